Source: an optimization exercise on an open RTL-to-GDS flow (aim: small area). Production flows keep margins and buffers that such runs may drop. Where RTL was checked, it was by simulation tests only, not by an equivalence proof against the original. The runs stand in the order in which they began. Some may have run side by side, so a run need not build on the results above it, and the first need not be the original design. The series may have gaps, and a smaller design here may also do less where the tests do not look. The RTL of runs 6 and 7 was laid out without a check of its function. Power figures rest on the tool's default switching activity, not on a simulated workload.

## flow/run.sh

```bash
#!/bin/bash
# synth_recipe.tcl (not shown) runs the flow's synth.tcl, then flattens the netlist and writes it again
# the make line also repeats each setting of config.mk as NAME=value (left out here)
make -C /OpenROAD-flow-scripts/flow DESIGN_CONFIG=/design/flow/config.mk WORK_HOME=/design/flow/orfs CLKGATE_MAP_FILE= SYNTH_SCRIPT=/design/flow/synth_recipe.tcl finish
```

## flow/config.mk

```make
export PLATFORM = sky130hd
export DESIGN_NAME = gpio_top
export DESIGN_NICKNAME = gpio_top
export VERILOG_FILES = /design/flow/design.v
export SDC_FILE = /design/flow/constraint.sdc
export NUM_CORES = 4
export LEC_CHECK = 0
export ABC_AREA = 1
export CAP_MARGIN = 20
export CORE_MARGIN = 2
export CORE_UTILIZATION = 55
export CTS_BUF_LIST = sky130_fd_sc_hd__clkbuf_2 sky130_fd_sc_hd__clkbuf_4
export SLEW_MARGIN = 20
```

## flow/constraint.sdc

```tcl
create_clock -name core_clock -period 10.0 [get_ports {PCLK}]
set_input_delay 2.0000 -clock core_clock [delete_from_list [all_inputs] [get_ports {PCLK}]]
set_output_delay 2.0000 -clock core_clock [all_outputs]
set_load 0.01 [all_outputs]
```

## flow/design.v

```verilog
package gpio_pkg;
   localparam int NUM_PINS = 32;
   localparam int DATA_W   = 32;
   localparam int ADDR_W   = 8;
   typedef logic [NUM_PINS-1:0] pins_t;
   function automatic logic [2:0] type_enc(input logic [2:0] t);
      case (t)
         3'd0:    type_enc = 3'b000;
         3'd1:    type_enc = 3'b001;
         3'd2:    type_enc = 3'b100;
         3'd3:    type_enc = 3'b010;
         3'd4:    type_enc = 3'b110;
         3'd5:    type_enc = 3'b101;
         3'd6:    type_enc = 3'b011;
         default: type_enc = 3'b111;
      endcase
   endfunction
   function automatic logic [2:0] type_dec(input logic [2:0] e);
      case (e)
         3'b000:  type_dec = 3'd0;
         3'b001:  type_dec = 3'd1;
         3'b100:  type_dec = 3'd2;
         3'b010:  type_dec = 3'd3;
         3'b110:  type_dec = 3'd4;
         3'b101:  type_dec = 3'd5;
         3'b011:  type_dec = 3'd6;
         default: type_dec = 3'd7;
      endcase
   endfunction
endpackage
`timescale 1ns/1ps
module gpio_in_sync
(
   input  logic        PCLK,
   input  logic        PRESETN,
   input  logic [31:0] gpio_in_i,
   output logic [31:0] s2_o,
   output logic [31:0] s3_o
);
   logic [31:0] stage1_q;
   logic [31:0] stage2_q;
   logic [31:0] stage3_q;
   always_ff @(posedge PCLK or negedge PRESETN)
   begin
      if (!PRESETN)
      begin
         stage1_q <= '0;
         stage2_q <= '0;
         stage3_q <= '0;
      end
      else
      begin
         stage1_q <= gpio_in_i;
         stage2_q <= stage1_q;
         stage3_q <= stage2_q;
      end
   end
   assign s2_o = stage2_q;
   assign s3_o = stage3_q;
endmodule
`timescale 1ns/1ps
module gpio_top
(
   input  logic                          PCLK,
   input  logic                          PRESETN,
   input  logic                          psel_i,
   input  logic                          penable_i,
   input  logic                          pwrite_i,
   input  logic [gpio_pkg::ADDR_W-1:0]   paddr_i,
   input  logic [gpio_pkg::DATA_W-1:0]   pwdata_i,
   input  gpio_pkg::pins_t               gpio_in_i,
   output logic [gpio_pkg::DATA_W-1:0]   prdata_o,
   output logic                          pready_o,
   output logic                          pslverr_o,
   output gpio_pkg::pins_t               gpio_out_o,
   output gpio_pkg::pins_t               gpio_oe_o,
   output gpio_pkg::pins_t               int_o,
   output logic                          int_or_o
);
   logic [7:0]   cfg_q [32];
   logic [31:0]  gpout_q;
   logic [31:0]  irq_q;
   logic [31:0]  flag_q;
   logic [31:0]  s2;
   logic [31:0]  s3;
   logic         wr_en;
   logic         cfg_hit;
   logic [31:0]  pin_sel;
   logic [31:0]  cfg_we;
   logic [7:0]   wcfg;
   logic [7:0]   cfg_rd;
   logic         type_chg;
   logic         irq_wr;
   logic         irq_clr_any;
   logic [31:0]  lvl_int;
   logic [31:0]  set;
   logic [31:0]  gpin;
   assign pready_o  = 1'b1;
   assign pslverr_o = 1'b0;
   gpio_in_sync i_gpio_in_sync
   (
      .PCLK       (PCLK),
      .PRESETN    (PRESETN),
      .gpio_in_i  (gpio_in_i),
      .s2_o       (s2),
      .s3_o       (s3)
   );
   assign wr_en   = psel_i & penable_i & pwrite_i;
   assign cfg_hit = (paddr_i <= 8'h7C);
   always_comb
      for (int i = 0; i < 32; i++)
      begin
         pin_sel[i] = cfg_hit & (paddr_i[6:2] == 5'(i));
         cfg_we[i]  = wr_en & pin_sel[i];
      end
   assign wcfg = {gpio_pkg::type_enc(pwdata_i[7:5]), pwdata_i[4:0]};
   always_ff @(posedge PCLK or negedge PRESETN)
      if (!PRESETN)
         for (int i = 0; i < 32; i++)
            cfg_q[i] <= '0;
      else
         for (int i = 0; i < 32; i++)
            if (cfg_we[i])
               cfg_q[i] <= wcfg;
   always_ff @(posedge PCLK or negedge PRESETN)
      if (!PRESETN)
         gpout_q <= '0;
      else if (wr_en && (paddr_i == 8'hA0))
         gpout_q <= pwdata_i;
   always_comb
   begin
      cfg_rd = '0;
      for (int i = 0; i < 32; i++)
         cfg_rd = cfg_rd | (pin_sel[i] ? cfg_q[i] : 8'h00);
   end
   assign type_chg = ~wcfg[3] | (wcfg[7:5] != cfg_rd[7:5]);
   assign irq_wr      = wr_en & (paddr_i == 8'h80);
   assign irq_clr_any = irq_wr & (|pwdata_i);
   always_comb
      for (int i = 0; i < 32; i++)
      begin
         lvl_int[i] = cfg_q[i][3] & ~cfg_q[i][7] & ~cfg_q[i][6] & (s3[i] ^ cfg_q[i][5]);
         set[i]     = cfg_q[i][3] & ~cfg_q[i][5] &
                      ((cfg_q[i][7] & s2[i] & ~s3[i]) | (cfg_q[i][6] & ~s2[i] & s3[i]));
         int_o[i]   = flag_q[i] | lvl_int[i];
         gpio_out_o[i] = gpout_q[i] & cfg_q[i][0];
         gpio_oe_o[i]  = cfg_q[i][2] & cfg_q[i][0];
         gpin[i]       = s3[i] & cfg_q[i][1];
      end
   assign int_or_o = |int_o;
   always_ff @(posedge PCLK or negedge PRESETN)
      if (!PRESETN)
         flag_q <= '0;
      else
         for (int i = 0; i < 32; i++)
            flag_q[i] <= ~(cfg_we[i] & type_chg) &
                         (set[i] | (flag_q[i] & ~(irq_wr & pwdata_i[i])));
   always_ff @(posedge PCLK or negedge PRESETN)
      if (!PRESETN)
         irq_q <= '0;
      else if (irq_clr_any)
         irq_q <= irq_q & ~pwdata_i;
      else
         irq_q <= int_o;
   always_comb
   begin
      prdata_o = {24'h0, cfg_rd[4:0]} | {24'h0, gpio_pkg::type_dec(cfg_rd[7:5]), 5'h0};
      case (paddr_i)
         8'h80:   prdata_o = irq_q;
         8'h90:   prdata_o = gpin;
         8'hA0:   prdata_o = gpout_q;
         default: ;
      endcase
   end
endmodule
```

==> impl_results.md, run 1 <==
- Clock buffer depth: 3
- Tcrit/Tclk final: 81.7%
- TritonCTS Buffers: 111
- CTS tree: built
- Final WS setup: 1.83 ns
- Crit end category: output pin
- #FFs+latches synth: between 400 and 500
- Synth warn: 3
- DRT antenna net count: 0
- Post-CTS Hold Buffers: 0
- GR Util All Layers: 41.1%
- Starting DRC count in detailed routing: between 2000 and 2500
- Synth Net Count: 2578
- Setup TNS: 0 ns
- WL/cell: about 24 um
- Type of the worst min-delay path: reg2reg
- VDD IR max: 109 uV
- Crit-path max FO: 52
- HPWL Detailed: 56300 um
- CTS clk-pin slew, worst paths: 0.06 ns
- Number of global-route vias before repair: 19112
- H-tree Lvls: 3
- Worst skew pair latency: 0.88 ns
- Status: timing/DRC/antenna clean
- Global-route wire length before repair: about 120000 um
- Filler cell count in the final layout: 3194
- Die ar.: around 0.040 mm2
- Worst Max-Slew Pin Slew: 1.16 ns
- Postcts setup bufs: 0
- Post-layout util: 66.3%
- Initial antenna violation count: 2
- Worst setup SP type: input port
- Grt ovf: 0
- Sequential cell area fraction in the yosys report: a little over half
- Via density: 5.97
- Io pins: 208
- Initial core utilization: between 50 and 60%
- Min-Delay Path Depth: 0
- Clk sinks: 448
- DRC violation count after routing: 0
- Mapped Area: around 0.021 mm2
- Area delta synth->final: 19.0%
- Nets@finish: 2830
- Port Buf Inserts: 205
- Final setup fails: 0
- CTS Root Cell: clkbuf_4
- Via count: 20028
- Core area: 0.0375 mm2
- Pwr/cell area: 171 mW/mm2
- Max_cap viols: 0
- Mapped Avg Cell Area: ~8.4 um2
- Cells after synthesis: 2501
- Rows: 71
- Post-cts sizing count: 0
- Slew margin rel.: 22.3%
- Hold Violations, Final: 0
- Share of cells above drive strength 1: 9.09%
- Kind of critical path: in2out
- Dpl ws: 1.79 ns
- Horiz. Die Dim: 199 um
- Pleak: 12.0 nW
- Unrepaired setup endpoints after global routing: no
- Chip height: just under 200 um
- Ys flop type: dfrtp_1
- Minimum clock period: 8.17 ns
- Post-synth EDFFs: 0
- Required @ worst endpoint: 8.00 ns
- Final wirelength: 79300 um
- Final Slew Violations: 0
- Clock Skew: approximately 0.063 ns
- Worst reg-to-reg path cell count: 12
- Netlist cell types: 50
- Ys async rst share: 100%
- Pre-antenna DRT Iters: 6
- Fmax: between 100 and 150 MHz
- Largest net degree at the start of global routing: 172
- Routability cong.: approximately 1.1
- CP arrival: 6.17 ns
==> synthesized netlist by cell type, drive strengths merged, types with 11 or more instances <==
master    n  share of area [%]
xor2     31                1.3
nand3b   12               0.43
clkbuf   64                1.2
a221oi   13               0.55
a41oi    15               0.63
nor3     14               0.39
nand2   679                 12
o22ai    28               0.84
o311ai   11               0.46
dfrtp   448                 54
inv     321                5.8
buf      27               0.84
o21ai   360                8.6
a32oi    12               0.50
nor2    151                3.0
nand4    70                2.1
a41o     15               0.72
a21oi    91                2.7
nand3    71                1.8
nor4     17               0.54
==> final cells by class <==
cell class                      instances  area [um2]  share of cell area (%)
Sequential cell                       448       11200                    45.1
Multi-Input combinational cell       1631        8070                    32.5
Timing Repair Buffer                  230        2280                    9.18
Inverter                              331        1240                    5.00
Clock buffer                          154        1160                    4.65
Tap cell                              511         639                    2.57
Clock inverter                         45         256                    1.03
Antenna cell                            2        5.00                  0.0201
==> flip-flops by register name, indices dropped and copies added, names as in the netlist <==
register	flops
cfg_q	256
flag_q	32
gpout_q	32
i_gpio_in_sync.stage1_q	32
i_gpio_in_sync.stage2_q	32
i_gpio_in_sync.stage3_q	32
irq_q	32
==> final timing paths <==
check	start	end	slack [ns]
worst max-delay path	paddr_i[5]	prdata_o[2]	1.83
worst min-delay path	i_gpio_in_sync.stage1_q[23]	i_gpio_in_sync.stage2_q[23]	0.34
worst max register to register	cfg_q[13][5]	flag_q[28]	7.03
worst min register to register	i_gpio_in_sync.stage1_q[23]	i_gpio_in_sync.stage2_q[23]	0.34
max in group asynchronous	PRESETN	i_gpio_in_sync.stage1_q[30]	7.26
min in group asynchronous	PRESETN	cfg_q[11][6]	1.23
==> metrics by stage <==
step	cells	power, mW	area (um2)	hold WS [ns]
after global routing	3351	4.43	24900	0.351
after floorplan	2501	2.38	20900	0.331
after detailed placement	3150	2.72	23400	0.336
after CTS	3349	4.26	24800	0.343
final	3352	4.26	24900	0.342
after global placement	3150	2.70	23400	0.332
==> power by group <==
part           internal (mW)  total [mW]  leakage, nW  switching, mW
Combinational          0.233       0.613         5.93          0.379
Sequential              1.97        2.09         5.25          0.125
Clock                  0.787        1.55        0.829          0.765
Total                   2.99        4.26         12.0           1.27
==> per-layer routing <==
layer / part of all wire (%) / vias to the layer above / global-route usage, % / wire, um
met3: 12 / 253 / 9.70 / 9610
met4: 5.3 / 0 / 20.6 / 4230
met1: 40 / 9650 / 58.0 / 31800
li1: - / 8831 / - / -
met2: 42 / 1294 / 59.4 / 33600
met5: 0 / - / 0 / 0
==> critical path, cell delays in order <==
cell and delay [ns]:
clkdlybuf4s50_1 0.60, nand2_1 0.19, nor2_2 0.23, nand3_4 0.50, nand2_2 0.38, inv_2 0.18, nand2_1 0.24, o21ai_0 0.13
a2111oi_1 0.83, nand3b_1 0.32, clkdlybuf4s50_1 0.57
==> logic make-up after synthesis <==
family / after synthesis / share of synthesized area [%]
buffers and inverters: 422 / 7.94
flip-flops: 448 / 53.7
AO/OA/AOI/OAI: 580 / 16.4
AND/OR/NAND/NOR: 1017 / 20.6
XOR/XNOR: 32 / 1.34
other: 2 / 0.0360
==> cells in the final DEF (no fill, tap or decap), types with 16 or more instances in the layout <==
| cell | count |
|---|---|
| xor2_1 | 31 |
| o21ai_0 | 350 |
| nor2_2 | 16 |
| nand4_1 | 70 |
| clkbuf_4 | 154 |
| nand3_1 | 70 |
| buf_4 | 20 |
| clkdlybuf4s50_1 | 204 |
| nor4_1 | 16 |
| clkinv_1 | 47 |
| a21oi_2 | 31 |
| inv_1 | 316 |
| dfrtp_1 | 448 |
| o22ai_1 | 28 |
| nor2_1 | 131 |
| a21oi_1 | 60 |
| nand2_1 | 672 |
==> run 2: changes to the inputs <==
--- a/flow/config.mk
+++ b/flow/config.mk
@@ -8,6 +8,6 @@
 export ABC_AREA = 1
 export CAP_MARGIN = 20
 export CORE_MARGIN = 2
-export CORE_UTILIZATION = 55
-export CTS_BUF_LIST = sky130_fd_sc_hd__clkbuf_2 sky130_fd_sc_hd__clkbuf_4
+export CORE_UTILIZATION = 40
+export CTS_BUF_LIST = sky130_fd_sc_hd__clkbuf_4
 export SLEW_MARGIN = 20
==> impl_results.md, run 2 <==
- Status: timing/DRC/antenna clean (unchanged)
- Core area: 0.0515 mm2 (was 0.0375 mm2)
- Initial core utilization: 40.5% (was 55.7%)
- CTS tree: built (unchanged)
- Final setup fails: 0 (unchanged)
- Rows: 83 (was 71)
- Postcts setup bufs: 0 (unchanged)
- Post-cts sizing count: 0 (unchanged)
- Io pins: 208 (unchanged)
- Sequential cell area fraction in the yosys report: 53.7% (unchanged)
- Required @ worst endpoint: 8.00 ns (about the same)
- Clk sinks: 448 (unchanged)
- Mapped Area: 0.0209 mm2 (unchanged)
- Sequential power share: 47.3% (was 49.1%)
- Tcrit/Tclk final: 86.1% (was 81.7%)
- Largest cells by area after synthesis: dfrtp_1, nand2_1, o21ai_0 (unchanged)
- Number of global-route vias before repair: 19141 (was 19112)
- VDD IR max: 95.6 uV (was 109 uV)
- Synth warn: 3 (unchanged)
- Unrepaired setup endpoints after global routing: no (unchanged)
- Area delta synth->final: 21.0% (was 19.0%)
- Via count: 19878 (was 20028)
- Setup TNS: 0 ns (unchanged)
- HPWL Detailed: 61800 um (was 56300 um)
- Final Slew Violations: 0 (unchanged)
- GR Util All Layers: 32.0% (was 41.1%)
- WL/cell: 24.2 um (was 23.6 um)
- CTS Root Cell: clkbuf_4 (unchanged)
- Synth area leader: dfrtp_1 (unchanged)
- CTS clk-pin slew, worst paths: 0.08 ns (was 0.06 ns)
- Mapped Avg Cell Area: 8.35 um2 (unchanged)
- Pwr/cell area: 175 mW/mm2 (was 171 mW/mm2)
- Grt ovf: 0 (unchanged)
- Pre-antenna DRT Iters: 6 (unchanged)
- Minimum clock period: 8.61 ns (was 8.17 ns)
- #FFs+latches synth: 448 (unchanged)
- Synth Net Count: 2578 (unchanged)
- Pleak: 12.2 nW (was 12.0 nW)
- Power Internal: 3.12 mW (was 2.99 mW)
- Comb pwr share: 14.0% (was 14.4%)
- Hold Violations, Final: 0 (unchanged)
- Crit end category: output pin (unchanged)
- DRC violation count after routing: 0 (unchanged)
- Kind of critical path: in2out (unchanged)
- Most frequent cells in the layout: nand2_1, dfrtp_1, o21ai_0 (unchanged)
- Switching power: 1.31 mW (was 1.27 mW)
- Max FFs per register: 256 (unchanged)
- Clock buffer depth: 3 (unchanged)
- Nets@finish: 2841 (was 2830)
- Global-route wire length before repair: 126000 um (was 118000 um)
- Starting DRC count in detailed routing: 2355 (was 2458)
- Clock Skew: 0.0850 ns (was 0.0631 ns)
- Chip height: 233 um (was 199 um)
- Share of cells above drive strength 1: 10.3% (was 9.09%)
- Most common cell in the netlist: nand2_1 (unchanged)
- Initial antenna violation count: 4 (was 2)
- Cells after synthesis: 2501 (unchanged)
- DRT antenna net count: 0 (unchanged)
- Largest reg by FF count: cfg_q (unchanged)
- Ys async rst share: 100% (unchanged)
- Largest net degree at the start of global routing: 83 (was 172)
- Post-synth EDFFs: 0 (unchanged)
- Final wirelength: 85900 um (was 79300 um)
- Ys flop type: dfrtp_1 (unchanged)
- Switching share of total power: 29.6% (was 29.8%)
- Yosys top cell area share: 53.7% (unchanged)
- Port Buf Inserts: 205 (unchanged)
- Fmax: 116 MHz (was 122 MHz)
- Via density: 5.61 (was 5.97)
- Worst Max-Slew Pin Slew: 1.24 ns (was 1.16 ns)
- Post-synth top cells: nand2_1, dfrtp_1, o21ai_0 (unchanged)
- Crit-path max FO: 52 (unchanged)
- Filler cell count in the final layout: 5005 (was 3194)
- CP arrival: 6.61 ns (was 6.17 ns)
- H-tree Lvls: 3 (unchanged)
- Worst setup SP type: input port (unchanged)
- Type of the worst min-delay path: reg2reg (unchanged)
- Post-CTS Hold Buffers: 0 (unchanged)
- Netlist cell types: 50 (unchanged)
- Die ar.: 0.0541 mm2 (was 0.0395 mm2)
- Commonest non-fill, non-tap cell in the layout: nand2_1 (unchanged)
- Worst skew pair latency: 0.94 ns (was 0.88 ns)
- Horiz. Die Dim: 233 um (was 199 um)
- Max_cap viols: 0 (unchanged)
- Clock power share: 38.7% (was 36.5%)
- TritonCTS Buffers: 120 (was 111)
- Post-layout util: 49.1% (was 66.3%)
- Seq. cell area: 0.0112 mm2 (unchanged)
- Routability cong.: 1.03 (was 1.05)
- Multi-input logic area: 0.00809 mm2 (was 0.00807 mm2)
- Slew margin rel.: 15.4% (was 22.3%)
[run 2: cell counts after synthesis]
No cell type changed its count.
[run 2: cell families (layout without fill, tap and decap cells)]
logic type             count (synthesis)  in the layout  share of synthesized area, %
flip-flops                           448            448                          53.7
other                                  2              7                        0.0360
buffers and inverters                422            780                          7.94
AO/OA/AOI/OAI                        580            580                          16.4
AND/OR/NAND/NOR                     1017           1017                          20.6
XOR/XNOR                              32             32                          1.34
[run 2: worst max-delay path, cell delays in order]
cell             delay [ns]
clkdlybuf4s50_1        0.61
nand2_1                0.19
nor2_2                 0.26
nand3_4                0.50
nand2_2                0.38
inv_2                  0.20
nand2_1                0.22
inv_1                  0.10
nand2_1                0.09
nand4_1                0.11
a2111oi_0              0.98
nand3b_1               0.38
clkdlybuf4s50_1        0.59
[run 2: power groups by stage]
stage | Sequential, mW | Clock [mW] | Combinational [mW]
floorplan | 2.07 | 0 | 0.308
global placement | 2.12 | 0 | 0.600
detailed placement | 2.12 | 0 | 0.611
CTS | 2.09 | 1.75 | 0.614
global route | 2.11 | 1.85 | 0.672
finish | 2.10 | 1.72 | 0.619
[run 2: metrics by stage]
stage                     area, um2  setup slack [ns]  std cells  power, mW  hold slack (ns)
after CTS                     25300              1.62       3539       4.45            0.346
final                         25300              1.39       3544       4.43            0.342
after global routing          25300              1.36       3543       4.63            0.356
after detailed placement      23700              1.63       3322       2.73            0.335
after global placement        23600              1.73       3321       2.72            0.331
after floorplan               20900              4.42       2501       2.38            0.331
[run 2: worst paths after layout]
| kind | end | from | slack, ns | depth (start not counted) |
|---|---|---|---|---|
| worst max-delay path | prdata_o[2] | paddr_i[5] | 1.39 | 13 |
| worst max register to register | flag_q[26] | cfg_q[13][7] | 7.15 | 11 |
| worst min register to register | i_gpio_in_sync.stage2_q[24] | i_gpio_in_sync.stage1_q[24] | 0.34 | 0 |
| max in group asynchronous | i_gpio_in_sync.stage3_q[22] | PRESETN | 6.86 | 3 |
| min in group asynchronous | cfg_q[7][2] | PRESETN | 1.03 | 1 |
| worst min-delay path | i_gpio_in_sync.stage2_q[24] | i_gpio_in_sync.stage1_q[24] | 0.34 | 0 |
[run 2: layout make-up]
type	instances	area share, %
antenna	5	0.0495
tap	680	3.37
multi-input combinational	1631	32.0
clock buffer	186	5.53
sequential	448	44.4
clock inverter	31	0.807
inverter	331	4.92
timing repair buffer	232	8.95
[run 2: per-layer routing]
metal / vias to the layer above / share of wire [%] / global-route usage (%)
met5: - / 0.016 / 0
met4: 2 / 3.7 / 11.8
met3: 175 / 10 / 7.63
met2: 1114 / 44 / 47.5
met1: 9719 / 43 / 45.5
li1: 8868 / - / -
==> run 3: changes to the inputs <==
==> flow/flow/run.sh (new file) <==
#!/bin/bash
# Standard ORFS layout (standard.sh) with these changes:
#  - synthesis maps the logic with flow/abc_area.script (ABC_AREA=1 picks it up);
#    the rest of synthesis is the standard script, so the registers are the same
#  - ports are buffered with the smallest buffer (buf_1)
#  - clock tree: larger sink clusters, no dummy loads (flow/cts_args)
set -euo pipefail
W=$(pwd)
rm -rf "$W/scripts_alt"
cp -r "$FLOW_HOME/scripts" "$W/scripts_alt"
cp "$W/flow/abc_area.script" "$W/scripts_alt/abc_area.script"
bash standard.sh "SCRIPTS_DIR=$W/scripts_alt" synth > "$W/synth.log" 2>&1
bash standard.sh "BUFFER_PORTS_ARGS=-buffer_cell sky130_fd_sc_hd__buf_1" \
   "CTS_ARGS=$(cat "$W/flow/cts_args")" finish > "$W/layout.log" 2>&1
test -f "$W/out/final.def"
==> flow/flow/abc_area.script (new file) <==
strash
&get -n
&st
&synch2
&if -K 6
&mfs
&st
&dch
&nf -R 1000
&put
topo
stime -c
==> flow/flow/cts_args (new file) <==
-sink_clustering_enable -repair_clock_nets -dont_use_dummy_load -buf_list sky130_fd_sc_hd__clkbuf_16 -sink_clustering_size 30 -sink_clustering_max_diameter 120
==> flow/standard.sh (new file) <==
#!/bin/bash
# synth_recipe.tcl (not shown) runs the flow's synth.tcl, then flattens the netlist and writes it again
# the make line also repeats each setting of config.mk as NAME=value (left out here)
make -C /OpenROAD-flow-scripts/flow DESIGN_CONFIG=/design/flow/config.mk WORK_HOME=/design/flow/orfs CLKGATE_MAP_FILE= SYNTH_SCRIPT=/design/flow/synth_recipe.tcl "${@:-finish}"
--- a/flow/config.mk
+++ b/flow/config.mk
@@ -9,5 +9,4 @@
 export CAP_MARGIN = 20
 export CORE_MARGIN = 2
 export CORE_UTILIZATION = 40
-export CTS_BUF_LIST = sky130_fd_sc_hd__clkbuf_4
 export SLEW_MARGIN = 20
removed: flow/run.sh
==> impl_results.md, run 3 <==
- CP Cell Sequence: buf_1, nor2b_2, buf_4, nand2_1, nor2_1, a22o_1, a221oi_1, nand4_1, or3_1, nor2b_1, xnor2_1, o21ai_0, buf_1 (was clkdlybuf4s50_1, nand2_1, nor2_2, nand3_4, nand2_2, inv_2, nand2_1, inv_1, nand2_1, nand4_1, a2111oi_0, nand3b_1, clkdlybuf4s50_1)
- Top Metal Used: met4 (was met5)
- Area delta synth->final: 12.1% (was 21.0%)
- Startpoint of the worst hold path: i_gpio_in_sync.stage1_q[24] (unchanged)
- Hold worst-path end: i_gpio_in_sync.stage2_q[24] (unchanged)
- Hold Violations, Final: 0 (unchanged)
- DRT met1 WL: 32000 um (was 36600 um)
- Ys flop type: dfrtp_1 (unchanged)
- TritonCTS Buffers: 18 (was 120)
- Rows: 80 (was 83)
- Worst Max-Slew Pin Slew: 1.13 ns (was 1.24 ns)
- Largest cells by area after synthesis: dfrtp_1, mux2_1, a21oi_1 (was dfrtp_1, nand2_1, o21ai_0)
- Min-Delay Path Depth: 0 (unchanged)
- Horiz. Die Dim: 224 um (was 233 um)
- Clock Skew: 0.0410 ns (was 0.0850 ns)
- Metal2 WL: 35400 um (was 37400 um)
- CTS tree: built (unchanged)
- Starting DRC count in detailed routing: 1876 (was 2355)
- Multi-input logic area: 0.00807 mm2 (was 0.00809 mm2)
- Critical Path Most Common Cell: buf_1 (was nand2_1)
- Required @ worst endpoint: 8.00 ns (about the same)
- GR Util All Layers: 29.6% (was 32.0%)
- HPWL Detailed: 53000 um (was 61800 um)
- Grt ovf: 0 (unchanged)
- Number of global-route vias before repair: 15493 (was 19141)
- DRT antenna net count: 0 (unchanged)
- Status: timing/DRC/antenna clean (unchanged)
- Synth area leader: dfrtp_1 (unchanged)
- Tcrit/Tclk final: 71.8% (was 86.1%)
- CTS clk-pin slew, worst paths: 0.12 ns (was 0.08 ns)
- Post-Layout Cell Count: 2604 (was 3544)
- Postcts setup bufs: 0 (unchanged)
- Type of the worst min-delay path: reg2reg (unchanged)
- Global-route wire length before repair: 109000 um (was 126000 um)
- Initial antenna violation count: 3 (was 4)
- Netlist cell types: 36 (was 50)
- Worst reg-to-reg path cell count: 8 (was 11)
- Post-layout util: 45.5% (was 49.1%)
- Via count: 15930 (was 19878)
- Final WS setup: 2.82 ns (was 1.39 ns)
- Routability cong.: 0.964 (was 1.03)
- Yosys top cell area share: 57.9% (was 53.7%)
- Largest reg by FF count: cfg_q (unchanged)
- Slew margin rel.: 24.1% (was 15.4%)
- Unrepaired setup endpoints after global routing: no (unchanged)
- Clock buffer depth: 3 (unchanged)
- Met3 Wirelength: 4970 um (was 8690 um)
- Nets@finish: 2065 (was 2841)
- Core area: 0.0477 mm2 (was 0.0515 mm2)
- H-tree Lvls: 1 (was 3)
- Initial core utilization: 40.5% (about the same)
- Most common cell in the netlist: dfrtp_1 (was nand2_1)
- Final instance area: 0.0217 mm2 (was 0.0253 mm2)
- Die ar.: 0.0502 mm2 (was 0.0541 mm2)
- Ys async rst share: 100% (unchanged)
- Sequential cell area fraction in the yosys report: 57.9% (was 53.7%)
- Slowest stage delay, CP: 0.66 ns (was 0.98 ns)
- Final Slew Violations: 0 (unchanged)
- Most frequent cells in the layout: dfrtp_1, buf_1, nand2_1 (was nand2_1, dfrtp_1, o21ai_0)
- Minimum clock period: 7.18 ns (was 8.61 ns)
- Cells after synthesis: 1727 (was 2501)
- Largest net degree at the start of global routing: 166 (was 83)
- CTS Root Cell: clkbuf_16 (was clkbuf_4)
- CP arrival: 5.18 ns (was 6.61 ns)
- Io pins: 208 (unchanged)
- Reg2Reg Launch Point: cfg_q[21][6] (was cfg_q[13][7])
- Worst setup SP type: input port (unchanged)
- Pwr/cell area: 145 mW/mm2 (was 175 mW/mm2)
- Clk sinks: 448 (unchanged)
- Pre-antenna DRT Iters: 10 (was 6)
- Post-cts sizing count: 0 (unchanged)
- Crit end category: output pin (unchanged)
- Reg-to-Reg End: flag_q[8] (was flag_q[26])
- Seq. cell area: 0.0112 mm2 (unchanged)
- Synth warn: 3 (unchanged)
- Mapped Area: 0.0194 mm2 (was 0.0209 mm2)
- Synth Net Count: 1804 (was 2578)
- Fmax: 139 MHz (was 116 MHz)
- Post-CTS Hold Buffers: 0 (unchanged)
- Chip height: 224 um (was 233 um)
- Delay-heaviest family, CP: simple AND/OR/NAND/NOR gates (unchanged)
- Post-synth EDFFs: 0 (unchanged)
- #FFs+latches synth: 448 (unchanged)
- VDD IR max: 97.4 uV (was 95.6 uV)
- Setup TNS: 0 ns (unchanged)
- Mapped Avg Cell Area: 11.2 um2 (was 8.35 um2)
- Commonest non-fill, non-tap cell in the layout: dfrtp_1 (was nand2_1)
- Placed instance area: 0.0212 mm2 (was 0.0237 mm2)
- Kind of critical path: in2out (unchanged)
- Final setup fails: 0 (unchanged)
- Filler cell count in the final layout: 4500 (was 5005)
- WL/cell: 28.7 um (was 24.2 um)
- Power Total: 3.15 mW (was 4.43 mW)
- CP bufs+invs: 3 (was 4)
- Worst skew pair latency: 0.57 ns (was 0.94 ns)
- Placed cell count: 2583 (was 3322)
- Crit-path max FO: 15 (was 52)
- Post-synth top cells: dfrtp_1, nand2_1, mux2_1 (was nand2_1, dfrtp_1, o21ai_0)
- Max_cap viols: 0 (unchanged)
- Pleak: 9.25 nW (was 12.2 nW)
- Share of cells above drive strength 1: 3.68% (was 10.3%)
- Final wirelength: 74700 um (was 85900 um)
- Hold_ws: 0.342 ns (about the same)
- Via density: 6.12 (was 5.61)
- CP max stage cell: nor2_1 (was a2111oi_0)
- Dpl ws: 2.85 ns (was 1.63 ns)
- DRC violation count after routing: 0 (unchanged)
- Max FFs per register: 256 (unchanged)
- Port Buf Inserts: 205 (unchanged)
- Flop-to-flop setup slack: 6.55 ns (was 7.15 ns)
run 3: cell count changes in the layout (fill, tap and decap cells not counted), moves of 96 or more:
cell             previous run  this run
clkdlybuf4s50_1           203         0
o21ai_0                   350       112
nand2_1                   672       191
inv_1                     316         0
mux2_1                      0       163
a21oi_1                    60       156
buf_1                       0       200
clkbuf_4                  186         1
run 3: layout make-up:
cell class / count / area share (%)
multi-input combinational: 1245 / 37.2
inverter: 32 / 0.553
timing repair buffer: 243 / 4.96
clock buffer: 18 / 2.08
antenna: 3 / 0.0346
tap: 615 / 3.55
sequential: 448 / 51.6
run 3: report_power, final:
part           total (mW)  switching, mW  internal [mW]
Sequential           2.00          0.105           1.89
Clock               0.887          0.558          0.329
Combinational       0.267          0.185         0.0820
Total                3.15          0.849           2.30
run 3: worst max path at each step:
stage | start | endpoint | slack (ns) | cells after the start
floorplan | paddr_i[4] | prdata_o[6] | 3.36 | 10
global placement | paddr_i[4] | prdata_o[6] | 2.88 | 13
detailed placement | paddr_i[4] | prdata_o[6] | 2.85 | 13
CTS | paddr_i[4] | prdata_o[6] | 2.85 | 13
global route | paddr_i[4] | prdata_o[6] | 2.63 | 13
finish | paddr_i[4] | prdata_o[6] | 2.82 | 13
run 3: routing by layer:
metal	GRT usage (%)	vias to the layer above
li1	-	6907
met4	9.05	0
met5	0	-
met2	48.4	742
met3	3.03	120
met1	41.8	8161
run 3: cell families after synthesis:
logic type / count (synthesis) / synth area share [%]
compound gates: 498 / 16.8
other cells: 2 / 0.0388
xor+xnor: 37 / 1.67
mux: 165 / 9.59
buf+inv: 34 / 0.698
simple gates: 543 / 13.3
flops: 448 / 57.9
==> run 4: changes to the inputs <==
==> flow/flow/run.sh (replaced) <==
#!/bin/bash
# Standard ORFS layout (standard.sh) with these changes:
#  - synthesis maps the logic with flow/abc_area.script (ABC_AREA=1 picks it up);
#    the rest of synthesis is the standard script, so the registers are the same
#  - after synthesis, flow/mux_a22o.py rewrites 2:1 muxes that share a select as
#    and-or cells with one shared inverter (combinational cells only)
#  - ports are buffered with the smallest buffer (buf_1)
#  - clock tree: larger sink clusters, no dummy loads (flow/cts_args)
set -euo pipefail
W=$(pwd)
R=$W/orfs/results/sky130hd/gpio_top/base
rm -rf "$W/scripts_alt"
cp -r "$FLOW_HOME/scripts" "$W/scripts_alt"
cp "$W/flow/abc_area.script" "$W/scripts_alt/abc_area.script"
bash standard.sh "SCRIPTS_DIR=$W/scripts_alt" synth > "$W/synth.log" 2>&1
cp "$R/1_2_yosys.v" "$W/1_2_yosys_abc.v"
python3 "$W/flow/mux_a22o.py" "$W/1_2_yosys_abc.v" "$R/1_2_yosys.v" > "$W/mux_a22o.log" 2>&1
rm -f "$R/1_synth.odb" "$R/1_synth.sdc"
bash standard.sh synth > "$W/synth_odb.log" 2>&1
bash standard.sh "BUFFER_PORTS_ARGS=-buffer_cell sky130_fd_sc_hd__buf_1" \
   "CTS_ARGS=$(cat "$W/flow/cts_args")" finish > "$W/layout.log" 2>&1
test -f "$W/out/final.def"
==> flow/flow/cts_args (replaced) <==
-sink_clustering_enable -repair_clock_nets -dont_use_dummy_load -buf_list sky130_fd_sc_hd__clkbuf_16 -sink_clustering_size 24 -sink_clustering_max_diameter 100
==> flow/flow/mux_a22o.py (new file) <==
#!/usr/bin/env python3
"""Rewrite 2:1 muxes in a mapped sky130hd netlist (Yosys -noattr output) as and-or cells.

A mux2 (11.3 um2) becomes an a22o_1 (8.8 um2) and a mux2i an a22oi_1 (7.5 um2), both fed
with the select and its inverse; the inverse comes from one inv_1 per select net (or an
inverter that is already there). A select net is rewritten only when it drives at least
two muxes, so the shared inverter pays off. Registers are left alone.
usage: mux_a22o.py IN.v OUT.v
"""
import re, sys, collections

src = open(sys.argv[1]).read()
inst_re = re.compile(r'^(\s*)(sky130_fd_sc_hd__\w+)\s+(\S+)\s*\((.*?)\);\n', re.S | re.M)
pin_re = re.compile(r'\.(\w+)\(([^()]*)\)')

def pins(body):
    # escaped names (\name) keep the space that ends them
    return {k: v.strip() + (' ' if v.strip().startswith('\\') else '') for k, v in pin_re.findall(body)}

insts = [(m, m.group(2), pins(m.group(4))) for m in inst_re.finditer(src)]
muxes = collections.defaultdict(list)
inv_of = {}
for m, typ, p in insts:
    if re.fullmatch(r'sky130_fd_sc_hd__mux2i?_[124]', typ):
        muxes[p['S']].append(m)
    if re.fullmatch(r'sky130_fd_sc_hd__(clk)?inv_\d+', typ):
        inv_of.setdefault(p['A'], p['Y'])

repl = {}
new_wires = []
new_cells = []
n = 0
for s, ms in muxes.items():
    if len(ms) < 2 and s not in inv_of:
        continue
    if s in inv_of:
        sn = inv_of[s]
    else:
        n += 1
        sn = f'_muxsel_n_{n}_'
        new_wires.append(sn)
        new_cells.append(f'  sky130_fd_sc_hd__inv_1 _muxsel_inv_{n}_ (.A({s}), .Y({sn}));\n')
    for m in ms:
        typ = m.group(2)
        p = pins(m.group(4))
        if 'mux2i' in typ:
            cell, out = 'sky130_fd_sc_hd__a22oi_1', f".Y({p['Y']})"
        else:
            cell, out = 'sky130_fd_sc_hd__a22o_1', f".X({p['X']})"
        repl[m.start()] = (m.end(), f"{m.group(1)}{cell} {m.group(3)} (.A1({s}), .A2({p['A1']}), .B1({sn}), .B2({p['A0']}), {out});\n")

out = []
pos = 0
for start in sorted(repl):
    end, text = repl[start]
    out.append(src[pos:start]); out.append(text); pos = end
out.append(src[pos:])
res = ''.join(out)
# declare the new nets before the first cell, add the inverters at the end of the (single) module
decl = ''.join(f'  wire {w};\n' for w in new_wires)
first = inst_re.search(res).start()
res = res[:first] + decl + res[first:]
res = re.sub(r'(\n\s*endmodule)', '\n' + ''.join(new_cells) + r'\1', res, count=1)
open(sys.argv[2], 'w').write(res)
print(f'mux_a22o: {len(repl)} muxes rewritten, {len(new_cells)} inverters added', file=sys.stderr)
--- a/flow/config.mk
+++ b/flow/config.mk
@@ -6,7 +6,7 @@
 export NUM_CORES = 4
 export LEC_CHECK = 0
 export ABC_AREA = 1
-export CAP_MARGIN = 20
+export CAP_MARGIN = 0
 export CORE_MARGIN = 2
 export CORE_UTILIZATION = 40
-export SLEW_MARGIN = 20
+export SLEW_MARGIN = 0
==> impl_results.md, run 4 <==
- Status: timing/DRC/antenna clean (unchanged)
- Tcrit/Tclk final: 77.6% (was 71.8%)
- DRC violation count after routing: 0 (unchanged)
- Met3 Wirelength: 6640 um (was 4970 um)
- H-tree Lvls: 1 (unchanged)
- Final instance area: 0.0215 mm2 (was 0.0217 mm2)
- CP arrival: 5.76 ns (was 5.18 ns)
- Synth warn: 3 (unchanged)
- CP bufs+invs: 3 (unchanged)
- DRT met1 WL: 32000 um (about the same)
- Post-cts sizing count: 0 (unchanged)
- Comb pwr share: 8.6% (was 8.5%)
- Minimum clock period: 7.76 ns (was 7.18 ns)
- Unrepaired setup endpoints after global routing: no (unchanged)
- Postcts setup bufs: 0 (unchanged)
- Initial antenna violation count: 1 (was 3)
- Fmax: 129 MHz (was 139 MHz)
- Largest reg by FF count: cfg_q (unchanged)
- Via density: 6.32 (was 6.12)
- Critical Path Most Common Cell: buf_1 (unchanged)
- Pwr/cell area: 152 mW/mm2 (was 145 mW/mm2)
- Final setup fails: 0 (unchanged)
- Chip height: 222 um (was 224 um)
- GR Util All Layers: 30.6% (was 29.6%)
- Most frequent cells in the layout: dfrtp_1, buf_1, nand2_1 (unchanged)
- Top Metal Used: met4 (unchanged)
- Pre-antenna DRT Iters: 8 (was 10)
- Core area: 0.0474 mm2 (was 0.0477 mm2)
- Global-route wire length before repair: 112000 um (was 109000 um)
- HPWL Detailed: 53800 um (was 53000 um)
- Filler cell count in the final layout: 4574 (was 4500)
- Slowest stage delay, CP: 0.69 ns (was 0.66 ns)
- Power Internal: 2.38 mW (was 2.30 mW)
- Placed instance area: 0.0210 mm2 (was 0.0212 mm2)
- Placed cell count: 2615 (was 2583)
- Mapped Avg Cell Area: 10.8 um2 (was 11.2 um2)
- Starting DRC count in detailed routing: 1980 (was 1876)
- Crit-path max FO: 30 (was 15)
- Worst skew pair latency: 0.59 ns (was 0.57 ns)
- Max FFs per register: 256 (unchanged)
- Initial core utilization: 40.2% (was 40.5%)
- Clk sinks: 448 (unchanged)
- Dpl ws: 2.40 ns (was 2.85 ns)
- DRT antenna net count: 0 (unchanged)
- Synth Net Count: 1837 (was 1804)
- Io pins: 208 (unchanged)
- Switching power: 0.891 mW (was 0.849 mW)
- Type of the worst min-delay path: reg2reg (unchanged)
- Largest net degree at the start of global routing: 164 (was 166)
- Cells after synthesis: 1760 (was 1727)
- Commonest non-fill, non-tap cell in the layout: dfrtp_1 (unchanged)
- Routability cong.: 0.971 (was 0.964)
- Clock Skew: 0.0419 ns (was 0.0410 ns)
- Mapped Area: 0.0191 mm2 (was 0.0194 mm2)
- Required @ worst endpoint: 8.00 ns (about the same)
- Post-Layout Cell Count: 2638 (was 2604)
- Final wirelength: 76600 um (was 74700 um)
- Die ar.: 0.0494 mm2 (was 0.0502 mm2)
- Hold Violations, Final: 0 (unchanged)
- CP Cell Sequence: buf_1, nor2b_2, buf_4, nand2_1, nor2_1, a22o_1, a221oi_1, nand4_1, or3_1, nor2b_1, xnor2_1, o21ai_0, buf_1 (unchanged)
- Share of cells above drive strength 1: 3.71% (was 3.68%)
- CTS Root Cell: clkbuf_16 (unchanged)
- VDD IR max: 122 uV (was 97.4 uV)
- WL/cell: 29.0 um (was 28.7 um)
- TritonCTS Buffers: 22 (was 18)
- Worst Max-Slew Pin Slew: 1.09 ns (was 1.13 ns)
- Final WS setup: 2.24 ns (was 2.82 ns)
- Max_cap viols: 0 (unchanged)
- CTS tree: built (unchanged)
- Clock power share: 30.2% (was 28.1%)
- Post-CTS Hold Buffers: 0 (unchanged)
- Pleak: 9.01 nW (was 9.25 nW)
- Delay-heaviest family, CP: simple AND/OR/NAND/NOR gates (unchanged)
- Sequential power share: 61.2% (was 63.4%)
- Metal2 WL: 34700 um (was 35400 um)
- Horiz. Die Dim: 222 um (was 224 um)
- Port Buf Inserts: 205 (unchanged)
- CP max stage cell: nor2_1 (unchanged)
- Clock buffer depth: 3 (unchanged)
- Nets@finish: 2101 (was 2065)
- Final Slew Violations: 0 (unchanged)
- CTS clk-pin slew, worst paths: 0.09 ns (was 0.12 ns)
- Rows: 80 (unchanged)
- Switching share of total power: 27.3% (was 26.9%)
- Number of global-route vias before repair: 16368 (was 15493)
- Slew margin rel.: 26.7% (was 24.1%)
- Setup TNS: 0 ns (unchanged)
- Area delta synth->final: 12.9% (was 12.1%)
- Kind of critical path: in2out (unchanged)
- Via count: 16676 (was 15930)
- Grt ovf: 0 (unchanged)
- Crit end category: output pin (unchanged)
- Worst setup SP type: input port (unchanged)
[run 4: worst paths after layout]
check,start,end,slack (ns),depth (start not counted)
min in group asynchronous,PRESETN,gpout_q[22],1.63,2
hold / removal,i_gpio_in_sync.stage1_q[15],i_gpio_in_sync.stage2_q[15],0.34,0
setup / recovery,paddr_i[4],prdata_o[6],2.24,13
max in group asynchronous,PRESETN,irq_q[9],6.81,3
hold reg to reg,i_gpio_in_sync.stage1_q[15],i_gpio_in_sync.stage2_q[15],0.34,0
setup reg to reg,cfg_q[14][6],flag_q[8],7.26,8
[run 4: per-stage QoR]
step	util, %	total power, mW	hold WS, ns
CTS	45.4	3.27	0.346
global placement	44.2	2.30	0.332
finish	45.4	3.27	0.339
floorplan	-	2.11	0.331
global route	45.4	3.36	0.349
detailed placement	44.2	2.31	0.335
[run 4: per-layer routing]
metal	track usage (%)	up-vias
met1	42.6	8485
li1	-	7129
met4	12.1	0
met5	0	-
met3	5.85	171
met2	47.5	891
[run 4: cell type report]
cell class,instances,area [um2],share of cell area [%]
flip-flops and latches,448,11200,52.0
multi-input cells,1245,7680,35.7
repair buffers,242,1080,5.02
well taps,615,769,3.57
clock buffers,22,551,2.56
inverters,65,244,1.13
diodes,1,2.50,0.0116
[run 4: power by group through the flow]
stage | clock, mW | combinational, mW | sequential [mW]
floorplan | 0 | 0.130 | 1.98
detailed placement | 0 | 0.278 | 2.03
CTS | 0.990 | 0.279 | 2.00
finish | 0.986 | 0.281 | 2.00
global placement | 0 | 0.270 | 2.03
global route | 1.05 | 0.306 | 2.01
==> run 5: changes to the inputs <==
--- a/flow/config.mk
+++ b/flow/config.mk
@@ -8,5 +8,5 @@
 export ABC_AREA = 1
 export CAP_MARGIN = 0
 export CORE_MARGIN = 2
-export CORE_UTILIZATION = 40
+export CORE_UTILIZATION = 60
 export SLEW_MARGIN = 0
==> impl_results.md, run 5 <==
- Largest reg by FF count: cfg_q (unchanged)
- Slowest stage delay, CP: 0.86 ns (was 0.69 ns)
- Type of the worst min-delay path: reg2reg (unchanged)
- Core area: 0.0314 mm2 (was 0.0474 mm2)
- Pleak: 8.99 nW (was 9.01 nW)
- Via count: 16896 (was 16676)
- Final setup fails: 0 (unchanged)
- Nets@finish: 2097 (was 2101)
- Startpoint of the worst hold path: i_gpio_in_sync.stage1_q[26] (was i_gpio_in_sync.stage1_q[15])
- Mapped Area: 0.0191 mm2 (unchanged)
- Die ar.: 0.0332 mm2 (was 0.0494 mm2)
- Reg2Reg Launch Point: cfg_q[17][6] (was cfg_q[14][6])
- Sequential power share: 61.9% (was 61.2%)
- Port Buf Inserts: 205 (unchanged)
- CTS clk-pin slew, worst paths: 0.09 ns (about the same)
- DRT antenna net count: 0 (unchanged)
- Slew margin rel.: 11.9% (was 26.7%)
- Post-Layout Cell Count: 2423 (was 2638)
- Clock Skew: 0.0301 ns (was 0.0419 ns)
- CP max stage cell: nor2b_2 (was nor2_1)
- Clock buffer depth: 3 (unchanged)
- Largest net degree at the start of global routing: 172 (was 164)
- Most frequent cells in the layout: dfrtp_1, buf_1, nand2_1 (unchanged)
- Rows: 65 (was 80)
- Grt ovf: 0 (unchanged)
- Routability cong.: 0.995 (was 0.971)
- Crit-path max FO: 18 (was 30)
- CTS tree: built (unchanged)
- Share of cells above drive strength 1: 3.52% (was 3.71%)
- Max_cap viols: 0 (unchanged)
- Switching share of total power: 26.4% (was 27.3%)
- Number of global-route vias before repair: 16323 (was 16368)
- Starting DRC count in detailed routing: 2191 (was 1980)
- Crit end category: output pin (unchanged)
- H-tree Lvls: 1 (unchanged)
- Delay-heaviest family, CP: simple AND/OR/NAND/NOR gates (unchanged)
- Synth warn: 3 (unchanged)
- Minimum clock period: 7.86 ns (was 7.76 ns)
- Power Internal: 2.38 mW (about the same)
- Worst reg-to-reg path cell count: 8 (unchanged)
- Reg-to-Reg End: flag_q[16] (was flag_q[8])
- Cells after synthesis: 1760 (unchanged)
- Pre-antenna DRT Iters: 10 (was 8)
- Horiz. Die Dim: 182 um (was 222 um)
- CP arrival: 5.86 ns (was 5.76 ns)
- Hold Violations, Final: 0 (unchanged)
- Post-layout util: 67.6% (was 45.4%)
- Post-CTS Hold Buffers: 0 (unchanged)
- Initial core utilization: 60.8% (was 40.2%)
- Setup TNS: 0 ns (unchanged)
- Final Slew Violations: 0 (unchanged)
- VDD IR max: 154 uV (was 122 uV)
- Chip height: 182 um (was 222 um)
- Io pins: 208 (unchanged)
- Commonest non-fill, non-tap cell in the layout: dfrtp_1 (unchanged)
- Clk sinks: 448 (unchanged)
- Max FFs per register: 256 (unchanged)
- Hold worst-path end: i_gpio_in_sync.stage2_q[26] (was i_gpio_in_sync.stage2_q[15])
- Placed cell count: 2398 (was 2615)
- GR Util All Layers: 43.0% (was 30.6%)
- Unrepaired setup endpoints after global routing: no (unchanged)
- Via density: 6.97 (was 6.32)
- Switching power: 0.853 mW (was 0.891 mW)
- Critical path origin: paddr_i[4] (unchanged)
- Fmax: 127 MHz (was 129 MHz)
- Required @ worst endpoint: 8.00 ns (about the same)
- Kind of critical path: in2out (unchanged)
- HPWL Detailed: 49100 um (was 53800 um)
- Worst Max-Slew Pin Slew: 1.31 ns (was 1.09 ns)
- CP Cell Sequence: buf_1, nor2b_2, buf_4, nand2_1, nor2_1, a22o_1, a221oi_1, nand4_1, or3_1, nor2b_1, xnor2_1, o21ai_0, buf_1 (unchanged)
- CP bufs+invs: 3 (unchanged)
- Tcrit/Tclk final: 78.6% (was 77.6%)
- Status: timing/DRC/antenna clean (unchanged)
- Clock power share: 29.5% (was 30.2%)
- Worst skew pair latency: 0.57 ns (was 0.59 ns)
- Critical Path Most Common Cell: buf_1 (unchanged)
- Post-cts sizing count: 0 (unchanged)
- Comb pwr share: 8.6% (about the same)
- CTS Root Cell: clkbuf_16 (unchanged)
- Min-Delay Path Depth: 0 (unchanged)
- Initial antenna violation count: 4 (was 1)
- Synth Net Count: 1837 (unchanged)
- Mapped Avg Cell Area: 10.8 um2 (unchanged)
- WL/cell: 29.3 um (was 29.0 um)
- Final wirelength: 71000 um (was 76600 um)
- Area delta synth->final: 11.3% (was 12.9%)
- Global-route wire length before repair: 105000 um (was 112000 um)
- TritonCTS Buffers: 22 (unchanged)
- Worst setup SP type: input port (unchanged)
- Postcts setup bufs: 0 (unchanged)
- Pwr/cell area: 152 mW/mm2 (about the same)
- DRC violation count after routing: 0 (unchanged)
- Flop-to-flop setup slack: 6.89 ns (was 7.26 ns)
run 5: worst max path at each step:
stage             endpoint  cells past startpoint
3_5_place_dp   prdata_o[6]                     13
3_3_place_gp   prdata_o[6]                     13
6_report       prdata_o[6]                     13
2_1_floorplan  prdata_o[6]                     10
4_1_cts        prdata_o[6]                     13
5_1_grt        prdata_o[6]                     13
run 5: per-stage QoR:
step	hold WS (ns)	power [mW]	setup slack (ns)	cell area [um2]
4_1_cts	0.339	3.22	2.30	21200
3_3_place_gp	0.331	2.29	2.40	20700
3_5_place_dp	0.335	2.30	2.28	20700
2_1_floorplan	0.331	2.11	3.36	19100
6_report	0.336	3.23	2.14	21200
5_1_grt	0.343	3.32	2.00	21200
run 5: final cells by class:
class / instances / area, um2
Antenna cell: 3 / 7.51
Inverter: 65 / 244
Clock buffer: 22 / 551
Timing Repair Buffer: 238 / 1050
Sequential cell: 448 / 11200
Tap cell: 402 / 503
Multi-Input combinational cell: 1245 / 7660
Fill cell: 2525 / 10200
run 5: per-layer routing:
| metal | track usage, % | share of wire, % | wire length [um] |
|---|---|---|---|
| met5 | 0 | 0 | 0 |
| met4 | 19.8 | 5.4 | 3830 |
| met3 | 10.0 | 11 | 7870 |
| met2 | 64.6 | 44 | 31300 |
| met1 | 60.0 | 39 | 28000 |
run 5: power groups by stage:
| stage | Clock (mW) | Combinational (mW) | Sequential (mW) |
|---|---|---|---|
| after detailed placement | 0 | 0.270 | 2.03 |
| after CTS | 0.954 | 0.272 | 1.99 |
| after global routing | 1.01 | 0.302 | 2.00 |
| final | 0.954 | 0.278 | 2.00 |
| after global placement | 0 | 0.262 | 2.03 |
| after floorplan | 0 | 0.130 | 1.98 |
==> run 6: changes to the inputs <==
--- a/flow/design.v
+++ b/flow/design.v
@@ -133,7 +133,7 @@
       for (int i = 0; i < 32; i++)
          cfg_rd = cfg_rd | (pin_sel[i] ? cfg_q[i] : 8'h00);
    end
-   assign type_chg = ~wcfg[3] | (wcfg[7:5] != cfg_rd[7:5]);
+   assign type_chg = ~wcfg[3] | wcfg[5] | (wcfg[7:6] != cfg_rd[7:6]);
    assign irq_wr      = wr_en & (paddr_i == 8'h80);
    assign irq_clr_any = irq_wr & (|pwdata_i);
    always_comb
--- a/flow/config.mk
+++ b/flow/config.mk
@@ -8,5 +8,5 @@
 export ABC_AREA = 1
 export CAP_MARGIN = 0
 export CORE_MARGIN = 2
-export CORE_UTILIZATION = 60
+export CORE_UTILIZATION = 70
 export SLEW_MARGIN = 0
==> impl_results.md, run 6 <==
- Synth warn: 3 (unchanged)
- Horiz. Die Dim: 169 um (was 182 um)
- Max_cap viols: 0 (unchanged)
- Status: timing/DRC/antenna clean (unchanged)
- Largest net degree at the start of global routing: 194 (was 172)
- VDD IR max: 170 uV (was 154 uV)
- TritonCTS Buffers: 22 (unchanged)
- Starting DRC count in detailed routing: 3076 (was 2191)
- GR Util All Layers: 51.2% (was 43.0%)
- Reg-to-Reg End: flag_q[2] (was flag_q[16])
- Initial antenna violation count: 5 (was 4)
- Port Buf Inserts: 205 (unchanged)
- Postcts setup bufs: 0 (unchanged)
- Seq. cell area: 0.0112 mm2 (unchanged)
- H-tree Lvls: 1 (unchanged)
- Commonest non-fill, non-tap cell in the layout: dfrtp_1 (unchanged)
- Crit-path max FO: 11 (was 18)
- Clock Skew: 0.0334 ns (was 0.0301 ns)
- Multi-input logic area: 0.00764 mm2 (was 0.00766 mm2)
- Clock power share: 29.6% (was 29.5%)
- DRT antenna net count: 0 (unchanged)
- Slew margin rel.: 20.1% (was 11.9%)
- Pleak: 9.00 nW (was 8.99 nW)
- Initial core utilization: 70.9% (was 60.8%)
- Tcrit/Tclk final: 75.4% (was 78.6%)
- Final setup fails: 0 (unchanged)
- Clock buffer depth: 3 (unchanged)
- Switching power: 0.853 mW (about the same)
- Worst Max-Slew Pin Slew: 1.19 ns (was 1.31 ns)
- DRC violation count after routing: 0 (unchanged)
- Post-Layout Cell Count: 2354 (was 2423)
- Via count: 17904 (was 16896)
- Comb pwr share: 8.6% (about the same)
- Startpoint of the worst hold path: i_gpio_in_sync.stage1_q[8] (was i_gpio_in_sync.stage1_q[26])
- Min-Delay Path Depth: 0 (unchanged)
- Global-route wire length before repair: 108000 um (was 105000 um)
- Most frequent cells in the layout: dfrtp_1, nand2_1, buf_1 (was dfrtp_1, buf_1, nand2_1)
- Via density: 7.61 (was 6.97)
- Fmax: 133 MHz (was 127 MHz)
- Grt ovf: 0 (unchanged)
- Post-CTS Hold Buffers: 0 (unchanged)
- Unrepaired setup endpoints after global routing: no (unchanged)
- Post-layout util: 78.4% (was 67.6%)
- Largest reg by FF count: cfg_q (unchanged)
- Reg2Reg Launch Point: cfg_q[7][6] (was cfg_q[17][6])
- Worst setup SP type: input port (unchanged)
- Placed cell count: 2326 (was 2398)
- Crit end category: output pin (unchanged)
- Minimum clock period: 7.54 ns (was 7.86 ns)
- WL/cell: 31.0 um (was 29.3 um)
- Routability cong.: 1.01 (was 0.995)
- Final wirelength: 73000 um (was 71000 um)
- Mapped Avg Cell Area: 10.9 um2 (was 10.8 um2)
- Worst reg-to-reg path cell count: 8 (unchanged)
- Filler cell count in the final layout: 1573 (was 2525)
- Share of cells above drive strength 1: 3.19% (was 3.52%)
- Max FFs per register: 256 (unchanged)
- CTS clk-pin slew, worst paths: 0.06 ns (was 0.09 ns)
- Core area: 0.0269 mm2 (was 0.0314 mm2)
- Post-cts sizing count: 0 (unchanged)
- Nets@finish: 2086 (was 2097)
- Hold Violations, Final: 0 (unchanged)
- HPWL Detailed: 49300 um (was 49100 um)
- Kind of critical path: in2out (unchanged)
- CTS Root Cell: clkbuf_16 (unchanged)
- Hold worst-path end: i_gpio_in_sync.stage2_q[8] (was i_gpio_in_sync.stage2_q[26])
- Worst skew pair latency: 0.57 ns (about the same)
- Area delta synth->final: 10.6% (was 11.3%)
- Clk sinks: 448 (unchanged)
- Rows: 60 (was 65)
- Final Slew Violations: 0 (unchanged)
- Switching share of total power: 26.5% (was 26.4%)
- Type of the worst min-delay path: reg2reg (unchanged)
- Number of global-route vias before repair: 17276 (was 16323)
- Synth Net Count: 1833 (was 1837)
- Power Internal: 2.37 mW (was 2.38 mW)
- Required @ worst endpoint: 8.00 ns (about the same)
- Pwr/cell area: 153 mW/mm2 (was 152 mW/mm2)
- CP arrival: 5.54 ns (was 5.86 ns)
- Cells after synthesis: 1756 (was 1760)
- Chip height: 169 um (was 182 um)
- Pre-antenna DRT Iters: 13 (was 10)
- Setup TNS: 0 ns (unchanged)
- Mapped Area: 0.0191 mm2 (about the same)
- Hold_ws: 0.350 ns (was 0.336 ns)
- Flop-to-flop setup slack: 6.40 ns (was 6.89 ns)
- CTS tree: built (unchanged)
- Sequential power share: 61.8% (was 61.9%)
- Io pins: 208 (unchanged)
- Die ar.: 0.0286 mm2 (was 0.0332 mm2)
[run 6: cell count changes in the layout (fill, tap and decap cells not counted), moves of 3 or more]
| cell | delta |
|---|---|
| a21oi_1 | -21 |
| a222oi_1 | +7 |
| a22o_1 | -7 |
| a22oi_1 | -3 |
| a31oi_1 | +5 |
| and3_1 | +5 |
| buf_4 | -6 |
| diode_2 | +3 |
| nand2_1 | +22 |
| nor2_1 | -14 |
| nor3_1 | -8 |
| o21ai_0 | +14 |
[run 6: power groups by stage]
stage                     sequential, mW  clock (mW)  combinational [mW]
final                               1.99       0.953               0.277
after global routing                1.99       0.998               0.293
after CTS                           1.98       0.934               0.265
after detailed placement            2.02           0               0.261
after global placement              2.01           0               0.248
after floorplan                     1.97           0               0.124
[run 6: cell type report]
type | instances | share of cell area (%)
timing repair buffer | 231 | 4.69
inverter | 65 | 1.16
antenna | 6 | 0.0713
tap | 341 | 2.02
multi-input combinational | 1241 | 36.2
sequential | 448 | 53.2
clock buffer | 22 | 2.61
[run 6: stage by stage]
| step | worst slack, ns | instance area [um2] | power [mW] |
|---|---|---|---|
| 2_1_floorplan | 3.20 | 19100 | 2.10 |
| 3_3_place_gp | 2.77 | 20500 | 2.26 |
| 3_5_place_dp | 2.68 | 20500 | 2.28 |
| 4_1_cts | 2.69 | 21100 | 3.18 |
| 5_1_grt | 2.44 | 21100 | 3.29 |
| 6_report | 2.46 | 21100 | 3.22 |
[run 6: worst max-delay path by stage]
stage | startpoint | to | slack, ns | cells after the start
global placement | paddr_i[4] | prdata_o[5] | 2.77 | 12
floorplan | paddr_i[5] | irq_q[30] | 3.20 | 6
global route | paddr_i[4] | prdata_o[5] | 2.44 | 12
CTS | paddr_i[4] | prdata_o[5] | 2.69 | 12
finish | paddr_i[4] | prdata_o[5] | 2.46 | 12
detailed placement | paddr_i[4] | prdata_o[5] | 2.68 | 12
[run 6: worst max-delay path: stages]
cell and delay [ns]:
buf_1 0.27, nor2b_2 0.80, nand2_1 0.26, nor2_1 0.71, a22o_1 0.26, a221oi_1 0.09, nand4_1 0.21, or3_1 0.23
nor2b_1 0.18, xnor2_1 0.19, o21ai_0 0.17, buf_1 0.16
[run 6: routing by layer]
layer  wire length [um]  track usage, %  up-vias
li1                   -               -     7097
met1              24300            64.9     8562
met2              31900            76.8     1768
met3              11000            17.3      475
met4               5760            31.8        2
met5                 10               0        -
==> run 7: changes to the inputs <==
==> flow/flow/cts_args (replaced) <==
-sink_clustering_enable -repair_clock_nets -dont_use_dummy_load -buf_list sky130_fd_sc_hd__clkbuf_16 -sink_clustering_size 30 -sink_clustering_max_diameter 80
--- a/flow/config.mk
+++ b/flow/config.mk
@@ -8,5 +8,5 @@
 export ABC_AREA = 1
 export CAP_MARGIN = 0
 export CORE_MARGIN = 2
-export CORE_UTILIZATION = 70
+export CORE_UTILIZATION = 60
 export SLEW_MARGIN = 0
==> impl_results.md, run 7 <==
- Kind of critical path: in2out (unchanged)
- Synth warn: 3 (unchanged)
- Dpl ws: 2.42 ns (was 2.68 ns)
- VDD IR max: 149 uV (was 170 uV)
- CTS Root Cell: clkbuf_16 (unchanged)
- CP bufs+invs: 2 (unchanged)
- Core area: 0.0314 mm2 (was 0.0269 mm2)
- Final Slew Violations: 0 (unchanged)
- Clock Skew: 0.0841 ns (was 0.0334 ns)
- Status: timing/DRC/antenna clean (unchanged)
- Delay-heaviest family, CP: simple AND/OR/NAND/NOR gates (unchanged)
- Most used routing layer: met2 (unchanged)
- TritonCTS Buffers: 22 (unchanged)
- GR Util All Layers: 43.5% (was 51.2%)
- Initial core utilization: 60.7% (was 70.9%)
- Post-layout util: 67.4% (was 78.4%)
- Required @ worst endpoint: 8.00 ns (about the same)
- GR Util met1: 59.2% (was 64.9%)
- Power Total: 3.21 mW (was 3.22 mW)
- Number of global-route vias before repair: 16582 (was 17276)
- Io pins: 208 (unchanged)
- Max_cap viols: 0 (unchanged)
- Mapped Avg Cell Area: 10.9 um2 (unchanged)
- WL/cell: 29.6 um (was 31.0 um)
- Setup TNS: 0 ns (unchanged)
- CP Cell Sequence: buf_1, nor2b_2, nand2_1, nor2_1, a22o_1, a221oi_1, nand4_1, or3_1, nor2b_1, xnor2_1, o21ai_0, buf_1 (unchanged)
- Worst Max-Slew Pin Slew: 1.28 ns (was 1.19 ns)
- Multi-input logic area: 0.00764 mm2 (unchanged)
- Pre-antenna DRT Iters: 9 (was 13)
- Postcts setup bufs: 0 (unchanged)
- Cells after synthesis: 1756 (unchanged)
- Crit end category: output pin (unchanged)
- Rows: 65 (was 60)
- Met3 Usage GRT: 10.5% (was 17.3%)
- Starting DRC count in detailed routing: 2450 (was 3076)
- Final WS setup: 2.23 ns (was 2.46 ns)
- Filler cell count in the final layout: 2408 (was 1573)
- Post-cts sizing count: 0 (unchanged)
- Nets@finish: 2086 (unchanged)
- DRT antenna net count: 0 (unchanged)
- Slew margin rel.: 14.0% (was 20.1%)
- Pleak: 9.01 nW (was 9.00 nW)
- Seq. cell area: 0.0112 mm2 (unchanged)
- Worst skew pair latency: 0.57 ns (about the same)
- CP max stage cell: nor2b_2 (unchanged)
- Global-route wire length before repair: 106000 um (was 108000 um)
- Commonest non-fill, non-tap cell in the layout: dfrtp_1 (unchanged)
- Clk sinks: 448 (unchanged)
- H-tree Lvls: 1 (unchanged)
- Sequential power share: 62.0% (was 61.8%)
- Fmax: 129 MHz (was 133 MHz)
- Largest reg by FF count: cfg_q (unchanged)
- Via count: 16995 (was 17904)
- Clock power share: 29.7% (was 29.6%)
- Switching share of total power: 26.2% (was 26.5%)
- Switching power: 0.840 mW (was 0.853 mW)
- Final wirelength: 71300 um (was 73000 um)
- Horiz. Die Dim: 182 um (was 169 um)
- Post-CTS Hold Buffers: 0 (unchanged)
- Unrepaired setup endpoints after global routing: no (unchanged)
- Worst setup SP type: input port (unchanged)
- Area delta synth->final: 11.0% (was 10.6%)
- Hold_ws: 0.324 ns (was 0.350 ns)
- Final setup fails: 0 (unchanged)
- Chip height: 182 um (was 169 um)
- Largest net degree at the start of global routing: 176 (was 194)
- HPWL Detailed: 50200 um (was 49300 um)
- Clock buffer depth: 3 (unchanged)
- Share of cells above drive strength 1: 3.19% (unchanged)
- Via density: 7.05 (was 7.61)
- Critical Path Most Common Cell: buf_1 (unchanged)
- Synth Net Count: 1833 (unchanged)
- Grt ovf: 0 (unchanged)
- DRC violation count after routing: 0 (unchanged)
- Max FFs per register: 256 (unchanged)
- Type of the worst min-delay path: reg2reg (unchanged)
- Initial antenna violation count: 1 (was 5)
- Port Buf Inserts: 205 (unchanged)
- CTS clk-pin slew, worst paths: 0.10 ns (was 0.06 ns)
- CP arrival: 5.77 ns (was 5.54 ns)
- Hold Violations, Final: 0 (unchanged)
- CTS tree: built (unchanged)
- Crit-path max FO: 16 (was 11)
- Power Internal: 2.37 mW (about the same)
- Tcrit/Tclk final: 77.7% (was 75.4%)
- Minimum clock period: 7.77 ns (was 7.54 ns)
- Mapped Area: 0.0191 mm2 (unchanged)
- Pwr/cell area: 152 mW/mm2 (was 153 mW/mm2)
- Die ar.: 0.0332 mm2 (was 0.0286 mm2)
- Comb pwr share: 8.3% (was 8.6%)
- Most frequent cells in the layout: dfrtp_1, nand2_1, buf_1 (unchanged)
- Met2 Usage GRT: 67.9% (was 76.8%)
- Slowest stage delay, CP: 1.07 ns (was 0.80 ns)
- Routability cong.: 1.03 (was 1.01)
run 7: per-layer routing:
metal  share of wire [%]  up-vias
li1                    -     7096
met1                  37     8344
met2                  45     1280
met3                  13      275
met4                 5.3        0
met5                   0        -
run 7: per-stage QoR:
| stage | area (um2) | instances |
|---|---|---|
| after detailed placement | 20600 | 2387 |
| after global placement | 20600 | 2387 |
| final | 21200 | 2412 |
| after floorplan | 19100 | 1756 |
| after CTS | 21100 | 2409 |
| after global routing | 21100 | 2409 |
run 7: power groups by stage:
| stage | clock network (mW) | registers [mW] | logic [mW] |
|---|---|---|---|
| floorplan | 0 | 1.97 | 0.124 |
| global placement | 0 | 2.02 | 0.252 |
| detailed placement | 0 | 2.02 | 0.261 |
| CTS | 0.952 | 1.98 | 0.262 |
| global route | 1.01 | 2.00 | 0.291 |
| finish | 0.954 | 1.99 | 0.267 |
run 7: path summary, 6_finish.rpt:
path / from / end / slack [ns] / cells past startpoint
min in group asynchronous: PRESETN / irq_q[17] / 1.40 / 1
min reg2reg: i_gpio_in_sync.stage1_q[23] / i_gpio_in_sync.stage2_q[23] / 0.32 / 0
max in group asynchronous: PRESETN / cfg_q[13][1] / 7.23 / 2
max reg2reg: cfg_q[15][7] / flag_q[1] / 6.12 / 8
min: i_gpio_in_sync.stage1_q[23] / i_gpio_in_sync.stage2_q[23] / 0.32 / 0
max: paddr_i[4] / prdata_o[5] / 2.23 / 12
run 7: area by class of cell:
type,instances,share of cell area (%)
Antenna cell,3,0.0355
Sequential cell,448,53.0
Clock buffer,22,2.60
Inverter,65,1.15
Tap cell,402,2.38
Timing Repair Buffer,231,4.73
Multi-Input combinational cell,1241,36.1
==> run 8: changes to the inputs <==
--- a/flow/design.v
+++ b/flow/design.v
@@ -79,8 +79,9 @@
 );
    logic [7:0]   cfg_q [32];
    logic [31:0]  gpout_q;
+   logic [31:0]  irq_n_q;
    logic [31:0]  irq_q;
-   logic [31:0]  flag_q;
+   logic [31:0]  flag_n_q;
    logic [31:0]  s2;
    logic [31:0]  s3;
    logic         wr_en;
@@ -95,6 +96,7 @@
    logic [31:0]  lvl_int;
    logic [31:0]  set;
    logic [31:0]  gpin;
+   assign irq_q = ~irq_n_q;
    assign pready_o  = 1'b1;
    assign pslverr_o = 1'b0;
    gpio_in_sync i_gpio_in_sync
@@ -142,7 +144,7 @@
          lvl_int[i] = cfg_q[i][3] & ~cfg_q[i][7] & ~cfg_q[i][6] & (s3[i] ^ cfg_q[i][5]);
          set[i]     = cfg_q[i][3] & ~cfg_q[i][5] &
                       ((cfg_q[i][7] & s2[i] & ~s3[i]) | (cfg_q[i][6] & ~s2[i] & s3[i]));
-         int_o[i]   = flag_q[i] | lvl_int[i];
+         int_o[i]   = ~flag_n_q[i] | lvl_int[i];
          gpio_out_o[i] = gpout_q[i] & cfg_q[i][0];
          gpio_oe_o[i]  = cfg_q[i][2] & cfg_q[i][0];
          gpin[i]       = s3[i] & cfg_q[i][1];
@@ -150,18 +152,18 @@
    assign int_or_o = |int_o;
    always_ff @(posedge PCLK or negedge PRESETN)
       if (!PRESETN)
-         flag_q <= '0;
+         flag_n_q <= '1;
       else
          for (int i = 0; i < 32; i++)
-            flag_q[i] <= ~(cfg_we[i] & type_chg) &
-                         (set[i] | (flag_q[i] & ~(irq_wr & pwdata_i[i])));
+            flag_n_q[i] <= ~(~(cfg_we[i] & type_chg) &
+                             (set[i] | (~flag_n_q[i] & ~(irq_wr & pwdata_i[i]))));
    always_ff @(posedge PCLK or negedge PRESETN)
       if (!PRESETN)
-         irq_q <= '0;
+         irq_n_q <= '1;
       else if (irq_clr_any)
-         irq_q <= irq_q & ~pwdata_i;
+         irq_n_q <= ~(irq_q & ~pwdata_i);
       else
-         irq_q <= int_o;
+         irq_n_q <= ~int_o;
    always_comb
    begin
       prdata_o = {24'h0, cfg_rd[4:0]} | {24'h0, gpio_pkg::type_dec(cfg_rd[7:5]), 5'h0};
==> flow/flow/cts_args (replaced) <==
-sink_clustering_enable -repair_clock_nets -dont_use_dummy_load -buf_list sky130_fd_sc_hd__clkbuf_16 -sink_clustering_size 24 -sink_clustering_max_diameter 100
==> impl_results.md, run 8 <==
- Status: timing/DRC/antenna clean (unchanged)
- Commonest non-fill, non-tap cell in the layout: dfrtp_1 (unchanged)
- Hold Violations, Final: 0 (unchanged)
- Synth Net Count: 1759 (was 1833)
- CP arrival: 5.31 ns (was 5.77 ns)
- Via density: 7.18 (was 7.05)
- Placed instance area: 0.0204 mm2 (was 0.0206 mm2)
- Cells after synthesis: 1682 (was 1756)
- Io pins: 208 (unchanged)
- Routability cong.: 0.981 (was 1.03)
- Most used routing layer: met2 (unchanged)
- Port Buf Inserts: 205 (unchanged)
- Clock Skew: 0.0271 ns (was 0.0841 ns)
- Number of global-route vias before repair: 15809 (was 16582)
- Chip height: 181 um (was 182 um)
- Final wirelength: 71100 um (was 71300 um)
- Kind of critical path: in2out (unchanged)
- Post-Layout Cell Count: 2343 (was 2412)
- CTS clk-pin slew, worst paths: 0.08 ns (was 0.10 ns)
- HPWL Detailed: 49600 um (was 50200 um)
- Final WS setup: 2.69 ns (was 2.23 ns)
- Setup TNS: 0 ns (unchanged)
- Final instance area: 0.0210 mm2 (was 0.0212 mm2)
- Synth warn: 3 (unchanged)
- Area delta synth->final: 11.6% (was 11.0%)
- Final setup fails: 0 (unchanged)
- Clock buffer depth: 3 (unchanged)
- Clk sinks: 448 (unchanged)
- WL/cell: 30.3 um (was 29.6 um)
- Post-CTS Hold Buffers: 0 (unchanged)
- H-tree Lvls: 1 (unchanged)
- Die ar.: 0.0328 mm2 (was 0.0332 mm2)
- Dpl ws: 2.87 ns (was 2.42 ns)
- Via count: 16815 (was 16995)
- Mapped Area: 0.0188 mm2 (was 0.0191 mm2)
- Worst Max-Slew Pin Slew: 1.31 ns (was 1.28 ns)
- Nets@finish: 2024 (was 2086)
- Fmax: 137 MHz (was 129 MHz)
- DRT antenna net count: 0 (unchanged)
- Worst setup SP type: input port (unchanged)
- Met3 Usage GRT: 11.8% (was 10.5%)
- Initial core utilization: 61.2% (was 60.7%)
- Required @ worst endpoint: 8.00 ns (about the same)
- Post-cts sizing count: 0 (unchanged)
- TritonCTS Buffers: 22 (unchanged)
- Most frequent cells in the layout: dfrtp_1, buf_1, a22o_1 (was dfrtp_1, nand2_1, buf_1)
- Final Slew Violations: 0 (unchanged)
- Pwr/cell area: 152 mW/mm2 (about the same)
- CP Cell Sequence: buf_1, nor2b_1, nand2_1, nor2_1, a22o_1, a221oi_1, nand4_1, or3_1, nor2b_1, xnor2_1, nand3_1, buf_1 (was buf_1, nor2b_2, nand2_1, nor2_1, a22o_1, a221oi_1, nand4_1, or3_1, nor2b_1, xnor2_1, o21ai_0, buf_1)
- Met2 Usage GRT: 63.1% (was 67.9%)
- Largest reg by FF count: cfg_q (unchanged)
- Horiz. Die Dim: 181 um (was 182 um)
- CP max stage cell: nor2_1 (was nor2b_2)
- GR Util All Layers: 43.1% (was 43.5%)
- Crit end category: output pin (unchanged)
- Max_cap viols: 0 (unchanged)
- Slowest stage delay, CP: 0.70 ns (was 1.07 ns)
- Type of the worst min-delay path: reg2reg (unchanged)
- Core area: 0.0307 mm2 (was 0.0314 mm2)
- Initial antenna violation count: 6 (was 1)
- DRC violation count after routing: 0 (unchanged)
- Postcts setup bufs: 0 (unchanged)
- CTS tree: built (unchanged)
- Minimum clock period: 7.31 ns (was 7.77 ns)
- CTS Root Cell: clkbuf_16 (unchanged)
- Crit-path max FO: 11 (was 16)
- Global-route wire length before repair: 104000 um (was 106000 um)
- Rows: 64 (was 65)
- Pleak: 8.83 nW (was 9.01 nW)
- Placed cell count: 2319 (was 2387)
- Starting DRC count in detailed routing: 2791 (was 2450)
- Pre-antenna DRT Iters: 13 (was 9)
- Mapped Avg Cell Area: 11.2 um2 (was 10.9 um2)
- Largest net degree at the start of global routing: 183 (was 176)
- Unrepaired setup endpoints after global routing: no (unchanged)
- Max FFs per register: 256 (unchanged)
- Worst skew pair latency: 0.56 ns (was 0.57 ns)
- Power Total: 3.20 mW (was 3.21 mW)
- VDD IR max: 165 uV (was 149 uV)
- Slew margin rel.: 11.8% (was 14.0%)
- Tcrit/Tclk final: 73.1% (was 77.7%)
- GR Util met1: 60.5% (was 59.2%)
- Share of cells above drive strength 1: 7.15% (was 3.19%)
- Grt ovf: 0 (unchanged)
-- run 8: where the power goes --
group          total [mW]  leakage [nW]  switching, mW  internal [mW]
Combinational       0.246          2.95          0.166         0.0801
Clock               0.964         0.271          0.569          0.395
Sequential           1.99          5.61         0.0982           1.89
-- run 8: final timing paths --
path	start	to	slack, ns	cells after the start
setup reg to reg	cfg_q[17][6]	flag_n_q[29]	6.22	9
max in group asynchronous	PRESETN	cfg_q[20][4]	6.57	3
min in group asynchronous	PRESETN	cfg_q[12][7]	1.33	1
setup / recovery	paddr_i[4]	prdata_o[5]	2.69	12
hold / removal	i_gpio_in_sync.stage1_q[3]	i_gpio_in_sync.stage2_q[3]	0.35	0
hold reg to reg	i_gpio_in_sync.stage1_q[3]	i_gpio_in_sync.stage2_q[3]	0.35	0
-- run 8: final cells by class --
| type | instances | area (um2) |
|---|---|---|
| Inverter | 66 | 248 |
| Tap cell | 396 | 495 |
| Multi-Input combinational cell | 1166 | 7320 |
| Fill cell | 2399 | 9750 |
| Sequential cell | 448 | 11300 |
| Clock buffer | 22 | 551 |
| Timing Repair Buffer | 243 | 1090 |
| Antenna cell | 2 | 5.00 |
-- run 8: worst max-delay path, delay by kind of cell --
kind,cells,cell delay [ns]
simple gates,7,2.29
xor+xnor,1,0.17
buf+inv,2,0.50
compound gates,2,0.34
-- run 8: layer usage --
| layer | wire [um] | up-vias |
|---|---|---|
| li1 | - | 6969 |
| met1 | 27200 | 8368 |
| met2 | 30800 | 1200 |
| met3 | 8760 | 270 |
| met4 | 4180 | 8 |
| met5 | 54 | - |
-- run 8: through the flow --
step	util (%)	hold slack [ns]
after floorplan	-	0.331
after global placement	66.5	0.333
after detailed placement	66.5	0.335
after CTS	68.3	0.353
after global routing	68.3	0.364
final	68.3	0.353
==> run 9: changes to the inputs <==
--- a/flow/config.mk
+++ b/flow/config.mk
@@ -8,5 +8,5 @@
 export ABC_AREA = 1
 export CAP_MARGIN = 0
 export CORE_MARGIN = 2
-export CORE_UTILIZATION = 60
+export CORE_UTILIZATION = 70
 export SLEW_MARGIN = 0
==> impl_results.md, run 9 <==
- Worst Max-Slew Pin Slew: 1.25 ns (was 1.31 ns)
- Grt ovf: 0 (unchanged)
- Slowest stage delay, CP: 0.81 ns (was 0.70 ns)
- CP Cell Sequence: buf_1, nor2b_1, nand2_1, nor2_1, a22oi_1, nand4_1, or3_1, nor2b_1, xnor2_1, nand3_1, buf_1 (was buf_1, nor2b_1, nand2_1, nor2_1, a22o_1, a221oi_1, nand4_1, or3_1, nor2b_1, xnor2_1, nand3_1, buf_1)
- Via count: 17706 (was 16815)
- Final wirelength: 72500 um (was 71100 um)
- Type of the worst min-delay path: reg2reg (unchanged)
- Port Buf Inserts: 205 (unchanged)
- HPWL Detailed: 49400 um (was 49600 um)
- Power Total: 3.20 mW (about the same)
- Core area: 0.0267 mm2 (was 0.0307 mm2)
- CTS Root Cell: clkbuf_16 (unchanged)
- Pwr/cell area: 153 mW/mm2 (was 152 mW/mm2)
- Unrepaired setup endpoints after global routing: no (unchanged)
- Synth Net Count: 1759 (unchanged)
- Largest net degree at the start of global routing: 181 (was 183)
- Crit-path max FO: 11 (unchanged)
- Final Slew Violations: 0 (unchanged)
- Kind of critical path: in2out (unchanged)
- Postcts setup bufs: 0 (unchanged)
- Clock buffer depth: 3 (unchanged)
- Worst setup SP type: input port (unchanged)
- Via density: 7.73 (was 7.18)
- Synth warn: 3 (unchanged)
- Worst skew pair latency: 0.56 ns (about the same)
- DRT antenna net count: 0 (unchanged)
- Most frequent cells in the layout: dfrtp_1, buf_1, a22o_1 (unchanged)
- Slew margin rel.: 15.9% (was 11.8%)
- CP arrival: 5.35 ns (was 5.31 ns)
- Post-CTS Hold Buffers: 0 (unchanged)
- Status: timing/DRC/antenna clean (unchanged)
- Share of cells above drive strength 1: 7.29% (was 7.15%)
- Area delta synth->final: 11.3% (was 11.6%)
- Nets@finish: 2027 (was 2024)
- WL/cell: 31.6 um (was 30.3 um)
- Starting DRC count in detailed routing: 3330 (was 2791)
- Mapped Avg Cell Area: 11.2 um2 (unchanged)
- Placed instance area: 0.0204 mm2 (about the same)
- Number of global-route vias before repair: 16908 (was 15809)
- Switching share of total power: 26.0% (about the same)
- TritonCTS Buffers: 22 (unchanged)
- Max FFs per register: 256 (unchanged)
- Post-cts sizing count: 0 (unchanged)
- Routability cong.: 1.00 (was 0.981)
- Fmax: 136 MHz (was 137 MHz)
- Clock Skew: 0.0298 ns (was 0.0271 ns)
- DRC violation count after routing: 0 (unchanged)
- Pleak: 8.85 nW (was 8.83 nW)
- H-tree Lvls: 1 (unchanged)
- Initial core utilization: 70.6% (was 61.2%)
- Clk sinks: 448 (unchanged)
- GR Util All Layers: 51.2% (was 43.1%)
- Final setup fails: 0 (unchanged)
- Initial antenna violation count: 2 (was 6)
- Sequential power share: 62.3% (was 62.2%)
- Commonest non-fill, non-tap cell in the layout: dfrtp_1 (unchanged)
- Chip height: 168 um (was 181 um)
- Hold Violations, Final: 0 (unchanged)
- Clock power share: 29.8% (was 30.1%)
- CTS tree: built (unchanged)
- Horiz. Die Dim: 168 um (was 181 um)
- Mapped Area: 0.0188 mm2 (unchanged)
- Required @ worst endpoint: 8.00 ns (about the same)
- VDD IR max: 181 uV (was 165 uV)
- Post-layout util: 78.6% (was 68.3%)
- Final instance area: 0.0209 mm2 (was 0.0210 mm2)
- Pre-antenna DRT Iters: 10 (was 13)
- Largest reg by FF count: cfg_q (unchanged)
- Tcrit/Tclk final: 73.5% (was 73.1%)
- Die ar.: 0.0282 mm2 (was 0.0328 mm2)
- Global-route wire length before repair: 107000 um (was 104000 um)
- Power Internal: 2.37 mW (about the same)
- Minimum clock period: 7.35 ns (was 7.31 ns)
- CTS clk-pin slew, worst paths: 0.09 ns (was 0.08 ns)
- Io pins: 208 (unchanged)
- Setup TNS: 0 ns (unchanged)
- Switching power: 0.832 mW (was 0.833 mW)
- Max_cap viols: 0 (unchanged)
- Crit end category: output pin (unchanged)
- CP max stage cell: nor2_1 (unchanged)
- Cells after synthesis: 1682 (unchanged)
- Rows: 60 (was 64)
- Comb pwr share: 7.9% (was 7.7%)
==> run 9: changes by cell type in the layout (fill, tap and decap cells not counted), sizes merged <==
cell / previous run / this run
diode: 2 / 1
buf: 237 / 240
==> run 9: path summary, 6_finish.rpt <==
check / cells past startpoint / to / slack, ns / from
max: 11 / prdata_o[5] / 2.65 / paddr_i[4]
min: 0 / i_gpio_in_sync.stage2_q[15] / 0.36 / i_gpio_in_sync.stage1_q[15]
max reg2reg: 9 / flag_n_q[3] / 6.38 / cfg_q[28][6]
min reg2reg: 0 / i_gpio_in_sync.stage2_q[15] / 0.36 / i_gpio_in_sync.stage1_q[15]
max in group asynchronous: 3 / cfg_q[22][4] / 6.58 / PRESETN
min in group asynchronous: 1 / cfg_q[9][5] / 1.34 / PRESETN
==> run 9: layout make-up <==
class,count,area (um2)
Sequential cell,448,11300
Multi-Input combinational cell,1166,7310
Inverter,66,248
Fill cell,1544,5710
Clock buffer,22,551
Timing Repair Buffer,246,1110
Antenna cell,1,2.50
Tap cell,341,427
==> run 9: worst max-delay path, delay by kind of cell <==
kind | cells | cell delay (ns)
buffers and inverters | 2 | 0.50
AO/OA/AOI/OAI | 1 | 0.35
AND/OR/NAND/NOR | 7 | 2.29
XOR/XNOR | 1 | 0.19
==> run 9: routing by layer <==
layer  GRT usage, %  wire, um  up-vias
met2           75.7     31100     1776
met1           68.7     24200     8492
met3           14.0     11200      482
met5              0         0        -
met4           30.8      5890        0
li1               -         -     6956
==> run 9: metrics by stage <==
step	hold slack (ns)	setup WS [ns]	cells
after floorplan	0.331	3.51	1682
after global placement	0.332	2.98	2267
after detailed placement	0.335	2.93	2267
after CTS	0.356	2.90	2289
after global routing	0.359	2.56	2289
final	0.355	2.65	2290
==> run 9: power groups by stage <==
stage	clock network [mW]	logic [mW]	registers, mW
after detailed placement	0	0.239	2.02
after CTS	0.939	0.242	1.99
after floorplan	0	0.113	1.98
after global placement	0	0.227	2.02
final	0.955	0.251	1.99
after global routing	0.996	0.266	2.00
==> run 10: changes to the inputs <==
==> flow/flow/cts_args (replaced) <==
-sink_clustering_enable -repair_clock_nets -dont_use_dummy_load -buf_list sky130_fd_sc_hd__clkbuf_16 -sink_clustering_size 26 -sink_clustering_max_diameter 100
--- a/flow/config.mk
+++ b/flow/config.mk
@@ -8,5 +8,5 @@
 export ABC_AREA = 1
 export CAP_MARGIN = 0
 export CORE_MARGIN = 2
-export CORE_UTILIZATION = 70
+export CORE_UTILIZATION = 60
 export SLEW_MARGIN = 0
==> impl_results.md, run 10 <==
- H-tree Lvls: 1 (unchanged)
- Core area: 0.0307 mm2 (was 0.0267 mm2)
- Chip height: 181 um (was 168 um)
- Min-Delay Path Depth: 0 (unchanged)
- HPWL Detailed: 49600 um (was 49400 um)
- WL/cell: 30.3 um (was 31.6 um)
- Via density: 7.16 (was 7.73)
- DRT antenna net count: 0 (unchanged)
- Tcrit/Tclk final: 72.9% (was 73.5%)
- Worst Max-Slew Pin Slew: 1.26 ns (was 1.25 ns)
- Initial antenna violation count: 6 (was 2)
- Starting DRC count in detailed routing: 2488 (was 3330)
- Area delta synth->final: 11.5% (was 11.3%)
- Post-layout util: 68.2% (was 78.6%)
- Post-Layout Cell Count: 2342 (was 2290)
- Final Slew Violations: 0 (unchanged)
- Most frequent cells in the layout: dfrtp_1, buf_1, a22o_1 (unchanged)
- Io pins: 208 (unchanged)
- Die ar.: 0.0328 mm2 (was 0.0282 mm2)
- Mapped Area: 0.0188 mm2 (unchanged)
- Hold_ws: 0.346 ns (was 0.355 ns)
- Global-route wire length before repair: 104000 um (was 107000 um)
- Final instance area: 0.0210 mm2 (was 0.0209 mm2)
- CP arrival: 5.29 ns (was 5.35 ns)
- Hold Violations, Final: 0 (unchanged)
- Setup TNS: 0 ns (unchanged)
- Clk sinks: 448 (unchanged)
- Pleak: 8.82 nW (was 8.85 nW)
- Share of cells above drive strength 1: 7.10% (was 7.29%)
- Initial core utilization: 61.2% (was 70.6%)
- Synth warn: 3 (unchanged)
- Minimum clock period: 7.29 ns (was 7.35 ns)
- Pwr/cell area: 151 mW/mm2 (was 153 mW/mm2)
- Horiz. Die Dim: 181 um (was 168 um)
- Max_cap viols: 0 (unchanged)
- Cells after synthesis: 1682 (unchanged)
- Pre-antenna DRT Iters: 7 (was 10)
- Type of the worst min-delay path: reg2reg (unchanged)
- Dpl ws: 2.87 ns (was 2.93 ns)
- Nets@finish: 2023 (was 2027)
- Worst reg-to-reg path cell count: 9 (unchanged)
- Kind of critical path: in2out (unchanged)
- CTS Root Cell: clkbuf_16 (unchanged)
- Port Buf Inserts: 205 (unchanged)
- Required @ worst endpoint: 8.00 ns (about the same)
- Clock Skew: 0.0405 ns (was 0.0298 ns)
- Via count: 16758 (was 17706)
- Fmax: 137 MHz (was 136 MHz)
- CTS clk-pin slew, worst paths: 0.06 ns (was 0.09 ns)
- Worst skew pair latency: 0.56 ns (about the same)
- Number of global-route vias before repair: 15855 (was 16908)
- GR Util All Layers: 43.2% (was 51.2%)
- Critical path origin: paddr_i[4] (unchanged)
- VDD IR max: 152 uV (was 181 uV)
- Reg-to-Reg End: flag_n_q[9] (was flag_n_q[3])
- Flop-to-flop setup slack: 6.31 ns (was 6.38 ns)
- Startpoint of the worst hold path: i_gpio_in_sync.stage1_q[3] (was i_gpio_in_sync.stage1_q[15])
- CTS tree: built (unchanged)
- Final WS setup: 2.71 ns (was 2.65 ns)
- Synth Net Count: 1759 (unchanged)
- Postcts setup bufs: 0 (unchanged)
- Power Total: 3.18 mW (was 3.20 mW)
- Largest net degree at the start of global routing: 183 (was 181)
- Post-CTS Hold Buffers: 0 (unchanged)
- Status: timing/DRC/antenna clean (unchanged)
- Crit end category: output pin (unchanged)
- Mapped Avg Cell Area: 11.2 um2 (unchanged)
- Final wirelength: 70900 um (was 72500 um)
- Routability cong.: 0.981 (was 1.00)
- Rows: 64 (was 60)
- Commonest non-fill, non-tap cell in the layout: dfrtp_1 (unchanged)
- Worst setup SP type: input port (unchanged)
- Hold worst-path end: i_gpio_in_sync.stage2_q[3] (was i_gpio_in_sync.stage2_q[15])
- Max FFs per register: 256 (unchanged)
- Post-cts sizing count: 0 (unchanged)
- DRC violation count after routing: 0 (unchanged)
- Clock buffer depth: 3 (unchanged)
- Unrepaired setup endpoints after global routing: no (unchanged)
- Grt ovf: 0 (unchanged)
- Placed cell count: 2319 (was 2267)
- Placed instance area: 0.0204 mm2 (about the same)
- Largest reg by FF count: cfg_q (unchanged)
- TritonCTS Buffers: 21 (was 22)
- Final setup fails: 0 (unchanged)
- Slew margin rel.: 15.2% (was 15.9%)
- Reg2Reg Launch Point: cfg_q[17][6] (was cfg_q[28][6])
- Crit-path max FO: 11 (unchanged)
## run 10: where the power goes
group	leakage [nW]	switching, mW	internal, mW
logic	2.95	0.165	0.0801
registers	5.61	0.0986	1.89
clock network	0.259	0.562	0.378
total	8.82	0.825	2.35
## run 10: how the worst max path moves through the flow
stage | end | cells after the start
after detailed placement | prdata_o[5] | 12
after global routing | prdata_o[6] | 12
after global placement | prdata_o[5] | 12
final | prdata_o[5] | 12
after floorplan | prdata_o[4] | 7
after CTS | prdata_o[5] | 12
## run 10: cell type report
type | instances | area, um2
multi-input combinational | 1166 | 7320
antenna | 2 | 5.00
clock buffer | 21 | 526
sequential | 448 | 11300
tap | 396 | 495
fill | 2393 | 9770
timing repair buffer | 243 | 1090
inverter | 66 | 248
## run 10: layer usage
metal	global-route usage [%]	part of all wire, %
met5	0	0.093
met4	21.0	5.8
met3	14.9	13
met2	63.0	44
met1	58.3	37
## run 10: worst max-delay path: stages
cell	delay (ns)
buf_1	0.37
nor2b_1	0.49
nand2_1	0.28
nor2_1	0.70
a22o_1	0.26
a221oi_1	0.07
nand4_1	0.22
or3_1	0.28
nor2b_1	0.19
xnor2_1	0.17
nand3_1	0.11
buf_1	0.14
==> run 11: changes to the inputs <==
--- a/flow/design.v
+++ b/flow/design.v
@@ -43,17 +43,14 @@
    always_ff @(posedge PCLK or negedge PRESETN)
    begin
       if (!PRESETN)
-      begin
          stage1_q <= '0;
-         stage2_q <= '0;
-         stage3_q <= '0;
-      end
       else
-      begin
          stage1_q <= gpio_in_i;
-         stage2_q <= stage1_q;
-         stage3_q <= stage2_q;
-      end
+   end
+   always_ff @(posedge PCLK)
+   begin
+      stage2_q <= stage1_q;
+      stage3_q <= stage2_q;
    end
    assign s2_o = stage2_q;
    assign s3_o = stage3_q;
--- a/flow/flow/mux_a22o.py
+++ b/flow/flow/mux_a22o.py
@@ -60,6 +60,7 @@
 decl = ''.join(f'  wire {w};\n' for w in new_wires)
 first = inst_re.search(res).start()
 res = res[:first] + decl + res[first:]
-res = re.sub(r'(\n\s*endmodule)', '\n' + ''.join(new_cells) + r'\1', res, count=1)
+end = re.search(r'\n\s*endmodule', res).start()
+res = res[:end] + '\n' + ''.join(new_cells) + res[end:]
 open(sys.argv[2], 'w').write(res)
 print(f'mux_a22o: {len(repl)} muxes rewritten, {len(new_cells)} inverters added', file=sys.stderr)
==> impl_results.md, run 11 <==
- Postcts setup bufs: 0 (unchanged)
- TritonCTS Buffers: 21 (unchanged)
- DRC violation count after routing: 0 (unchanged)
- Via count: 16723 (was 16758)
- Required @ worst endpoint: 8.00 ns (about the same)
- Pleak: 8.63 nW (was 8.82 nW)
- Most frequent cells in the layout: dfrtp_1, buf_1, a22o_1 (unchanged)
- Switching power: 0.823 mW (was 0.825 mW)
- CP max stage cell: nor2_1 (unchanged)
- Tcrit/Tclk final: 73.3% (was 72.9%)
- Rows: 64 (unchanged)
- Clock Skew: 0.0571 ns (was 0.0405 ns)
- Mapped Avg Cell Area: 11.0 um2 (was 11.2 um2)
- Grt ovf: 0 (unchanged)
- Initial antenna violation count: 2 (was 6)
- Pre-antenna DRT Iters: 7 (unchanged)
- Nets@finish: 2025 (was 2023)
- Sequential power share: 62.8% (was 62.7%)
- Hold Violations, Final: 0 (unchanged)
- Port Buf Inserts: 205 (unchanged)
- Final setup fails: 0 (unchanged)
- Io pins: 208 (unchanged)
- Type of the worst min-delay path: reg2reg (unchanged)
- CTS Root Cell: clkbuf_16 (unchanged)
- Commonest non-fill, non-tap cell in the layout: dfrtp_1 (unchanged)
- VDD IR max: 159 uV (was 152 uV)
- Comb pwr share: 7.6% (was 7.7%)
- Power Total: 3.17 mW (was 3.18 mW)
- Cells after synthesis: 1682 (unchanged)
- Routability cong.: 0.986 (was 0.981)
- Global-route wire length before repair: 104000 um (about the same)
- Post-cts sizing count: 0 (unchanged)
- Pwr/cell area: 153 mW/mm2 (was 151 mW/mm2)
- Via density: 7.14 (was 7.16)
- Synth Net Count: 1759 (unchanged)
- Largest net degree at the start of global routing: 182 (was 183)
- Starting DRC count in detailed routing: 2349 (was 2488)
- Synth warn: 3 (unchanged)
- WL/cell: 30.1 um (was 30.3 um)
- Chip height: 180 um (was 181 um)
- Clk sinks: 448 (unchanged)
- CP arrival: 5.33 ns (was 5.29 ns)
- Worst skew pair latency: 0.57 ns (was 0.56 ns)
- CTS tree: built (unchanged)
- Max FFs per register: 256 (unchanged)
- H-tree Lvls: 1 (unchanged)
- Minimum clock period: 7.33 ns (was 7.29 ns)
- Fmax: 137 MHz (about the same)
- HPWL Detailed: 49500 um (was 49600 um)
- Delay-heaviest family, CP: simple AND/OR/NAND/NOR gates (unchanged)
- CP bufs+invs: 2 (unchanged)
- Max_cap viols: 0 (unchanged)
- Core area: 0.0304 mm2 (was 0.0307 mm2)
- Final Slew Violations: 0 (unchanged)
- CTS clk-pin slew, worst paths: 0.10 ns (was 0.06 ns)
- Status: timing/DRC/antenna clean (unchanged)
- Slew margin rel.: 16.1% (was 15.2%)
- Power Internal: 2.35 mW (about the same)
- Slowest stage delay, CP: 0.76 ns (was 0.70 ns)
- Clock buffer depth: 3 (unchanged)
- Largest reg by FF count: cfg_q (unchanged)
- # diodes: 0 (was 2)
- Horiz. Die Dim: 180 um (was 181 um)
- GR Util All Layers: 43.4% (was 43.2%)
- Area delta synth->final: 11.8% (was 11.5%)
- Share of cells above drive strength 1: 7.19% (was 7.10%)
- Die ar.: 0.0322 mm2 (was 0.0328 mm2)
- Worst Max-Slew Pin Slew: 1.25 ns (was 1.26 ns)
- Kind of critical path: in2out (unchanged)
- Number of global-route vias before repair: 15954 (was 15855)
- Worst setup SP type: input port (unchanged)
- DRT antenna net count: 0 (unchanged)
- Setup TNS: 0 ns (unchanged)
- Initial core utilization: 60.8% (was 61.2%)
- Post-CTS Hold Buffers: 0 (unchanged)
- Clock power share: 29.7% (was 29.6%)
- Crit end category: output pin (unchanged)
- Unrepaired setup endpoints after global routing: no (unchanged)
- CP Cell Sequence: buf_1, nor2b_1, nand2_1, nor2_1, a22o_1, a221oi_1, nand4_1, or3_1, nor2b_1, xnor2_1, nand3_1, buf_1 (unchanged)
- Mapped Area: 0.0185 mm2 (was 0.0188 mm2)
- Switching share of total power: 26.0% (about the same)
- Final wirelength: 70400 um (was 70900 um)
- Crit-path max FO: 11 (unchanged)
[run 11: cell types whose count changed in the layout (fill, tap and decap cells not counted)]
cell | previous run | this run
dfrtp_1 | 384 | 320
dfxtp_1 | 0 | 64
diode_2 | 2 | 0
buf_4 | 36 | 38
[run 11: worst register-to-register path: cells and delay by family, from the launching register on]
family	cells	cell delay [ns]
AND/OR/NAND/NOR	3	1.53
AO/OA/AOI/OAI	5	1.11
buffers and inverters	1	0.53
flip-flops	1	0.45
[run 11: final timing paths]
check	from	end	slack (ns)	cells past startpoint
setup / recovery	paddr_i[4]	prdata_o[5]	2.67	12
hold / removal	i_gpio_in_sync.stage1_q[23]	i_gpio_in_sync.stage2_q[23]	0.35	0
setup reg to reg	cfg_q[17][6]	flag_n_q[3]	6.27	9
hold reg to reg	i_gpio_in_sync.stage1_q[23]	i_gpio_in_sync.stage2_q[23]	0.35	0
max in group asynchronous	PRESETN	i_gpio_in_sync.stage1_q[19]	6.98	2
min in group asynchronous	PRESETN	i_gpio_in_sync.stage1_q[30]	1.49	1
[run 11: routing by layer]
layer | vias to the layer above | GRT usage, % | part of all wire [%]
li1 | 6955 | - | -
met2 | 1214 | 64.7 | 44
met1 | 8305 | 61.0 | 38
met4 | 4 | 19.5 | 5.4
met5 | - | 0 | 0.031
met3 | 245 | 10.4 | 12
[run 11: power groups by stage]
stage | Combinational [mW] | Sequential [mW] | Clock [mW]
final | 0.240 | 1.99 | 0.940
after global routing | 0.261 | 2.00 | 0.993
after CTS | 0.236 | 1.99 | 0.934
after detailed placement | 0.234 | 2.02 | 0
after global placement | 0.227 | 2.02 | 0
after floorplan | 0.113 | 1.97 | 0
[run 11: area by class of cell]
class,count,area (um2)
multi-input combinational,1166,7320
fill,2395,9760
timing repair buffer,245,1100
inverter,66,248
clock buffer,21,526
tap,396,495
sequential,448,11000
[run 11: per-stage QoR]
| step | hold slack [ns] | instance area [um2] | util (%) | std cells | setup WS, ns |
|---|---|---|---|---|---|
| after CTS | 0.350 | 20700 | 67.9 | 2342 | 2.80 |
| after global placement | 0.324 | 20100 | 66.2 | 2321 | 2.94 |
| after global routing | 0.339 | 20700 | 67.9 | 2342 | 2.54 |
| after floorplan | 0.324 | 18500 | - | 1682 | 3.51 |
| after detailed placement | 0.327 | 20100 | 66.2 | 2321 | 2.83 |
| final | 0.348 | 20700 | 67.9 | 2342 | 2.67 |
==> run 12: changes to the inputs <==
--- a/flow/design.v
+++ b/flow/design.v
@@ -138,22 +138,19 @@
    always_comb
       for (int i = 0; i < 32; i++)
       begin
-         lvl_int[i] = cfg_q[i][3] & ~cfg_q[i][7] & ~cfg_q[i][6] & (s3[i] ^ cfg_q[i][5]);
+         lvl_int[i] = ~cfg_q[i][7] & ~cfg_q[i][6] & (s3[i] ^ cfg_q[i][5]);
          set[i]     = cfg_q[i][3] & ~cfg_q[i][5] &
                       ((cfg_q[i][7] & s2[i] & ~s3[i]) | (cfg_q[i][6] & ~s2[i] & s3[i]));
-         int_o[i]   = ~flag_n_q[i] | lvl_int[i];
+         int_o[i]   = cfg_q[i][3] & (~flag_n_q[i] | lvl_int[i]);
          gpio_out_o[i] = gpout_q[i] & cfg_q[i][0];
          gpio_oe_o[i]  = cfg_q[i][2] & cfg_q[i][0];
          gpin[i]       = s3[i] & cfg_q[i][1];
       end
    assign int_or_o = |int_o;
-   always_ff @(posedge PCLK or negedge PRESETN)
-      if (!PRESETN)
-         flag_n_q <= '1;
-      else
-         for (int i = 0; i < 32; i++)
-            flag_n_q[i] <= ~(~(cfg_we[i] & type_chg) &
-                             (set[i] | (~flag_n_q[i] & ~(irq_wr & pwdata_i[i]))));
+   always_ff @(posedge PCLK)
+      for (int i = 0; i < 32; i++)
+         flag_n_q[i] <= ~(cfg_q[i][3] & ~(cfg_we[i] & type_chg) &
+                          (set[i] | (~flag_n_q[i] & ~(irq_wr & pwdata_i[i]))));
    always_ff @(posedge PCLK or negedge PRESETN)
       if (!PRESETN)
          irq_n_q <= '1;
==> impl_results.md, run 12 <==
- Number of global-route vias before repair: 16160 (was 15954)
- Postcts setup bufs: 0 (unchanged)
- Io pins: 208 (unchanged)
- Pleak: 8.56 nW (was 8.63 nW)
- Clk sinks: 448 (unchanged)
- Initial antenna violation count: 1 (was 2)
- CTS Root Cell: clkbuf_16 (unchanged)
- Nets@finish: 2050 (was 2025)
- Mapped Area: 0.0183 mm2 (was 0.0185 mm2)
- DRC violation count after routing: 0 (unchanged)
- Pre-antenna DRT Iters: 10 (was 7)
- Type of the worst min-delay path: reg2reg (unchanged)
- Clock Skew: 0.0532 ns (was 0.0571 ns)
- HPWL Detailed: 49300 um (was 49500 um)
- # diodes: 0 (unchanged)
- Cells after synthesis: 1711 (was 1682)
- Worst skew pair latency: 0.57 ns (about the same)
- DRT antenna net count: 0 (unchanged)
- Slew margin rel.: 18.2% (was 16.1%)
- CP arrival: 5.32 ns (was 5.33 ns)
- Synth warn: 3 (unchanged)
- Hold Violations, Final: 0 (unchanged)
- Required @ worst endpoint: 8.00 ns (about the same)
- Final wirelength: 70900 um (was 70400 um)
- Post-cts sizing count: 0 (unchanged)
- Minimum clock period: 7.32 ns (was 7.33 ns)
- Routability cong.: 1.02 (was 0.986)
- Clock buffer depth: 3 (unchanged)
- Flop-to-flop setup slack: 6.20 ns (was 6.27 ns)
- Tcrit/Tclk final: 73.2% (was 73.3%)
- Via density: 7.25 (was 7.14)
- VDD IR max: 141 uV (was 159 uV)
- Worst Max-Slew Pin Slew: 1.22 ns (was 1.25 ns)
- Chip height: 179 um (was 180 um)
- Commonest non-fill, non-tap cell in the layout: dfrtp_1 (unchanged)
- Crit end category: output pin (unchanged)
- H-tree Lvls: 1 (unchanged)
- Setup TNS: 0 ns (unchanged)
- Synth Net Count: 1788 (was 1759)
- Grt ovf: 0 (unchanged)
- Pwr/cell area: 155 mW/mm2 (was 153 mW/mm2)
- Port Buf Inserts: 205 (unchanged)
- WL/cell: 30.0 um (was 30.1 um)
- Initial core utilization: 61.3% (was 60.8%)
- Status: timing/DRC/antenna clean (unchanged)
- Starting DRC count in detailed routing: 2742 (was 2349)
- Final Slew Violations: 0 (unchanged)
- Filler cell count in the final layout: 2267 (was 2395)
- Share of cells above drive strength 1: 5.12% (was 7.19%)
- Mapped Avg Cell Area: 10.7 um2 (was 11.0 um2)
- Max FFs per register: 256 (unchanged)
- Largest net degree at the start of global routing: 180 (was 182)
- Worst setup SP type: input port (unchanged)
- Most frequent cells in the layout: dfrtp_1, nand2_1, a22o_1 (was dfrtp_1, buf_1, a22o_1)
- GR Util All Layers: 44.5% (was 43.4%)
- Via count: 17109 (was 16723)
- Global-route wire length before repair: 103000 um (was 104000 um)
- Power Total: 3.17 mW (about the same)
- Max_cap viols: 0 (unchanged)
- Rows: 63 (was 64)
- Area delta synth->final: 11.5% (was 11.8%)
- Post-CTS Hold Buffers: 0 (unchanged)
- TritonCTS Buffers: 21 (unchanged)
- Final setup fails: 0 (unchanged)
- Largest reg by FF count: cfg_q (unchanged)
- CTS tree: built (unchanged)
- CTS clk-pin slew, worst paths: 0.09 ns (was 0.10 ns)
- Fmax: 137 MHz (about the same)
- Kind of critical path: in2out (unchanged)
- Crit-path max FO: 9 (was 11)
- Core area: 0.0299 mm2 (was 0.0304 mm2)
- Horiz. Die Dim: 179 um (was 180 um)
- Unrepaired setup endpoints after global routing: no (unchanged)
- Die ar.: 0.0319 mm2 (was 0.0322 mm2)
-- run 12: stage by stage --
step / setup slack, ns / std cells / util [%] / hold WS [ns] / area, um2
after global placement: 2.88 / 2340 / 66.6 / 0.324 / 19900
after detailed placement: 2.79 / 2340 / 66.6 / 0.328 / 19900
after CTS: 2.78 / 2361 / 68.3 / 0.323 / 20400
after global routing: 2.60 / 2361 / 68.3 / 0.324 / 20400
final: 2.68 / 2361 / 68.3 / 0.321 / 20400
after floorplan: 3.77 / 1711 / - / 0.324 / 18300
-- run 12: area by class of cell --
type | count | area (um2) | area share [%]
clock buffers | 21 | 526 | 2.57
inverters | 34 | 128 | 0.625
multi-input cells | 1227 | 7440 | 36.5
flip-flops and latches | 448 | 10800 | 52.7
well taps | 390 | 488 | 2.39
repair buffers | 241 | 1060 | 5.20
-- run 12: final timing paths --
path,cells past startpoint,start,end
max,11,paddr_i[4],prdata_o[6]
min reg2reg,0,i_gpio_in_sync.stage2_q[9],i_gpio_in_sync.stage3_q[9]
min,0,i_gpio_in_sync.stage2_q[9],i_gpio_in_sync.stage3_q[9]
max reg2reg,9,cfg_q[15][6],flag_n_q[20]
max in group asynchronous,3,PRESETN,cfg_q[10][1]
min in group asynchronous,1,PRESETN,i_gpio_in_sync.stage1_q[28]
-- run 12: power breakdown --
part | switching (mW) | internal (mW) | total, mW | leakage, nW
Clock | 0.561 | 0.378 | 0.938 | 0.259
Combinational | 0.164 | 0.0780 | 0.242 | 2.82
Sequential | 0.104 | 1.89 | 1.99 | 5.48
-- run 12: worst max-delay path, stage by stage --
cell and delay (ns):
buf_1 0.31, nor2_1 0.13, nand2_1 0.27, nor2_1 0.25, a22o_1 0.35, a221oi_1 0.37, nand3_1 0.18, or4_1 0.64
nand2b_1 0.20, o21ai_0 0.40, buf_1 0.21
-- run 12: per-layer routing --
metal	vias up	share of wire (%)	global-route usage, %
li1	7053	-	-
met4	2	6.3	21.5
met1	8285	37	60.5
met2	1445	44	68.0
met3	324	13	10.3
met5	-	0.018	0
==> run 13: changes to the inputs <==
--- a/flow/design.v
+++ b/flow/design.v
@@ -76,7 +76,11 @@
 );
    logic [7:0]   cfg_q [32];
    logic [31:0]  gpout_q;
-   logic [31:0]  irq_n_q;
+   logic [31:0]  gpout_d_q;
+   logic         gpout_vld_q;
+   logic         gpout_we;
+   logic [31:0]  irq_d_q;
+   logic         irq_vld_q;
    logic [31:0]  irq_q;
    logic [31:0]  flag_n_q;
    logic [31:0]  s2;
@@ -93,7 +97,7 @@
    logic [31:0]  lvl_int;
    logic [31:0]  set;
    logic [31:0]  gpin;
-   assign irq_q = ~irq_n_q;
+   assign irq_q = irq_d_q & {32{irq_vld_q}};
    assign pready_o  = 1'b1;
    assign pslverr_o = 1'b0;
    gpio_in_sync i_gpio_in_sync
@@ -121,11 +125,15 @@
          for (int i = 0; i < 32; i++)
             if (cfg_we[i])
                cfg_q[i] <= wcfg;
+   always_ff @(posedge PCLK)
+      if (gpout_we)
+         gpout_d_q <= pwdata_i;
    always_ff @(posedge PCLK or negedge PRESETN)
       if (!PRESETN)
-         gpout_q <= '0;
-      else if (wr_en && (paddr_i == 8'hA0))
-         gpout_q <= pwdata_i;
+         gpout_vld_q <= 1'b0;
+      else if (gpout_we)
+         gpout_vld_q <= 1'b1;
+   assign gpout_q = gpout_d_q & {32{gpout_vld_q}};
    always_comb
    begin
       cfg_rd = '0;
@@ -134,6 +142,7 @@
    end
    assign type_chg = ~wcfg[3] | wcfg[5] | (wcfg[7:6] != cfg_rd[7:6]);
    assign irq_wr      = wr_en & (paddr_i == 8'h80);
+   assign gpout_we    = wr_en & (paddr_i == 8'hA0);
    assign irq_clr_any = irq_wr & (|pwdata_i);
    always_comb
       for (int i = 0; i < 32; i++)
@@ -151,13 +160,16 @@
       for (int i = 0; i < 32; i++)
          flag_n_q[i] <= ~(cfg_q[i][3] & ~(cfg_we[i] & type_chg) &
                           (set[i] | (~flag_n_q[i] & ~(irq_wr & pwdata_i[i]))));
+   always_ff @(posedge PCLK)
+      if (irq_clr_any)
+         irq_d_q <= irq_q & ~pwdata_i;
+      else
+         irq_d_q <= int_o;
    always_ff @(posedge PCLK or negedge PRESETN)
       if (!PRESETN)
-         irq_n_q <= '1;
-      else if (irq_clr_any)
-         irq_n_q <= ~(irq_q & ~pwdata_i);
-      else
-         irq_n_q <= ~int_o;
+         irq_vld_q <= 1'b0;
+      else if (!irq_clr_any)
+         irq_vld_q <= 1'b1;
    always_comb
    begin
       prdata_o = {24'h0, cfg_rd[4:0]} | {24'h0, gpio_pkg::type_dec(cfg_rd[7:5]), 5'h0};
==> impl_results.md, run 13 <==
- Status: timing/DRC/antenna clean (unchanged)
- Worst Max-Slew Pin Slew: 1.30 ns (was 1.22 ns)
- Multi-input logic area: 0.00722 mm2 (was 0.00744 mm2)
- Flop-to-flop setup slack: 6.20 ns (about the same)
- Chip height: 178 um (was 179 um)
- Crit end category: output pin (unchanged)
- Final setup fails: 0 (unchanged)
- Die ar.: 0.0317 mm2 (was 0.0319 mm2)
- Number of global-route vias before repair: 15600 (was 16160)
- CP max stage cell: a2111oi_0 (was or4_1)
- Hold Violations, Final: 0 (unchanged)
- WL/cell: 30.2 um (was 30.0 um)
- Worst setup endpoint: prdata_o[2] (was prdata_o[6])
- Nets@finish: 2028 (was 2050)
- Max_cap viols: 0 (unchanged)
- Power Total: 3.20 mW (was 3.17 mW)
- Worst reg-to-reg path cell count: 9 (unchanged)
- Core area: 0.0297 mm2 (was 0.0299 mm2)
- VDD IR max: 136 uV (was 141 uV)
- CTS tree: built (unchanged)
- Clock buffer depth: 3 (unchanged)
- Required @ worst endpoint: 8.00 ns (about the same)
- Seq. cell area: 0.0108 mm2 (about the same)
- Grt ovf: 0 (unchanged)
- Crit. path cell count: 10 (was 11)
- Post-Layout Cell Count: 2342 (was 2361)
- Most frequent cells in the layout: dfrtp_1, nand2_1, buf_1 (was dfrtp_1, nand2_1, a22o_1)
- Slowest stage delay, CP: 0.97 ns (was 0.64 ns)
- Kind of critical path: in2out (unchanged)
- Pwr/cell area: 158 mW/mm2 (was 155 mW/mm2)
- DRC violation count after routing: 0 (unchanged)
- CTS Root Cell: clkbuf_16 (unchanged)
- Routability cong.: 1.05 (was 1.02)
- Clock Skew: 0.0402 ns (was 0.0532 ns)
- Post-CTS Hold Buffers: 0 (unchanged)
- Worst setup SP type: input port (unchanged)
- Via density: 7.18 (was 7.25)
- Via count: 16814 (was 17109)
- Clock power share: 29.7% (was 29.6%)
- TritonCTS Buffers: 21 (unchanged)
- Final Slew Violations: 0 (unchanged)
- Largest net degree at the start of global routing: 142 (was 180)
- Minimum clock period: 7.26 ns (was 7.32 ns)
- Cells after synthesis: 1689 (was 1711)
- Max FFs per register: 256 (unchanged)
- Power Internal: 2.37 mW (was 2.34 mW)
- Io pins: 208 (unchanged)
- Area delta synth->final: 11.7% (was 11.5%)
- Critical path origin: paddr_i[3] (was paddr_i[4])
- Pre-antenna DRT Iters: 7 (was 10)
- Share of cells above drive strength 1: 3.69% (was 5.12%)
- CP bufs+invs: 3 (was 2)
- Commonest non-fill, non-tap cell in the layout: dfrtp_1 (unchanged)
- Switching share of total power: 26.0% (was 26.1%)
- CP Cell Sequence: buf_1, nor2_1, nand3_1, nor2_4, buf_4, a222oi_1, nand4_1, a2111oi_0, nand4_1, buf_1 (was buf_1, nor2_1, nand2_1, nor2_1, a22o_1, a221oi_1, nand3_1, or4_1, nand2b_1, o21ai_0, buf_1)
- Pleak: 8.83 nW (was 8.56 nW)
- Slew margin rel.: 12.8% (was 18.2%)
- Port Buf Inserts: 205 (unchanged)
- Clk sinks: 450 (was 448)
- Largest reg by FF count: cfg_q (unchanged)
- Initial core utilization: 61.2% (was 61.3%)
- Hold_ws: 0.297 ns (was 0.321 ns)
- Crit-path max FO: 17 (was 9)
- Starting DRC count in detailed routing: 2852 (was 2742)
- CP arrival: 5.26 ns (was 5.32 ns)
- Sequential power share: 62.6% (was 62.8%)
- Worst skew pair latency: 0.55 ns (was 0.57 ns)
- Synth Net Count: 1766 (was 1788)
- Reg2Reg Launch Point: cfg_q[26][6] (was cfg_q[15][6])
- Mapped Area: 0.0182 mm2 (was 0.0183 mm2)
- CTS clk-pin slew, worst paths: 0.09 ns (about the same)
- Tcrit/Tclk final: 72.6% (was 73.2%)
- Filler cell count in the final layout: 2326 (was 2267)
- H-tree Lvls: 1 (unchanged)
- GR Util All Layers: 44.5% (about the same)
- Placed cell count: 2318 (was 2340)
- Initial antenna violation count: 4 (was 1)
- Mapped Avg Cell Area: 10.8 um2 (was 10.7 um2)
- Comb pwr share: 7.7% (was 7.6%)
- DRT antenna net count: 0 (unchanged)
- Global-route wire length before repair: 102000 um (was 103000 um)
- Post-cts sizing count: 0 (unchanged)
- Postcts setup bufs: 0 (unchanged)
- Delay-heaviest family, CP: compound AO/OA/AOI/OAI gates (was simple AND/OR/NAND/NOR gates)
- Reg-to-Reg End: flag_n_q[16] (was flag_n_q[20])
- Unrepaired setup endpoints after global routing: no (unchanged)
- Type of the worst min-delay path: reg2reg (unchanged)
- Fmax: 138 MHz (was 137 MHz)
- HPWL Detailed: 48900 um (was 49300 um)
- Rows: 63 (unchanged)
- Synth warn: 3 (unchanged)
- Switching power: 0.833 mW (was 0.829 mW)
- Final wirelength: 70700 um (was 70900 um)
- Setup TNS: 0 ns (unchanged)
- Horiz. Die Dim: 178 um (was 179 um)
run 13: cell count changes in the layout (fill, tap and decap cells not counted), sizes merged, moves of 30 or more:
cell    before  now
a211o        0   31
dfxtp       96  128
o21ai       75  133
a22o       203  173
nor3        49   12
and2        66   33
clkinv       0   33
dfstp       32    0
edfxtp       0   32
nor2       133  100
and3         2   36
a21boi      32    2
dfrtp      320  290
a22oi       84   46
run 13: stage by stage:
stage          utilization (%)  area (um2)  setup slack [ns]
2_1_floorplan                -       18200              3.75
3_3_place_gp              66.6       19800              2.96
3_5_place_dp              66.6       19800              2.86
4_1_cts                   68.4       20300              2.87
5_1_grt                   68.4       20300              2.57
6_report                  68.4       20300              2.74
run 13: how the worst min path moves through the flow:
stage | slack (ns) | end | start | depth (start not counted)
finish | 0.30 | i_gpio_in_sync.stage2_q[5] | i_gpio_in_sync.stage1_q[5] | 0
global placement | 0.32 | i_gpio_in_sync.stage2_q[11] | i_gpio_in_sync.stage1_q[11] | 0
floorplan | 0.32 | i_gpio_in_sync.stage2_q[0] | i_gpio_in_sync.stage1_q[0] | 0
CTS | 0.30 | i_gpio_in_sync.stage2_q[5] | i_gpio_in_sync.stage1_q[5] | 0
global route | 0.29 | i_gpio_in_sync.stage2_q[5] | i_gpio_in_sync.stage1_q[5] | 0
detailed placement | 0.33 | i_gpio_in_sync.stage2_q[3] | i_gpio_in_sync.stage1_q[3] | 0
run 13: power groups by stage:
stage,clock network [mW],logic (mW),registers (mW)
after floorplan,0,0.121,1.99
after global placement,0,0.233,2.03
after detailed placement,0,0.240,2.04
after CTS,0.938,0.241,2.00
after global routing,0.999,0.267,2.01
final,0.951,0.248,2.00
run 13: worst register-to-register path: stages (launching register included):
cell and delay, ns:
dfrtp_1 0.48, a22o_1 0.24, a221oi_1 0.42, nand4_1 0.19
or3_1 0.51, a22oi_1 0.19, o21ai_0 0.12, nor2_2 0.74
buf_4 0.54, o221ai_1 0.22
run 13: metal layers:
layer / share of wire [%] / global-route usage [%] / vias to the layer above
met3: 14 / 12.5 / 287
met1: 37 / 61.1 / 8209
met5: 0 / 0 / -
li1: - / - / 7039
met4: 6.4 / 22.9 / 0
met2: 42 / 64.7 / 1279
run 13: cell type report:
cell class | instances | area share, %
tap | 390 | 2.40
clock buffer | 21 | 2.59
inverter | 65 | 1.20
timing repair buffer | 241 | 5.23
antenna | 3 | 0.0369
multi-input combinational | 1172 | 35.5
sequential | 450 | 53.0
==> run 14: changes to the inputs <==
--- a/flow/config.mk
+++ b/flow/config.mk
@@ -9,4 +9,5 @@
 export CAP_MARGIN = 0
 export CORE_MARGIN = 2
 export CORE_UTILIZATION = 60
+export PLACE_DENSITY = 0.8
 export SLEW_MARGIN = 0
==> impl_results.md, run 14 <==
- Fmax: 131 MHz (was 138 MHz)
- Type of the worst min-delay path: reg2reg (unchanged)
- Port Buf Inserts: 205 (unchanged)
- Rows: 63 (unchanged)
- Horiz. Die Dim: 178 um (unchanged)
- Max_cap viols: 0 (unchanged)
- Initial antenna violation count: 2 (was 4)
- Synth warn: 3 (unchanged)
- Status: timing/DRC/antenna clean (unchanged)
- Worst setup SP type: input port (unchanged)
- TritonCTS Buffers: 21 (unchanged)
- Routability cong.: 1.03 (was 1.05)
- Required @ worst endpoint: 8.00 ns (about the same)
- CTS Root Cell: clkbuf_16 (unchanged)
- Post-CTS Hold Buffers: 0 (unchanged)
- Clk sinks: 450 (unchanged)
- Slowest stage delay, CP: 0.99 ns (was 0.97 ns)
- Pleak: 8.81 nW (was 8.83 nW)
- Post-layout util: 68.3% (was 68.4%)
- H-tree Lvls: 1 (unchanged)
- CP arrival: 5.63 ns (was 5.26 ns)
- Pre-antenna DRT Iters: 7 (unchanged)
- Post-cts sizing count: 0 (unchanged)
- Unrepaired setup endpoints after global routing: no (unchanged)
- CTS clk-pin slew, worst paths: 0.10 ns (was 0.09 ns)
- Final setup fails: 0 (unchanged)
- Global-route wire length before repair: 105000 um (was 102000 um)
- Crit-path max FO: 15 (was 17)
- Mapped Avg Cell Area: 10.8 um2 (unchanged)
- Minimum clock period: 7.63 ns (was 7.26 ns)
- Most frequent cells in the layout: dfrtp_1, nand2_1, buf_1 (unchanged)
- HPWL Detailed: 50900 um (was 48900 um)
- VDD IR max: 193 uV (was 136 uV)
- Die ar.: 0.0317 mm2 (unchanged)
- Area delta synth->final: 11.5% (was 11.7%)
- Largest net degree at the start of global routing: 150 (was 142)
- Clock Skew: 0.0554 ns (was 0.0402 ns)
- Synth Net Count: 1766 (unchanged)
- Final wirelength: 72800 um (was 70700 um)
- Crit end category: output pin (unchanged)
- Filler cell count in the final layout: 2328 (was 2326)
- Setup TNS: 0 ns (unchanged)
- Hold Violations, Final: 0 (unchanged)
- Grt ovf: 0 (unchanged)
- Commonest non-fill, non-tap cell in the layout: dfrtp_1 (unchanged)
- Mapped Area: 0.0182 mm2 (unchanged)
- Placed instance area: 0.0198 mm2 (about the same)
- Power Total: 3.20 mW (about the same)
- Starting DRC count in detailed routing: 2929 (was 2852)
- Cells after synthesis: 1689 (unchanged)
- Max FFs per register: 256 (unchanged)
- Worst Max-Slew Pin Slew: 1.17 ns (was 1.30 ns)
- Postcts setup bufs: 0 (unchanged)
- GR Util All Layers: 46.0% (was 44.5%)
- WL/cell: 31.2 um (was 30.2 um)
- Nets@finish: 2025 (was 2028)
- Worst skew pair latency: 0.57 ns (was 0.55 ns)
- Final Slew Violations: 0 (unchanged)
- Share of cells above drive strength 1: 3.55% (was 3.69%)
- CP Cell Sequence: buf_1, nor4b_1, nand3_1, nor2_2, a222oi_1, nand4_1, a2111oi_0, nand4_1, buf_1 (was buf_1, nor2_1, nand3_1, nor2_4, buf_4, a222oi_1, nand4_1, a2111oi_0, nand4_1, buf_1)
- DRC violation count after routing: 0 (unchanged)
- Io pins: 208 (unchanged)
- Via density: 7.33 (was 7.18)
- CTS tree: built (unchanged)
- Tcrit/Tclk final: 76.3% (was 72.6%)
- Core area: 0.0297 mm2 (unchanged)
- Chip height: 178 um (unchanged)
- Kind of critical path: in2out (unchanged)
- DRT antenna net count: 0 (unchanged)
- Number of global-route vias before repair: 15983 (was 15600)
- Initial core utilization: 61.2% (unchanged)
- CP max stage cell: nor2_2 (was a2111oi_0)
- Clock buffer depth: 3 (unchanged)
- Final instance area: 0.0203 mm2 (about the same)
- Slew margin rel.: 22.0% (was 12.8%)
- Via count: 17138 (was 16814)
- Pwr/cell area: 158 mW/mm2 (about the same)
- Largest reg by FF count: cfg_q (unchanged)
## run 14: cell count changes in the layout (fill, tap and decap cells not counted), sizes merged
| cell | before | now |
|---|---|---|
| buf | 235 | 232 |
| diode | 3 | 1 |
## run 14: path summary, 6_finish.rpt
kind / cells past startpoint / slack [ns] / startpoint / to
worst max-delay path: 9 / 2.37 / paddr_i[1] / prdata_o[2]
worst min-delay path: 0 / 0.35 / i_gpio_in_sync.stage1_q[8] / i_gpio_in_sync.stage2_q[8]
worst max register to register: 9 / 6.67 / cfg_q[26][6] / flag_n_q[28]
worst min register to register: 0 / 0.35 / i_gpio_in_sync.stage1_q[8] / i_gpio_in_sync.stage2_q[8]
max in group asynchronous: 2 / 6.77 / PRESETN / irq_vld_q
min in group asynchronous: 1 / 1.59 / PRESETN / i_gpio_in_sync.stage1_q[6]
## run 14: through the flow
stage,hold slack [ns],instances,worst slack (ns)
4_1_cts,0.352,2336,2.76
6_report,0.349,2337,2.37
2_1_floorplan,0.324,1689,3.75
5_1_grt,0.354,2336,2.56
3_5_place_dp,0.329,2315,2.76
3_3_place_gp,0.324,2315,2.83
## run 14: cell type report
type,count,area [um2],share of cell area (%)
Sequential cell,450,10800,53.1
Multi-Input combinational cell,1172,7210,35.5
Timing Repair Buffer,238,1040,5.12
Clock buffer,21,526,2.59
Tap cell,390,488,2.40
Inverter,65,244,1.20
Antenna cell,1,2.50,0.0123
## run 14: where the power goes
group          total (mW)  internal, mW  switching [mW]  leakage, nW
combinational       0.251        0.0851           0.166         3.29
clock               0.943         0.378           0.565        0.259
sequential           2.01          1.91           0.101         5.26
total                3.20          2.37           0.832         8.81
## run 14: worst max-delay path: cells and delay by family
family / cells / cell delay, ns
and+or+nand+nor: 5 / 2.92
AOI/OAI and AO/OA: 2 / 0.43
buffers and inverters: 2 / 0.26
## run 14: routing by layer
metal	up-vias	wire, um	global-route usage, %
met4	2	4880	23.9
li1	7015	-	-
met2	1490	31200	68.0
met5	-	17	0
met3	316	9690	11.2
met1	8315	27000	63.3
==> run 15: changes to the inputs <==
==> flow/flow/cts_args (replaced) <==
-sink_clustering_enable -repair_clock_nets -dont_use_dummy_load -buf_list sky130_fd_sc_hd__clkbuf_16 -sink_clustering_size 22 -sink_clustering_max_diameter 100
--- a/flow/config.mk
+++ b/flow/config.mk
@@ -9,5 +9,4 @@
 export CAP_MARGIN = 0
 export CORE_MARGIN = 2
 export CORE_UTILIZATION = 60
-export PLACE_DENSITY = 0.8
 export SLEW_MARGIN = 0
==> impl_results.md, run 15 <==
- Required @ worst endpoint: 8.00 ns (about the same)
- Routability cong.: 1.05 (was 1.03)
- Setup TNS: 0 ns (unchanged)
- Crit end category: output pin (unchanged)
- Clock Skew: 0.0432 ns (was 0.0554 ns)
- Slew margin rel.: 10.9% (was 22.0%)
- Max_cap viols: 0 (unchanged)
- CTS Root Cell: clkbuf_16 (unchanged)
- CP Cell Sequence: buf_1, nor2_1, nand3_1, nor2_4, buf_4, a222oi_1, nand4_1, a2111oi_0, nand4_1, buf_1 (was buf_1, nor4b_1, nand3_1, nor2_2, a222oi_1, nand4_1, a2111oi_0, nand4_1, buf_1)
- H-tree Lvls: 1 (unchanged)
- Slowest stage delay, CP: 1.00 ns (was 0.99 ns)
- Clock buffer depth: 3 (unchanged)
- Largest net degree at the start of global routing: 142 (was 150)
- Area delta synth->final: 12.1% (was 11.5%)
- Hold Violations, Final: 0 (unchanged)
- Type of the worst min-delay path: reg2reg (unchanged)
- Via count: 16988 (was 17138)
- Number of global-route vias before repair: 15597 (was 15983)
- Final Slew Violations: 0 (unchanged)
- Mapped Avg Cell Area: 10.8 um2 (unchanged)
- Hold_ws: 0.347 ns (was 0.349 ns)
- Most frequent cells in the layout: dfrtp_1, nand2_1, buf_1 (unchanged)
- Chip height: 178 um (unchanged)
- DRC violation count after routing: 0 (unchanged)
- Horiz. Die Dim: 178 um (unchanged)
- Tcrit/Tclk final: 73.1% (was 76.3%)
- CTS clk-pin slew, worst paths: 0.08 ns (was 0.10 ns)
- Commonest non-fill, non-tap cell in the layout: dfrtp_1 (unchanged)
- Grt ovf: 0 (unchanged)
- Core area: 0.0297 mm2 (unchanged)
- CP arrival: 5.31 ns (was 5.63 ns)
- CTS tree: built (unchanged)
- Global-route wire length before repair: 102000 um (was 105000 um)
- Initial core utilization: 61.2% (unchanged)
- CP bufs+invs: 3 (was 2)
- Filler cell count in the final layout: 2313 (was 2328)
- HPWL Detailed: 48900 um (was 50900 um)
- WL/cell: 30.3 um (was 31.2 um)
- Clk sinks: 450 (unchanged)
- Via density: 7.24 (was 7.33)
- Kind of critical path: in2out (unchanged)
- Largest reg by FF count: cfg_q (unchanged)
- Mapped Area: 0.0182 mm2 (unchanged)
- Synth warn: 3 (unchanged)
- Cells after synthesis: 1689 (unchanged)
- Nets@finish: 2031 (was 2025)
- Rows: 63 (unchanged)
- Share of cells above drive strength 1: 3.84% (was 3.55%)
- Final setup fails: 0 (unchanged)
- Pleak: 8.86 nW (was 8.81 nW)
- Post-CTS Hold Buffers: 0 (unchanged)
- Port Buf Inserts: 205 (unchanged)
- DRT antenna net count: 0 (unchanged)
- CP max stage cell: a2111oi_0 (was nor2_2)
- TritonCTS Buffers: 24 (was 21)
- Post-layout util: 68.7% (was 68.3%)
- Unrepaired setup endpoints after global routing: no (unchanged)
- Post-cts sizing count: 0 (unchanged)
- Post-Layout Cell Count: 2346 (was 2337)
- Minimum clock period: 7.31 ns (was 7.63 ns)
- Fmax: 137 MHz (was 131 MHz)
- Worst Max-Slew Pin Slew: 1.32 ns (was 1.17 ns)
- Delay-heaviest family, CP: compound AO/OA/AOI/OAI gates (was simple AND/OR/NAND/NOR gates)
- Synth Net Count: 1766 (unchanged)
- Die ar.: 0.0317 mm2 (unchanged)
- Worst skew pair latency: 0.58 ns (was 0.57 ns)
- Pwr/cell area: 160 mW/mm2 (was 158 mW/mm2)
- Starting DRC count in detailed routing: 2877 (was 2929)
- Initial antenna violation count: 3 (was 2)
- Pre-antenna DRT Iters: 9 (was 7)
- VDD IR max: 153 uV (was 193 uV)
- Worst setup SP type: input port (unchanged)
- Status: timing/DRC/antenna clean (unchanged)
- Placed cell count: 2318 (was 2315)
- Io pins: 208 (unchanged)
- Postcts setup bufs: 0 (unchanged)
- Max FFs per register: 256 (unchanged)
- Final wirelength: 71000 um (was 72800 um)
- GR Util All Layers: 44.6% (was 46.0%)
- Crit-path max FO: 17 (was 15)
[run 15: worst paths after layout]
path	from	end	slack [ns]	cells past startpoint
min reg2reg	i_gpio_in_sync.stage1_q[2]	i_gpio_in_sync.stage2_q[2]	0.35	0
max reg2reg	cfg_q[26][6]	flag_n_q[14]	6.29	9
min in group asynchronous	PRESETN	cfg_q[13][4]	1.63	1
min	i_gpio_in_sync.stage1_q[2]	i_gpio_in_sync.stage2_q[2]	0.35	0
max in group asynchronous	PRESETN	i_gpio_in_sync.stage1_q[16]	6.69	2
max	paddr_i[2]	prdata_o[2]	2.69	10
[run 15: worst register-to-register path, stage by stage (launching register included)]
cell	delay [ns]
dfrtp_1	0.47
a22o_1	0.24
a221oi_1	0.36
nand4_1	0.18
or3_1	0.51
a22oi_1	0.19
o21ai_0	0.12
nor2_2	0.74
buf_4	0.55
o221ai_1	0.23
[run 15: where the power goes]
part	internal (mW)	total, mW	switching, mW
combinational	0.0853	0.249	0.163
sequential	1.91	2.00	0.0986
clock	0.428	1.01	0.580
[run 15: stage by stage]
| step | instance area (um2) | worst slack, ns | total power, mW |
|---|---|---|---|
| floorplan | 18200 | 3.75 | 2.11 |
| global placement | 19800 | 2.96 | 2.27 |
| detailed placement | 19800 | 2.86 | 2.28 |
| CTS | 20400 | 2.87 | 3.24 |
| global route | 20400 | 2.56 | 3.33 |
| finish | 20400 | 2.69 | 3.26 |
[run 15: final cells by class]
cell class,instances,area [um2],area share [%]
tap,390,488,2.39
multi-input combinational,1172,7220,35.4
antenna,4,10.0,0.0491
sequential,450,10800,52.8
inverter,65,244,1.20
clock buffer,24,601,2.94
timing repair buffer,241,1060,5.21
[run 15: per-layer routing]
| layer | vias to the layer above | GRT usage (%) | wire [um] |
|---|---|---|---|
| met1 | 8199 | 60.9 | 25700 |
| met4 | 0 | 21.2 | 4130 |
| met2 | 1472 | 65.5 | 30500 |
| li1 | 7033 | - | - |
| met3 | 284 | 13.4 | 10700 |
| met5 | - | 0 | 0 |
==> run 16: changes to the inputs <==
--- a/flow/design.v
+++ b/flow/design.v
@@ -162,7 +162,7 @@
                           (set[i] | (~flag_n_q[i] & ~(irq_wr & pwdata_i[i]))));
    always_ff @(posedge PCLK)
       if (irq_clr_any)
-         irq_d_q <= irq_q & ~pwdata_i;
+         irq_d_q <= irq_d_q & ~pwdata_i;
       else
          irq_d_q <= int_o;
    always_ff @(posedge PCLK or negedge PRESETN)
==> flow/flow/cts_args (replaced) <==
-sink_clustering_enable -repair_clock_nets -dont_use_dummy_load -buf_list sky130_fd_sc_hd__clkbuf_16 -sink_clustering_size 26 -sink_clustering_max_diameter 100
--- a/flow/config.mk
+++ b/flow/config.mk
@@ -9,4 +9,5 @@
 export CAP_MARGIN = 0
 export CORE_MARGIN = 2
 export CORE_UTILIZATION = 60
+export PLACE_DENSITY = 0.8
 export SLEW_MARGIN = 0
==> impl_results.md, run 16 <==
- Status: timing/DRC/antenna clean (unchanged)
- Min-Delay Path Depth: 0 (unchanged)
- Metal2 WL: 31300 um (was 30500 um)
- Via count: 16926 (was 16988)
- Cells after synthesis: 1701 (was 1689)
- Initial antenna violation count: 4 (was 3)
- Commonest non-fill, non-tap cell in the layout: dfrtp_1 (unchanged)
- CP max stage cell: or4_1 (was a2111oi_0)
- Final Slew Violations: 0 (unchanged)
- Global-route wire length before repair: 104000 um (was 102000 um)
- Worst setup SP type: input port (unchanged)
- DRT met1 WL: 26600 um (was 25700 um)
- Most frequent cells in the layout: dfrtp_1, nand2_1, buf_1 (unchanged)
- Met3 Wirelength: 9120 um (was 10700 um)
- Setup TNS: 0 ns (unchanged)
- CP Cell Sequence: buf_1, or2_0, nor2_1, a222oi_1, nand3_1, or4_1, a21oi_1, o21ai_0, nand3_1, buf_1 (was buf_1, nor2_1, nand3_1, nor2_4, buf_4, a222oi_1, nand4_1, a2111oi_0, nand4_1, buf_1)
- Kind of critical path: in2out (unchanged)
- Clock buffer depth: 3 (unchanged)
- Reg2Reg Launch Point: cfg_q[19][6] (was cfg_q[26][6])
- Worst Max-Slew Pin Slew: 1.14 ns (was 1.32 ns)
- Post-cts sizing count: 0 (unchanged)
- Worst reg-to-reg path cell count: 9 (unchanged)
- Hold worst-path end: i_gpio_in_sync.stage2_q[20] (was i_gpio_in_sync.stage2_q[2])
- GR Util All Layers: 44.9% (was 44.6%)
- Routability cong.: 1.00 (was 1.05)
- Die ar.: 0.0317 mm2 (about the same)
- Chip height: 178 um (about the same)
- CP arrival: 5.17 ns (was 5.31 ns)
- WL/cell: 30.2 um (was 30.3 um)
- Grt ovf: 0 (unchanged)
- Rows: 63 (unchanged)
- Final WS setup: 2.83 ns (was 2.69 ns)
- Pleak: 8.84 nW (was 8.86 nW)
- HPWL Detailed: 49600 um (was 48900 um)
- Horiz. Die Dim: 178 um (about the same)
- Unrepaired setup endpoints after global routing: no (unchanged)
- Worst skew pair latency: 0.56 ns (was 0.58 ns)
- Top Metal Used: met5 (was met4)
- Tcrit/Tclk final: 71.7% (was 73.1%)
- Fmax: 140 MHz (was 137 MHz)
- Port Buf Inserts: 205 (unchanged)
- Initial core utilization: 61.2% (about the same)
- Share of cells above drive strength 1: 3.47% (was 3.84%)
- Postcts setup bufs: 0 (unchanged)
- Core area: 0.0297 mm2 (unchanged)
- Synth Net Count: 1778 (was 1766)
- Startpoint of the worst hold path: i_gpio_in_sync.stage1_q[20] (was i_gpio_in_sync.stage1_q[2])
- Max FFs per register: 256 (unchanged)
- Post-Layout Cell Count: 2348 (was 2346)
- H-tree Lvls: 1 (unchanged)
- Final wirelength: 71000 um (about the same)
- Minimum clock period: 7.17 ns (was 7.31 ns)
- DRT antenna net count: 0 (unchanged)
- Nets@finish: 2036 (was 2031)
- Pre-antenna DRT Iters: 10 (was 9)
- Type of the worst min-delay path: reg2reg (unchanged)
- Slowest stage delay, CP: 0.63 ns (was 1.00 ns)
- Crit end category: output pin (unchanged)
- Dpl ws: 3.00 ns (was 2.86 ns)
- DRC violation count after routing: 0 (unchanged)
- Pwr/cell area: 157 mW/mm2 (was 160 mW/mm2)
- Clock Skew: 0.0387 ns (was 0.0432 ns)
- Largest net degree at the start of global routing: 153 (was 142)
- Area delta synth->final: 11.4% (was 12.1%)
- Max_cap viols: 0 (unchanged)
- CTS clk-pin slew, worst paths: 0.06 ns (was 0.08 ns)
- Synth warn: 3 (unchanged)
- CTS Root Cell: clkbuf_16 (unchanged)
- Placed cell count: 2326 (was 2318)
- TritonCTS Buffers: 21 (was 24)
- Mapped Avg Cell Area: 10.7 um2 (was 10.8 um2)
- Power Total: 3.19 mW (was 3.26 mW)
- Reg-to-Reg End: flag_n_q[21] (was flag_n_q[14])
- VDD IR max: 141 uV (was 153 uV)
- Hold Violations, Final: 0 (unchanged)
- CTS tree: built (unchanged)
- Starting DRC count in detailed routing: 2721 (was 2877)
- Flop-to-flop setup slack: 6.64 ns (was 6.29 ns)
- Slew margin rel.: 23.9% (was 10.9%)
- Post-CTS Hold Buffers: 0 (unchanged)
- Clk sinks: 450 (unchanged)
- Number of global-route vias before repair: 16109 (was 15597)
- Largest reg by FF count: cfg_q (unchanged)
- Required @ worst endpoint: 8.00 ns (about the same)
- Crit-path max FO: 9 (was 17)
- Via density: 7.21 (was 7.24)
- Final setup fails: 0 (unchanged)
- Io pins: 208 (unchanged)
- Mapped Area: 0.0182 mm2 (about the same)
==> run 16: layer usage <==
metal,vias up,global-route usage (%)
met2,1356,67.8
met1,8265,61.9
met4,6,20.6
li1,7023,-
met5,-,0
met3,276,10.4
==> run 16: worst max path at each step <==
stage	startpoint	end	slack [ns]	cells after the start
6_report	paddr_i[3]	prdata_o[6]	2.83	10
5_1_grt	paddr_i[6]	prdata_o[7]	2.80	11
4_1_cts	paddr_i[3]	prdata_o[6]	2.99	10
3_5_place_dp	paddr_i[3]	prdata_o[6]	3.00	10
3_3_place_gp	paddr_i[3]	prdata_o[6]	3.10	11
2_1_floorplan	paddr_i[6]	prdata_o[7]	4.02	9
==> run 16: layout make-up <==
class | instances | area (um2)
tap | 390 | 488
fill | 2199 | 9450
antenna | 1 | 2.50
sequential | 450 | 10800
multi-input combinational | 1184 | 7200
clock buffer | 21 | 526
inverter | 65 | 244
timing repair buffer | 237 | 1030
==> run 16: power by group <==
part	internal [mW]	switching [mW]
registers	1.91	0.102
logic	0.0823	0.161
clock network	0.378	0.560
==> run 16: metrics by stage <==
step / hold slack [ns] / instance area, um2 / util (%)
2_1_floorplan: 0.324 / 18200 / -
3_3_place_gp: 0.325 / 19700 / 66.4
3_5_place_dp: 0.327 / 19700 / 66.4
4_1_cts: 0.344 / 20300 / 68.2
5_1_grt: 0.344 / 20300 / 68.2
6_report: 0.345 / 20300 / 68.2
==> run 16: critical path: cells and delay by family <==
kind	cells	cell delay (ns)
and+or+nand+nor	5	1.95
buffers and inverters	2	0.32
AOI/OAI and AO/OA	3	0.88
==> run 17: changes to the inputs <==
==> flow/flow/cts_args (replaced) <==
-sink_clustering_enable -repair_clock_nets -dont_use_dummy_load -buf_list sky130_fd_sc_hd__clkbuf_16 -sink_clustering_size 30 -sink_clustering_max_diameter 100
==> impl_results.md, run 17 <==
- Io pins: 208 (unchanged)
- Grt ovf: 0 (unchanged)
- Reg2Reg Launch Point: cfg_q[19][6] (unchanged)
- Mapped Area: 0.0182 mm2 (unchanged)
- WL/cell: 30.3 um (was 30.2 um)
- Flop-to-flop setup slack: 6.62 ns (was 6.64 ns)
- Type of the worst min-delay path: reg2reg (unchanged)
- Via count: 16865 (was 16926)
- Final setup fails: 0 (unchanged)
- Area delta synth->final: 11.0% (was 11.4%)
- Worst setup SP type: input port (unchanged)
- Starting DRC count in detailed routing: 2601 (was 2721)
- Horiz. Die Dim: 178 um (unchanged)
- Cells after synthesis: 1701 (unchanged)
- H-tree Lvls: 1 (unchanged)
- Synth Net Count: 1778 (unchanged)
- Switching power: 0.805 mW (was 0.823 mW)
- Placed instance area: 0.0197 mm2 (unchanged)
- Startpoint of the worst hold path: i_gpio_in_sync.stage1_q[19] (was i_gpio_in_sync.stage1_q[20])
- Chip height: 178 um (unchanged)
- Post-cts sizing count: 0 (unchanged)
- Power Internal: 2.32 mW (was 2.37 mW)
- Comb pwr share: 7.8% (was 7.6%)
- Unrepaired setup endpoints after global routing: no (unchanged)
- Postcts setup bufs: 0 (unchanged)
- Kind of critical path: in2out (unchanged)
- Mapped Avg Cell Area: 10.7 um2 (unchanged)
- Via density: 7.19 (was 7.21)
- Dpl ws: 3.00 ns (unchanged)
- Commonest non-fill, non-tap cell in the layout: dfrtp_1 (unchanged)
- Required @ worst endpoint: 8.00 ns (about the same)
- Largest reg by FF count: cfg_q (unchanged)
- Filler cell count in the final layout: 2239 (was 2199)
- Final WS setup: 2.87 ns (was 2.83 ns)
- CTS Root Cell: clkbuf_16 (unchanged)
- Rows: 63 (unchanged)
- HPWL Detailed: 49600 um (unchanged)
- Pwr/cell area: 155 mW/mm2 (was 157 mW/mm2)
- Post-CTS Hold Buffers: 0 (unchanged)
- Initial core utilization: 61.2% (unchanged)
- Hold_ws: 0.352 ns (was 0.345 ns)
- Placed cell count: 2326 (unchanged)
- Final wirelength: 70900 um (was 71000 um)
- Hold Violations, Final: 0 (unchanged)
- Tcrit/Tclk final: 71.3% (was 71.7%)
- Initial antenna violation count: 4 (unchanged)
- Minimum clock period: 7.13 ns (was 7.17 ns)
- Status: timing/DRC/antenna clean (unchanged)
- CTS tree: built (unchanged)
- Post-layout util: 68.0% (was 68.2%)
- CTS clk-pin slew, worst paths: 0.10 ns (was 0.06 ns)
- Largest net degree at the start of global routing: 153 (unchanged)
- Most frequent cells in the layout: dfrtp_1, nand2_1, buf_1 (unchanged)
- Final instance area: 0.0202 mm2 (was 0.0203 mm2)
- CP arrival: 5.13 ns (was 5.17 ns)
- Clock Skew: 0.0410 ns (was 0.0387 ns)
- Critical path origin: paddr_i[3] (unchanged)
- Worst Max-Slew Pin Slew: 1.15 ns (was 1.14 ns)
- Clk sinks: 450 (unchanged)
- Port Buf Inserts: 205 (unchanged)
- Die ar.: 0.0317 mm2 (unchanged)
- Power Total: 3.12 mW (was 3.19 mW)
- Setup TNS: 0 ns (unchanged)
- GR Util All Layers: 44.9% (about the same)
- Final Slew Violations: 0 (unchanged)
- Crit-path max FO: 9 (unchanged)
- Crit end category: output pin (unchanged)
- VDD IR max: 159 uV (was 141 uV)
- Clock power share: 27.9% (was 29.4%)
- Routability cong.: 1.00 (unchanged)
- TritonCTS Buffers: 18 (was 21)
- Fmax: 140 MHz (about the same)
- Global-route wire length before repair: 104000 um (about the same)
- DRC violation count after routing: 0 (unchanged)
- Max FFs per register: 256 (unchanged)
- Nets@finish: 2033 (was 2036)
- DRT antenna net count: 0 (unchanged)
- Slew margin rel.: 23.4% (was 23.9%)
- Synth warn: 3 (unchanged)
- Max_cap viols: 0 (unchanged)
- Core area: 0.0297 mm2 (unchanged)
- Worst skew pair latency: 0.56 ns (about the same)
- Post-Layout Cell Count: 2345 (was 2348)
- Pleak: 8.80 nW (was 8.84 nW)
- Pre-antenna DRT Iters: 10 (unchanged)
- Sequential power share: 64.4% (was 63.0%)
- Switching share of total power: 25.8% (about the same)
- Share of cells above drive strength 1: 3.33% (was 3.47%)
- Number of global-route vias before repair: 16110 (was 16109)
- Clock buffer depth: 3 (unchanged)
-- run 17: critical path, stage by stage --
cell and delay (ns):
buf_1 0.16, or2_0 0.60, nor2_1 0.37, a222oi_1 0.57
nand3_1 0.19, or4_1 0.62, a21oi_1 0.19, o21ai_0 0.10
nand3_1 0.14, buf_1 0.17
-- run 17: area by class of cell --
type                    count  area [um2]  area share (%)
repair buffers            237        1030            5.11
well taps                 390         488            2.42
diodes                      1        2.50          0.0124
inverters                  65         244            1.21
multi-input cells        1184        7200            35.6
clock buffers              18         450            2.23
flip-flops and latches    450       10800            53.4
-- run 17: power by group through the flow --
stage	logic [mW]	clock network, mW	registers [mW]
6_report	0.243	0.870	2.01
4_1_cts	0.237	0.863	2.00
3_3_place_gp	0.226	0	2.04
5_1_grt	0.261	0.919	2.01
2_1_floorplan	0.116	0	1.99
3_5_place_dp	0.235	0	2.04
-- run 17: final timing paths --
path / end / depth (start not counted)
worst max register to register: flag_n_q[22] / 9
max in group asynchronous: gpout_vld_q / 2
min in group asynchronous: i_gpio_in_sync.stage1_q[24] / 1
worst min-delay path: i_gpio_in_sync.stage2_q[19] / 0
worst max-delay path: prdata_o[6] / 10
worst min register to register: i_gpio_in_sync.stage2_q[19] / 0
-- run 17: metal layers --
metal / GRT usage, % / share of wire [%] / vias up / wire length, um
met4: 19.8 / 5.4 / 6 / 3810
li1: - / - / 7015 / -
met3: 10.6 / 13 / 268 / 8930
met5: 0 / 0.065 / - / 46
met1: 61.7 / 37 / 8258 / 26600
met2: 68.3 / 44 / 1318 / 31600
==> run 18: changes to the inputs <==
==> flow/flow/cts_args (replaced) <==
-sink_clustering_enable -repair_clock_nets -dont_use_dummy_load -buf_list sky130_fd_sc_hd__clkbuf_16 -sink_clustering_size 28 -sink_clustering_max_diameter 100
--- a/flow/config.mk
+++ b/flow/config.mk
@@ -9,5 +9,5 @@
 export CAP_MARGIN = 0
 export CORE_MARGIN = 2
 export CORE_UTILIZATION = 60
-export PLACE_DENSITY = 0.8
+export PLACE_DENSITY = 0.9
 export SLEW_MARGIN = 0
==> impl_results.md, run 18 <==
- Status: timing/DRC/antenna clean (unchanged)
- Final Slew Violations: 0 (unchanged)
- Initial antenna violation count: 3 (was 4)
- Post-CTS Hold Buffers: 0 (unchanged)
- Seq. cell area: 0.0108 mm2 (unchanged)
- HPWL Detailed: 49400 um (was 49600 um)
- Unrepaired setup endpoints after global routing: no (unchanged)
- Area delta synth->final: 11.3% (was 11.0%)
- Cells after synthesis: 1701 (unchanged)
- CTS clk-pin slew, worst paths: 0.11 ns (was 0.10 ns)
- Postcts setup bufs: 0 (unchanged)
- Crit end category: output pin (unchanged)
- Pwr/cell area: 157 mW/mm2 (was 155 mW/mm2)
- Nets@finish: 2038 (was 2033)
- Final instance area: 0.0202 mm2 (about the same)
- Slew margin rel.: 13.8% (was 23.4%)
- Post-cts sizing count: 0 (unchanged)
- Starting DRC count in detailed routing: 2740 (was 2601)
- Power Internal: 2.35 mW (was 2.32 mW)
- DRT antenna net count: 0 (unchanged)
- Worst setup SP type: input port (unchanged)
- Max_cap viols: 0 (unchanged)
- Final setup fails: 0 (unchanged)
- Die ar.: 0.0317 mm2 (unchanged)
- Via count: 17004 (was 16865)
- Type of the worst min-delay path: reg2reg (unchanged)
- VDD IR max: 149 uV (was 159 uV)
- Pleak: 8.83 nW (was 8.80 nW)
- TritonCTS Buffers: 20 (was 18)
- WL/cell: 30.0 um (was 30.3 um)
- Kind of critical path: in2out (unchanged)
- Largest reg by FF count: cfg_q (unchanged)
- Setup TNS: 0 ns (unchanged)
- Synth Net Count: 1778 (unchanged)
- GR Util All Layers: 44.6% (was 44.9%)
- Share of cells above drive strength 1: 3.57% (was 3.33%)
- Chip height: 178 um (unchanged)
- Comb pwr share: 7.6% (was 7.8%)
- H-tree Lvls: 1 (unchanged)
- Grt ovf: 0 (unchanged)
- Routability cong.: 1.06 (was 1.00)
- Hold Violations, Final: 0 (unchanged)
- Global-route wire length before repair: 103000 um (was 104000 um)
- Switching share of total power: 25.9% (was 25.8%)
- Io pins: 208 (unchanged)
- CP arrival: 5.20 ns (was 5.13 ns)
- Initial core utilization: 61.2% (unchanged)
- Mapped Area: 0.0182 mm2 (unchanged)
- Switching power: 0.822 mW (was 0.805 mW)
- Commonest non-fill, non-tap cell in the layout: dfrtp_1 (unchanged)
- Clk sinks: 450 (unchanged)
- Core area: 0.0297 mm2 (unchanged)
- CTS tree: built (unchanged)
- Crit-path max FO: 9 (unchanged)
- Mapped Avg Cell Area: 10.7 um2 (unchanged)
- Synth warn: 3 (unchanged)
- Max FFs per register: 256 (unchanged)
- Clock power share: 29.0% (was 27.9%)
- Number of global-route vias before repair: 16310 (was 16110)
- Port Buf Inserts: 205 (unchanged)
- Most frequent cells in the layout: dfrtp_1, nand2_1, buf_1 (unchanged)
- Sequential power share: 63.3% (was 64.4%)
- Pre-antenna DRT Iters: 10 (unchanged)
- Largest net degree at the start of global routing: 86 (was 153)
- CTS Root Cell: clkbuf_16 (unchanged)
- Multi-input logic area: 0.00718 mm2 (was 0.00720 mm2)
- Worst skew pair latency: 0.55 ns (was 0.56 ns)
- Via density: 7.24 (was 7.19)
- Clock Skew: 0.0666 ns (was 0.0410 ns)
- Horiz. Die Dim: 178 um (unchanged)
- Rows: 63 (unchanged)
- DRC violation count after routing: 0 (unchanged)
- Fmax: 139 MHz (was 140 MHz)
- Required @ worst endpoint: 8.00 ns (about the same)
- Filler cell count in the final layout: 2210 (was 2239)
- Tcrit/Tclk final: 72.0% (was 71.3%)
- Clock buffer depth: 3 (unchanged)
- Placed instance area: 0.0197 mm2 (about the same)
- Minimum clock period: 7.20 ns (was 7.13 ns)
- Worst Max-Slew Pin Slew: 1.27 ns (was 1.15 ns)
- Final wirelength: 70400 um (was 70900 um)
## run 18: cell count changes in the layout (fill, tap and decap cells not counted)
cell       delta
buf_4         +4
nor2_4        -1
mux2i_2       +1
mux2i_4       -1
nor2_2        +1
clkbuf_16     +2
buf_12        -1
## run 18: final timing paths
check,from,endpoint,slack [ns],cells past startpoint
min,i_gpio_in_sync.stage1_q[0],i_gpio_in_sync.stage2_q[0],0.35,0
max reg2reg,cfg_q[18][6],flag_n_q[26],6.21,9
max in group asynchronous,PRESETN,cfg_q[27][3],6.71,3
max,paddr_i[3],prdata_o[6],2.80,11
min reg2reg,i_gpio_in_sync.stage1_q[0],i_gpio_in_sync.stage2_q[0],0.35,0
min in group asynchronous,PRESETN,gpout_vld_q,1.62,2
## run 18: final cells by class
type	instances	area share, %
tap	390	2.41
antenna	1	0.0124
sequential	450	53.3
multi-input combinational	1184	35.5
inverter	65	1.21
clock buffer	20	2.47
timing repair buffer	240	5.15
## run 18: worst max-delay path: stages
cell      delay, ns
buf_1          0.16
or2_0          0.64
nor2_1         0.43
a22o_1         0.30
a221oi_1       0.31
nand4_1        0.17
or3_1          0.54
a21oi_1        0.22
o21ai_0        0.11
nand3_1        0.14
buf_1          0.18
## run 18: layer usage
layer / GRT usage [%] / vias up / wire, um
met5: 0 / - / 25
met4: 25.6 / 4 / 4820
li1: - / 7030 / -
met3: 11.7 / 324 / 9410
met2: 65.9 / 1390 / 30800
met1: 59.9 / 8256 / 25400
## run 18: through the flow
stage | setup WS [ns] | hold slack, ns | power, mW | utilization [%] | std cells
2_1_floorplan | 4.02 | 0.324 | 2.11 | - | 1701
3_3_place_gp | 3.06 | 0.325 | 2.26 | 66.4 | 2329
3_5_place_dp | 2.93 | 0.327 | 2.27 | 66.4 | 2329
4_1_cts | 2.91 | 0.351 | 3.14 | 68.1 | 2349
5_1_grt | 2.68 | 0.345 | 3.24 | 68.1 | 2349
6_report | 2.80 | 0.346 | 3.17 | 68.1 | 2350
## run 18: power groups by stage
stage               Combinational, mW  Sequential [mW]  Clock [mW]
detailed placement              0.233             2.04           0
global route                    0.259             2.01       0.968
floorplan                       0.116             1.99           0
CTS                             0.235             2.00       0.907
finish                          0.242             2.01       0.921
global placement                0.223             2.04           0
==> run 19: changes to the inputs <==
==> flow/flow/cts_args (replaced) <==
-sink_clustering_enable -repair_clock_nets -dont_use_dummy_load -buf_list sky130_fd_sc_hd__clkbuf_16 -sink_clustering_size 30 -sink_clustering_max_diameter 90
==> impl_results.md, run 19 <==
- Clk sinks: 450 (unchanged)
- Horiz. Die Dim: 178 um (unchanged)
- Critical Path Most Common Cell: buf_1 (unchanged)
- WL/cell: 29.9 um (was 30.0 um)
- Core area: 0.0297 mm2 (unchanged)
- Io pins: 208 (unchanged)
- Seq. cell area: 0.0108 mm2 (unchanged)
- Cells after synthesis: 1701 (unchanged)
- Initial antenna violation count: 1 (was 3)
- Hold Violations, Final: 0 (unchanged)
- Most frequent cells in the layout: dfrtp_1, nand2_1, buf_1 (unchanged)
- Power Total: 3.13 mW (was 3.17 mW)
- Starting DRC count in detailed routing: 2752 (was 2740)
- Slowest stage delay, CP: 0.62 ns (was 0.64 ns)
- Final wirelength: 70300 um (was 70400 um)
- CTS tree: built (unchanged)
- Initial core utilization: 61.2% (unchanged)
- Grt ovf: 0 (unchanged)
- Reg2Reg Launch Point: cfg_q[18][6] (unchanged)
- Largest reg by FF count: cfg_q (unchanged)
- Status: timing/DRC/antenna clean (unchanged)
- CP arrival: 5.19 ns (was 5.20 ns)
- Kind of critical path: in2out (unchanged)
- VDD IR max: 139 uV (was 149 uV)
- Pwr/cell area: 155 mW/mm2 (was 157 mW/mm2)
- Clock Skew: 0.0203 ns (was 0.0666 ns)
- Mapped Avg Cell Area: 10.7 um2 (unchanged)
- Final Slew Violations: 0 (unchanged)
- Final setup fails: 0 (unchanged)
- GR Util All Layers: 44.5% (was 44.6%)
- Minimum clock period: 7.19 ns (was 7.20 ns)
- Share of cells above drive strength 1: 3.47% (was 3.57%)
- Setup TNS: 0 ns (unchanged)
- Tcrit/Tclk final: 71.9% (was 72.0%)
- DRT antenna net count: 0 (unchanged)
- Mapped Area: 0.0182 mm2 (unchanged)
- Startpoint of the worst hold path: i_gpio_in_sync.stage1_q[27] (was i_gpio_in_sync.stage1_q[0])
- Multi-input logic area: 0.00718 mm2 (unchanged)
- Slew margin rel.: 14.8% (was 13.8%)
- TritonCTS Buffers: 18 (was 20)
- HPWL Detailed: 49400 um (unchanged)
- Post-cts sizing count: 0 (unchanged)
- Area delta synth->final: 11.0% (was 11.3%)
- Synth Net Count: 1778 (unchanged)
- Type of the worst min-delay path: reg2reg (unchanged)
- Largest net degree at the start of global routing: 86 (unchanged)
- CTS clk-pin slew, worst paths: 0.10 ns (was 0.11 ns)
- # diodes: 0 (was 1)
- Unrepaired setup endpoints after global routing: no (unchanged)
- Via density: 7.24 (about the same)
- Commonest non-fill, non-tap cell in the layout: dfrtp_1 (unchanged)
- GR Util met1: 60.4% (was 59.9%)
- Pleak: 8.81 nW (was 8.83 nW)
- Synth warn: 3 (unchanged)
- Rows: 63 (unchanged)
- Met3 Usage GRT: 11.0% (was 11.7%)
- Worst skew pair latency: 0.55 ns (about the same)
- Worst Max-Slew Pin Slew: 1.25 ns (was 1.27 ns)
- Clock buffer depth: 3 (unchanged)
- Required @ worst endpoint: 8.00 ns (about the same)
- Most used routing layer: met2 (unchanged)
- Crit-path max FO: 9 (unchanged)
- Port Buf Inserts: 205 (unchanged)
- Max_cap viols: 0 (unchanged)
- Routability cong.: 1.06 (unchanged)
- Max FFs per register: 256 (unchanged)
- CTS Root Cell: clkbuf_16 (unchanged)
- Fmax: 139 MHz (about the same)
- Global-route wire length before repair: 103000 um (about the same)
- Via count: 16995 (was 17004)
- Post-CTS Hold Buffers: 0 (unchanged)
- Die ar.: 0.0317 mm2 (unchanged)
- Crit end category: output pin (unchanged)
- Pre-antenna DRT Iters: 10 (unchanged)
- H-tree Lvls: 1 (unchanged)
- Postcts setup bufs: 0 (unchanged)
- Chip height: 178 um (unchanged)
- Number of global-route vias before repair: 16159 (was 16310)
- DRC violation count after routing: 0 (unchanged)
- Met2 Usage GRT: 66.3% (was 65.9%)
- Worst setup SP type: input port (unchanged)
- CP Cell Sequence: buf_1, or2_0, nor2_1, a22o_1, a221oi_1, nand4_1, or3_1, a21oi_1, o21ai_0, nand3_1, buf_1 (unchanged)
- CP max stage cell: or2_0 (unchanged)
- Critical path origin: paddr_i[2] (was paddr_i[3])
- Filler cell count in the final layout: 2217 (was 2210)
- Nets@finish: 2036 (was 2038)
run 19: critical path, delay by kind of cell:
family,cells,cell delay [ns]
simple gates,5,1.90
compound gates,4,0.94
buf+inv,2,0.35
run 19: routing by layer:
metal	part of all wire [%]	vias up	routed length (um)
met3	14	329	9630
met2	44	1415	30700
met4	6.6	2	4640
met5	0.018	-	13
met1	36	8228	25300
li1	-	7021	-
run 19: worst paths after layout:
kind,end,slack (ns),depth (start not counted)
min in group asynchronous,gpout_vld_q,1.63,2
max reg2reg,flag_n_q[7],6.12,9
max,prdata_o[6],2.81,11
max in group asynchronous,cfg_q[19][0],6.74,3
min reg2reg,i_gpio_in_sync.stage2_q[27],0.35,0
min,i_gpio_in_sync.stage2_q[27],0.35,0
run 19: area by class of cell:
| cell class | instances | share of cell area [%] |
|---|---|---|
| timing repair buffer | 240 | 5.16 |
| clock buffer | 18 | 2.23 |
| tap | 390 | 2.42 |
| multi-input combinational | 1184 | 35.6 |
| sequential | 450 | 53.4 |
| inverter | 65 | 1.21 |
run 19: report_power, final:
group	internal, mW	switching [mW]
Sequential	1.91	0.102
Clock	0.328	0.548
Combinational	0.0820	0.159
Total	2.32	0.810
run 19: through the flow:
step / setup WS [ns] / hold slack (ns) / area, um2 / instances / util [%]
finish: 2.81 / 0.352 / 20200 / 2347 / 67.9
CTS: 2.92 / 0.351 / 20200 / 2347 / 67.9
detailed placement: 2.93 / 0.327 / 19700 / 2329 / 66.4
global placement: 3.06 / 0.325 / 19700 / 2329 / 66.4
global route: 2.69 / 0.359 / 20200 / 2347 / 67.9
floorplan: 4.02 / 0.324 / 18200 / 1701 / -

-- what the ideal ports hide --
No port has a modelled driver above. Below, the same layouts with a new extraction and two added sets of constraints. Step 1, drivers: a clkbuf_16 drives PCLK and a buf_2 each remaining input, both assumed. Step 2 moves the port delays by t, midway between the first and last clock arrival at a register: inputs arrive t later, outputs are due t later. That takes back most of the time a late clock gives input paths. Three values: no drivers, after step 1, after step 2; two values: the first two.
| run | t (ns) | slack for setup (ns) | hold WS [ns] | clock arrival spread, ns | pins driven straight from the clock port |
|---|---|---|---|---|---|
| run 1 | 0.900 | 1.832 / 1.799 / 1.799 | 0.342 / 0.342 / 0.342 | 0.064 / 0.064 | 1 |
| run 2 | 0.955 | 1.385 / 1.340 / 1.340 | 0.342 / 0.342 / 0.342 | 0.087 / 0.088 | 1 |
| run 3 | 0.605 | 2.822 / 2.736 / 2.736 | 0.342 / 0.342 / 0.342 | 0.041 / 0.042 | 1 |
| run 4 | 0.630 | 2.237 / 2.198 / 2.198 | 0.339 / 0.339 / 0.339 | 0.044 / 0.044 | 1 |
| run 5 | 0.605 | 2.143 / 2.086 / 2.086 | 0.336 / 0.336 / 0.336 | 0.034 / 0.034 | 1 |
| run 6 | 0.605 | 2.460 / 2.404 / 2.404 | 0.350 / 0.350 / 0.350 | 0.035 / 0.034 | 1 |
| run 7 | 0.579 | 2.225 / 2.162 / 2.162 | 0.324 / 0.324 / 0.324 | 0.084 / 0.084 | 1 |
| run 8 | 0.605 | 2.687 / 2.661 / 2.661 | 0.353 / 0.353 / 0.353 | 0.029 / 0.029 | 1 |
| run 9 | 0.601 | 2.653 / 2.626 / 2.626 | 0.355 / 0.355 / 0.355 | 0.032 / 0.031 | 1 |
| run 10 | 0.598 | 2.710 / 2.680 / 2.680 | 0.346 / 0.346 / 0.346 | 0.041 / 0.040 | 1 |
| run 11 | 0.599 | 2.674 / 2.646 / 2.646 | 0.348 / 0.348 / 0.348 | 0.058 / 0.057 | 1 |
| run 12 | 0.603 | 2.679 / 2.630 / 2.630 | 0.321 / 0.321 / 0.321 | 0.054 / 0.054 | 1 |
| run 13 | 0.595 | 2.741 / 2.645 / 2.645 | 0.297 / 0.297 / 0.297 | 0.071 / 0.071 | 1 |
| run 14 | 0.594 | 2.371 / 2.347 / 2.347 | 0.349 / 0.349 / 0.349 | 0.057 / 0.056 | 1 |
| run 15 | 0.607 | 2.687 / 2.595 / 2.595 | 0.347 / 0.347 / 0.347 | 0.044 / 0.043 | 1 |
| run 16 | 0.595 | 2.835 / 2.773 / 2.773 | 0.345 / 0.345 / 0.345 | 0.040 / 0.040 | 1 |
| run 17 | 0.599 | 2.874 / 2.808 / 2.808 | 0.352 / 0.352 / 0.352 | 0.043 / 0.043 | 1 |
| run 18 | 0.580 | 2.796 / 2.737 / 2.737 | 0.346 / 0.346 / 0.346 | 0.086 / 0.085 | 1 |
| run 19 | 0.599 | 2.809 / 2.740 / 2.740 | 0.352 / 0.352 / 0.352 | 0.023 / 0.024 | 1 |
After both steps every run listed still meets setup and hold. The setup slack of run 13, which loses most, moves by -0.096 ns with the drivers and by -0.096 ns with both steps.
